This design comes from an exercise in tuning for small area on the open sky130 flow, not from production work.
Where RTL was checked, it was by simulation tests only, not by an equivalence proof against the original.
Order is by start time. A run may have started before the one above it ended, and the first run may already hold edits.
Some runs may be left out. An edit can pass the tests and still lose a function that they never use.
No functional check of the RTL was part of runs 3 to 5 and 8 to 10. The clock port is modelled as an ideal driver; clocking choices that lean on that would not hold on a real chip.

==> run.sh <==
#!/bin/bash
# synth_recipe.tcl (not shown) runs the flow's synth.tcl, then flattens the netlist and writes it again
# the make line also repeats each setting of config.mk as NAME=value (left out here)
make -C /OpenROAD-flow-scripts/flow DESIGN_CONFIG=/design/flow/config.mk WORK_HOME=/design/flow/orfs CLKGATE_MAP_FILE= SYNTH_SCRIPT=/design/flow/synth_recipe.tcl finish
==> config.mk <==
export PLATFORM = sky130hd
export DESIGN_NAME = serial_parallel_converter
export DESIGN_NICKNAME = serial_parallel_converter
export VERILOG_FILES = /design/flow/design.v
export SDC_FILE = /design/flow/constraint.sdc
export NUM_CORES = 4
export LEC_CHECK = 0
export CAP_MARGIN = 20
export CORE_MARGIN = 2
export CORE_UTILIZATION = 40
export SLEW_MARGIN = 20
==> constraint.sdc <==
create_clock -name core_clock -period 4.0 [get_ports {clk}]
set_input_delay 0.8000 -clock core_clock [delete_from_list [all_inputs] [get_ports {clk}]]
set_output_delay 0.8000 -clock core_clock [all_outputs]
set_load 0.01 [all_outputs]
==> design.v <==
module serial_parallel_converter #(
    parameter int unsigned parallelWidth = 512,
    parameter int unsigned serialWidth   = 8
) (
    input  logic                                              clk,
    input  logic                                              rst,
    input  logic [serialWidth-1:0]                            inData,
    input  logic                                              inDataPresent,
    input  logic                                              inDataStartOfFrame,
    input  logic                                              inDataEndOfFrame,
    input  logic                                              inDataError,
    output logic [parallelWidth-1:0]                          outData,
    output logic                                              outValid,
    input  logic                                              outReady,
    output logic                                              outStartOfFrame,
    output logic                                              outEndOfFrame,
    output logic                                              outError,
    output logic [$clog2(parallelWidth/serialWidth):0]        outBytes,
    output logic                                              overflow
);
    localparam int unsigned N  = parallelWidth / serialWidth;
    localparam int unsigned CW = $clog2(N) + 1;
    typedef enum logic [1:0] {IDLE, FILL, DROP} state_t;
    state_t                   state_q, state_d;
    logic [parallelWidth-1:0] acc_q, acc_d;
    logic [CW-1:0]            cnt_q, cnt_d;
    logic                     err_q, err_d;
    logic                     wsof_q, wsof_d;
    logic [parallelWidth-1:0] out_data_d;
    logic                     out_valid_d, out_sof_d, out_eof_d, out_err_d, overflow_d;
    logic [CW-1:0]            out_bytes_d;
    logic [parallelWidth-1:0] word_c;
    logic [CW-1:0]            lane_c, new_cnt_c;
    logic                     new_err_c, new_sof_c;
    logic                     accept_c, partial_c, complete_c, slot_c;
    always_ff @(posedge clk) begin
        if (rst) begin
            state_q         <= IDLE;
            acc_q           <= '0;
            cnt_q           <= '0;
            err_q           <= 1'b0;
            wsof_q          <= 1'b0;
            outData         <= '0;
            outValid        <= 1'b0;
            outStartOfFrame <= 1'b0;
            outEndOfFrame   <= 1'b0;
            outError        <= 1'b0;
            outBytes        <= '0;
            overflow        <= 1'b0;
        end else begin
            state_q         <= state_d;
            acc_q           <= acc_d;
            cnt_q           <= cnt_d;
            err_q           <= err_d;
            wsof_q          <= wsof_d;
            outData         <= out_data_d;
            outValid        <= out_valid_d;
            outStartOfFrame <= out_sof_d;
            outEndOfFrame   <= out_eof_d;
            outError        <= out_err_d;
            outBytes        <= out_bytes_d;
            overflow        <= overflow_d;
        end
    end
    always_comb begin
        state_d     = state_q;
        acc_d       = acc_q;
        cnt_d       = cnt_q;
        err_d       = err_q;
        wsof_d      = wsof_q;
        out_data_d  = outData;
        out_valid_d = outValid && !outReady;
        out_sof_d   = outStartOfFrame;
        out_eof_d   = outEndOfFrame;
        out_err_d   = outError;
        out_bytes_d = outBytes;
        overflow_d  = overflow;
        lane_c = inDataStartOfFrame ? '0 : cnt_q;
        word_c = inDataStartOfFrame ? '0 : acc_q;
        for (int k = 0; k < int'(N); k++) begin
            if (lane_c == CW'(k)) begin
                word_c[k*serialWidth +: serialWidth] = inData;
            end
        end
        new_cnt_c = lane_c + CW'(1);
        new_err_c = inDataStartOfFrame ? inDataError : (err_q || inDataError);
        new_sof_c = inDataStartOfFrame ? 1'b1 : wsof_q;
        accept_c   = inDataPresent && (inDataStartOfFrame || state_q == FILL);
        partial_c  = inDataPresent && inDataStartOfFrame && state_q == FILL && cnt_q != '0;
        complete_c = accept_c && (new_cnt_c == CW'(N) || inDataEndOfFrame);
        slot_c     = !outValid || outReady;
        if (partial_c) begin
            if (slot_c) begin
                out_data_d  = acc_q;
                out_bytes_d = cnt_q;
                out_sof_d   = wsof_q;
                out_eof_d   = 1'b1;
                out_err_d   = 1'b1;
                out_valid_d = 1'b1;
                slot_c      = 1'b0;
            end else begin
                overflow_d = 1'b1;
            end
        end
        if (accept_c) begin
            if (complete_c) begin
                acc_d  = '0;
                cnt_d  = '0;
                err_d  = new_err_c;
                wsof_d = 1'b0;
                if (slot_c) begin
                    out_data_d  = word_c;
                    out_bytes_d = new_cnt_c;
                    out_sof_d   = new_sof_c;
                    out_eof_d   = inDataEndOfFrame;
                    out_err_d   = new_err_c;
                    out_valid_d = 1'b1;
                    state_d     = inDataEndOfFrame ? IDLE : FILL;
                end else begin
                    overflow_d = 1'b1;
                    state_d    = DROP;
                end
            end else begin
                acc_d   = word_c;
                cnt_d   = new_cnt_c;
                err_d   = new_err_c;
                wsof_d  = new_sof_c;
                state_d = FILL;
            end
        end else if (inDataPresent && state_q == DROP && inDataEndOfFrame) begin
            state_d = IDLE;
        end
    end
endmodule
==> summary.txt, run 1 <==
Worst endpoint data arrival time: 4050 ps
Critical path buffers and inverters: 1
Initial DRC Count: 3214
Dominant cell type by area after synthesis: dfxtp_1
Status: finished clean
Nets@finish: 5723
Post-cts sizing count: 0
Tot GR Track Use: 0.2488
Crit. End Element: register
Stages on worst setup path: 7
Largest net degree at the start of global routing: 167
Distinct cell type count after synthesis: 48
Drt total wl: 167900 um
Antenna viol nets, final: 0
CTS Root Cell: clkbuf_16
Register area share after synthesis: 0.4147
Largest cells by area after synthesis: dfxtp_1, a211oi_1, nor2b_1
Congestion Overflow GR: 0
Die Span X: 359.5 um
Post-synthesis cell count: 5484
Period minus WS final: 3484 ps
First-pass GRT wire length: 255800 um
Slowest cell delay on critical path: 970 ps
CTS Hold Buffers Added: 0
Final hold vios: 0
Slew Viols, Final: 0
Port Buf Inserts: 538
CTS H-tree depth: 3
CTS tree: built
Starting density of the core: 0.4025
Area taken by multi-input logic gates: 26730 um^2
RSZ-0062 raised after global routing: no
Post-CTS setup buffer count: 0
Total CTS buffers: 113
Reg clk slew, reported paths: 60 ps
Critical path's top delay family: simple AND/OR/NAND/NOR gates
CTS sink cnt: 1047
Slew @ Worst Pin: 1248 ps
Crit path cell chain: nor2b_1 -> ha_1 -> buf_4 -> and2_1 -> nand2_1 -> mux2i_1 -> a211oi_1
Row cnt: 130
EDFF count, synth: 0
HPWL after DPL: 103700 um
Drc violations: 0
Async SR Flop Fraction: 0
Via count: 42700
Synthesized cell area: 50540 um^2
Seq cells post-synth: 1047
Worst Hold Class: register to register
Fillcell total: 11660
Drt first pass iters: 7
Final setup viols: 0
Most common cell in the synthesized netlist: a211oi_1
Routed length per instance: 22.53 um
Die ar.: 129200 um^2
Yosys top cell area share: 0.4147
Clock Path Buffers: 3
Crit path max-delay cell type: and2_1
RD Place Congestion: 0.7914
Die H: 359.5 um
Critical path type: register to register
Setup crit start kind: register
Worst EP required: 4570 ps
Clock latency (worst-skew pair): 720 ps
Yosys warning total: 1
Post-synth top cells: a211oi_1, dfxtp_1, nor2b_1, nor2_1, clkbuf_1
FF-to-FF path depth: 7
Max-cap violations: 0
FF/Latch Area: 20960 um^2
Area grow syn2layout: 21.04%
CP max FO: 12
Achievable frequency: 0.2870 GHz
Clk_skew: 28.53 ps
Synthesized Nets: 5503
Initial antenna violation count: 6
Utilization after layout: 0.4872
Worst hold stages: 2
Number of global-route vias before repair: 40430
Top_reg_cell synth: dfxtp_1
Final critical-path share of the clock period: 0.8711
Synth Area per Inst: 9.217 um^2
Ports: 539
Max-slew headroom: 0.1679
Core ar.: 125600 um^2
Ratio of cells with drive above 1 in the final layout: 0.1179
DR vias/cell: 5.730
==> cell usage in the layout (no fill, tap or decap), types with 3 or more instances in the layout <==
master and instances:
inv_1 12, clkinv_2 18, a211oi_1 1253, nor2_1 597
or4_1 4, bufinv_16 5, inv_6 6, nand3_1 8
nor2b_1 806, nor4_1 3, clkbuf_8 33, a31oi_1 129
a211oi_2 293, buf_4 126, nor3_2 3, and2_1 6
clkbuf_16 114, dfxtp_1 1047, diode_2 6, clkdlybuf4s50_1 528
nand2_1 64, a21oi_1 109, ha_1 4, mux2i_1 293
o21ai_0 8, nor3b_1 96, and3_1 80, buf_12 67
o31ai_1 3, nand2b_1 5, nor2_2 4, nand4_1 5
clkbuf_1 29
==> registers in the layout, indices dropped and copies added (netlist names) <==
register         flops
outValid             1
outError             1
overflow             1
wsof_q               1
outData            512
outBytes             7
outStartOfFrame      1
cnt_q                7
outEndOfFrame        1
state_q              2
acc_q              512
err_q                1
==> path summary, 6_finish.rpt <==
kind	slack, ps	startpoint	end
worst min register to register	500	wsof_q	wsof_q
worst max register to register	520	cnt_q[1]	outData[29]
worst max-delay path	520	cnt_q[1]	outData[29]
worst min-delay path	500	wsof_q	wsof_q
==> tightest hold or removal path, stage by stage (launching register included) <==
cell	delay, ps
dfxtp_1	350
a21oi_1	50
nor2_1	70
==> cells by family after synthesis <==
family,count (synthesis),share of synthesized area
muxes,293,0.05803
and+or+nand+nor,1694,0.1793
adders and majority gates,4,0.0009902
AOI/OAI and AO/OA,1810,0.2890
buffers and inverters,632,0.05733
DFF,1047,0.4147
xor gates and xnor gates,4,0.0006933
==> per-layer routing <==
metal	track usage	vias to the layer above	share of wire
met5	0	-	0.00018
met4	0.07143	4	0.025
met3	0.03510	193	0.050
met2	0.4014	1067	0.46
met1	0.3452	20730	0.46
li1	-	20700	-
==> stage by stage <==
stage / area [um^2] / hold WS (ps) / setup WS, ps / instances / setup TNS (ps)
2_1_floorplan: 50550 / 437.4 / 19.05 / 5484 / 0
3_3_place_gp: 57410 / 455.3 / -474.1 / 7238 / -20020
3_5_place_dp: 57430 / 487.7 / 208.4 / 7239 / 0
4_1_cts: 61160 / 500.9 / 649.3 / 7445 / 0
5_1_grt: 61160 / 513.5 / 397.6 / 7445 / 0
6_report: 61180 / 495.3 / 515.8 / 7451 / 0
==> final cells by class <==
class	count	share of cell area
clock inverter	30	0.005276
tap	1650	0.03374
sequential	1047	0.3426
multi-input combinational	3805	0.4370
antenna	6	0.0002454
clock buffer	176	0.05583
inverter	13	0.0008794
timing repair buffer	724	0.1244
Power of run 1 is not shown: the default activity estimate is doubtful for this run.
==> inputs of run 2 (changes only) <==
==> design.v (replaced) <==
module serial_parallel_converter #(
    parameter int unsigned parallelWidth = 512,
    parameter int unsigned serialWidth   = 8
) (
    input  logic                                              clk,
    input  logic                                              rst,
    input  logic [serialWidth-1:0]                            inData,
    input  logic                                              inDataPresent,
    input  logic                                              inDataStartOfFrame,
    input  logic                                              inDataEndOfFrame,
    input  logic                                              inDataError,
    output logic [parallelWidth-1:0]                          outData,
    output logic                                              outValid,
    input  logic                                              outReady,
    output logic                                              outStartOfFrame,
    output logic                                              outEndOfFrame,
    output logic                                              outError,
    output logic [$clog2(parallelWidth/serialWidth):0]        outBytes,
    output logic                                              overflow
);
    localparam int unsigned N  = parallelWidth / serialWidth;
    localparam int unsigned LW = $clog2(N);
    localparam int unsigned CW = LW + 1;
    localparam int unsigned SW = serialWidth;
    logic [parallelWidth-1:0] acc_q;      
    logic [parallelWidth-1:0] nxt_c;      
    logic [LW-1:0]            cnt_q;      
    logic                     fill_q;     
    logic                     err_q;
    logic                     wsof_q;
    logic                     clr_q;      
    logic                     hold_c, slot_c, accept_c, partial_c, complete_c;
    logic                     cnt_zero_c, last_c, load_c, load_part_c, load_word_c, drop_c;
    logic [LW-1:0]            lane_c;
    logic [CW-1:0]            new_cnt_c;
    logic                     new_err_c, new_sof_c;
    logic                     wr_c;       
    logic                     wr0_c;      
    logic [SW-1:0]            bus0_c, bus1_c, bus_c;
    logic [N-1:0]             en_c;
    logic [SW-1:0]            out0_c;
    assign cnt_zero_c = (cnt_q == '0);
    assign accept_c   = inDataPresent && (inDataStartOfFrame || fill_q);
    assign partial_c  = inDataPresent && inDataStartOfFrame && !cnt_zero_c;
    assign lane_c     = inDataStartOfFrame ? '0 : cnt_q;
    assign last_c     = (lane_c == LW'(N - 1));
    assign new_cnt_c  = {1'b0, lane_c} + CW'(1);
    assign complete_c = accept_c && (last_c || inDataEndOfFrame);
    assign new_err_c  = inDataStartOfFrame ? inDataError : (err_q || inDataError);
    assign new_sof_c  = inDataStartOfFrame || wsof_q;
    assign hold_c      = outValid && !outReady;
    assign slot_c      = !hold_c;
    assign load_part_c = partial_c && slot_c;
    assign load_word_c = complete_c && slot_c && !partial_c;
    assign load_c      = load_part_c || load_word_c;
    assign drop_c      = (partial_c && !slot_c) || (complete_c && !load_word_c);
    assign wr_c   = accept_c && !inDataStartOfFrame;
    assign wr0_c  = accept_c && (inDataStartOfFrame || cnt_zero_c);
    assign bus0_c = inData;
    assign bus1_c = (clr_q && !(wr_c && cnt_q == LW'(1))) ? '0 : inData;
    assign bus_c  = clr_q ? '0 : inData;
    always_comb begin
        for (int k = 0; k < int'(N); k++) begin
            if (k == 0)
                en_c[k] = wr0_c;
            else
                en_c[k] = clr_q || (wr_c && cnt_q == LW'(k));
        end
    end
    genvar g;
    generate
        for (g = 0; g < int'(N); g++) begin : g_lane
            if (g == 0) begin : g_l0
                assign nxt_c[g*SW +: SW] = en_c[g] ? bus0_c : acc_q[g*SW +: SW];
            end else if (g == 1) begin : g_l1
                assign nxt_c[g*SW +: SW] = en_c[g] ? bus1_c : acc_q[g*SW +: SW];
            end else begin : g_ln
                assign nxt_c[g*SW +: SW] = en_c[g] ? bus_c : acc_q[g*SW +: SW];
            end
        end
    endgenerate
    assign out0_c = partial_c ? acc_q[SW-1:0] : nxt_c[SW-1:0];
    always_ff @(posedge clk) begin
        acc_q <= nxt_c;
        if (!hold_c) begin
            outData <= {nxt_c[parallelWidth-1:SW], out0_c};
            if (partial_c) begin
                outBytes        <= {1'b0, cnt_q};
                outStartOfFrame <= wsof_q;
                outEndOfFrame   <= 1'b1;
                outError        <= 1'b1;
            end else begin
                outBytes        <= new_cnt_c;
                outStartOfFrame <= new_sof_c;
                outEndOfFrame   <= inDataEndOfFrame;
                outError        <= new_err_c;
            end
        end
    end
    always_ff @(posedge clk) begin
        if (rst) begin
            fill_q   <= 1'b0;
            cnt_q    <= '0;
            clr_q    <= 1'b1;
            outValid <= 1'b0;
            overflow <= 1'b0;
        end else begin
            outValid <= hold_c || load_c;
            overflow <= overflow || drop_c;
            clr_q    <= partial_c || complete_c;
            if (accept_c) begin
                if (complete_c) begin
                    cnt_q  <= '0;
                    fill_q <= inDataEndOfFrame ? 1'b0 : (slot_c && !partial_c);
                end else begin
                    cnt_q  <= new_cnt_c[LW-1:0];
                    fill_q <= 1'b1;
                end
            end
        end
    end
    always_ff @(posedge clk) begin
        if (accept_c) begin
            err_q  <= new_err_c;
            wsof_q <= complete_c ? 1'b0 : new_sof_c;
        end
    end
endmodule
--- a/config.mk
+++ b/config.mk
@@ -6,4 +6,5 @@
 export NUM_CORES = 4
 export LEC_CHECK = 0
+export ABC_AREA = 1
 export CAP_MARGIN = 20
 export CORE_MARGIN = 2
==> run 2 against run 1 <==
Fmax is 25% higher. First-iteration DRC count is 42% lower. Clock-buffer cell count is 31 lower. Synthesized cell count is 55% lower. Critical endpoint is now outData[102]. Via count is 50% lower. Setup slack better by 710 ps. Final area is 29% lower. Critical path depth is 1 higher. Sequential share of layout area is 26 points higher. Non-clock buffer count is 124 lower. Utilization is 4.1 points higher. Clock skew is 4.3 ps lower.
==> summary.txt, run 2 <==
CTS Root Cell: clkbuf_16
R2R Setup Slk: 1480 ps
Max-slew headroom: 0.3181
First-pass GRT wire length: 137300 um
CTS H-tree depth: 3
Initial DRC Count: 1851
Async SR Flop Fraction: 0
Via count: 21410
HPWL after DPL: 60830 um
Core ar.: 82240 um^2
Worst endpoint data arrival time: 3150 ps
Dominant cell type by area after synthesis: edfxtp_1
Most common library cell in the layout ignoring fill and taps: clkdlybuf4s50_1
Period minus WS final: 2777 ps
Top_reg_cell synth: edfxtp_1
Drt first pass iters: 5
Antenna viol nets, final: 0
Post-synthesis cell count: 2494
Area grow syn2layout: 30.41%
Nets@finish: 3055
Row cnt: 105
Clock latency (worst-skew pair): 660 ps
Tot GR Track Use: 0.2162
Synthesized cell area: 33320 um^2
Most frequent cells in the layout: clkdlybuf4s50_1, edfxtp_1, dfxtp_1
Slew Viols, Final: 0
EDFF count, synth: 524
Post-cts sizing count: 0
Hold EP: acc_q[204]
Setup TNS Final: 0 ps
Clk_skew: 24.24 ps
Achievable frequency: 0.3602 GHz
CP max FO: 16
Slew @ Worst Pin: 1023 ps
Congestion Overflow GR: 0
Final hold vios: 0
Die ar.: 85620 um^2
Synthesized Nets: 2510
Start point of the worst hold path: acc_q[204]
Ratio of cells with drive above 1 in the final layout: 0.09007
Largest cells by area after synthesis: edfxtp_1, dfxtp_1, o21ai_0
Clock Path Buffers: 3
DR vias/cell: 5.093
Distinct cell type count after synthesis: 29
Seq cells post-synth: 1046
Largest registers: acc_q x512, outData x512, outBytes x7
Final setup viols: 0
Reg clk slew, reported paths: 60 ps
Status: finished clean
Final critical-path share of the clock period: 0.6941
Die Span X: 292.6 um
Die H: 292.6 um
Routed length per instance: 22.55 um
Drt total wl: 94790 um
Port Buf Inserts: 538
Ports: 539
CTS sink cnt: 1046
Total CTS buffers: 105
Crit. End Element: register
Yosys top cell area share: 0.4722
Yosys warning total: 1
Worst hold stages: 2
FF-to-FF path depth: 5
CTS tree: built
CTS Hold Buffers Added: 0
Starting density of the core: 0.4051
Register area share after synthesis: 0.7859
Most common cell in the synthesized netlist: edfxtp_1
Number of global-route vias before repair: 20590
RSZ-0062 raised after global routing: no
Initial antenna violation count: 7
RD Place Congestion: 0.8450
Drc violations: 0
Max-cap violations: 0
Worst Hold Class: register to register
Worst EP required: 4370 ps
Post-CTS setup buffer count: 0
Synth Area per Inst: 13.36 um^2
Reg-to-Reg End: outData[102]
Post-synth top cells: edfxtp_1, dfxtp_1, o21ai_0, nand3_1, nand2_1
R2r startpoint: cnt_q[2]
Critical path type: input port to register
Largest net degree at the start of global routing: 126
Setup crit start kind: input port
-- run 2: metrics by stage --
step                      instance area, um^2  cells    util  hold slack [ps]  setup slack (ps)
after floorplan                         33330   2494       -            430.7             -5146
after global placement                  39870   4001  0.4848            441.2             601.4
after detailed placement                39890   4002  0.4850            452.6             590.9
after CTS                               43440   4201  0.5282            466.7              1283
after global routing                    43450   4201  0.5283            490.4              1053
final                                   43450   4204  0.5284            464.2              1223
-- run 2: worst max-delay path, cell delays in order --
cell             delay [ps]
clkdlybuf4s50_1         530
inv_2                   200
nand2_2                 140
nor3_4                  590
buf_4                   240
nand2_1                 280
nand3_1                 210
o21ai_0                 140
-- run 2: layout make-up --
cell class                      instances  area [um^2]
Clock inverter                         54        619.3
Antenna cell                            3        7.507
Sequential cell                      1046        26190
Fill cell                            6793        38790
Multi-Input combinational cell       1233         6118
Clock buffer                          145         2929
Timing Repair Buffer                  600         6042
Inverter                               53        211.5
Tap cell                             1070         1339
-- run 2: worst max path at each step --
stage,start,endpoint,slack (ps),cells after the start
after floorplan,outReady,outBytes[0],-5150,2
final,inDataStartOfFrame,outData[102],1220,8
after global routing,inDataStartOfFrame,outData[99],1050,8
after CTS,inDataStartOfFrame,outData[102],1280,8
after detailed placement,inDataStartOfFrame,outData[442],590,8
after global placement,inDataPresent,outData[446],600,9
-- run 2: metal layers --
metal | track usage | part of all wire | routed length [um]
met5 | 0 | 0.00026 | 25
met4 | 0.07242 | 0.027 | 2604
met3 | 0.06594 | 0.090 | 8493
met2 | 0.3450 | 0.47 | 44660
met1 | 0.2812 | 0.41 | 39010
-- run 2: cells by family after synthesis --
logic type	count (synthesis)	synth area share
adder cells (fa/ha/maj)	1	0.0003755
AND/OR/NAND/NOR	692	0.1003
AO/OA/AOI/OAI	539	0.08213
flip-flops	1046	0.7859
XOR/XNOR	1	0.0002629
buffers and inverters	215	0.03102
Power of run 2 is not shown: the default activity estimate is doubtful for this run.
==> inputs of run 3 (changes only) <==
--- a/design.v
+++ b/design.v
@@ -75,4 +75,6 @@
             end else if (g == 1) begin : g_l1
                 assign nxt_c[g*SW +: SW] = en_c[g] ? bus1_c : acc_q[g*SW +: SW];
+            end else if (g == int'(N) - 1) begin : g_lt
+                assign nxt_c[g*SW +: SW] = bus_c & {SW{en_c[g]}};
             end else begin : g_ln
                 assign nxt_c[g*SW +: SW] = en_c[g] ? bus_c : acc_q[g*SW +: SW];
@@ -82,5 +84,5 @@
     assign out0_c = partial_c ? acc_q[SW-1:0] : nxt_c[SW-1:0];
     always_ff @(posedge clk) begin
-        acc_q <= nxt_c;
+        acc_q   <= {{SW{1'b0}}, nxt_c[parallelWidth-SW-1:0]};
         if (!hold_c) begin
             outData <= {nxt_c[parallelWidth-1:SW], out0_c};
==> flow/run.sh (new file) <==
#!/bin/bash
# Standard ORFS layout with two changes: the port buffers are the smallest buffer
# (buf_1) and the clock tree uses the buffers and clustering given below, without dummy loads.
set -euo pipefail
export BUFFER_PORTS_ARGS="-buffer_cell sky130_fd_sc_hd__buf_1"
export CTS_ARGS="-sink_clustering_enable -repair_clock_nets -dont_use_dummy_load -buf_list sky130_fd_sc_hd__clkbuf_8 -sink_clustering_size 20 -sink_clustering_max_diameter 80"
bash standard.sh > make_finish.log 2>&1
==> standard.sh (new file) <==
#!/bin/bash
# synth_recipe.tcl (not shown) runs the flow's synth.tcl, then flattens the netlist and writes it again
# the make line also repeats each setting of config.mk as NAME=value (left out here)
make -C /OpenROAD-flow-scripts/flow DESIGN_CONFIG=/design/flow/config.mk WORK_HOME=/design/flow/orfs CLKGATE_MAP_FILE= SYNTH_SCRIPT=/design/flow/synth_recipe.tcl "${@:-finish}"
removed: run.sh
==> run 3 against run 2 <==
Fmax rose by 1.1%. Highest routed layer is now met4. Wire length fell by 7.9%. Synthesized area fell by 2.0%. Die area fell by 2.0%. Cell count fell by 2.9%. Setup slack improved by 29 ps. Global-route usage fell by 1.5 points. Hold slack got worse by 82 ps. Final area fell by 15%.
==> summary.txt, run 3 <==
Slew Viols, Final: 0
HPWL after DPL: 56940 um
Largest cells by area after synthesis: edfxtp_1, dfxtp_1, o21ai_0
CTS H-tree depth: 2
Routed length per instance: 21.40 um
Post-CTS setup buffer count: 0
Clock latency (worst-skew pair): 720 ps
CTS sink cnt: 1038
Row cnt: 104
Non-Filler Instances: 4080
Reg-to-Reg End: outData[262]
Number of global-route vias before repair: 18600
Crit path cell chain: inv_1 -> nor2_2 -> nand3_1 -> o21ai_0
Critical path's top delay family: simple AND/OR/NAND/NOR gates
Max-slew headroom: 0.2964
Register area share after synthesis: 0.7974
Slew @ Worst Pin: 1055 ps
Dominant cell type by area after synthesis: edfxtp_1
Hold EP: overflow
Congestion Overflow GR: 0
CTS Root Cell: clkbuf_8
Area grow syn2layout: 12.67%
Achievable frequency: 0.3640 GHz
Top_reg_cell synth: edfxtp_1
Via count: 19790
Synthesized cell area: 32640 um^2
Tot GR Track Use: 0.2008
Post-synth top cells: edfxtp_1, dfxtp_1, o21ai_0, nand2_1, nand3_1
Synth Area per Inst: 13.05 um^2
Final hold vios: 0
RSZ-0062 raised after global routing: no
Nets@finish: 3034
Slowest cell delay on critical path: 760 ps
Crit path max-delay cell type: nand3_1
Placed cells: 4016
FF/Latch Area: 26030 um^2
Core ar.: 80680 um^2
Area taken by multi-input logic gates: 5704 um^2
Initial DRC Count: 1547
Finished Cell Area: 36770 um^2
Largest registers: outData x512, acc_q x504, outBytes x7
Die ar.: 83900 um^2
Drt total wl: 87320 um
Total CTS buffers: 60
Starting density of the core: 0.4046
Most common cell in the synthesized netlist: edfxtp_1
Most frequent cells in the layout: buf_1, edfxtp_1, dfxtp_1
RD Place Congestion: 0.8375
Port Buf Inserts: 538
Start point of the worst hold path: rst
Most common library cell in the layout ignoring fill and taps: buf_1
Final critical-path share of the clock period: 0.6869
Critical path buffers and inverters: 1
Drc violations: 0
Clk_skew: 70.33 ps
Crit. End Element: register
Ratio of cells with drive above 1 in the final layout: 0.04973
Worst EP required: 4490 ps
Antenna viol nets, final: 0
Reg clk slew, reported paths: 120 ps
Max-cap violations: 0
Final setup viols: 0
First-pass GRT wire length: 124100 um
Status: finished clean
Async SR Flop Fraction: 0
Seq cells post-synth: 1038
Ports: 539
CP max FO: 16
Post-DP Area: 35930 um^2
Yosys warning total: 1
Biggest register: outData
Largest register FFs: 512
Clock Path Buffers: 3
R2R Setup Slk: 1250 ps
R2r startpoint: cnt_q[5]
Fillcell total: 7502
EDFF count, synth: 524
CTS tree: built
DR vias/cell: 4.849
CTS Hold Buffers Added: 0
Setup crit start kind: register
FF-to-FF path depth: 4
Synthesized Nets: 2517
Die Span X: 289.7 um
Worst hold stages: 2
Post-synthesis cell count: 2501
Worst Hold Class: input port to register
Post-cts sizing count: 0
Critical path type: register to register
Largest net degree at the start of global routing: 165
Die H: 289.7 um
Worst endpoint data arrival time: 3240 ps
Distinct cell type count after synthesis: 27
Period minus WS final: 2748 ps
Yosys top cell area share: 0.4821
Drt first pass iters: 6
Initial antenna violation count: 2
## run 3: layout make-up
type	count	share of cell area
Tap cell	1060	0.03607
Antenna cell	4	0.0002722
Timing Repair Buffer	597	0.07002
Sequential cell	1038	0.7077
Clock buffer	60	0.02246
Inverter	80	0.008336
Multi-Input combinational cell	1241	0.1551
## run 3: worst max-delay path by stage
stage                             from            to  slack (ps)  cells after the start
finish                        cnt_q[5]  outData[262]        1250                      4
global route                  cnt_q[5]  outData[262]        1000                      4
CTS                           cnt_q[5]  outData[262]        1240                      4
detailed placement  inDataStartOfFrame  outData[117]         950                      7
global placement         inDataPresent  outData[260]        1000                      7
floorplan                     outReady   outBytes[0]       -5160                      2
## run 3: kinds of logic (layout without fill, tap and decap cells)
family,count (synthesis),count (layout),share of synthesized area
other cells,0,4,0
simple gates,682,682,0.08526
flops,1038,1038,0.7974
buf+inv,222,737,0.02936
fa+ha+maj,1,1,0.0003833
xor+xnor,1,1,0.0002684
compound gates,557,557,0.08736
## run 3: routing by layer
layer	up-vias	wire, um	GRT usage	part of all wire
li1	9639	-	-	-
met1	9440	37430	0.2705	0.43
met2	591	40440	0.3170	0.46
met3	115	7009	0.05761	0.080
met4	0	2438	0.05756	0.028
met5	-	0	0	0
## run 3: per-stage QoR
stage	worst slack [ps]	utilization	setup TNS (ps)	hold WS (ps)
after floorplan	-5157	-	-2704730	430.7
after global placement	999.9	0.4453	0	440.2
after detailed placement	946.8	0.4453	0	451.5
after CTS	1239	0.4556	0	275.7
after global routing	1000	0.4558	0	335.2
final	1252	0.4558	0	382.4
Power of run 3 is not shown: the default activity estimate is doubtful for this run.
==> inputs of run 4 (changes only) <==
==> flow/run.sh (replaced) <==
#!/bin/bash
# Standard ORFS layout with two changes: the port buffers are the smallest buffer
# (buf_1) and the clock tree uses the buffers and clustering given below, without dummy loads.
set -euo pipefail
export BUFFER_PORTS_ARGS="-buffer_cell sky130_fd_sc_hd__buf_1"
export CTS_ARGS="-sink_clustering_enable -repair_clock_nets -dont_use_dummy_load -buf_list sky130_fd_sc_hd__clkbuf_4"
bash standard.sh > make_finish.log 2>&1
--- a/config.mk
+++ b/config.mk
@@ -9,4 +9,4 @@
 export CAP_MARGIN = 20
 export CORE_MARGIN = 2
-export CORE_UTILIZATION = 40
+export CORE_UTILIZATION = 60
 export SLEW_MARGIN = 20
==> run 4 against run 3 <==
Still clean on timing, DRC and antenna. Fmax is 3.7% higher. Register-to-register slack improved by 98 ps. Clock skew rose by 5.7 ps. Utilization up 24 points. Flip-flop and latch count unchanged. Via count rose by 9.0%. Cell count decreased by 4.8%. Die area down 33%. Critical endpoint is now outData[12].
==> summary.txt, run 4 <==
Row cnt: 85
Status: finished clean
Die Span X: 237.2 um
First-pass GRT wire length: 127000 um
Yosys warning total: 1
Dominant cell type by area after synthesis: edfxtp_1
Crit. End Element: register
Number of global-route vias before repair: 21110
CTS sink cnt: 1038
Drt total wl: 86670 um
Nets@finish: 3204
Clk_skew: 76.07 ps
HPWL after DPL: 55770 um
Port Buf Inserts: 538
Achievable frequency: 0.3774 GHz
Critical path type: register to register
RSZ-0062 raised after global routing: no
Tot GR Track Use: 0.3065
Setup crit start kind: register
Most common library cell in the layout ignoring fill and taps: buf_1
Final critical-path share of the clock period: 0.6624
Post-synthesis cell count: 2501
Largest registers: outData x512, acc_q x504, outBytes x7
Biggest register: outData
Largest register FFs: 512
Drt first pass iters: 7
CTS tree: built
Initial antenna violation count: 2
Worst hold stages: 3
Period minus WS final: 2650 ps
Slew Viols, Final: 0
Routed length per instance: 22.31 um
Post-CTS setup buffer count: 0
CP max FO: 29
CTS Root Cell: clkbuf_4
Synthesized cell area: 32640 um^2
Worst EP required: 4710 ps
Max-cap violations: 0
Die ar.: 56280 um^2
Post-synth top cells: edfxtp_1, dfxtp_1, o21ai_0, nand2_1, nand3_1
Async SR Flop Fraction: 0
Clock latency (worst-skew pair): 1050 ps
Core ar.: 53810 um^2
R2r startpoint: fill_q
Worst Hold Class: input port to register
Largest net degree at the start of global routing: 190
Worst endpoint data arrival time: 3360 ps
Via count: 21570
Total CTS buffers: 240
Start point of the worst hold path: inDataEndOfFrame
Largest cells by area after synthesis: edfxtp_1, dfxtp_1, o21ai_0
CTS Hold Buffers Added: 1
Hold_ws: 129.9 ps
EDFF count, synth: 524
Final setup viols: 0
Die H: 237.2 um
Antenna viol nets, final: 0
Reg clk slew, reported paths: 60 ps
Congestion Overflow GR: 0
Critical Path Start: fill_q
FF-to-FF path depth: 7
Most frequent cells in the layout: buf_1, edfxtp_1, dfxtp_1
Max-slew headroom: 0.3006
DR vias/cell: 5.551
CTS H-tree depth: 4
Drc violations: 0
Yosys top cell area share: 0.4821
Initial DRC Count: 1826
Synthesized Nets: 2517
Starting density of the core: 0.6065
Utilization after layout: 0.6917
Register area share after synthesis: 0.7974
RD Place Congestion: 0.9250
Final hold vios: 0
Post-cts sizing count: 0
Ratio of cells with drive above 1 in the final layout: 0.1004
Clock Path Buffers: 3
Synth Area per Inst: 13.05 um^2
Seq cells post-synth: 1038
Distinct cell type count after synthesis: 27
Most common cell in the synthesized netlist: edfxtp_1
Area grow syn2layout: 14.05%
Top_reg_cell synth: edfxtp_1
Slew @ Worst Pin: 1049 ps
Ports: 539
run 4: kinds of logic after synthesis:
family	count (synthesis)	synth area share
XOR/XNOR	1	0.0002684
buffers and inverters	222	0.02936
AND/OR/NAND/NOR	682	0.08526
adder cells (fa/ha/maj)	1	0.0003833
AO/OA/AOI/OAI	557	0.08736
flip-flops	1038	0.7974
run 4: per-layer routing:
metal,global-route usage,part of all wire,wire length (um),up-vias
met5,0,0.00015,13,-
met4,0.1170,0.029,2473,2
met3,0.1058,0.093,8026,141
met2,0.4859,0.48,41220,896
met1,0.3927,0.40,34930,10470
li1,-,-,-,10060
run 4: final timing paths:
| kind | endpoint | slack (ps) |
|---|---|---|
| worst max-delay path | outData[12] | 1350 |
| worst min-delay path | outEndOfFrame | 130 |
| worst max register to register | outData[12] | 1350 |
| worst min register to register | acc_q[246] | 460 |
run 4: metrics by stage:
stage	instance area, um^2	TNS [ps]	setup WS (ps)	instances
2_1_floorplan	32650	-2704730	-5157	2501
3_3_place_gp	35320	0	868.3	3637
3_5_place_dp	35340	0	729.7	3638
4_1_cts	37150	0	1346	3879
5_1_grt	37220	0	1079	3884
6_report	37220	0	1350	3885
run 4: final cells by class:
cell class	instances	area, um^2
Tap cell	696	870.8
Multi-Input combinational cell	1241	5715
Sequential cell	1038	26030
Fill cell	4074	16590
Inverter	80	306.5
Clock buffer	240	1802
Antenna cell	3	7.507
Timing Repair Buffer	587	2495
run 4: critical path: stages (launching register included):
cell	delay [ps]
dfxtp_1	330
nand2_1	110
nor2_4	570
nand2_1	270
inv_2	360
nand2_1	420
nand3_1	170
o21ai_0	140
Power of run 4 is not shown: the default activity estimate is doubtful for this run.
==> inputs of run 5 (changes only) <==
--- a/flow/run.sh
+++ b/flow/run.sh
@@ -4,4 +4,4 @@
 set -euo pipefail
 export BUFFER_PORTS_ARGS="-buffer_cell sky130_fd_sc_hd__buf_1"
-export CTS_ARGS="-sink_clustering_enable -repair_clock_nets -dont_use_dummy_load -buf_list sky130_fd_sc_hd__clkbuf_4"
+export CTS_ARGS="-sink_clustering_enable -repair_clock_nets -dont_use_dummy_load -buf_list sky130_fd_sc_hd__clkbuf_8 -sink_clustering_size 15 -sink_clustering_max_diameter 60"
 bash standard.sh > make_finish.log 2>&1
--- a/config.mk
+++ b/config.mk
@@ -9,4 +9,4 @@
 export CAP_MARGIN = 20
 export CORE_MARGIN = 2
-export CORE_UTILIZATION = 60
+export CORE_UTILIZATION = 40
 export SLEW_MARGIN = 20
==> run 5 against run 4 <==
Still clean. Flip-flop and latch count unchanged. Wire length up 1.4%. Utilization is 23 points lower. Non-clock buffer count is 10 higher. Register-to-register slack worse by 110 ps. Synthesized cell count did not move. Critical path type unchanged. Critical endpoint is now outData[268]. Largest cell class unchanged. Highest routed layer is now met4.
==> summary.txt, run 5 <==
Status: finished clean
Non-Filler Instances: 4108
CTS sink cnt: 1038
Congestion Overflow GR: 0
Ratio of cells with drive above 1 in the final layout: 0.05848
Ports: 539
Post-synth top cells: edfxtp_1, dfxtp_1, o21ai_0, nand2_1, nand3_1
Top_reg_cell synth: edfxtp_1
Die ar.: 83900 um^2
Initial antenna violation count: 2
CTS H-tree depth: 3
Most common cell in the synthesized netlist: edfxtp_1
RD Place Congestion: 0.8375
Die Span X: 289.7 um
Slew Viols, Final: 0
Row cnt: 104
Largest cells by area after synthesis: edfxtp_1, dfxtp_1, o21ai_0
Drt first pass iters: 5
Clock Path Buffers: 3
Drc violations: 0
Routed length per instance: 21.40 um
Yosys top cell area share: 0.4821
RSZ-0062 raised after global routing: no
CTS Root Cell: clkbuf_8
Max-cap violations: 0
Final critical-path share of the clock period: 0.6910
Setup crit start kind: register
CTS Hold Buffers Added: 0
Port Buf Inserts: 538
Slew @ Worst Pin: 1029 ps
Worst endpoint data arrival time: 3110 ps
Async SR Flop Fraction: 0
Distinct cell type count after synthesis: 27
First-pass GRT wire length: 125100 um
Nets@finish: 3062
Setup WS post-layout: 1236 ps
Worst Hold Class: input port to register
Dominant cell type by area after synthesis: edfxtp_1
Area grow syn2layout: 13.85%
Setup slack after placement: 946.8 ps
EDFF count, synth: 524
CTS tree: built
Largest register FFs: 512
Largest registers: outData x512, acc_q x504, outBytes x7
Achievable frequency: 0.3618 GHz
Tot GR Track Use: 0.2034
Starting density of the core: 0.4046
CP max FO: 16
Die H: 289.7 um
Largest net degree at the start of global routing: 165
Synthesized Nets: 2517
Synthesized cell area: 32640 um^2
Most frequent cells in the layout: buf_1, edfxtp_1, dfxtp_1
Seq cells post-synth: 1038
Worst EP required: 4350 ps
Placed cells: 4016
HPWL after DPL: 56940 um
Yosys warning total: 1
Max-slew headroom: 0.3141
Period minus WS final: 2764 ps
Core ar.: 80680 um^2
Reg clk slew, reported paths: 100 ps
Synth Area per Inst: 13.05 um^2
Register area share after synthesis: 0.7974
Antenna viol nets, final: 0
Final setup viols: 0
Critical path type: register to register
Clock latency (worst-skew pair): 710 ps
Post-CTS setup buffer count: 0
Clk_skew: 98.32 ps
Number of global-route vias before repair: 18870
Via count: 19970
Most common library cell in the layout ignoring fill and taps: buf_1
Drt total wl: 87900 um
Biggest register: outData
Post-cts sizing count: 0
Final hold vios: 0
Post-synthesis cell count: 2501
Total CTS buffers: 88
Crit. End Element: register
DR vias/cell: 4.860
Initial DRC Count: 1793
-- run 5: cell counts after synthesis --
No cell type changed its count.
-- run 5: final timing paths --
kind	start	to	slack, ps	cells after the start
worst max register to register	cnt_q[5]	outData[268]	1240	5
worst min-delay path	rst	outValid	400	2
worst max-delay path	cnt_q[5]	outData[268]	1240	5
worst min register to register	acc_q[295]	acc_q[295]	460	2
-- run 5: cell type report --
class / count / area (um^2)
well taps: 1060 / 1326
repair buffers: 597 / 2575
clock buffers: 88 / 1211
fillers: 7490 / 43520
multi-input cells: 1241 / 5704
diodes: 4 / 10.01
inverters: 80 / 306.5
flip-flops and latches: 1038 / 26030
-- run 5: layer usage --
layer | part of all wire | up-vias | track usage | wire [um]
li1 | - | 9709 | - | -
met3 | 0.080 | 134 | 0.05887 | 6989
met5 | 0 | - | 0 | 0
met2 | 0.46 | 629 | 0.3163 | 40190
met1 | 0.43 | 9493 | 0.2718 | 37700
met4 | 0.034 | 0 | 0.07308 | 3024
-- run 5: kinds of logic (layout without fill, tap and decap cells) --
family / count (synthesis) / count (layout) / synth area share
AOI/OAI and AO/OA: 557 / 557 / 0.08736
DFF: 1038 / 1038 / 0.7974
buffers and inverters: 222 / 765 / 0.02936
other: 0 / 4 / 0
adders and majority gates: 1 / 1 / 0.0003833
and+or+nand+nor: 682 / 682 / 0.08526
xor gates and xnor gates: 1 / 1 / 0.0002684
-- run 5: stage by stage --
step	area (um^2)	utilization	setup TNS (ps)	hold slack, ps
final	37160	0.4606	0	402.9
after global routing	37160	0.4606	0	357.0
after CTS	37140	0.4603	0	316.4
after detailed placement	35930	0.4453	0	451.5
after global placement	35930	0.4453	0	440.2
after floorplan	32650	-	-2704730	430.7
-- run 5: worst max-delay path: stages (launching register included) --
cell and delay [ps]:
dfxtp_1 440, inv_1 150, nor2_2 690, nand3_1 750, nand3_1 240, o21ai_0 140
Power of run 5 is not shown: the default activity estimate is doubtful for this run.
==> inputs of run 6 (changes only) <==
--- a/design.v
+++ b/design.v
@@ -23,6 +23,5 @@
     localparam int unsigned CW = LW + 1;
     localparam int unsigned SW = serialWidth;
-    logic [parallelWidth-1:0] acc_q;      
-    logic [parallelWidth-1:0] nxt_c;      
+    logic                     ovn_q;      
     logic [LW-1:0]            cnt_q;      
     logic                     fill_q;     
@@ -68,23 +67,38 @@
         end
     end
+    logic [parallelWidth-1:0] mid_q;      
+    logic [SW-1:0]            out0_q, outl_q;
+    logic [N-1:0]  keep_c;
+    logic          hold_d_c, load_d_c;
+    assign keep_c   = ~en_c;
+    assign hold_d_c = outValid && !outReady;
+    assign load_d_c = ovn_q || outReady;
     genvar g;
     generate
-        for (g = 0; g < int'(N); g++) begin : g_lane
-            if (g == 0) begin : g_l0
-                assign nxt_c[g*SW +: SW] = en_c[g] ? bus0_c : acc_q[g*SW +: SW];
-            end else if (g == 1) begin : g_l1
-                assign nxt_c[g*SW +: SW] = en_c[g] ? bus1_c : acc_q[g*SW +: SW];
-            end else if (g == int'(N) - 1) begin : g_lt
-                assign nxt_c[g*SW +: SW] = bus_c & {SW{en_c[g]}};
-            end else begin : g_ln
-                assign nxt_c[g*SW +: SW] = en_c[g] ? bus_c : acc_q[g*SW +: SW];
-            end
+        for (g = 1; g < int'(N) - 1; g++) begin : g_lane
+            s2p_lane #(.W(SW)) u_lane (
+                .clk  (clk),
+                .wr   (en_c[g]),
+                .keep (keep_c[g]),
+                .bus  ((g == 1) ? bus1_c : bus_c),
+                .hold (hold_d_c),
+                .load (load_d_c),
+                .q    (mid_q[g*SW +: SW])
+            );
         end
     endgenerate
-    assign out0_c = partial_c ? acc_q[SW-1:0] : nxt_c[SW-1:0];
+    logic [SW-1:0] acc0_q, nxt0_c;
+    assign nxt0_c = en_c[0] ? bus0_c : acc0_q;
+    logic [SW-1:0] nxtl_c;
+    assign nxtl_c = bus_c & {SW{en_c[N-1]}};
+    assign out0_c = partial_c ? acc0_q : nxt0_c;
+    assign outData = {outl_q, mid_q[parallelWidth-SW-1:SW], out0_q};
+    assign mid_q[SW-1:0] = '0;
+    assign mid_q[parallelWidth-1 -: SW] = '0;
     always_ff @(posedge clk) begin
-        acc_q   <= {{SW{1'b0}}, nxt_c[parallelWidth-SW-1:0]};
+        acc0_q <= nxt0_c;
         if (!hold_c) begin
-            outData <= {nxt_c[parallelWidth-1:SW], out0_c};
+            out0_q <= out0_c;
+            outl_q <= nxtl_c;
             if (partial_c) begin
                 outBytes        <= {1'b0, cnt_q};
@@ -106,7 +120,9 @@
             clr_q    <= 1'b1;
             outValid <= 1'b0;
+            ovn_q    <= 1'b1;
             overflow <= 1'b0;
         end else begin
             outValid <= hold_c || load_c;
+            ovn_q    <= !(hold_c || load_c);
             overflow <= overflow || drop_c;
             clr_q    <= partial_c || complete_c;
@@ -129,2 +145,20 @@
     end
 endmodule
+module s2p_lane #(
+    parameter int unsigned W = 8
+) (
+    input  logic         clk,
+    input  logic         wr,
+    input  logic         keep,
+    input  logic [W-1:0] bus,
+    input  logic         hold,
+    input  logic         load,
+    output logic [W-1:0] q
+);
+    logic [W-1:0] acc_q, nxt_c;
+    assign nxt_c = (acc_q & {W{keep}}) | (bus & {W{wr}});
+    always_ff @(posedge clk) begin
+        acc_q <= nxt_c;
+        q     <= (q & {W{hold}}) | (nxt_c & {W{load}});
+    end
+endmodule
--- a/config.mk
+++ b/config.mk
@@ -6,7 +6,7 @@
 export NUM_CORES = 4
 export LEC_CHECK = 0
-export ABC_AREA = 1
 export CAP_MARGIN = 20
 export CORE_MARGIN = 2
 export CORE_UTILIZATION = 40
 export SLEW_MARGIN = 20
+export SYNTH_HIERARCHICAL = 1
==> run 6 against run 5 <==
Largest cell class unchanged. Fmax shrank 6.2%. Final area shrank 0.94%. Utilization shrank 1.9 points. Non-clock buffer count shrank 4. Clock-buffer cell count is the same. Critical path type unchanged.
==> summary.txt, run 6 <==
EDFF count, synth: 28
Drt total wl: 101200 um
Status: finished clean
Nets@finish: 3008
Routed length per instance: 24.83 um
CTS Root Cell: clkbuf_8
Crit. End Element: register
Synth Area per Inst: 12.96 um^2
Most common cell in the synthesized netlist: dfxtp_1
Synthesized Nets: 2604
Reg clk slew, reported paths: 100 ps
Congestion Overflow GR: 0
Yosys top cell area share: 0.6035
Core ar.: 83290 um^2
Setup WS post-layout: 1054 ps
Synthesized cell area: 33530 um^2
Worst hold stages: 1
Setup TNS Final: 0 ps
Period minus WS final: 2946 ps
Fillcell total: 7752
Tot GR Track Use: 0.2235
Register area share after synthesis: 0.6286
Post-CTS setup buffer count: 0
Post-synthesis cell count: 2588
Starting density of the core: 0.4026
Distinct cell type count after synthesis: 47
Reg-to-Reg End: g_lane[13].u_lane.q[5]
HPWL after DPL: 64500 um
Most common library cell in the layout ignoring fill and taps: dfxtp_1
Die H: 293.5 um
Crit path top cell by count: a22o_1
Die Span X: 293.5 um
Drt first pass iters: 5
Dominant cell type by area after synthesis: dfxtp_1
Setup slack after placement: 918.3 ps
Die ar.: 86170 um^2
Top_reg_cell synth: dfxtp_1
Critical path buffers and inverters: 1
Slew @ Worst Pin: 955.1 ps
Achievable frequency: 0.3394 GHz
Number of global-route vias before repair: 22770
Clk_skew: 87.21 ps
R2R Setup Slk: 1050 ps
Row cnt: 106
Ratio of cells with drive above 1 in the final layout: 0.06187
Clock Path Buffers: 3
Final critical-path share of the clock period: 0.7366
Final hold vios: 0
Max-cap violations: 0
Ports: 539
CTS tree: built
CP max FO: 19
Largest registers: g_lane.u_lane.acc_q x496, g_lane.u_lane.q x496
FF-to-FF path depth: 6
Slowest cell delay on critical path: 810 ps
Critical path type: register to register
Crit path cell chain: nand2_1 -> nor2_1 -> a21o_1 -> inv_1 -> a22o_1 -> a22o_1
Largest net degree at the start of global routing: 170
Worst EP required: 4590 ps
R2r startpoint: cnt_q[2]
Post-synth top cells: dfxtp_1, a22o_1, buf_6, buf_1, a21o_1
Worst Hold Class: register to register
Via count: 23040
Largest cells by area after synthesis: dfxtp_1, a22o_1, buf_6
Port Buf Inserts: 538
Most frequent cells in the layout: dfxtp_1, a22o_1, buf_1
Yosys warning total: 8
Initial antenna violation count: 6
First-pass GRT wire length: 148000 um
Area grow syn2layout: 9.772%
Drc violations: 0
CTS sink cnt: 1039
Async SR Flop Fraction: 0
Max-slew headroom: 0.3633
Post-DP Area: 35570 um^2
Slew Viols, Final: 0
Antenna viol nets, final: 0
Finished Cell Area: 36810 um^2
Total CTS buffers: 88
Start point of the worst hold path: g_lane[20].u_lane.acc_q[6]
Critical path's top delay family: simple AND/OR/NAND/NOR gates
CTS Hold Buffers Added: 0
Crit path max-delay cell type: dfxtp_1
Initial DRC Count: 1537
DR vias/cell: 5.656
Placed cells: 3981
Hold EP: g_lane[20].u_lane.acc_q[6]
Worst endpoint data arrival time: 3540 ps
RSZ-0062 raised after global routing: no
Final setup viols: 0
CTS H-tree depth: 3
RD Place Congestion: 0.8147
Clock latency (worst-skew pair): 690 ps
Setup crit start kind: register
Seq cells post-synth: 1039
Non-Filler Instances: 4074
Post-cts sizing count: 0
## run 6: per-layer routing
metal	part of all wire	track usage	up-vias
met5	0.00025	0	-
met4	0.028	0.07168	4
met3	0.062	0.04486	166
met2	0.47	0.3674	703
met1	0.44	0.2950	11640
li1	-	-	10530
## run 6: cells by family after synthesis
kind of cell | Yosys count | share of synthesized area
AO/OA/AOI/OAI | 1104 | 0.2822
XOR/XNOR | 1 | 0.0002612
adder cells (fa/ha/maj) | 1 | 0.0003730
buffers and inverters | 332 | 0.06600
flip-flops | 1039 | 0.6286
multiplexers | 17 | 0.006567
AND/OR/NAND/NOR | 94 | 0.01597
## run 6: final cells by class
cell class,instances,area (um^2),share of cell area
sequential,1039,21080,0.5728
multi-input combinational,1217,10340,0.2808
timing repair buffer,593,2608,0.07083
tap,1080,1351,0.03671
clock buffer,88,1211,0.03290
inverter,53,211.5,0.005744
antenna,4,10.01,0.0002719
## run 6: through the flow
stage,hold slack [ps],util
after floorplan,443.9,-
after global routing,483.2,0.4419
after global placement,458.8,0.4269
final,475.2,0.4420
after CTS,421.2,0.4415
after detailed placement,455.5,0.4270
## run 6: worst max path at each step
| stage | start | end | depth (start not counted) |
|---|---|---|---|
| final | cnt_q[2] | g_lane[13].u_lane.q[5] | 6 |
| after global routing | cnt_q[2] | g_lane[13].u_lane.q[5] | 6 |
| after CTS | cnt_q[2] | g_lane[21].u_lane.q[4] | 7 |
| after detailed placement | inDataPresent | g_lane[12].u_lane.q[5] | 8 |
| after global placement | inDataPresent | g_lane[12].u_lane.q[5] | 8 |
| after floorplan | inData[6] | g_lane[10].u_lane.q[6] | 3 |
Power of run 6 is not shown: the default activity estimate is doubtful for this run.
==> inputs of run 7 (changes only) <==
==> flow/run.sh (replaced) <==
#!/bin/bash
# Standard ORFS layout with two changes: the port buffers are the smallest buffer
# (buf_1) and the clock tree uses the buffers and clustering given below, without dummy loads.
set -euo pipefail
export BUFFER_PORTS_ARGS="-buffer_cell sky130_fd_sc_hd__buf_1"
export CTS_ARGS="-sink_clustering_enable -repair_clock_nets -dont_use_dummy_load -buf_list sky130_fd_sc_hd__clkbuf_16 -sink_clustering_size 30 -sink_clustering_max_diameter 100"
bash standard.sh > make_finish.log 2>&1
==> run 7 against run 6 <==
Still clean. Sequential share of layout area increased by 0.30 points. Flip-flop and latch count did not move. Hold slack better by 12 ps. Highest routed layer unchanged.
==> summary.txt, run 7 <==
Seq cells post-synth: 1039
Reg clk slew, reported paths: 110 ps
Dominant cell type by area after synthesis: dfxtp_1
Row cnt: 106
CTS Root Cell: clkbuf_16
Critical path buffers and inverters: 1
Most frequent cells in the layout: dfxtp_1, a22o_1, buf_1
Ports: 539
Clock latency (worst-skew pair): 620 ps
Crit path max-delay cell type: dfxtp_1
Async SR Flop Fraction: 0
Total CTS buffers: 41
Nets@finish: 2961
Critical path's top delay family: simple AND/OR/NAND/NOR gates
Ratio of cells with drive above 1 in the final layout: 0.04689
Worst Hold Class: register to register
Synthesized cell area: 33530 um^2
Synth Area per Inst: 12.96 um^2
Crit. End Element: register
HPWL after DPL: 64500 um
CTS Hold Buffers Added: 0
Slew Viols, Final: 0
RD Place Congestion: 0.8147
Period minus WS final: 2954 ps
Largest cells by area after synthesis: dfxtp_1, a22o_1, buf_6
Starting density of the core: 0.4026
Die ar.: 86170 um^2
Max-cap violations: 0
Most common library cell in the layout ignoring fill and taps: dfxtp_1
Area grow syn2layout: 9.197%
CTS H-tree depth: 2
Crit path cell chain: nand2_1 -> nor2_1 -> a21o_1 -> inv_1 -> a22o_1 -> a22o_1
Max-slew headroom: 0.3496
Slew @ Worst Pin: 972.0 ps
Crit path top cell by count: a22o_1
Slowest cell delay on critical path: 800 ps
CP max FO: 19
Achievable frequency: 0.3385 GHz
Utilization after layout: 0.4397
Drt total wl: 100100 um
Port Buf Inserts: 538
Most common cell in the synthesized netlist: dfxtp_1
Post-CTS setup buffer count: 0
Hold_ws: 487.5 ps
Non-Filler Instances: 4024
CTS sink cnt: 1039
Final setup viols: 0
Initial DRC Count: 1503
Yosys warning total: 8
Clock Path Buffers: 3
Yosys top cell area share: 0.6035
Final critical-path share of the clock period: 0.7385
Post-synthesis cell count: 2588
Clk_skew: 33.89 ps
Post-synth top cells: dfxtp_1, a22o_1, buf_6, buf_1, a21o_1
Initial antenna violation count: 6
Largest net degree at the start of global routing: 170
Antenna viol nets, final: 0
Congestion Overflow GR: 0
DR vias/cell: 5.668
Worst endpoint data arrival time: 3460 ps
Setup crit start kind: register
EDFF count, synth: 28
Largest registers: g_lane.u_lane.acc_q x496, g_lane.u_lane.q x496
Worst EP required: 4510 ps
Routed length per instance: 24.88 um
Number of global-route vias before repair: 22320
Distinct cell type count after synthesis: 47
RSZ-0062 raised after global routing: no
Tot GR Track Use: 0.2201
Die H: 293.5 um
Top_reg_cell synth: dfxtp_1
Status: finished clean
Via count: 22810
Setup TNS Final: 0 ps
Core ar.: 83290 um^2
Post-cts sizing count: 0
Fillcell total: 7737
Placed cells: 3981
Critical path type: register to register
Drc violations: 0
Die Span X: 293.5 um
Drt first pass iters: 6
First-pass GRT wire length: 146300 um
CTS tree: built
Final hold vios: 0
Synthesized Nets: 2604
Register area share after synthesis: 0.6286
## run 7: changes by cell type in the layout (fill, tap and decap cells not counted)
cell,before,now
clkbuf_8,88,0
clkbuf_16,0,41
diode_2,4,1
## run 7: path summary, 6_finish.rpt
check	start	endpoint	slack, ps	cells past startpoint
max	cnt_q[2]	g_lane[13].u_lane.q[5]	1050	6
min	g_lane[16].u_lane.acc_q[6]	g_lane[16].u_lane.acc_q[6]	490	1
max reg2reg	cnt_q[2]	g_lane[13].u_lane.q[5]	1050	6
min reg2reg	g_lane[16].u_lane.acc_q[6]	g_lane[16].u_lane.acc_q[6]	490	1
## run 7: kinds of logic (layout without fill, tap and decap cells)
logic type / after synthesis / count (layout) / share of synthesized area
AO/OA/AOI/OAI: 1104 / 1104 / 0.2822
XOR/XNOR: 1 / 1 / 0.0002612
multiplexers: 17 / 17 / 0.006567
buffers and inverters: 332 / 687 / 0.06600
other: 0 / 1 / 0
flip-flops: 1039 / 1039 / 0.6286
AND/OR/NAND/NOR: 94 / 94 / 0.01597
adder cells (fa/ha/maj): 1 / 1 / 0.0003730
## run 7: metal layers
metal / wire [um] / vias up / track usage
li1: - / 10480 / -
met1: 44280 / 11520 / 0.2938
met2: 46980 / 665 / 0.3647
met3: 6188 / 145 / 0.04138
met4: 2633 / 6 / 0.05998
met5: 38 / - / 0
## run 7: layout make-up
type / instances / area [um^2] / area share
diodes: 1 / 2.502 / 0.00006834
clock buffers: 41 / 1026 / 0.02802
inverters: 53 / 211.5 / 0.005774
multi-input cells: 1217 / 10340 / 0.2823
flip-flops and latches: 1039 / 21080 / 0.5758
well taps: 1080 / 1351 / 0.03690
repair buffers: 593 / 2608 / 0.07121
## run 7: per-stage QoR
step	instance area [um^2]	worst slack, ps
3_3_place_gp	35560	973.2
6_report	36620	1046
3_5_place_dp	35570	918.3
4_1_cts	36590	1100
5_1_grt	36620	905.7
2_1_floorplan	33530	631.7
Power of run 7 is not shown: the default activity estimate is doubtful for this run.
==> inputs of run 8 (changes only) <==
--- a/design.v
+++ b/design.v
@@ -23,20 +23,16 @@
     localparam int unsigned CW = LW + 1;
     localparam int unsigned SW = serialWidth;
-    logic                     ovn_q;      
-    logic [LW-1:0]            cnt_q;      
-    logic                     fill_q;     
-    logic                     err_q;
-    logic                     wsof_q;
-    logic                     clr_q;      
-    logic                     hold_c, slot_c, accept_c, partial_c, complete_c;
-    logic                     cnt_zero_c, last_c, load_c, load_part_c, load_word_c, drop_c;
-    logic [LW-1:0]            lane_c;
-    logic [CW-1:0]            new_cnt_c;
-    logic                     new_err_c, new_sof_c;
-    logic                     wr_c;       
-    logic                     wr0_c;      
-    logic [SW-1:0]            bus0_c, bus1_c, bus_c;
-    logic [N-1:0]             en_c;
-    logic [SW-1:0]            out0_c;
+    logic [LW-1:0] cnt_q;       
+    logic          fill_q;      
+    logic          err_q;
+    logic          wsof_q;
+    logic          clr_q;       
+    logic          ovn_q;       
+    logic          hold_c, slot_c, accept_c, partial_c, complete_c, cnt_zero_c, last_c;
+    logic          load_c, load_word_c, drop_c, wr_c, wr0_c, load_d_c;
+    logic [LW-1:0] lane_c;
+    logic [CW-1:0] new_cnt_c;
+    logic          new_err_c, new_sof_c;
+    logic [N-1:0]  wr_k_c, keep_k_c;
     assign cnt_zero_c = (cnt_q == '0);
     assign accept_c   = inDataPresent && (inDataStartOfFrame || fill_q);
@@ -50,28 +46,17 @@
     assign hold_c      = outValid && !outReady;
     assign slot_c      = !hold_c;
-    assign load_part_c = partial_c && slot_c;
     assign load_word_c = complete_c && slot_c && !partial_c;
-    assign load_c      = load_part_c || load_word_c;
+    assign load_c      = (partial_c && slot_c) || load_word_c;
     assign drop_c      = (partial_c && !slot_c) || (complete_c && !load_word_c);
-    assign wr_c   = accept_c && !inDataStartOfFrame;
-    assign wr0_c  = accept_c && (inDataStartOfFrame || cnt_zero_c);
-    assign bus0_c = inData;
-    assign bus1_c = (clr_q && !(wr_c && cnt_q == LW'(1))) ? '0 : inData;
-    assign bus_c  = clr_q ? '0 : inData;
+    assign load_d_c    = ovn_q || outReady;
+    assign wr_c  = accept_c && !inDataStartOfFrame;
+    assign wr0_c = accept_c && (inDataStartOfFrame || cnt_zero_c);
     always_comb begin
         for (int k = 0; k < int'(N); k++) begin
-            if (k == 0)
-                en_c[k] = wr0_c;
-            else
-                en_c[k] = clr_q || (wr_c && cnt_q == LW'(k));
+            wr_k_c[k]   = wr_c && (cnt_q == LW'(k));
+            keep_k_c[k] = !(clr_q || wr_k_c[k]);
         end
     end
-    logic [parallelWidth-1:0] mid_q;      
-    logic [SW-1:0]            out0_q, outl_q;
-    logic [N-1:0]  keep_c;
-    logic          hold_d_c, load_d_c;
-    assign keep_c   = ~en_c;
-    assign hold_d_c = outValid && !outReady;
-    assign load_d_c = ovn_q || outReady;
+    logic [parallelWidth-1:0] lanes_q;    
     genvar g;
     generate
@@ -79,26 +64,26 @@
             s2p_lane #(.W(SW)) u_lane (
                 .clk  (clk),
-                .wr   (en_c[g]),
-                .keep (keep_c[g]),
-                .bus  ((g == 1) ? bus1_c : bus_c),
-                .hold (hold_d_c),
+                .wr   (wr_k_c[g]),
+                .keep (keep_k_c[g]),
+                .bus  (inData),
+                .hold (hold_c),
                 .load (load_d_c),
-                .q    (mid_q[g*SW +: SW])
+                .q    (lanes_q[g*SW +: SW])
             );
         end
     endgenerate
-    logic [SW-1:0] acc0_q, nxt0_c;
-    assign nxt0_c = en_c[0] ? bus0_c : acc0_q;
-    logic [SW-1:0] nxtl_c;
-    assign nxtl_c = bus_c & {SW{en_c[N-1]}};
-    assign out0_c = partial_c ? acc0_q : nxt0_c;
-    assign outData = {outl_q, mid_q[parallelWidth-SW-1:SW], out0_q};
-    assign mid_q[SW-1:0] = '0;
-    assign mid_q[parallelWidth-1 -: SW] = '0;
+    assign lanes_q[SW-1:0]               = '0;
+    assign lanes_q[parallelWidth-1 -: SW] = '0;
+    logic [SW-1:0] acc0_q, nxt0_c, out0_q;
+    logic [SW-1:0] outl_q;
+    logic          wrl_c;
+    assign nxt0_c = wr0_c ? inData : acc0_q;
+    assign wrl_c  = wr_k_c[N-1] && load_d_c;
+    assign outData = {outl_q, lanes_q[parallelWidth-SW-1:SW], out0_q};
     always_ff @(posedge clk) begin
         acc0_q <= nxt0_c;
+        outl_q <= (outl_q & {SW{hold_c}}) | (inData & {SW{wrl_c}});
         if (!hold_c) begin
-            out0_q <= out0_c;
-            outl_q <= nxtl_c;
+            out0_q <= partial_c ? acc0_q : nxt0_c;
             if (partial_c) begin
                 outBytes        <= {1'b0, cnt_q};
==> flow/run.sh (replaced) <==
#!/bin/bash
# Standard ORFS layout with two changes: the port buffers are the smallest buffer
# (buf_1) and the clock tree uses the buffers and clustering given below, without dummy loads.
set -euo pipefail
export BUFFER_PORTS_ARGS="-buffer_cell sky130_fd_sc_hd__buf_1"
export CTS_ARGS="-sink_clustering_enable -repair_clock_nets -dont_use_dummy_load -buf_list sky130_fd_sc_hd__clkbuf_16 -sink_clustering_size 25 -sink_clustering_max_diameter 80"
bash standard.sh > make_finish.log 2>&1
==> run 8 against run 7 <==
Non-clock buffer count fell by 16. Final area fell by 1.1%. Wire length fell by 2.5%. Sequential share of layout area rose by 0.39 points. Synthesized area fell by 1.4%. Clock-buffer cell count rose by 9. Die area fell by 1.4%. First-iteration DRC count fell by 6.7%. Setup slack got worse by 34 ps. Global-route usage fell by 0.16 points.
==> summary.txt, run 8 <==
RD Place Congestion: 0.8117
Most common cell in the synthesized netlist: dfxtp_1
CTS sink cnt: 1039
R2R Setup Slk: 1010 ps
Die H: 291.5 um
CTS Root Cell: clkbuf_16
Max-slew headroom: 0.3129
HPWL after DPL: 62330 um
FF/Latch Area: 21000 um^2
Synth Area per Inst: 12.89 um^2
CTS tree: built
Slew Viols, Final: 0
Clk_skew: 49.80 ps
Die Span X: 291.5 um
Crit path cell chain: nand3_1 -> nor2_1 -> nor2_1 -> a22o_1 -> a22o_1
Nets@finish: 2936
CTS Hold Buffers Added: 0
Slowest cell delay on critical path: 750 ps
Tot GR Track Use: 0.2185
Achievable frequency: 0.3347 GHz
Most common library cell in the layout ignoring fill and taps: dfxtp_1
Critical path's top delay family: simple AND/OR/NAND/NOR gates
Critical path type: register to register
First-pass GRT wire length: 144600 um
Max-cap violations: 0
Dominant cell type by area after synthesis: dfxtp_1
Drt first pass iters: 5
Final hold vios: 0
Worst EP required: 4500 ps
RSZ-0062 raised after global routing: no
Reg clk slew, reported paths: 90 ps
Clock latency (worst-skew pair): 620 ps
Hold_ws: 479.8 ps
Post-synthesis cell count: 2564
Status: finished clean
Initial antenna violation count: 3
Antenna viol nets, final: 0
Async SR Flop Fraction: 0
Congestion Overflow GR: 0
DR vias/cell: 5.666
Via count: 22610
Distinct cell type count after synthesis: 46
Post-cts sizing count: 0
Routed length per instance: 24.46 um
Row cnt: 105
Register area share after synthesis: 0.6354
Largest cells by area after synthesis: dfxtp_1, a22o_1, buf_6
Start point of the worst hold path: g_lane[55].u_lane.q[2]
Final critical-path share of the clock period: 0.7470
Setup TNS Final: 0 ps
CP max FO: 18
Slew @ Worst Pin: 1031 ps
Hold EP: g_lane[55].u_lane.q[2]
Worst endpoint data arrival time: 3490 ps
Area grow syn2layout: 9.623%
Synthesized cell area: 33050 um^2
Reg-to-Reg End: g_lane[28].u_lane.q[5]
Fillcell total: 7571
Setup crit start kind: register
Port Buf Inserts: 538
Clock Path Buffers: 3
Placed cells: 3938
Crit. End Element: register
CTS H-tree depth: 2
Critical path buffers and inverters: 0
Ports: 539
Worst Hold Class: register to register
Crit path max-delay cell type: nor2_1
Number of global-route vias before repair: 22410
FF-to-FF path depth: 5
R2r startpoint: cnt_q[2]
Die ar.: 84950 um^2
Final setup viols: 0
Top_reg_cell synth: dfxtp_1
Most frequent cells in the layout: dfxtp_1, a22o_1, buf_1
Initial DRC Count: 1402
Area taken by multi-input logic gates: 10050 um^2
Drc violations: 0
Yosys top cell area share: 0.6172
Seq cells post-synth: 1039
Largest registers: g_lane.u_lane.acc_q x496, g_lane.u_lane.q x496
Post-synth top cells: dfxtp_1, a22o_1, nor2_1, buf_6, buf_1
Period minus WS final: 2988 ps
Synthesized Nets: 2580
EDFF count, synth: 20
Yosys warning total: 8
Worst hold stages: 1
Core ar.: 81980 um^2
Starting density of the core: 0.4032
Non-Filler Instances: 3990
Post-CTS setup buffer count: 0
Total CTS buffers: 50
Largest net degree at the start of global routing: 158
Drt total wl: 97600 um
Ratio of cells with drive above 1 in the final layout: 0.04284
[run 8: cell types whose count changed in the layout (fill, tap and decap cells not counted), sizes merged, moves of 13 or more]
| cell | change |
|---|---|
| clkbuf | +17 |
| nand2 | +16 |
| a21o | -62 |
| inv | -47 |
| nor2 | +115 |
| buf | -24 |
| a21oi | -19 |
| and2 | -14 |
| nor3 | -13 |
[run 8: logic make-up after synthesis]
| family | Yosys count | synth area share |
|---|---|---|
| compound gates | 1030 | 0.2716 |
| mux | 17 | 0.005754 |
| fa+ha+maj | 1 | 0.0003785 |
| flops | 1039 | 0.6354 |
| buf+inv | 279 | 0.06068 |
| simple gates | 196 | 0.02570 |
| xor+xnor | 2 | 0.0005301 |
[run 8: cell type report]
type                    instances  share of cell area
flip-flops and latches       1039              0.5797
multi-input cells            1246              0.2773
repair buffers                577             0.07052
well taps                    1070             0.03695
clock buffers                  50             0.03453
inverters                       6           0.0008288
diodes                          2           0.0001381
[run 8: how the worst max path moves through the flow]
stage,start,end,slack (ps),cells past startpoint
2_1_floorplan,outReady,g_lane[10].u_lane.q[0],700,5
5_1_grt,cnt_q[2],g_lane[28].u_lane.q[5],750,5
3_3_place_gp,inDataPresent,g_lane[57].u_lane.q[5],540,7
4_1_cts,cnt_q[2],g_lane[28].u_lane.q[5],990,5
3_5_place_dp,inDataPresent,g_lane[60].u_lane.q[5],480,7
6_report,cnt_q[2],g_lane[28].u_lane.q[5],1010,5
[run 8: routing by layer]
metal / part of all wire / track usage
met1: 0.44 / 0.2845
met2: 0.48 / 0.3679
met3: 0.057 / 0.03925
met4: 0.030 / 0.06877
met5: 0 / 0
[run 8: worst reg2reg max path, cell delays in order, from the launching register on]
cell and delay [ps]:
dfxtp_1 680, nand3_1 690, nor2_1 760, nor2_1 300, a22o_1 320, a22o_1 180
[run 8: metrics by stage]
stage	instance area (um^2)	setup slack (ps)	utilization
3_5_place_dp	34980	482.3	0.4266
3_3_place_gp	34980	538.6	0.4266
5_1_grt	36230	749.9	0.4420
4_1_cts	36230	991.6	0.4419
2_1_floorplan	33050	703.2	-
6_report	36230	1012	0.4420
Power of run 8 is not shown: the default activity estimate is doubtful for this run.
==> inputs of run 9 (changes only) <==
--- a/config.mk
+++ b/config.mk
@@ -8,5 +8,5 @@
 export CAP_MARGIN = 20
 export CORE_MARGIN = 2
-export CORE_UTILIZATION = 40
+export CORE_UTILIZATION = 55
 export SLEW_MARGIN = 20
 export SYNTH_HIERARCHICAL = 1
==> run 9 against run 8 <==
Clock skew down 24 ps. Synthesized area unchanged. Non-clock buffer count up 7. Still clean on timing, DRC and antenna. Cell count down 7.3%. Via count up 0.64%. Global-route usage up 7.7 points. Critical path type unchanged. Largest cell class unchanged. First-iteration DRC count up 28%. Synthesized cell count unchanged. Critical endpoint is now g_lane[13].u_lane.q[7].
==> summary.txt, run 9 <==
Crit. End Element: register
Slew @ Worst Pin: 1188 ps
First-pass GRT wire length: 141700 um
HPWL after DPL: 61130 um
Die Span X: 249.1 um
Core ar.: 59240 um^2
Slowest cell delay on critical path: 550 ps
Post-CTS setup buffer count: 0
Largest registers: g_lane.u_lane.acc_q x496, g_lane.u_lane.q x496
Clock Path Buffers: 3
Most common library cell in the layout ignoring fill and taps: dfxtp_1
Die H: 249.1 um
Synth Area per Inst: 12.89 um^2
Dominant cell type by area after synthesis: dfxtp_1
Final hold vios: 0
Nets@finish: 2940
Critical path type: register to register
Initial antenna violation count: 4
Area grow syn2layout: 8.181%
Slew Viols, Final: 0
Status: finished clean
Distinct cell type count after synthesis: 46
Register area share after synthesis: 0.6354
Reg clk slew, reported paths: 90 ps
Synthesized cell area: 33050 um^2
Drt total wl: 95830 um
Yosys warning total: 8
Worst endpoint data arrival time: 3560 ps
Period minus WS final: 3066 ps
Most frequent cells in the layout: dfxtp_1, a22o_1, buf_1
Ratio of cells with drive above 1 in the final layout: 0.04415
CTS tree: built
Via count: 22750
Yosys top cell area share: 0.6172
Total CTS buffers: 47
Antenna viol nets, final: 0
Clk_skew: 25.50 ps
Number of global-route vias before repair: 22000
Post-synthesis cell count: 2564
FF/Latch Area: 21000 um^2
Async SR Flop Fraction: 0
Post-DP Area: 34570 um^2
Setup TNS Final: 0 ps
RSZ-0062 raised after global routing: no
Max-cap violations: 0
Worst Hold Class: input port to register
Most common cell in the synthesized netlist: dfxtp_1
Port Buf Inserts: 538
Crit path max-delay cell type: nor2_1
Die ar.: 62070 um^2
Congestion Overflow GR: 0
Post-cts sizing count: 0
Fillcell total: 4879
Initial DRC Count: 1791
CP max FO: 13
Drc violations: 0
Ports: 539
Synthesized Nets: 2580
Setup crit start kind: register
Top_reg_cell synth: dfxtp_1
Routed length per instance: 25.91 um
Hold_ws: 477.0 ps
Drt first pass iters: 5
Crit path top cell by count: nor2_1
Max-slew headroom: 0.2079
Worst EP required: 4500 ps
Post-synth top cells: dfxtp_1, a22o_1, nor2_1, buf_6, buf_1
DR vias/cell: 6.151
Final critical-path share of the clock period: 0.7665
Crit path cell chain: nor2_1 -> nand2_1 -> buf_4 -> nor2_1 -> nor2_1 -> a22o_1 -> a22o_1
Clock latency (worst-skew pair): 620 ps
Finished Cell Area: 35760 um^2
CTS sink cnt: 1039
CTS Hold Buffers Added: 0
Tot GR Track Use: 0.2957
Largest net degree at the start of global routing: 132
CTS H-tree depth: 2
EDFF count, synth: 20
Seq cells post-synth: 1039
Achievable frequency: 0.3262 GHz
CTS Root Cell: clkbuf_16
Row cnt: 89
Largest cells by area after synthesis: dfxtp_1, a22o_1, buf_6
RD Place Congestion: 0.8218
Starting density of the core: 0.5579
Final setup viols: 0
Area taken by multi-input logic gates: 10050 um^2
[run 9: cell counts after synthesis]
Identical to the previous run, type by type.
[run 9: layout make-up]
type,instances,share of cell area
repair buffers,584,0.07048
flip-flops and latches,1039,0.5874
clock buffers,47,0.03289
inverters,6,0.0008398
well taps,773,0.02705
diodes,4,0.0002799
multi-input cells,1246,0.2810
[run 9: cells by family (layout without fill, tap and decap cells)]
group,count (synthesis),count (layout),synth area share
flops,1039,1039,0.6354
other cells,0,4,0
compound gates,1030,1030,0.2716
buf+inv,279,637,0.06068
fa+ha+maj,1,1,0.0003785
xor+xnor,2,2,0.0005301
mux,17,17,0.005754
simple gates,196,196,0.02570
[run 9: critical path, delay by kind of cell (launching register included)]
kind,cells,cell delay [ps]
AO/OA/AOI/OAI,2,490
buffers and inverters,1,350
flip-flops,1,480
AND/OR/NAND/NOR,4,1620
[run 9: worst paths after layout]
path | from | to | slack, ps | cells past startpoint
min | inDataError | err_q | 480 | 2
min reg2reg | g_lane[51].u_lane.acc_q[6] | g_lane[51].u_lane.acc_q[6] | 480 | 1
max | cnt_q[4] | g_lane[13].u_lane.q[7] | 930 | 7
max reg2reg | cnt_q[4] | g_lane[13].u_lane.q[7] | 930 | 7
[run 9: stage by stage]
step	setup WS (ps)	utilization	cells
2_1_floorplan	703.2	-	2564
3_3_place_gp	402.7	0.5835	3648
3_5_place_dp	382.1	0.5835	3648
4_1_cts	948.3	0.6034	3695
5_1_grt	770.6	0.6035	3698
6_report	934.0	0.6036	3699
[run 9: routing by layer]
layer  vias up  routed length (um)  track usage  share of wire
met4         0                3550       0.1193          0.037
met3       155                7087      0.07555          0.074
met5         -                   0            0              0
li1      10380                   -            -              -
met1     11530               41660       0.3906           0.43
met2       685               43530       0.4647           0.45
Power of run 9 is not shown: the default activity estimate is doubtful for this run.
==> inputs of run 10 (changes only) <==
--- a/config.mk
+++ b/config.mk
@@ -6,7 +6,7 @@
 export NUM_CORES = 4
 export LEC_CHECK = 0
-export CAP_MARGIN = 20
+export CAP_MARGIN = 5
 export CORE_MARGIN = 2
-export CORE_UTILIZATION = 55
-export SLEW_MARGIN = 20
+export CORE_UTILIZATION = 40
+export SLEW_MARGIN = 5
 export SYNTH_HIERARCHICAL = 1
==> run 10 against run 9 <==
Cell count rose by 7.9%. Final area grew 1.3%. Non-clock buffer count decreased by 7. Clock skew increased by 24 ps. Synthesized area unchanged. Still clean on timing, DRC and antenna. Utilization shrank 16 points. Hold slack gained 2.8 ps. Flip-flop and latch count did not move. Setup slack improved by 78 ps. Critical endpoint is now g_lane[28].u_lane.q[5]. Critical path depth down 2. Sequential share of layout area shrank 0.77 points.
==> summary.txt, run 10 <==
Setup crit start kind: register
Worst EP required: 4500 ps
DR vias/cell: 5.666
Synthesized Nets: 2580
Yosys top cell area share: 0.6172
CTS sink cnt: 1039
CTS tree: built
EDFF count, synth: 20
Seq cells post-synth: 1039
Port Buf Inserts: 538
First-pass GRT wire length: 144600 um
Slew Viols, Final: 0
Status: finished clean
M1 wire length: 42530 um
CTS Root Cell: clkbuf_16
Largest registers: g_lane.u_lane.acc_q x496, g_lane.u_lane.q x496
Crit path cell chain: nand3_1 -> nor2_1 -> nor2_1 -> a22o_1 -> a22o_1
RD Place Congestion: 0.8117
Distinct cell type count after synthesis: 46
Post-CTS setup buffer count: 0
Async SR Flop Fraction: 0
Achievable frequency: 0.3347 GHz
Max Used Layer: met4
Via count: 22610
Crit. End Element: register
Max-slew headroom: 0.3129
Die ar.: 84950 um^2
Drt total wl: 97600 um
Most frequent cells in the layout: dfxtp_1, a22o_1, buf_1
Yosys warning total: 8
Nets@finish: 2936
Area taken by multi-input logic gates: 10050 um^2
Reg clk slew, reported paths: 90 ps
Top_reg_cell synth: dfxtp_1
CTS H-tree depth: 2
Post-cts sizing count: 0
Synthesized cell area: 33050 um^2
Congestion Overflow GR: 0
Critical path's top delay family: simple AND/OR/NAND/NOR gates
Ratio of cells with drive above 1 in the final layout: 0.04284
Row cnt: 105
Area grow syn2layout: 9.623%
Starting density of the core: 0.4032
Largest cells by area after synthesis: dfxtp_1, a22o_1, buf_6
Initial DRC Count: 1402
Total CTS buffers: 50
Number of global-route vias before repair: 22410
Clk_skew: 49.80 ps
Worst Hold Class: register to register
Drc violations: 0
Setup TNS Final: 0 ps
Utilization after layout: 0.4420
FF/Latch Area: 21000 um^2
Die H: 291.5 um
Final critical-path share of the clock period: 0.7470
Post-DP Area: 34980 um^2
Most common cell in the synthesized netlist: dfxtp_1
Clock latency (worst-skew pair): 620 ps
Critical path type: register to register
Most common library cell in the layout ignoring fill and taps: dfxtp_1
Drt first pass iters: 5
Antenna viol nets, final: 0
Routed length per instance: 24.46 um
Post-synthesis cell count: 2564
Worst endpoint data arrival time: 3490 ps
Finished Cell Area: 36230 um^2
Ports: 539
Largest net degree at the start of global routing: 158
Critical path buffers and inverters: 0
Dominant cell type by area after synthesis: dfxtp_1
Final setup viols: 0
Initial antenna violation count: 3
Register area share after synthesis: 0.6354
Fillcell total: 7571
Final hold vios: 0
Period minus WS final: 2988 ps
Met3 wire len: 5559 um
WL met2: 46630 um
CP max FO: 18
Tot GR Track Use: 0.2185
Core ar.: 81980 um^2
Slowest cell delay on critical path: 750 ps
Die Span X: 291.5 um
Post-synth top cells: dfxtp_1, a22o_1, nor2_1, buf_6, buf_1
Synth Area per Inst: 12.89 um^2
Crit path max-delay cell type: nor2_1
Max-cap violations: 0
RSZ-0062 raised after global routing: no
Clock Path Buffers: 3
CTS Hold Buffers Added: 0
HPWL after DPL: 62330 um
Slew @ Worst Pin: 1031 ps
run 10: cell types whose count changed in the layout (fill, tap and decap cells not counted), sizes merged:
cell / before / now
clkbuf: 55 / 58
diode: 4 / 2
buf: 576 / 569
run 10: cell type report:
type,instances,area share
multi-input cells,1246,0.2773
flip-flops and latches,1039,0.5797
clock buffers,50,0.03453
inverters,6,0.0008288
well taps,1070,0.03695
repair buffers,577,0.07052
diodes,2,0.0001381
run 10: cell families (layout without fill, tap and decap cells):
group,count (synthesis),in the layout,share of synthesized area
flip-flops,1039,1039,0.6354
AND/OR/NAND/NOR,196,196,0.02570
multiplexers,17,17,0.005754
adder cells (fa/ha/maj),1,1,0.0003785
AO/OA/AOI/OAI,1030,1030,0.2716
buffers and inverters,279,633,0.06068
other,0,2,0
XOR/XNOR,2,2,0.0005301
run 10: worst paths after layout:
check	start	endpoint	slack (ps)	cells after the start
worst min register to register	g_lane[55].u_lane.q[2]	g_lane[55].u_lane.q[2]	480	1
worst max register to register	cnt_q[2]	g_lane[28].u_lane.q[5]	1010	5
worst min-delay path	g_lane[55].u_lane.q[2]	g_lane[55].u_lane.q[2]	480	1
worst max-delay path	cnt_q[2]	g_lane[28].u_lane.q[5]	1010	5
run 10: through the flow:
| stage | hold WS, ps | setup slack [ps] | std cells |
|---|---|---|---|
| final | 479.8 | 1012 | 3990 |
| after global routing | 463.3 | 749.9 | 3990 |
| after CTS | 456.1 | 991.6 | 3988 |
| after detailed placement | 455.4 | 482.3 | 3938 |
| after global placement | 457.6 | 538.6 | 3938 |
| after floorplan | 443.9 | 703.2 | 2564 |
run 10: worst reg2reg max path, stage by stage (launching register included):
cell and delay (ps):
dfxtp_1 680, nand3_1 690, nor2_1 760, nor2_1 300, a22o_1 320, a22o_1 180
run 10: per-layer routing:
metal	up-vias	track usage
met4	0	0.06877
li1	10350	-
met5	-	0
met2	665	0.3679
met1	11440	0.2845
met3	151	0.03925
Power of run 10 is not shown: the default activity estimate is doubtful for this run.
==> inputs of run 11 (changes only) <==
--- a/design.v
+++ b/design.v
@@ -34,5 +34,6 @@
     logic [CW-1:0] new_cnt_c;
     logic          new_err_c, new_sof_c;
-    logic [N-1:0]  wr_k_c, keep_k_c;
+    logic [N-1:0]  wr_k_c;
+    logic          keep_c;
     assign cnt_zero_c = (cnt_q == '0);
     assign accept_c   = inDataPresent && (inDataStartOfFrame || fill_q);
@@ -54,8 +55,8 @@
     always_comb begin
         for (int k = 0; k < int'(N); k++) begin
-            wr_k_c[k]   = wr_c && (cnt_q == LW'(k));
-            keep_k_c[k] = !(clr_q || wr_k_c[k]);
+            wr_k_c[k] = wr_c && (cnt_q == LW'(k));
         end
     end
+    assign keep_c = !clr_q;
     logic [parallelWidth-1:0] lanes_q;    
     genvar g;
@@ -65,5 +66,5 @@
                 .clk  (clk),
                 .wr   (wr_k_c[g]),
-                .keep (keep_k_c[g]),
+                .keep (keep_c),
                 .bus  (inData),
                 .hold (hold_c),
--- a/config.mk
+++ b/config.mk
@@ -6,7 +6,7 @@
 export NUM_CORES = 4
 export LEC_CHECK = 0
-export CAP_MARGIN = 5
+export CAP_MARGIN = 20
 export CORE_MARGIN = 2
-export CORE_UTILIZATION = 40
-export SLEW_MARGIN = 5
+export CORE_UTILIZATION = 55
+export SLEW_MARGIN = 20
 export SYNTH_HIERARCHICAL = 1
==> run 11 against run 10 <==
Clock-buffer cell count shrank 3. Cell count shrank 9.1%. Synthesized cell count shrank 2.9%. Register-to-register slack gained 300 ps. Still clean. Via count shrank 1.4%. Synthesized area shrank 0.93%. Global-route usage grew 7.5 points. Wire length shrank 3.3%. Utilization grew 16 points.
==> summary.txt, run 11 <==
Yosys top cell area share: 0.6230
RD Place Congestion: 0.8216
Final critical-path share of the clock period: 0.6716
Drt first pass iters: 7
Congestion Overflow GR: 0
Register area share after synthesis: 0.6413
Synthesized Nets: 2506
Crit path cell chain: nor2b_1 -> nand3_1 -> nor2_1 -> a22o_1 -> a22o_1
Slowest cell delay on critical path: 730 ps
Total CTS buffers: 47
Via count: 22290
Synthesized cell area: 32740 um^2
Clock Path Buffers: 3
Critical path's top delay family: simple AND/OR/NAND/NOR gates
Die H: 248.0 um
DR vias/cell: 6.148
Clock latency (worst-skew pair): 620 ps
Drt total wl: 94350 um
Worst Hold Class: input port to register
Crit path top cell by count: a22o_1
CTS tree: built
Die ar.: 61500 um^2
Number of global-route vias before repair: 21200
Seq cells post-synth: 1039
Clk_skew: 47.07 ps
CTS H-tree depth: 2
Finished Cell Area: 35490 um^2
Slew @ Worst Pin: 1094 ps
Slew Viols, Final: 0
Distinct cell type count after synthesis: 48
RSZ-0062 raised after global routing: no
Ratio of cells with drive above 1 in the final layout: 0.04281
Routed length per instance: 26.03 um
CTS sink cnt: 1039
EDFF count, synth: 20
CTS Hold Buffers Added: 0
Post-synthesis cell count: 2490
Antenna viol nets, final: 0
Drc violations: 0
Crit path max-delay cell type: nor2_1
Starting density of the core: 0.5559
Max-slew headroom: 0.2705
Critical path buffers and inverters: 0
Reg clk slew, reported paths: 100 ps
Ports: 539
HPWL after DPL: 58160 um
Top_reg_cell synth: dfxtp_1
Final hold vios: 0
CTS Root Cell: clkbuf_16
Initial antenna violation count: 2
Max-cap violations: 0
Period minus WS final: 2686 ps
Initial DRC Count: 1806
Synth Area per Inst: 13.15 um^2
Most common library cell in the layout ignoring fill and taps: dfxtp_1
CP max FO: 16
Final setup viols: 0
Start point of the worst hold path: inDataError
Row cnt: 89
Nets@finish: 2868
Most common cell in the synthesized netlist: dfxtp_1
Largest registers: g_lane.u_lane.acc_q x496, g_lane.u_lane.q x496
Async SR Flop Fraction: 0
Tot GR Track Use: 0.2930
Most frequent cells in the layout: dfxtp_1, a22o_1, buf_1
Dominant cell type by area after synthesis: dfxtp_1
Critical Path Start: cnt_q[2]
Crit. End Element: register
First-pass GRT wire length: 137500 um
Post-cts sizing count: 0
Area grow syn2layout: 8.376%
Status: finished clean
Setup TNS Final: 0 ps
Critical path type: register to register
Largest cells by area after synthesis: dfxtp_1, a22o_1, buf_6
R2r startpoint: cnt_q[2]
Yosys warning total: 8
Worst endpoint data arrival time: 3260 ps
Largest net degree at the start of global routing: 192
Die Span X: 248.0 um
Achievable frequency: 0.3723 GHz
Post-DP Area: 34300 um^2
Core ar.: 58910 um^2
Post-CTS setup buffer count: 0
Port Buf Inserts: 538
Post-synth top cells: dfxtp_1, a22o_1, buf_1, buf_6, nor2_1
Worst EP required: 4570 ps
Setup crit start kind: register
==> run 11: area by class of cell <==
class	instances	area [um^2]
multi-input combinational	1184	9806
inverter	4	35.03
fill	4883	23420
tap	773	967.2
sequential	1039	21000
timing repair buffer	576	2497
clock buffer	47	1176
antenna	2	5.005
==> run 11: cell families after synthesis <==
kind of cell / count (synthesis) / synth area share
AO/OA/AOI/OAI: 1031 / 0.2742
XOR/XNOR: 1 / 0.0002675
adder cells (fa/ha/maj): 1 / 0.0003821
buffers and inverters: 267 / 0.05934
flip-flops: 1039 / 0.6413
multiplexers: 18 / 0.006152
AND/OR/NAND/NOR: 133 / 0.01830
==> run 11: metrics by stage <==
stage / util / std cells / hold WS, ps / setup WS [ps]
floorplan: - / 2490 / 443.9 / 619.3
CTS: 0.6022 / 3623 / 416.3 / 1422
global placement: 0.5822 / 3576 / 456.7 / 598.6
global route: 0.6023 / 3623 / 448.6 / 1217
finish: 0.6024 / 3625 / 452.2 / 1314
detailed placement: 0.5823 / 3576 / 457.8 / 820.5
==> run 11: final timing paths <==
check                               to  slack [ps]  cells after the start
max             g_lane[55].u_lane.q[6]        1310                      5
max reg2reg     g_lane[55].u_lane.q[6]        1310                      5
min                              err_q         450                      2
min reg2reg  g_lane[2].u_lane.acc_q[6]         480                      1
==> run 11: worst reg2reg max path, stage by stage, from the launching register on <==
cell	delay, ps
dfxtp_1	610
nor2b_1	410
nand3_1	480
nor2_1	730
a22o_1	280
a22o_1	120
==> run 11: per-layer routing <==
metal	up-vias	wire, um	GRT usage
li1	10160	-	-
met2	740	41970	0.4396
met5	-	0	0
met1	11230	41080	0.4068
met4	0	3880	0.1166
met3	159	7414	0.07137
Power of run 11 is not shown: the default activity estimate is doubtful for this run.
==> inputs of run 12 (changes only) <==
==> flow/run.sh (replaced) <==
#!/bin/bash
# Standard ORFS layout with two changes: the port buffers are the smallest buffer
# (buf_1) and the clock tree uses the buffers and clustering given below, without dummy loads.
set -euo pipefail
export BUFFER_PORTS_ARGS="-buffer_cell sky130_fd_sc_hd__buf_1"
export CTS_ARGS="-sink_clustering_enable -repair_clock_nets -dont_use_dummy_load -buf_list sky130_fd_sc_hd__clkbuf_8 -sink_clustering_size 18 -sink_clustering_max_diameter 60"
bash standard.sh > make_finish.log 2>&1
==> run 12 against run 11 <==
Flip-flop and latch count stayed put. Still clean on timing, DRC and antenna. Register-to-register slack better by 30 ps. Clock skew grew 6.7 ps. Sequential share of layout area rose by 0.39 points. First-iteration DRC count decreased by 7.6%.
==> summary.txt, run 12 <==
Status: finished clean
Stages on worst setup path: 5
CTS tree: built
Top_reg_cell synth: dfxtp_1
First-pass GRT wire length: 138100 um
Total CTS buffers: 68
Critical path buffers and inverters: 0
Drt first pass iters: 5
Final hold vios: 0
Critical path type: register to register
FF/Latch Area: 21000 um^2
Final setup viols: 0
Crit path cell chain: nor2b_1 -> nand3_1 -> nor2_1 -> a22o_1 -> a22o_1
Synth Area per Inst: 13.15 um^2
Worst endpoint data arrival time: 3280 ps
Async SR Flop Fraction: 0
Max-cap violations: 0
Slew @ Worst Pin: 1123 ps
Initial antenna violation count: 4
Crit. End Element: register
Final critical-path share of the clock period: 0.6652
Post-synthesis cell count: 2490
Area taken by multi-input logic gates: 9806 um^2
CTS sink cnt: 1039
Setup crit start kind: register
Achievable frequency: 0.3758 GHz
Multiplexer share of the synthesized area: 0.006152
Die ar.: 61500 um^2
XOR/XNOR Fraction of Synth Area: 0.0002675
Initial DRC Count: 1668
Area grow syn2layout: 7.658%
Yosys top cell area share: 0.6230
Most frequent cells in the layout: dfxtp_1, a22o_1, buf_1
Starting density of the core: 0.5559
EDFF count, synth: 20
Largest cells by area after synthesis: dfxtp_1, a22o_1, buf_6
Slew Viols, Final: 0
Synthesized cell area: 32740 um^2
Distinct cell type count after synthesis: 48
Compound-Gate Fraction of Synth Area: 0.2742
Register area share after synthesis: 0.6413
CTS Hold Buffers Added: 0
Setup TNS Final: 0 ps
Clk_skew: 53.73 ps
Nets@finish: 2889
Row cnt: 89
Most common library cell in the layout ignoring fill and taps: dfxtp_1
CTS Root Cell: clkbuf_8
Yosys warning total: 8
CTS H-tree depth: 3
Antenna viol nets, final: 0
Most common cell in the synthesized netlist: dfxtp_1
CP max FO: 16
Worst Hold Class: input port to register
Congestion Overflow GR: 0
Max-slew headroom: 0.2512
Seq cells post-synth: 1039
Ports: 539
Crit path top cell by count: a22o_1
Via count: 22400
Tot GR Track Use: 0.2953
Largest registers: g_lane.u_lane.acc_q x496, g_lane.u_lane.q x496
Worst EP required: 4620 ps
Post-synth top cells: dfxtp_1, a22o_1, buf_1, buf_6, nor2_1
Largest net degree at the start of global routing: 192
Die Span X: 248.0 um
Drt total wl: 95040 um
DR vias/cell: 6.140
Port Buf Inserts: 538
Post-CTS setup buffer count: 0
Slowest cell delay on critical path: 730 ps
Clock latency (worst-skew pair): 700 ps
Period minus WS final: 2661 ps
Fillcell total: 4926
Largest family of logic cells by synthesized area: compound AO/OA/AOI/OAI gates
Ratio of cells with drive above 1 in the final layout: 0.04981
HPWL after DPL: 58160 um
Core ar.: 58910 um^2
Critical path's top delay family: simple AND/OR/NAND/NOR gates
RSZ-0062 raised after global routing: no
Post-cts sizing count: 0
RD Place Congestion: 0.8216
Adder-Cell Fraction of Synth Area: 0.0003821
Reg clk slew, reported paths: 110 ps
Drc violations: 0
Number of global-route vias before repair: 21360
Clock Path Buffers: 3
Worst hold stages: 2
FF-to-FF path depth: 5
Synthesized Nets: 2506
Die H: 248.0 um
Crit path max-delay cell type: nor2_1
Dominant cell type by area after synthesis: dfxtp_1
Routed length per instance: 26.05 um
Simple-gate share of the synthesized area: 0.01830
run 12: final timing paths:
check	startpoint	end	slack [ps]
min reg2reg	g_lane[52].u_lane.acc_q[6]	g_lane[52].u_lane.acc_q[6]	490
min	inDataError	err_q	420
max	cnt_q[2]	g_lane[55].u_lane.q[6]	1340
max reg2reg	cnt_q[2]	g_lane[55].u_lane.q[6]	1340
run 12: area by class of cell:
cell class | count | area share
inverter | 4 | 0.0009938
multi-input combinational | 1184 | 0.2782
tap | 773 | 0.02744
clock buffer | 68 | 0.02655
sequential | 1039 | 0.5957
timing repair buffer | 576 | 0.07085
antenna | 4 | 0.0002839
run 12: logic make-up (layout without fill, tap and decap cells):
group	count (synthesis)	in the layout
buffers and inverters	267	648
adders and majority gates	1	1
xor gates and xnor gates	1	1
AOI/OAI and AO/OA	1031	1031
and+or+nand+nor	133	133
DFF	1039	1039
muxes	18	18
other	0	4
run 12: per-stage QoR:
stage	hold WS, ps	util	setup slack [ps]	area, um^2	std cells
after detailed placement	457.8	0.5823	820.5	34300	3576
after global routing	390.8	0.5983	1197	35250	3646
after CTS	369.3	0.5982	1420	35240	3644
final	423.7	0.5984	1339	35250	3648
after floorplan	443.9	-	619.3	32740	2490
after global placement	456.7	0.5822	598.6	34300	3576
run 12: per-layer routing:
| metal | vias up | share of wire | global-route usage |
|---|---|---|---|
| li1 | 10190 | - | - |
| met1 | 11280 | 0.43 | 0.4051 |
| met2 | 757 | 0.45 | 0.4424 |
| met3 | 175 | 0.080 | 0.08067 |
| met4 | 0 | 0.041 | 0.1169 |
| met5 | - | 0 | 0 |
Power of run 12 is not shown: the default activity estimate is doubtful for this run.
==> inputs of run 13 (changes only) <==
==> flow/run.sh (replaced) <==
#!/bin/bash
# Standard ORFS layout with two changes: the port buffers are the smallest buffer
# (buf_1) and the clock tree uses the buffers and clustering given below, without dummy loads.
set -euo pipefail
export BUFFER_PORTS_ARGS="-buffer_cell sky130_fd_sc_hd__buf_1"
export CTS_ARGS="-sink_clustering_enable -repair_clock_nets -dont_use_dummy_load -buf_list sky130_fd_sc_hd__clkbuf_8 -sink_clustering_size 16 -sink_clustering_max_diameter 60"
bash standard.sh > make_finish.log 2>&1
==> run 13 against run 12 <==
First-iteration DRC count increased by 6.4%. Cell count up 0.19%. Hold slack worse by 17 ps. Via count rose by 0.29%. Critical path depth is the same. Clock-buffer cell count is 7 higher. Die area stayed put. Final area is 0.27% higher. Global-route usage about the same. Critical path type unchanged. Register-to-register slack improved by 20 ps. Synthesized cell count stayed put. Fmax increased by 0.62%.
==> summary.txt, run 13 <==
Status: finished clean
Final critical-path share of the clock period: 0.6611
Drc violations: 0
Post-synthesis cell count: 2490
Slew Viols, Final: 0
Synthesized cell area: 32740 um^2
Total CTS buffers: 75
Row cnt: 89
Congestion Overflow GR: 0
Number of global-route vias before repair: 21420
DR vias/cell: 6.146
Reg-to-Reg End: g_lane[55].u_lane.q[6]
R2r startpoint: cnt_q[2]
Achievable frequency: 0.3782 GHz
Synth Area per Inst: 13.15 um^2
Worst hold stages: 2
Worst endpoint data arrival time: 3270 ps
Initial antenna violation count: 3
Synthesized Nets: 2506
Clk_skew: 47.47 ps
Yosys top cell area share: 0.6230
Seq cells post-synth: 1039
Clock Path Buffers: 3
Die ar.: 61500 um^2
Period minus WS final: 2644 ps
Worst EP required: 4620 ps
RD Place Congestion: 0.8216
HPWL after DPL: 58160 um
First-pass GRT wire length: 138500 um
Port Buf Inserts: 538
Yosys warning total: 8
Setup TNS Final: 0 ps
Area grow syn2layout: 7.952%
Largest registers: g_lane.u_lane.acc_q x496, g_lane.u_lane.q x496
RSZ-0062 raised after global routing: no
Largest cells by area after synthesis: dfxtp_1, a22o_1, buf_6
Max-cap violations: 0
R2R Setup Slk: 1360 ps
Slew @ Worst Pin: 1117 ps
Antenna viol nets, final: 0
Register area share after synthesis: 0.6413
Hold EP: err_q
Drt total wl: 94710 um
Dominant cell type by area after synthesis: dfxtp_1
Ratio of cells with drive above 1 in the final layout: 0.05212
Fillcell total: 4913
Async SR Flop Fraction: 0
Setup crit start kind: register
Max-slew headroom: 0.2551
CTS Hold Buffers Added: 0
Crit path cell chain: nor2b_1 -> nand3_1 -> nor2_1 -> a22o_1 -> a22o_1
CTS H-tree depth: 3
CTS sink cnt: 1039
Most common library cell in the layout ignoring fill and taps: dfxtp_1
Most frequent cells in the layout: dfxtp_1, a22o_1, buf_1
Routed length per instance: 25.91 um
Critical path type: register to register
Reg clk slew, reported paths: 100 ps
Largest net degree at the start of global routing: 192
CTS Root Cell: clkbuf_8
Drt first pass iters: 7
Tot GR Track Use: 0.2953
Starting density of the core: 0.5559
Post-synth top cells: dfxtp_1, a22o_1, buf_1, buf_6, nor2_1
Worst Hold Class: input port to register
Nets@finish: 2896
Distinct cell type count after synthesis: 48
Initial DRC Count: 1774
Crit. End Element: register
Die H: 248.0 um
CTS tree: built
Crit path top cell by count: a22o_1
EDFF count, synth: 20
Final hold vios: 0
Via count: 22460
FF-to-FF path depth: 5
Die Span X: 248.0 um
Start point of the worst hold path: inDataError
Post-CTS setup buffer count: 0
Post-cts sizing count: 0
Ports: 539
Final setup viols: 0
Slowest cell delay on critical path: 710 ps
Most common cell in the synthesized netlist: dfxtp_1
Clock latency (worst-skew pair): 700 ps
Top_reg_cell synth: dfxtp_1
CP max FO: 16
Core ar.: 58910 um^2
Crit path max-delay cell type: nor2_1
run 13: area by class of cell:
class                           instances  area (um^2)  share of cell area
Sequential cell                      1039        21000              0.5941
Multi-Input combinational cell       1184         9806              0.2774
Timing Repair Buffer                  576         2497             0.07065
Clock buffer                           75         1032             0.02920
Tap cell                              773        967.2             0.02736
Inverter                                4        35.03           0.0009911
Antenna cell                            4        10.01           0.0002832
run 13: cell families after synthesis:
kind of cell | after synthesis | synth area share
buf+inv | 267 | 0.05934
mux | 18 | 0.006152
simple gates | 133 | 0.01830
xor+xnor | 1 | 0.0002675
compound gates | 1031 | 0.2742
flops | 1039 | 0.6413
fa+ha+maj | 1 | 0.0003821
run 13: worst max-delay path, delay by kind of cell, from the launching register on:
| family | cells | cell delay, ps |
|---|---|---|
| simple gates | 3 | 1580 |
| flops | 1 | 620 |
| compound gates | 2 | 390 |
run 13: through the flow:
step | hold slack (ps) | instances | worst slack [ps] | area, um^2 | utilization
6_report | 407.1 | 3655 | 1356 | 35350 | 0.6001
5_1_grt | 388.7 | 3653 | 1202 | 35340 | 0.6000
4_1_cts | 362.9 | 3651 | 1421 | 35330 | 0.5998
3_5_place_dp | 457.8 | 3576 | 820.5 | 34300 | 0.5823
3_3_place_gp | 456.7 | 3576 | 598.6 | 34300 | 0.5822
2_1_floorplan | 443.9 | 2490 | 619.3 | 32740 | -
run 13: routing by layer:
layer,vias up,track usage,share of wire
met1,11300,0.4050,0.43
met3,180,0.08153,0.082
met2,773,0.4472,0.45
met4,0,0.1057,0.040
li1,10210,-,-
met5,-,0,0
run 13: how the worst max path moves through the flow:
| stage | startpoint | endpoint | depth (start not counted) |
|---|---|---|---|
| after global routing | cnt_q[0] | wsof_q | 6 |
| after floorplan | outReady | overflow | 4 |
| after CTS | cnt_q[2] | g_lane[55].u_lane.q[6] | 5 |
| final | cnt_q[2] | g_lane[55].u_lane.q[6] | 5 |
| after global placement | inDataStartOfFrame | g_lane[3].u_lane.q[6] | 7 |
| after detailed placement | inDataStartOfFrame | g_lane[25].u_lane.q[6] | 8 |
Power of run 13 is not shown: the default activity estimate is doubtful for this run.
==> inputs of run 14 (changes only) <==
--- a/config.mk
+++ b/config.mk
@@ -8,5 +8,5 @@
 export CAP_MARGIN = 20
 export CORE_MARGIN = 2
-export CORE_UTILIZATION = 55
+export CORE_UTILIZATION = 70
 export SLEW_MARGIN = 20
 export SYNTH_HIERARCHICAL = 1
==> run 14 against run 13 <==
Setup slack lost 82 ps. Clock skew shrank 17 ps. Utilization grew 16 points. Flip-flop and latch count is the same. Global-route usage grew 5.9 points. Critical path type is now input port to register.
==> summary.txt, run 14 <==
Status: finished clean
Yosys top cell area share: 0.6230
Most frequent cells in the layout: dfxtp_1, a22o_1, buf_1
Setup TNS Final: 0 ps
R2R Setup Slk: 1330 ps
Clock latency (worst-skew pair): 690 ps
Final critical-path share of the clock period: 0.6816
Synthesized Nets: 2506
Post-synth top cells: dfxtp_1, a22o_1, buf_1, buf_6, nor2_1
Post-synthesis cell count: 2490
DR vias/cell: 6.626
Distinct cell type count after synthesis: 48
Reg clk slew, reported paths: 100 ps
CP max FO: 16
Starting density of the core: 0.7063
First-pass GRT wire length: 132200 um
Top_reg_cell synth: dfxtp_1
Yosys warning total: 8
Largest net degree at the start of global routing: 145
Ports: 539
Drt first pass iters: 6
RSZ-0062 raised after global routing: no
Non-Filler Instances: 3484
Crit path max-delay cell type: nor2_1
Hold_ws: 402.3 ps
Slew @ Worst Pin: 994.4 ps
Via count: 23080
Post-DP Area: 34080 um^2
Area grow syn2layout: 7.199%
Core ar.: 46360 um^2
Ratio of cells with drive above 1 in the final layout: 0.05045
Clk_skew: 30.72 ps
M1 wire length: 36880 um
FF-to-FF path depth: 5
CTS Hold Buffers Added: 0
Post-CTS setup buffer count: 0
Initial DRC Count: 2045
Max-slew headroom: 0.3371
Slowest cell delay on critical path: 870 ps
Largest registers: g_lane.u_lane.acc_q x496, g_lane.u_lane.q x496
Most common library cell in the layout ignoring fill and taps: dfxtp_1
Row cnt: 79
Post-cts sizing count: 0
Max-cap violations: 0
Most common cell in the synthesized netlist: dfxtp_1
Die ar.: 48520 um^2
Met3 wire len: 8878 um
Tot GR Track Use: 0.3541
Critical Path Start: inDataStartOfFrame
Finished Cell Area: 35100 um^2
Routed length per instance: 25.73 um
Period minus WS final: 2726 ps
Clock Path Buffers: 3
Seq cells post-synth: 1039
Synthesized cell area: 32740 um^2
Drc violations: 0
CTS sink cnt: 1039
Critical path type: input port to register
Placed cells: 3407
Total CTS buffers: 74
Largest cells by area after synthesis: dfxtp_1, a22o_1, buf_6
Congestion Overflow GR: 0
Number of global-route vias before repair: 21620
Worst EP required: 4610 ps
WL met2: 40360 um
Crit path cell chain: buf_1 -> buf_4 -> and3b_1 -> nand3_1 -> nor2_1 -> a22o_1 -> a22o_1
CTS Root Cell: clkbuf_8
Worst Hold Class: input port to register
Register area share after synthesis: 0.6413
Die Span X: 220.3 um
Achievable frequency: 0.3668 GHz
Max Used Layer: met4
Setup crit end: g_lane[49].u_lane.q[5]
Crit path top cell by count: a22o_1
Die H: 220.3 um
Async SR Flop Fraction: 0
Area taken by multi-input logic gates: 9803 um^2
CTS H-tree depth: 3
Drt total wl: 89630 um
Slew Viols, Final: 0
Reg-to-Reg End: g_lane[49].u_lane.q[5]
Setup crit start kind: input port
Port Buf Inserts: 538
Crit. End Element: register
Initial antenna violation count: 3
CTS tree: built
Final setup viols: 0
EDFF count, synth: 20
FF/Latch Area: 21000 um^2
Dominant cell type by area after synthesis: dfxtp_1
Nets@finish: 2892
Synth Area per Inst: 13.15 um^2
Worst endpoint data arrival time: 3340 ps
Antenna viol nets, final: 0
Fillcell total: 3189
RD Place Congestion: 0.8532
R2r startpoint: fill_q
Final hold vios: 0
HPWL after DPL: 56170 um
-- run 14: cell count changes in the layout (fill, tap and decap cells not counted) --
cell / previous run / this run
buf_4: 25 / 20
nand2_2: 2 / 1
clkbuf_8: 75 / 74
inv_8: 1 / 2
buf_2: 0 / 7
buf_12: 13 / 15
nand2_1: 19 / 20
diode_2: 4 / 3
clkbuf_4: 8 / 1
clkinv_8: 1 / 0
-- run 14: metal layers --
metal  up-vias  GRT usage
met2      1051     0.5336
met4         0     0.1389
li1      10200          -
met5         -          0
met3       196     0.1075
met1     11630     0.4806
-- run 14: final cells by class --
cell class	instances	share of cell area
Antenna cell	3	0.0002139
Clock buffer	74	0.02902
Inverter	4	0.0008555
Multi-Input combinational cell	1184	0.2793
Sequential cell	1039	0.5983
Tap cell	607	0.02164
Timing Repair Buffer	573	0.07072
-- run 14: worst min path at each step --
stage	start	to	cells after the start
6_report	inDataError	err_q	2
2_1_floorplan	g_lane[10].u_lane.acc_q[6]	g_lane[10].u_lane.acc_q[6]	1
3_3_place_gp	g_lane[4].u_lane.acc_q[6]	g_lane[4].u_lane.acc_q[6]	1
3_5_place_dp	g_lane[4].u_lane.acc_q[6]	g_lane[4].u_lane.acc_q[6]	1
4_1_cts	inDataError	err_q	2
5_1_grt	inDataError	err_q	2
-- run 14: kinds of logic (layout without fill, tap and decap cells) --
| kind of cell | after synthesis | in the layout | share of synthesized area |
|---|---|---|---|
| buffers and inverters | 267 | 651 | 0.05934 |
| muxes | 18 | 18 | 0.006152 |
| xor gates and xnor gates | 1 | 1 | 0.0002675 |
| other | 0 | 3 | 0 |
| adders and majority gates | 1 | 1 | 0.0003821 |
| and+or+nand+nor | 133 | 133 | 0.01830 |
| DFF | 1039 | 1039 | 0.6413 |
| AOI/OAI and AO/OA | 1031 | 1031 | 0.2742 |
-- run 14: critical path: cells and delay by family --
kind                   cells  cell delay (ps)
AO/OA/AOI/OAI              2              430
buffers and inverters      2              310
AND/OR/NAND/NOR            3             1790
-- run 14: per-stage QoR --
step | util | setup slack [ps]
after CTS | 0.7570 | 1341
after floorplan | - | 619.3
final | 0.7572 | 1274
after detailed placement | 0.7350 | 628.2
after global placement | 0.7350 | 665.3
after global routing | 0.7572 | 1128
Power of run 14 is not shown: the default activity estimate is doubtful for this run.
==> inputs of run 15 (changes only) <==
==> flow/run.sh (replaced) <==
#!/bin/bash
# Standard ORFS layout with two changes: the port buffers are the smallest buffer
# (buf_1) and the clock tree uses the buffers and clustering given below, without dummy loads.
set -euo pipefail
export BUFFER_PORTS_ARGS="-buffer_cell sky130_fd_sc_hd__buf_1"
export CTS_ARGS="-sink_clustering_enable -repair_clock_nets -dont_use_dummy_load -buf_list sky130_fd_sc_hd__clkbuf_16 -sink_clustering_size 32 -sink_clustering_max_diameter 70"
bash standard.sh > make_finish.log 2>&1
==> run 15 against run 14 <==
Still clean on timing, DRC and antenna. Fmax is 2.6% lower. Synthesized cell count stayed put. Via count fell by 0.60%. Critical path depth unchanged. Die area did not move. Global-route usage is 0.20 points lower. Utilization is essentially flat. Synthesized area did not move. First-iteration DRC count up 1.6%. Clock skew grew 29 ps. Non-clock buffer count did not move. Highest routed layer unchanged.
==> summary.txt, run 15 <==
Die H: 220.3 um
Max-slew headroom: 0.3462
Congestion Overflow GR: 0
Die Span X: 220.3 um
Clock latency (worst-skew pair): 630 ps
Simple-gate share of the synthesized area: 0.01830
Routed length per instance: 25.95 um
Drt total wl: 89560 um
Die ar.: 48520 um^2
Post-cts sizing count: 0
CTS Hold Buffers Added: 0
Via count: 22950
FF/Latch Area: 21000 um^2
Status: finished clean
Synthesized Nets: 2506
Slowest cell delay on critical path: 880 ps
Largest registers: g_lane.u_lane.acc_q x496, g_lane.u_lane.q x496
Slew Viols, Final: 0
Synthesized cell area: 32740 um^2
Multiplexer share of the synthesized area: 0.006152
Final critical-path share of the clock period: 0.6997
Seq cells post-synth: 1039
Initial DRC Count: 2078
Initial antenna violation count: 4
Crit path max-delay cell type: nor2_1
Nets@finish: 2858
Slew @ Worst Pin: 980.6 ps
Crit. End Element: register
Setup TNS Final: 0 ps
RD Place Congestion: 0.8532
Critical path type: input port to register
DR vias/cell: 6.649
Number of global-route vias before repair: 21360
Worst endpoint data arrival time: 3340 ps
First-pass GRT wire length: 131600 um
Tot GR Track Use: 0.3521
Reg clk slew, reported paths: 110 ps
Setup crit start kind: input port
Fillcell total: 3170
Area taken by multi-input logic gates: 9803 um^2
Largest cells by area after synthesis: dfxtp_1, a22o_1, buf_6
RSZ-0062 raised after global routing: no
Top_reg_cell synth: dfxtp_1
Drc violations: 0
Clock Path Buffers: 3
Largest family of logic cells by synthesized area: compound AO/OA/AOI/OAI gates
Yosys warning total: 8
Worst Hold Class: input port to register
Post-CTS setup buffer count: 0
Post-synthesis cell count: 2490
CTS Root Cell: clkbuf_16
Ratio of cells with drive above 1 in the final layout: 0.03908
Area grow syn2layout: 7.153%
HPWL after DPL: 56170 um
Crit path top cell by count: a22o_1
CTS H-tree depth: 2
Dominant cell type by area after synthesis: dfxtp_1
Register area share after synthesis: 0.6413
Distinct cell type count after synthesis: 48
Period minus WS final: 2799 ps
Core ar.: 46360 um^2
CTS sink cnt: 1039
Adder-Cell Fraction of Synth Area: 0.0003821
Drt first pass iters: 5
Compound-Gate Fraction of Synth Area: 0.2742
Total CTS buffers: 40
Achievable frequency: 0.3573 GHz
Async SR Flop Fraction: 0
Final hold vios: 0
Max-cap violations: 0
Yosys top cell area share: 0.6230
Ports: 539
CP max FO: 16
Largest net degree at the start of global routing: 145
Final setup viols: 0
Most frequent cells in the layout: dfxtp_1, a22o_1, buf_1
Post-synth top cells: dfxtp_1, a22o_1, buf_1, buf_6, nor2_1
Most common library cell in the layout ignoring fill and taps: dfxtp_1
Synth Area per Inst: 13.15 um^2
Antenna viol nets, final: 0
Row cnt: 79
Port Buf Inserts: 538
EDFF count, synth: 20
XOR/XNOR Fraction of Synth Area: 0.0002675
Most common cell in the synthesized netlist: dfxtp_1
CTS tree: built
Starting density of the core: 0.7063
Clk_skew: 59.51 ps
Crit path cell chain: buf_1 -> buf_4 -> and3b_1 -> nand3_1 -> nor2_1 -> a22o_1 -> a22o_1
Worst EP required: 4540 ps
[run 15: cell types whose count changed in the layout (fill, tap and decap cells not counted)]
cell	previous run	this run
clkbuf_8	74	0
clkbuf_16	0	40
diode_2	3	4
[run 15: path summary, 6_finish.rpt]
path | startpoint | to | slack (ps) | cells past startpoint
max | inDataStartOfFrame | g_lane[49].u_lane.q[5] | 1200 | 7
min | inDataError | err_q | 460 | 2
max reg2reg | fill_q | g_lane[49].u_lane.q[5] | 1290 | 5
min reg2reg | g_lane[39].u_lane.q[2] | g_lane[39].u_lane.q[2] | 480 | 1
[run 15: cell families (layout without fill, tap and decap cells)]
family          Yosys count  in the layout
compound gates         1031           1031
xor+xnor                  1              1
fa+ha+maj                 1              1
buf+inv                 267            617
flops                  1039           1039
mux                      18             18
other cells               0              4
simple gates            133            133
[run 15: metal layers]
metal  wire (um)  vias to the layer above  global-route usage
li1            -                    10140                   -
met1       37030                    11550              0.4819
met2       40170                     1071              0.5369
met3        8587                      190             0.09072
met4        3778                        0              0.1407
met5           0                        -                   0
[run 15: critical path, delay by kind of cell]
kind | cells | cell delay, ps
and+or+nand+nor | 3 | 1780
buffers and inverters | 2 | 310
AOI/OAI and AO/OA | 2 | 430
[run 15: per-stage QoR]
step                      setup slack (ps)  std cells  hold slack, ps  area, um^2    util
final                                 1201       3451           462.8       35090  0.7568
after global routing                  1043       3451           468.5       35090  0.7568
after CTS                             1250       3447           441.6       35080  0.7566
after detailed placement             628.2       3407           456.6       34080  0.7350
after global placement               665.3       3407           457.1       34080  0.7350
after floorplan                      619.3       2490           443.9       32740       -
[run 15: area by class of cell]
type	count	share of cell area
diodes	4	0.0002853
clock buffers	40	0.02853
inverters	4	0.0008559
multi-input cells	1184	0.2794
flip-flops and latches	1039	0.5985
well taps	607	0.02165
repair buffers	573	0.07075
Power of run 15 is not shown: the default activity estimate is doubtful for this run.
==> inputs of run 16 (changes only) <==
--- a/design.v
+++ b/design.v
@@ -76,15 +76,25 @@
     assign lanes_q[SW-1:0]               = '0;
     assign lanes_q[parallelWidth-1 -: SW] = '0;
-    logic [SW-1:0] acc0_q, nxt0_c, out0_q;
+    logic [SW-1:0] out0_q;
+    logic          sel0_c;
     logic [SW-1:0] outl_q;
     logic          wrl_c;
-    assign nxt0_c = wr0_c ? inData : acc0_q;
+    assign sel0_c = wr0_c && !partial_c;
     assign wrl_c  = wr_k_c[N-1] && load_d_c;
+    s2p_lane0 #(.W(SW)) u_lane0 (
+        .clk     (clk),
+        .wr      (wr0_c),
+        .keep    (!wr0_c),
+        .sel_in  (sel0_c),
+        .sel_acc (!sel0_c),
+        .bus     (inData),
+        .hold    (hold_c),
+        .load    (load_d_c),
+        .q       (out0_q)
+    );
     assign outData = {outl_q, lanes_q[parallelWidth-SW-1:SW], out0_q};
     always_ff @(posedge clk) begin
-        acc0_q <= nxt0_c;
         outl_q <= (outl_q & {SW{hold_c}}) | (inData & {SW{wrl_c}});
         if (!hold_c) begin
-            out0_q <= partial_c ? acc0_q : nxt0_c;
             if (partial_c) begin
                 outBytes        <= {1'b0, cnt_q};
@@ -149,2 +159,22 @@
     end
 endmodule
+module s2p_lane0 #(
+    parameter int unsigned W = 8
+) (
+    input  logic         clk,
+    input  logic         wr,
+    input  logic         keep,
+    input  logic         sel_in,
+    input  logic         sel_acc,
+    input  logic [W-1:0] bus,
+    input  logic         hold,
+    input  logic         load,
+    output logic [W-1:0] q
+);
+    logic [W-1:0] acc_q, src_c;
+    assign src_c = (bus & {W{sel_in}}) | (acc_q & {W{sel_acc}});
+    always_ff @(posedge clk) begin
+        acc_q <= (acc_q & {W{keep}}) | (bus & {W{wr}});
+        q     <= (q & {W{hold}}) | (src_c & {W{load}});
+    end
+endmodule
==> flow/run.sh (replaced) <==
#!/bin/bash
# Standard ORFS layout with two changes: the port buffers are the smallest buffer
# (buf_1) and the clock tree uses the buffers and clustering given below, without dummy loads.
set -euo pipefail
export BUFFER_PORTS_ARGS="-buffer_cell sky130_fd_sc_hd__buf_1"
export CTS_ARGS="-sink_clustering_enable -repair_clock_nets -dont_use_dummy_load -buf_list sky130_fd_sc_hd__clkbuf_8 -sink_clustering_size 16 -sink_clustering_max_diameter 60"
bash standard.sh > make_finish.log 2>&1
==> run 16 against run 15 <==
Clock skew decreased by 33 ps. Final area is 0.35% lower. Critical path depth did not move. Highest routed layer is now met5. Fmax rose by 0.94%. Sequential share of layout area about the same. First-iteration DRC count is 2.7% higher. Synthesized area down 0.16%. Hold slack worse by 62 ps. Setup slack improved by 26 ps.
==> summary.txt, run 16 <==
Synthesized cell area: 32690 um^2
Critical path type: register to register
Register area share after synthesis: 0.6400
Post-cts sizing count: 0
CTS sink cnt: 1039
Initial DRC Count: 2134
Reg clk slew, reported paths: 100 ps
Most common library cell in the layout ignoring fill and taps: dfxtp_1
Initial antenna violation count: 5
CTS H-tree depth: 3
Area grow syn2layout: 6.954%
Dominant cell type by area after synthesis: dfxtp_1
Largest net degree at the start of global routing: 188
Synth Area per Inst: 13.07 um^2
Post-CTS setup buffer count: 0
DR vias/cell: 6.572
Drt total wl: 89200 um
Routed length per instance: 25.55 um
Number of global-route vias before repair: 21540
Status: finished clean
Slew @ Worst Pin: 1063 ps
RSZ-0062 raised after global routing: no
Congestion Overflow GR: 0
Die H: 220.1 um
Crit. End Element: register
Top_reg_cell synth: dfxtp_1
Max-slew headroom: 0.2913
Nets@finish: 2898
Final setup viols: 0
Port Buf Inserts: 538
Final hold vios: 0
Clk_skew: 26.03 ps
Clock Path Buffers: 3
Post-synth top cells: dfxtp_1, a22o_1, buf_1, buf_6, nor2_1
Setup TNS Final: 0 ps
Async SR Flop Fraction: 0
Worst Hold Class: input port to register
Die ar.: 48440 um^2
Setup crit start kind: register
Antenna viol nets, final: 0
Ratio of cells with drive above 1 in the final layout: 0.04306
Die Span X: 220.1 um
Synthesized Nets: 2518
First-pass GRT wire length: 131500 um
Total CTS buffers: 74
CTS Root Cell: clkbuf_8
Slew Viols, Final: 0
Post-synthesis cell count: 2502
Most frequent cells in the layout: dfxtp_1, a22o_1, buf_1
Max-cap violations: 0
Starting density of the core: 0.7052
Via count: 22940
Core ar.: 46360 um^2
Worst endpoint data arrival time: 3360 ps
CTS Hold Buffers Added: 0
Worst EP required: 4590 ps
Clock latency (worst-skew pair): 690 ps
EDFF count, synth: 12
Largest cells by area after synthesis: dfxtp_1, a22o_1, buf_6
Tot GR Track Use: 0.3513
Yosys top cell area share: 0.6289
RD Place Congestion: 0.9416
Drc violations: 0
HPWL after DPL: 55060 um
Distinct cell type count after synthesis: 41
Ports: 539
Achievable frequency: 0.3607 GHz
Drt first pass iters: 6
Final critical-path share of the clock period: 0.6932
CP max FO: 11
Largest registers: g_lane.u_lane.acc_q x496, g_lane.u_lane.q x496
Most common cell in the synthesized netlist: dfxtp_1
Seq cells post-synth: 1039
Period minus WS final: 2773 ps
Yosys warning total: 9
Row cnt: 79
CTS tree: built
[run 16: cell types whose count changed after synthesis, moves of 2 or more]
cell	delta
a22o_1	+26
and3_1	+2
clkbuf_1	+3
dfxtp_1	+8
edfxtp_1	-8
inv_1	+4
mux2_2	-17
nand2_1	+2
nand3_1	-3
nand4_1	+2
o21ai_0	+2
or3_1	-2
[run 16: stage by stage]
stage | setup slack [ps] | area, um^2 | util | hold slack, ps | instances
after detailed placement | 668.8 | 33940 | 0.7320 | 459.0 | 3413
after floorplan | 854.8 | 32690 | - | 443.9 | 2502
after global placement | 930.6 | 33940 | 0.7320 | 457.7 | 3413
after global routing | 1010 | 34960 | 0.7542 | 364.9 | 3490
final | 1227 | 34960 | 0.7542 | 401.1 | 3491
after CTS | 1325 | 34950 | 0.7540 | 365.6 | 3487
[run 16: worst paths after layout]
kind	depth (start not counted)	endpoint	from	slack, ps
min reg2reg	1	g_lane[61].u_lane.q[5]	g_lane[61].u_lane.q[5]	480
max reg2reg	7	u_lane0.acc_q[7]	fill_q	1230
max	7	u_lane0.acc_q[7]	fill_q	1230
min	2	err_q	inDataError	400
[run 16: area by class of cell]
type / count / area [um^2]
sequential: 1039 / 20920
fill: 3266 / 11390
multi-input combinational: 1189 / 9797
timing repair buffer: 571 / 2417
clock buffer: 74 / 1018
tap: 607 / 759.5
inverter: 7 / 41.29
antenna: 4 / 10.01
[run 16: cell families (layout without fill, tap and decap cells)]
group / Yosys count / in the layout / synth area share
and+or+nand+nor: 132 / 132 / 0.01784
AOI/OAI and AO/OA: 1056 / 1056 / 0.2814
buffers and inverters: 274 / 652 / 0.06044
other: 0 / 4 / 0
DFF: 1039 / 1039 / 0.6400
adders and majority gates: 1 / 1 / 0.0003827
[run 16: worst max-delay path: stages (launching register included)]
cell,delay (ps)
dfxtp_1,370
o21ai_0,540
inv_2,240
nand4_1,330
inv_1,230
nor2_1,470
inv_1,270
a22o_1,250
[run 16: per-layer routing]
layer | wire [um] | GRT usage
met4 | 3917 | 0.1541
met1 | 36650 | 0.4755
met3 | 8724 | 0.1031
met2 | 39900 | 0.5256
met5 | 13 | 0
Power of run 16 is not shown: the default activity estimate is doubtful for this run.
==> inputs of run 17 (changes only) <==
--- a/config.mk
+++ b/config.mk
@@ -9,4 +9,5 @@
 export CORE_MARGIN = 2
 export CORE_UTILIZATION = 70
+export PLACE_DENSITY = 0.85
 export SLEW_MARGIN = 20
 export SYNTH_HIERARCHICAL = 1
==> run 17 against run 16 <==
Still clean on timing, DRC and antenna. Cell count grew 0.17%. First-iteration DRC count up 1.6%. Wire length fell by 0.40%. Sequential share of layout area down 0.13 points. Non-clock buffer count increased by 5. Hold slack better by 26 ps. Fmax fell by 9.3%. Final area is 0.21% higher. Highest routed layer is now met4.
==> summary.txt, run 17 <==
Slew @ Worst Pin: 1221 ps
Register area share after synthesis: 0.6400
Simple-gate share of the synthesized area: 0.01784
Multiplexer share of the synthesized area: 0
Crit. End Element: register
Setup TNS Final: 0 ps
Post-synthesis cell count: 2502
Worst EP required: 4570 ps
Clk_skew: 43.61 ps
Dominant cell type by area after synthesis: dfxtp_1
Via count: 23230
Seq cells post-synth: 1039
Crit path cell chain: buf_1 -> buf_4 -> o21ai_0 -> inv_2 -> nand4_1 -> inv_1 -> nor2_1 -> inv_1 -> a22o_1
Largest family of logic cells by synthesized area: compound AO/OA/AOI/OAI gates
Area taken by multi-input logic gates: 9797 um^2
Adder-Cell Fraction of Synth Area: 0.0003827
XOR/XNOR Fraction of Synth Area: 0
CTS H-tree depth: 3
Congestion Overflow GR: 0
CTS Root Cell: clkbuf_8
Most common cell in the synthesized netlist: dfxtp_1
Critical path type: input port to register
Largest net degree at the start of global routing: 141
Largest registers: g_lane.u_lane.acc_q x496, g_lane.u_lane.q x496
Top_reg_cell synth: dfxtp_1
Final critical-path share of the clock period: 0.7641
Post-cts sizing count: 0
Max-cap violations: 0
CTS sink cnt: 1039
Fillcell total: 2964
Starting density of the core: 0.7052
Worst endpoint data arrival time: 3630 ps
FF/Latch Area: 20920 um^2
Setup WS post-layout: 943.7 ps
Max-slew headroom: 0.1858
Area grow syn2layout: 7.180%
CP max FO: 12
Post-CTS setup buffer count: 0
Number of global-route vias before repair: 22460
RSZ-0062 raised after global routing: no
Antenna viol nets, final: 0
Drt total wl: 88840 um
Setup crit start kind: input port
Ports: 539
Clock Path Buffers: 3
Setup slack after placement: 363.3 ps
Period minus WS final: 3056 ps
Distinct cell type count after synthesis: 41
Routed length per instance: 25.41 um
Slowest cell delay on critical path: 510 ps
Crit path top cell by count: inv_1
Most frequent cells in the layout: dfxtp_1, a22o_1, buf_1
Crit path max-delay cell type: nor2_1
Worst Hold Class: input port to register
Final hold vios: 0
First-pass GRT wire length: 132500 um
Status: finished clean
Tot GR Track Use: 0.3524
Initial antenna violation count: 4
Synth Area per Inst: 13.07 um^2
Achievable frequency: 0.3272 GHz
Total CTS buffers: 75
Compound-Gate Fraction of Synth Area: 0.2814
RD Place Congestion: 0.8807
Synthesized cell area: 32690 um^2
Die ar.: 48440 um^2
Row cnt: 79
Reg clk slew, reported paths: 100 ps
Most common library cell in the layout ignoring fill and taps: dfxtp_1
Slew Viols, Final: 0
Die Span X: 220.1 um
Post-synth top cells: dfxtp_1, a22o_1, buf_1, buf_6, nor2_1
Yosys warning total: 9
Ratio of cells with drive above 1 in the final layout: 0.04505
CTS Hold Buffers Added: 0
Largest cells by area after synthesis: dfxtp_1, a22o_1, buf_6
Final setup viols: 0
Synthesized Nets: 2518
Die H: 220.1 um
Drc violations: 0
HPWL after DPL: 55530 um
Core ar.: 46360 um^2
CTS tree: built
DR vias/cell: 6.644
Clock latency (worst-skew pair): 690 ps
Initial DRC Count: 2169
Nets@finish: 2904
Drt first pass iters: 5
Async SR Flop Fraction: 0
Yosys top cell area share: 0.6289
Port Buf Inserts: 538
EDFF count, synth: 12
[run 17: critical path, delay by kind of cell]
family | cells | cell delay, ps
buf+inv | 5 | 1180
compound gates | 2 | 770
simple gates | 2 | 860
[run 17: final cells by class]
cell class / count / share of cell area
flip-flops and latches: 1039 / 0.5971
multi-input cells: 1189 / 0.2796
repair buffers: 576 / 0.07071
clock buffers: 75 / 0.02946
well taps: 607 / 0.02168
inverters: 7 / 0.001178
diodes: 4 / 0.0002857
[run 17: path summary, 6_finish.rpt]
path                              start                    endpoint  slack, ps  depth (start not counted)
max reg2reg                      fill_q            u_lane0.acc_q[7]       1140                          7
min                         inDataError                       err_q        430                          2
max                  inDataStartOfFrame            u_lane0.acc_q[7]        940                          9
min reg2reg  g_lane[60].u_lane.acc_q[6]  g_lane[60].u_lane.acc_q[6]        480                          1
[run 17: logic make-up after synthesis]
group	after synthesis
fa+ha+maj	1
buf+inv	274
compound gates	1056
simple gates	132
flops	1039
[run 17: stage by stage]
stage,utilization,hold WS (ps),instance area [um^2],cells
after CTS,0.7556,388.1,35030,3493
after detailed placement,0.7333,458.6,34000,3418
final,0.7558,427.4,35040,3497
after global placement,0.7333,457.0,34000,3418
after floorplan,-,443.9,32690,2502
after global routing,0.7558,400.9,35040,3497
[run 17: routing by layer]
layer | vias up | wire length, um | global-route usage
li1 | 10240 | - | -
met1 | 11510 | 35820 | 0.4699
met2 | 1200 | 39660 | 0.5296
met3 | 280 | 8066 | 0.08820
met4 | 0 | 5299 | 0.1924
met5 | - | 0 | 0
Power of run 17 is not shown: the default activity estimate is doubtful for this run.
==> inputs of run 18 (changes only) <==
--- a/config.mk
+++ b/config.mk
@@ -8,6 +8,5 @@
 export CAP_MARGIN = 20
 export CORE_MARGIN = 2
-export CORE_UTILIZATION = 70
-export PLACE_DENSITY = 0.85
+export CORE_UTILIZATION = 80
 export SLEW_MARGIN = 20
 export SYNTH_HIERARCHICAL = 1
==> run 18 against run 17 <==
Still clean. Non-clock buffer count shrank 14. Global-route usage grew 4.7 points. Critical path depth is the same. Utilization grew 10 points. Via count grew 0.85%. Synthesized area is the same. Hold slack lost 14 ps. Wire length is essentially flat. Cell count shrank 2.5%. Critical endpoint is now u_lane0.acc_q[6]. Highest routed layer unchanged.
==> summary.txt, run 18 <==
Utilization after layout: 0.8594
Port Buf Inserts: 538
R2R Setup Slk: 1120 ps
Ratio of cells with drive above 1 in the final layout: 0.04006
First-pass GRT wire length: 131100 um
Crit path top cell by count: inv_1
Reg-to-Reg End: u_lane0.acc_q[6]
Core ar.: 40550 um^2
Worst EP required: 4510 ps
CTS sink cnt: 1039
Worst Hold Class: input port to register
FF-to-FF path depth: 7
R2r startpoint: fill_q
Drt first pass iters: 6
Critical path buffers and inverters: 5
Reg clk slew, reported paths: 100 ps
Worst endpoint data arrival time: 3430 ps
Initial DRC Count: 2347
Largest registers: g_lane.u_lane.acc_q x496, g_lane.u_lane.q x496
Hold EP: err_q
Yosys top cell area share: 0.6289
Die H: 206.1 um
Antenna viol nets, final: 0
Async SR Flop Fraction: 0
Most frequent cells in the layout: dfxtp_1, a22o_1, buf_1
Synthesized cell area: 32690 um^2
Synthesized Nets: 2518
Dominant cell type by area after synthesis: dfxtp_1
Global Route met2 Usage: 0.5949
Setup crit start kind: input port
Setup TNS Final: 0 ps
Ports: 539
Most common cell in the synthesized netlist: dfxtp_1
Tot GR Track Use: 0.3995
Post-cts sizing count: 0
HPWL after DPL: 54040 um
Final critical-path share of the clock period: 0.7286
Critical path type: input port to register
Largest cells by area after synthesis: dfxtp_1, a22o_1, buf_6
Crit path cell chain: buf_1 -> buf_4 -> o21ai_0 -> inv_2 -> nand4_1 -> inv_1 -> nor2_1 -> inv_1 -> a22o_1
Register area share after synthesis: 0.6400
Drc violations: 0
CTS H-tree depth: 3
Synth Area per Inst: 13.07 um^2
GR Layer Usage met1: 0.5100
Total CTS buffers: 74
Slew @ Worst Pin: 1180 ps
Period minus WS final: 2914 ps
Routed length per instance: 26.06 um
Clock latency (worst-skew pair): 660 ps
CTS tree: built
Status: finished clean
CTS Root Cell: clkbuf_8
Start point of the worst hold path: inDataError
Most common library cell in the layout ignoring fill and taps: dfxtp_1
Largest net degree at the start of global routing: 198
Max-slew headroom: 0.2131
Nets@finish: 2889
DR vias/cell: 6.875
Worst hold stages: 2
CP max FO: 20
Most Used Layer, Global Route: met2
Slew Viols, Final: 0
Final hold vios: 0
Final setup viols: 0
Clk_skew: 45.83 ps
Drt total wl: 88820 um
RSZ-0062 raised after global routing: no
Seq cells post-synth: 1039
RD Place Congestion: 0.9268
EDFF count, synth: 12
Via count: 23430
Post-synth top cells: dfxtp_1, a22o_1, buf_1, buf_6, nor2_1
Crit. End Element: register
Critical path's top delay family: buffers and inverters
Number of global-route vias before repair: 22260
Top_reg_cell synth: dfxtp_1
Met3 usage: 0.1310
Initial antenna violation count: 5
CTS Hold Buffers Added: 0
Area grow syn2layout: 6.614%
Row cnt: 74
Die ar.: 42500 um^2
Die Span X: 206.1 um
Post-synthesis cell count: 2502
Clock Path Buffers: 3
Congestion Overflow GR: 0
Yosys warning total: 9
Distinct cell type count after synthesis: 41
Max-cap violations: 0
Post-CTS setup buffer count: 0
Crit path max-delay cell type: o21ai_0
Starting density of the core: 0.8061
Slowest cell delay on critical path: 500 ps
Fillcell total: 2150
Achievable frequency: 0.3431 GHz
-- run 18: area by class of cell --
type,instances,area (um^2),area share
Antenna cell,5,12.51,0.0003590
Clock buffer,74,1018,0.02922
Inverter,7,41.29,0.001185
Multi-Input combinational cell,1189,9797,0.2811
Sequential cell,1039,20920,0.6003
Tap cell,532,665.6,0.01910
Timing Repair Buffer,562,2397,0.06878
-- run 18: worst register-to-register path, stage by stage, from the launching register on --
cell     delay (ps)
dfxtp_1         360
o21ai_0         510
inv_2           230
nand4_1         360
inv_1           260
nor2_1          490
inv_1           270
a22o_1          250
-- run 18: cell families (layout without fill, tap and decap cells) --
| group | count (synthesis) | count (layout) | synth area share |
|---|---|---|---|
| AO/OA/AOI/OAI | 1056 | 1056 | 0.2814 |
| AND/OR/NAND/NOR | 132 | 132 | 0.01784 |
| flip-flops | 1039 | 1039 | 0.6400 |
| buffers and inverters | 274 | 643 | 0.06044 |
| adder cells (fa/ha/maj) | 1 | 1 | 0.0003827 |
| other | 0 | 5 | 0 |
-- run 18: worst max-delay path by stage --
stage,slack (ps),to,cells past startpoint,startpoint
after global routing,930,u_lane0.acc_q[7],9,inDataStartOfFrame
after floorplan,850,g_lane[10].u_lane.q[0],5,outReady
after CTS,1260,u_lane0.acc_q[6],9,inDataStartOfFrame
final,1090,u_lane0.acc_q[6],9,inDataStartOfFrame
after detailed placement,590,u_lane0.acc_q[6],9,inDataStartOfFrame
after global placement,890,u_lane0.acc_q[7],9,inDataStartOfFrame
-- run 18: routing by layer --
layer  vias to the layer above  part of all wire  wire length, um
li1                      10240                 -                -
met1                     11620              0.38            33560
met2                      1279              0.44            39100
met3                       299              0.12            10540
met4                         0             0.063             5628
met5                         -                 0                0
-- run 18: stage by stage --
| stage | std cells | hold WS [ps] | area (um^2) | worst slack (ps) |
|---|---|---|---|---|
| 2_1_floorplan | 2502 | 443.9 | 32690 | 854.8 |
| 4_1_cts | 3403 | 379.6 | 34840 | 1257 |
| 3_5_place_dp | 3329 | 459.0 | 33820 | 588.8 |
| 6_report | 3408 | 413.2 | 34850 | 1086 |
| 3_3_place_gp | 3329 | 456.8 | 33820 | 893.7 |
| 5_1_grt | 3406 | 399.7 | 34850 | 934.1 |
Power of run 18 is not shown: the default activity estimate is doubtful for this run.
==> inputs of run 19 (changes only) <==
==> flow/run.sh (replaced) <==
#!/bin/bash
# Standard ORFS layout with two changes: the port buffers are the smallest buffer
# (buf_1) and the clock tree uses the buffers and clustering given below, without dummy loads.
set -euo pipefail
export BUFFER_PORTS_ARGS="-buffer_cell sky130_fd_sc_hd__buf_1"
export CTS_ARGS="-sink_clustering_enable -repair_clock_nets -dont_use_dummy_load -buf_list sky130_fd_sc_hd__clkbuf_8 -sink_clustering_size 18 -sink_clustering_max_diameter 50"
bash standard.sh > make_finish.log 2>&1
--- a/config.mk
+++ b/config.mk
@@ -8,5 +8,5 @@
 export CAP_MARGIN = 20
 export CORE_MARGIN = 2
-export CORE_UTILIZATION = 80
+export CORE_UTILIZATION = 70
 export SLEW_MARGIN = 20
 export SYNTH_HIERARCHICAL = 1
==> run 19 against run 18 <==
Synthesized area unchanged. Sequential share of layout area down 0.082 points. Final area up 0.14%. Critical path type is now register to register. Critical endpoint is now u_lane0.acc_q[7].
==> summary.txt, run 19 <==
Drt first pass iters: 8
Start point of the worst hold path: inDataError
Worst Hold Class: input port to register
Worst endpoint data arrival time: 3460 ps
Clock Path Buffers: 3
Post-CTS setup buffer count: 0
Number of global-route vias before repair: 21450
Status: finished clean
Final hold vios: 0
Yosys warning total: 9
Largest registers: g_lane.u_lane.acc_q x496, g_lane.u_lane.q x496
R2r startpoint: fill_q
Setup TNS Final: 0 ps
Synthesized cell area: 32690 um^2
Adder-Cell Fraction of Synth Area: 0.0003827
Die ar.: 48440 um^2
Nets@finish: 2893
Seq cells post-synth: 1039
R2R Setup Slk: 1120 ps
XOR/XNOR Fraction of Synth Area: 0
Total CTS buffers: 69
Row cnt: 79
Critical path type: register to register
Max-slew headroom: 0.2835
Worst hold stages: 2
Area grow syn2layout: 6.759%
Initial DRC Count: 2223
Final setup viols: 0
Dominant cell type by area after synthesis: dfxtp_1
Largest net degree at the start of global routing: 188
Crit. End Element: register
Hold EP: err_q
Final critical-path share of the clock period: 0.7206
Yosys top cell area share: 0.6289
Reg clk slew, reported paths: 110 ps
HPWL after DPL: 55060 um
Ratio of cells with drive above 1 in the final layout: 0.04139
Die Span X: 220.1 um
Worst EP required: 4580 ps
Clock latency (worst-skew pair): 690 ps
Top_reg_cell synth: dfxtp_1
Synthesized Nets: 2518
Period minus WS final: 2882 ps
Tot GR Track Use: 0.3511
Async SR Flop Fraction: 0
Setup crit start kind: register
Slew Viols, Final: 0
EDFF count, synth: 12
Core ar.: 46360 um^2
Crit path cell chain: o21ai_0 -> inv_2 -> nand4_1 -> inv_1 -> nor2_1 -> inv_1 -> a22o_1
Ports: 539
Die H: 220.1 um
Simple-gate share of the synthesized area: 0.01784
CTS Root Cell: clkbuf_8
Clk_skew: 38.14 ps
CP max FO: 11
CTS H-tree depth: 3
Drc violations: 0
Post-synthesis cell count: 2502
Achievable frequency: 0.3469 GHz
FF-to-FF path depth: 7
Most common library cell in the layout ignoring fill and taps: dfxtp_1
Synth Area per Inst: 13.07 um^2
Largest cells by area after synthesis: dfxtp_1, a22o_1, buf_6
Compound-Gate Fraction of Synth Area: 0.2814
Slew @ Worst Pin: 1075 ps
Drt total wl: 89170 um
Post-synth top cells: dfxtp_1, a22o_1, buf_1, buf_6, nor2_1
RSZ-0062 raised after global routing: no
RD Place Congestion: 0.9416
Multiplexer share of the synthesized area: 0
CTS tree: built
Routed length per instance: 25.56 um
Register area share after synthesis: 0.6400
Crit path max-delay cell type: o21ai_0
First-pass GRT wire length: 131000 um
CTS Hold Buffers Added: 0
Distinct cell type count after synthesis: 41
Most common cell in the synthesized netlist: dfxtp_1
Congestion Overflow GR: 0
DR vias/cell: 6.605
Via count: 23040
Port Buf Inserts: 538
Antenna viol nets, final: 0
Initial antenna violation count: 7
Post-cts sizing count: 0
Crit path top cell by count: inv_1
Max-cap violations: 0
Largest family of logic cells by synthesized area: compound AO/OA/AOI/OAI gates
Slowest cell delay on critical path: 590 ps
Most frequent cells in the layout: dfxtp_1, a22o_1, buf_1
CTS sink cnt: 1039
Reg-to-Reg End: u_lane0.acc_q[7]
Starting density of the core: 0.7052
==> run 19: changes by cell type in the layout (fill, tap and decap cells not counted) <==
cell | previous run | this run
diode_2 | 5 | 6
clkbuf_4 | 0 | 1
clkbuf_8 | 74 | 69
buf_4 | 9 | 22
buf_2 | 8 | 7
buf_12 | 15 | 11
==> run 19: worst max-delay path by stage <==
stage,startpoint,to,slack (ps)
detailed placement,inDataStartOfFrame,u_lane0.acc_q[7],670
global route,fill_q,u_lane0.acc_q[7],1000
floorplan,outReady,g_lane[10].u_lane.q[0],850
global placement,inDataStartOfFrame,u_lane0.acc_q[7],930
CTS,fill_q,u_lane0.acc_q[7],1300
finish,fill_q,u_lane0.acc_q[7],1120
==> run 19: layout make-up <==
type                            count  area [um^2]
Clock buffer                       69        949.7
Antenna cell                        6        15.01
Multi-Input combinational cell   1189         9797
Fill cell                        3270        11460
Inverter                            7        41.29
Timing Repair Buffer              571         2417
Sequential cell                  1039        20920
Tap cell                          607        759.5
==> run 19: through the flow <==
stage / hold WS (ps) / utilization / setup WS (ps) / std cells / instance area (um^2)
2_1_floorplan: 443.9 / - / 854.8 / 2502 / 32690
3_3_place_gp: 457.7 / 0.7320 / 930.6 / 3413 / 33940
3_5_place_dp: 459.0 / 0.7320 / 668.8 / 3413 / 33940
4_1_cts: 374.1 / 0.7525 / 1301 / 3482 / 34880
5_1_grt: 375.2 / 0.7528 / 996.3 / 3487 / 34900
6_report: 408.8 / 0.7528 / 1118 / 3488 / 34900
==> run 19: per-layer routing <==
layer | global-route usage | share of wire | vias to the layer above
met5 | 0 | 0.00015 | -
met2 | 0.5230 | 0.45 | 1054
met3 | 0.1046 | 0.099 | 212
met1 | 0.4736 | 0.41 | 11540
met4 | 0.1609 | 0.044 | 2
li1 | - | - | 10230
==> run 19: logic make-up after synthesis <==
| kind of cell | Yosys count |
|---|---|
| compound gates | 1056 |
| simple gates | 132 |
| buf+inv | 274 |
| fa+ha+maj | 1 |
| flops | 1039 |
==> run 19: worst max-delay path, delay by kind of cell, from the launching register on <==
family                 cells  cell delay (ps)
AND/OR/NAND/NOR            2              800
AO/OA/AOI/OAI              2              840
flip-flops                 1              380
buffers and inverters      3              740
Power of run 19 is not shown: the default activity estimate is doubtful for this run.
==> inputs of run 20 (changes only) <==
==> flow/run.sh (replaced) <==
#!/bin/bash
# Standard ORFS layout with two changes: the port buffers are the smallest buffer
# (buf_1) and the clock tree uses the buffers and clustering given below, without dummy loads.
set -euo pipefail
export BUFFER_PORTS_ARGS="-buffer_cell sky130_fd_sc_hd__buf_1"
export CTS_ARGS="-sink_clustering_enable -repair_clock_nets -dont_use_dummy_load -buf_list sky130_fd_sc_hd__clkbuf_16 -sink_clustering_size 36 -sink_clustering_max_diameter 50"
bash standard.sh > make_finish.log 2>&1
--- a/config.mk
+++ b/config.mk
@@ -8,5 +8,5 @@
 export CAP_MARGIN = 20
 export CORE_MARGIN = 2
-export CORE_UTILIZATION = 70
+export CORE_UTILIZATION = 80
 export SLEW_MARGIN = 20
 export SYNTH_HIERARCHICAL = 1
==> run 20 against run 19 <==
Via count is 1.3% higher. Clock-buffer cell count down 20. Setup slack better by 11 ps. Hold slack improved by 46 ps. Flip-flop and latch count unchanged. Die area down 12%. First-iteration DRC count increased by 16%. Utilization rose by 11 points. Fmax rose by 0.39%. Synthesized area unchanged.
==> summary.txt, run 20 <==
Crit. End Element: register
Crit path max-delay cell type: o21ai_0
Largest registers: g_lane.u_lane.acc_q x496, g_lane.u_lane.q x496
Utilization after layout: 0.8645
Critical path's top delay family: buffers and inverters
Congestion Overflow GR: 0
Nets@finish: 2864
Area taken by multi-input logic gates: 9797 um^2
Initial antenna violation count: 5
Distinct cell type count after synthesis: 41
EDFF count, synth: 12
Antenna viol nets, final: 0
Die H: 206.1 um
Clk_skew: 59.51 ps
Synthesized cell area: 32690 um^2
Drc violations: 0
CTS Root Cell: clkbuf_16
Critical path type: input port to register
CTS H-tree depth: 2
Port Buf Inserts: 538
Most frequent cells in the layout: dfxtp_1, a22o_1, buf_1
CP max FO: 20
Initial DRC Count: 2580
Post-synth top cells: dfxtp_1, a22o_1, buf_1, buf_6, nor2_1
CTS tree: built
Setup TNS Final: 0 ps
Final setup viols: 0
Status: finished clean
Drt first pass iters: 8
Row cnt: 74
Area grow syn2layout: 7.249%
Post-synthesis cell count: 2502
Register area share after synthesis: 0.6400
Critical Path Start: inDataStartOfFrame
Start point of the worst hold path: inDataError
FF/Latch Area: 20920 um^2
Worst EP required: 4530 ps
Top_reg_cell synth: dfxtp_1
Reg-to-Reg End: u_lane0.acc_q[7]
Final critical-path share of the clock period: 0.7178
Synthesized Nets: 2518
Achievable frequency: 0.3483 GHz
Via count: 23330
CTS sink cnt: 1039
Setup crit start kind: input port
RSZ-0062 raised after global routing: no
Ratio of cells with drive above 1 in the final layout: 0.03162
Critical path buffers and inverters: 5
Number of global-route vias before repair: 22420
Worst endpoint data arrival time: 3410 ps
Slew Viols, Final: 0
Slew @ Worst Pin: 1201 ps
Max-cap violations: 0
Most Used Layer, Global Route: met2
Hold_ws: 455.2 ps
First-pass GRT wire length: 132600 um
Worst hold stages: 2
Core ar.: 40550 um^2
Largest cells by area after synthesis: dfxtp_1, a22o_1, buf_6
Synth Area per Inst: 13.07 um^2
GR Layer Usage met1: 0.5186
Yosys warning total: 9
CTS Hold Buffers Added: 0
Routed length per instance: 26.58 um
DR vias/cell: 6.897
Slowest cell delay on critical path: 500 ps
Met3 usage: 0.1203
Fillcell total: 2087
R2r startpoint: fill_q
Async SR Flop Fraction: 0
Global Route met2 Usage: 0.6092
Most common library cell in the layout ignoring fill and taps: dfxtp_1
Dominant cell type by area after synthesis: dfxtp_1
RD Place Congestion: 0.9268
FF-to-FF path depth: 7
Final hold vios: 0
Clock Path Buffers: 3
Crit path top cell by count: inv_1
Period minus WS final: 2871 ps
Total CTS buffers: 49
Most common cell in the synthesized netlist: dfxtp_1
Post-cts sizing count: 0
Tot GR Track Use: 0.4033
Crit path cell chain: buf_1 -> buf_4 -> o21ai_0 -> inv_2 -> nand4_1 -> inv_1 -> nor2_1 -> inv_1 -> a22o_1
HPWL after DPL: 54040 um
Ports: 539
Largest net degree at the start of global routing: 198
Hold EP: err_q
Seq cells post-synth: 1039
Drt total wl: 89920 um
R2R Setup Slk: 1200 ps
Stages on worst setup path: 9
Worst Hold Class: input port to register
Post-CTS setup buffer count: 0
Die ar.: 42500 um^2
Starting density of the core: 0.8061
Reg clk slew, reported paths: 110 ps
Max-slew headroom: 0.1993
Yosys top cell area share: 0.6289
Clock latency (worst-skew pair): 640 ps
Die Span X: 206.1 um
run 20: area by class of cell:
cell class	instances	share of cell area
Antenna cell	5	0.0003569
Tap cell	532	0.01899
Multi-Input combinational cell	1189	0.2794
Sequential cell	1039	0.5967
Timing Repair Buffer	562	0.06838
Clock buffer	49	0.03497
Inverter	7	0.001178
run 20: cells by family after synthesis:
logic type,synth area share
compound gates,0.2814
flops,0.6400
buf+inv,0.06044
simple gates,0.01784
fa+ha+maj,0.0003827
run 20: worst max-delay path by stage:
stage	end	slack, ps
floorplan	g_lane[10].u_lane.q[0]	850
global placement	u_lane0.acc_q[7]	890
detailed placement	u_lane0.acc_q[6]	590
CTS	u_lane0.acc_q[6]	1250
global route	u_lane0.acc_q[7]	930
finish	u_lane0.acc_q[7]	1130
run 20: metrics by stage:
step	area [um^2]	std cells	setup slack (ps)
2_1_floorplan	32690	2502	854.8
3_3_place_gp	33820	3329	893.7
3_5_place_dp	33820	3329	588.8
4_1_cts	35050	3378	1248
5_1_grt	35050	3381	930.8
6_report	35060	3383	1129
run 20: worst register-to-register path, stage by stage (launching register included):
cell and delay (ps):
dfxtp_1 360, o21ai_0 510, inv_2 230, nand4_1 360, inv_1 260, nor2_1 470
inv_1 260, a22o_1 250
run 20: routing by layer:
metal / part of all wire / vias to the layer above / wire length, um
li1: - / 10170 / -
met1: 0.38 / 11650 / 34460
met2: 0.44 / 1247 / 39910
met3: 0.11 / 262 / 9934
met4: 0.062 / 0 / 5617
met5: 0 / - / 0
Power of run 20 is not shown: the default activity estimate is doubtful for this run.
==> inputs of run 21 (changes only) <==
==> flow/run.sh (replaced) <==
#!/bin/bash
# Standard ORFS layout with two changes: the port buffers are the smallest buffer
# (buf_1) and the clock tree uses the buffers and clustering given below, without dummy loads.
set -euo pipefail
export BUFFER_PORTS_ARGS="-buffer_cell sky130_fd_sc_hd__buf_1"
export CTS_ARGS="-sink_clustering_enable -repair_clock_nets -dont_use_dummy_load -buf_list sky130_fd_sc_hd__clkbuf_8 -sink_clustering_size 20 -sink_clustering_max_diameter 45"
bash standard.sh > make_finish.log 2>&1
==> run 21 against run 20 <==
Still clean on timing, DRC and antenna. Synthesized cell count stayed put. Final area is 0.72% lower. Cell count is 0.62% higher. Via count is 0.13% lower. Synthesized area stayed put. Clock-buffer cell count is 22 higher. Flip-flop and latch count stayed put. Global-route usage is 0.83 points lower. Critical endpoint is now u_lane0.acc_q[6].
==> summary.txt, run 21 <==
Most frequent cells in the layout: dfxtp_1, a22o_1, buf_1
Post-cts sizing count: 0
Largest registers: g_lane.u_lane.acc_q x496, g_lane.u_lane.q x496
Final hold vios: 0
Clk_skew: 71.28 ps
Slowest cell delay on critical path: 480 ps
Antenna viol nets, final: 0
Via count: 23300
Crit. End Element: register
Max-slew headroom: 0.2258
Row cnt: 74
Core ar.: 40550 um^2
Final setup viols: 0
Synthesized Nets: 2518
CTS tree: built
Final critical-path share of the clock period: 0.7085
Port Buf Inserts: 538
Crit path cell chain: buf_1 -> buf_4 -> o21ai_0 -> inv_2 -> nand4_1 -> inv_1 -> nor2_1 -> inv_1 -> a22o_1
CTS Root Cell: clkbuf_8
Register area share after synthesis: 0.6400
Clock latency (worst-skew pair): 680 ps
Status: finished clean
Tot GR Track Use: 0.3950
FF-to-FF path depth: 7
Setup crit end: u_lane0.acc_q[6]
Ports: 539
Largest net degree at the start of global routing: 198
Setup crit start kind: input port
Async SR Flop Fraction: 0
Period minus WS final: 2834 ps
Reg clk slew, reported paths: 100 ps
Most common library cell in the layout ignoring fill and taps: dfxtp_1
Achievable frequency: 0.3529 GHz
Start point of the worst hold path: inDataError
Post-synth top cells: dfxtp_1, a22o_1, buf_1, buf_6, nor2_1
Placed cells: 3329
Synthesized cell area: 32690 um^2
Slew @ Worst Pin: 1161 ps
Synth Area per Inst: 13.07 um^2
Starting density of the core: 0.8061
Die H: 206.1 um
Top_reg_cell synth: dfxtp_1
Crit path top cell by count: inv_1
First-pass GRT wire length: 129900 um
R2R Setup Slk: 1260 ps
Seq cells post-synth: 1039
Critical Path Start: inDataStartOfFrame
DR vias/cell: 6.845
Worst EP required: 4540 ps
Non-Filler Instances: 3404
CTS Hold Buffers Added: 0
RD Place Congestion: 0.9268
Area grow syn2layout: 6.480%
Worst Hold Class: input port to register
Yosys warning total: 9
Die Span X: 206.1 um
Initial antenna violation count: 4
Finished Cell Area: 34810 um^2
Setup TNS Final: 0 ps
Congestion Overflow GR: 0
CTS H-tree depth: 3
RSZ-0062 raised after global routing: no
Dominant cell type by area after synthesis: dfxtp_1
Drt first pass iters: 6
Distinct cell type count after synthesis: 41
Hold_ws: 425.6 ps
Crit path max-delay cell type: o21ai_0
Routed length per instance: 25.83 um
Die ar.: 42500 um^2
Nets@finish: 2886
Most common cell in the synthesized netlist: dfxtp_1
Drc violations: 0
HPWL after DPL: 54040 um
Max-cap violations: 0
CP max FO: 20
Post-DP Area: 33820 um^2
Ratio of cells with drive above 1 in the final layout: 0.03905
Slew Viols, Final: 0
R2r startpoint: fill_q
Post-CTS setup buffer count: 0
EDFF count, synth: 12
Drt total wl: 87920 um
Yosys top cell area share: 0.6289
Critical path type: input port to register
CTS sink cnt: 1039
Initial DRC Count: 2520
Post-synthesis cell count: 2502
Largest cells by area after synthesis: dfxtp_1, a22o_1, buf_6
Clock Path Buffers: 3
Total CTS buffers: 71
Reg-to-Reg End: u_lane0.acc_q[6]
Number of global-route vias before repair: 22100
Worst endpoint data arrival time: 3380 ps
==> run 21: layout make-up <==
class	instances	area [um^2]
Sequential cell	1039	20920
Inverter	7	41.29
Timing Repair Buffer	562	2397
Antenna cell	4	10.01
Clock buffer	71	977.2
Fill cell	2187	5746
Tap cell	532	665.6
Multi-Input combinational cell	1189	9797
==> run 21: cells by family after synthesis <==
logic type | count (synthesis) | share of synthesized area
AO/OA/AOI/OAI | 1056 | 0.2814
adder cells (fa/ha/maj) | 1 | 0.0003827
buffers and inverters | 274 | 0.06044
flip-flops | 1039 | 0.6400
AND/OR/NAND/NOR | 132 | 0.01784
==> run 21: critical path, delay by kind of cell <==
| family | cells | cell delay (ps) |
|---|---|---|
| buffers and inverters | 5 | 1000 |
| AND/OR/NAND/NOR | 2 | 830 |
| AO/OA/AOI/OAI | 2 | 730 |
==> run 21: metal layers <==
metal	global-route usage	wire length, um	vias up
met5	0	0	-
met4	0.2048	4967	0
met3	0.1173	9559	240
met2	0.5983	39260	1258
met1	0.5154	34140	11590
li1	-	-	10220
==> run 21: worst min-delay path by stage <==
| stage | to | slack [ps] | cells past startpoint |
|---|---|---|---|
| after floorplan | g_lane[10].u_lane.acc_q[6] | 440 | 1 |
| after global routing | err_q | 410 | 2 |
| final | err_q | 430 | 2 |
| after detailed placement | g_lane[23].u_lane.acc_q[6] | 460 | 1 |
| after CTS | err_q | 390 | 2 |
| after global placement | g_lane[7].u_lane.acc_q[6] | 460 | 1 |
==> run 21: per-stage QoR <==
step / worst slack [ps] / utilization
final: 1166 / 0.8583
after global routing: 974.3 / 0.8582
after CTS: 1278 / 0.8581
after detailed placement: 588.8 / 0.8340
after global placement: 893.7 / 0.8340
after floorplan: 854.8 / -
Power of run 21 is not shown: the default activity estimate is doubtful for this run.

static timing again, ports no longer ideal:
How much do the figures lean on ideal ports? The routed layouts below were timed once more, with nothing changed but the port constraints. Step 1 (the two cells are an assumption about what drives the block):
set clk [get_ports {clk}]
set_driving_cell -lib_cell sky130_fd_sc_hd__clkbuf_16 $clk
set_driving_cell -lib_cell sky130_fd_sc_hd__buf_2 [delete_from_list [all_inputs] $clk]
Step 2 also shifts input and output timing later by t, the mid clock arrival at the registers, as if the neighbouring blocks saw the same clock. Slacks: no drivers / after step 1 / after step 2; pairs: no drivers / after step 1.
| run | t (ns) | setup slack, ns | clock arrival spread, ns | worst slew at a driven data input, ns |
|---|---|---|---|---|
| run 1 | 0.781 | 0.516 / 0.516 / 0.076 | 0.032 / 0.032 | 0.09 |
| run 2 | 0.723 | 1.223 / 1.240 / 0.517 | 0.030 / 0.030 | 0.11 |
| run 3 | 0.748 | 1.252 / 1.252 / 0.935 | 0.071 / 0.071 | 0.03 |
| run 4 | 1.074 | 1.350 / 1.350 / 0.648 | 0.076 / 0.076 | 0.09 |
| run 5 | 0.727 | 1.236 / 1.236 / 1.005 | 0.103 / 0.103 | 0.03 |
| run 6 | 0.725 | 1.054 / 1.054 / 0.735 | 0.114 / 0.114 | 0.13 |
| run 7 | 0.661 | 1.046 / 1.046 / 0.810 | 0.046 / 0.045 | 0.15 |
| run 8 | 0.658 | 1.012 / 1.012 / 0.434 | 0.050 / 0.050 | 0.09 |
| run 9 | 0.675 | 0.934 / 0.934 / 0.301 | 0.029 / 0.029 | 0.12 |
| run 10 | 0.658 | 1.012 / 1.012 / 0.434 | 0.050 / 0.050 | 0.09 |
| run 11 | 0.661 | 1.314 / 1.314 / 0.839 | 0.051 / 0.052 | 0.10 |
| run 12 | 0.729 | 1.339 / 1.339 / 0.770 | 0.053 / 0.054 | 0.10 |
| run 13 | 0.731 | 1.356 / 1.356 / 0.799 | 0.052 / 0.052 | 0.10 |
| run 14 | 0.728 | 1.274 / 1.288 / 0.559 | 0.034 / 0.035 | 0.09 |
| run 15 | 0.661 | 1.201 / 1.218 / 0.557 | 0.061 / 0.061 | 0.10 |
| run 16 | 0.734 | 1.227 / 1.227 / 0.524 | 0.031 / 0.031 | 0.11 |
| run 17 | 0.722 | 0.944 / 0.937 / 0.215 | 0.044 / 0.044 | 0.13 |
| run 18 | 0.691 | 1.086 / 1.080 / 0.390 | 0.047 / 0.047 | 0.11 |
| run 19 | 0.731 | 1.118 / 1.118 / 0.454 | 0.045 / 0.046 | 0.11 |
| run 20 | 0.675 | 1.129 / 1.128 / 0.453 | 0.073 / 0.074 | 0.11 |
| run 21 | 0.699 | 1.166 / 1.159 / 0.460 | 0.073 / 0.073 | 0.11 |
After both steps every run listed still meets setup and hold. For run 17, which loses most, drivers alone change the setup slack by -0.007 ns; drivers and shift together by -0.729 ns.
